Source: an optimization exercise on an open RTL-to-GDS flow (aim: small area, a short achievable clock period and few clock cycles per item). Production flows keep margins and buffers that such runs may drop. Where RTL was checked, it was by simulation tests only, not by an equivalence proof against the original. Order is by start time. A run may have started before the one above it ended, and the first run may already hold edits. Some runs may be left out. An edit can pass the tests and still lose a function that they never use. Function not checked in runs 17, 18 and 21 to 24: the RTL went through the layout flow alone. No driver is modelled on the clock port, so clocking that relies on it looks cheaper here than on a real chip. Power is estimated from default activity; no workload was simulated.

==> flow/design.v <==
package rosetta_pkg;
    localparam int num_pe = 8;
    localparam int word_w = 8;
    localparam int acc_w = 2 * word_w + $clog2(num_pe) + 1;
    typedef logic [31:0] inst_t;
    typedef logic [7:0]  pc_t;
    typedef logic [4:0]  row_addr_t;
    typedef logic [10:0] waddr_t;
    localparam int op_msb   = 31;
    localparam int op_lsb   = 30;
    localparam int dst_msb  = 29;
    localparam int dst_lsb  = 25;
    localparam int bias_msb = 24;
    localparam int bias_lsb = 20;
    localparam int x_msb    = 19;
    localparam int x_lsb    = 16;
    localparam int wb_msb   = 15;
    localparam int wb_lsb   = 5;
    typedef enum logic [1:0] {
        op_nop  = 2'd0,
        op_mvma = 2'd1,
        op_halt = 2'd2
    } opcode_e;
    typedef enum logic [2:0] {
        st_fetch,
        st_decode,
        st_load,
        st_scan,
        st_drain,
        st_write,
        st_halt
    } seq_state_e;
endpackage
`timescale 1ns/1ps
module mac_lane #(
    parameter int word_w = rosetta_pkg::word_w,
    parameter int acc_w  = rosetta_pkg::acc_w
) (
    input  logic                        clk,
    input  logic                        rst,
    input  logic                        bias_load,
    input  logic signed [word_w-1:0]    bias,
    input  logic                        acc_en,
    input  logic signed [word_w-1:0]    act,
    input  logic signed [word_w-1:0]    weight,
    output logic signed [word_w-1:0]    result
);
    localparam logic signed [acc_w-1:0] sat_max = acc_w'((1 << (word_w - 1)) - 1);
    localparam logic signed [acc_w-1:0] sat_min = -sat_max - 1;
    logic signed [acc_w-1:0]      acc_q;
    logic signed [2*word_w-1:0]   prod;
    assign prod = act * weight;
    always_ff @(posedge clk) begin
        if (rst) begin
            acc_q <= '0;
        end else if (bias_load) begin
            acc_q <= {{(acc_w-word_w){bias[word_w-1]}}, bias};
        end else if (acc_en) begin
            acc_q <= acc_q + prod;
        end
    end
    always_comb begin
        if (acc_q > sat_max) begin
            result = sat_max[word_w-1:0];
        end else if (acc_q < sat_min) begin
            result = sat_min[word_w-1:0];
        end else begin
            result = acc_q[word_w-1:0];
        end
    end
endmodule
`timescale 1ns/1ps
module mac_array #(
    parameter int num_pe = rosetta_pkg::num_pe,
    parameter int word_w = rosetta_pkg::word_w
) (
    input  logic                        clk,
    input  logic                        rst,
    input  logic                        row_load,
    input  logic                        mac_clear,
    input  logic                        mac_step,
    input  logic [$clog2(num_pe)-1:0]   elem_idx,
    input  logic [num_pe*word_w-1:0]    act_row,
    input  logic [num_pe*word_w-1:0]    bias_row,
    input  logic [num_pe*word_w-1:0]    weight_row,
    output logic [num_pe*word_w-1:0]    result_row
);
    localparam int acc_w = 2 * word_w + $clog2(num_pe) + 1;
    logic [num_pe*word_w-1:0]   act_q;
    logic                       step_q;
    logic [$clog2(num_pe)-1:0]  idx_q;
    logic [word_w-1:0]          act_elem;
    always_ff @(posedge clk) begin
        if (row_load) begin
            act_q <= act_row;
        end
        idx_q <= elem_idx;
    end
    always_ff @(posedge clk) begin
        if (rst) begin
            step_q <= 1'b0;
        end else begin
            step_q <= mac_step;
        end
    end
    assign act_elem = act_q[idx_q * word_w +: word_w];
    for (genvar k = 0; k < num_pe; k++) begin : g_lane
        mac_lane #(
            .word_w(word_w),
            .acc_w (acc_w)
        ) lane_inst (
            .clk       (clk),
            .rst       (rst),
            .bias_load (mac_clear),
            .bias      (bias_row[k*word_w +: word_w]),
            .acc_en    (step_q),
            .act       (act_elem),
            .weight    (weight_row[k*word_w +: word_w]),
            .result    (result_row[k*word_w +: word_w])
        );
    end
endmodule
`timescale 1ns/1ps
module zero_skip_unit #(
    parameter int num_pe = rosetta_pkg::num_pe
) (
    input  logic                        clk,
    input  logic                        rst,
    input  logic                        mask_load,
    input  logic                        scan_step,
    input  logic [num_pe-1:0]           mask_in,
    output logic                        elem_valid,
    output logic [$clog2(num_pe)-1:0]   elem_idx,
    output logic                        elem_last
);
    localparam int idx_w = $clog2(num_pe);
    localparam logic [num_pe-1:0] msb_one = {1'b1, {(num_pe-1){1'b0}}};
    logic [num_pe-1:0] mask_q;
    logic [num_pe-1:0] sel;
    logic [num_pe-1:0] rest;
    always_comb begin
        elem_idx = '0;
        for (int i = 0; i < num_pe; i++) begin
            if (mask_q[i]) begin
                elem_idx = idx_w'(num_pe - 1 - i);
            end
        end
    end
    assign sel        = msb_one >> elem_idx;
    assign rest       = mask_q & ~sel;
    assign elem_valid = |mask_q;
    assign elem_last  = elem_valid && !(|rest);
    always_ff @(posedge clk) begin
        if (rst) begin
            mask_q <= '0;
        end else if (mask_load) begin
            mask_q <= mask_in;
        end else if (scan_step) begin
            mask_q <= rest;
        end
    end
endmodule
`timescale 1ns/1ps
module core_sequencer #(
    parameter int num_pe = rosetta_pkg::num_pe
) (
    input  logic                        clk,
    input  logic                        rst,
    input  rosetta_pkg::inst_t          im_rdata,
    output logic                        im_ren,
    output rosetta_pkg::pc_t            im_raddr,
    output logic                        pam_x_ren,
    output logic                        am_x_ren,
    output rosetta_pkg::row_addr_t      x_raddr,
    output logic                        bm_ren,
    output rosetta_pkg::row_addr_t      bm_raddr,
    output logic                        wm_ren,
    output rosetta_pkg::waddr_t         wm_raddr,
    output logic                        am_r_wen,
    output rosetta_pkg::row_addr_t      am_r_waddr,
    output logic                        done,
    input  logic                        elem_valid,
    input  logic                        elem_last,
    input  logic [$clog2(num_pe)-1:0]   elem_idx,
    output logic                        mask_load,
    output logic                        scan_step,
    output logic                        row_load,
    output logic                        mac_step,
    output logic                        mac_clear
);
    rosetta_pkg::seq_state_e    state_q;
    rosetta_pkg::seq_state_e    state_d;
    rosetta_pkg::pc_t           pc_q;
    rosetta_pkg::inst_t         ir_q;
    rosetta_pkg::inst_t         inst;
    rosetta_pkg::opcode_e       opcode;
    logic                       started_q;
    logic                       is_decode;
    logic                       is_scan;
    logic                       is_load;
    assign is_decode = (state_q == rosetta_pkg::st_decode);
    assign is_load   = (state_q == rosetta_pkg::st_load);
    assign is_scan   = (state_q == rosetta_pkg::st_scan);
    assign inst   = is_decode ? im_rdata : ir_q;
    assign opcode = rosetta_pkg::opcode_e'(inst[rosetta_pkg::op_msb:rosetta_pkg::op_lsb]);
    always_comb begin
        state_d = state_q;
        case (state_q)
            rosetta_pkg::st_fetch: begin
                if (im_ren) begin
                    state_d = rosetta_pkg::st_decode;
                end
            end
            rosetta_pkg::st_decode: begin
                case (opcode)
                    rosetta_pkg::op_mvma: state_d = rosetta_pkg::st_load;
                    rosetta_pkg::op_halt: state_d = rosetta_pkg::st_halt;
                    default:              state_d = rosetta_pkg::st_fetch;
                endcase
            end
            rosetta_pkg::st_load:  state_d = rosetta_pkg::st_scan;
            rosetta_pkg::st_scan: begin
                if (!elem_valid || elem_last) begin
                    state_d = rosetta_pkg::st_drain;
                end
            end
            rosetta_pkg::st_drain: state_d = rosetta_pkg::st_write;
            rosetta_pkg::st_write: state_d = rosetta_pkg::st_fetch;
            default:               state_d = rosetta_pkg::st_halt;
        endcase
    end
    always_ff @(posedge clk) begin
        if (rst) begin
            state_q   <= rosetta_pkg::st_fetch;
            pc_q      <= '0;
            started_q <= 1'b0;
        end else begin
            state_q   <= state_d;
            started_q <= 1'b1;
            if (im_ren) begin
                pc_q <= pc_q + rosetta_pkg::pc_t'(1);
            end
        end
    end
    always_ff @(posedge clk) begin
        if (is_decode) begin
            ir_q <= im_rdata;
        end
    end
    assign im_ren   = started_q && (state_q == rosetta_pkg::st_fetch);
    assign im_raddr = pc_q;
    assign pam_x_ren = is_decode && (opcode == rosetta_pkg::op_mvma);
    assign am_x_ren  = pam_x_ren;
    assign bm_ren    = pam_x_ren;
    assign x_raddr   = rosetta_pkg::row_addr_t'(inst[rosetta_pkg::x_msb:rosetta_pkg::x_lsb]);
    assign bm_raddr  = inst[rosetta_pkg::bias_msb:rosetta_pkg::bias_lsb];
    assign mask_load = is_load;
    assign row_load  = is_load;
    assign mac_clear = is_load;
    assign wm_ren    = is_scan && elem_valid;
    assign scan_step = wm_ren;
    assign mac_step  = wm_ren;
    assign wm_raddr  = inst[rosetta_pkg::wb_msb:rosetta_pkg::wb_lsb]
                     + rosetta_pkg::waddr_t'(elem_idx);
    assign am_r_wen   = (state_q == rosetta_pkg::st_write);
    assign am_r_waddr = inst[rosetta_pkg::dst_msb:rosetta_pkg::dst_lsb];
    assign done = (state_q == rosetta_pkg::st_halt);
endmodule
`timescale 1ns/1ps
module rosetta_core #(
    parameter int num_pe = rosetta_pkg::num_pe,
    parameter int word_w = rosetta_pkg::word_w
) (
    input  logic                          clk,
    input  logic                          rst,
    output logic                          im_ren,
    output rosetta_pkg::pc_t              im_raddr,
    input  rosetta_pkg::inst_t            im_rdata,
    output logic                          pam_x_ren,
    output rosetta_pkg::row_addr_t        pam_x_raddr,
    input  logic [num_pe-1:0]             pam_x_rdata,
    output logic                          am_x_ren,
    output rosetta_pkg::row_addr_t        am_x_raddr,
    input  logic [num_pe*word_w-1:0]      am_x_rdata,
    output logic                          bm_ren,
    output rosetta_pkg::row_addr_t        bm_raddr,
    input  logic [num_pe*word_w-1:0]      bm_rdata,
    output logic                          wm_ren,
    output rosetta_pkg::waddr_t           wm_raddr,
    input  logic [num_pe*word_w-1:0]      wm_rdata,
    output logic                          am_r_wen,
    output rosetta_pkg::row_addr_t        am_r_waddr,
    output logic [num_pe*word_w-1:0]      am_r_wdata,
    output logic                          done
);
    rosetta_pkg::row_addr_t     x_raddr;
    logic                       elem_valid;
    logic                       elem_last;
    logic [$clog2(num_pe)-1:0]  elem_idx;
    logic                       mask_load;
    logic                       scan_step;
    logic                       row_load;
    logic                       mac_step;
    logic                       mac_clear;
    assign pam_x_raddr = x_raddr;
    assign am_x_raddr  = x_raddr;
    core_sequencer #(
        .num_pe(num_pe)
    ) sequencer_inst (
        .clk        (clk),
        .rst        (rst),
        .im_rdata   (im_rdata),
        .im_ren     (im_ren),
        .im_raddr   (im_raddr),
        .pam_x_ren  (pam_x_ren),
        .am_x_ren   (am_x_ren),
        .x_raddr    (x_raddr),
        .bm_ren     (bm_ren),
        .bm_raddr   (bm_raddr),
        .wm_ren     (wm_ren),
        .wm_raddr   (wm_raddr),
        .am_r_wen   (am_r_wen),
        .am_r_waddr (am_r_waddr),
        .done       (done),
        .elem_valid (elem_valid),
        .elem_last  (elem_last),
        .elem_idx   (elem_idx),
        .mask_load  (mask_load),
        .scan_step  (scan_step),
        .row_load   (row_load),
        .mac_step   (mac_step),
        .mac_clear  (mac_clear)
    );
    zero_skip_unit #(
        .num_pe(num_pe)
    ) zero_skip_inst (
        .clk        (clk),
        .rst        (rst),
        .mask_load  (mask_load),
        .scan_step  (scan_step),
        .mask_in    (pam_x_rdata),
        .elem_valid (elem_valid),
        .elem_idx   (elem_idx),
        .elem_last  (elem_last)
    );
    mac_array #(
        .num_pe(num_pe),
        .word_w(word_w)
    ) mac_array_inst (
        .clk        (clk),
        .rst        (rst),
        .row_load   (row_load),
        .mac_clear  (mac_clear),
        .mac_step   (mac_step),
        .elem_idx   (elem_idx),
        .act_row    (am_x_rdata),
        .bias_row   (bm_rdata),
        .weight_row (wm_rdata),
        .result_row (am_r_wdata)
    );
endmodule
==> flow/run.sh <==
#!/bin/bash
# synth_recipe.tcl (not shown) runs the flow's synth.tcl, then flattens the netlist and writes it again
# the make line also repeats each setting of config.mk as NAME=value (left out here)
make -C /OpenROAD-flow-scripts/flow DESIGN_CONFIG=/design/flow/config.mk WORK_HOME=/design/flow/orfs CLKGATE_MAP_FILE= SYNTH_SCRIPT=/design/flow/synth_recipe.tcl finish
==> flow/config.mk <==
export PLATFORM = sky130hd
export DESIGN_NAME = rosetta_core
export DESIGN_NICKNAME = rosetta_core
export VERILOG_FILES = /design/flow/design.v
export SDC_FILE = /design/flow/constraint.sdc
export NUM_CORES = 4
export LEC_CHECK = 0
export CAP_MARGIN = 20
export CORE_MARGIN = 2
export CORE_UTILIZATION = 40
export SLEW_MARGIN = 20
==> flow/constraint.sdc <==
create_clock -name core_clock -period 9.0 [get_ports {clk}]
set_input_delay 1.8000 -clock core_clock [delete_from_list [all_inputs] [get_ports {clk}]]
set_output_delay 1.8000 -clock core_clock [all_outputs]
set_load 0.01 [all_outputs]
==> results.yml, run 1 <==
run_status:
  status: "no timing/DRC/antenna violations"
clocking:
  cts_tree: "built"
  htreeDepth: 2
  clockRootBuffer: "clkbuf_16"
  cts_sinks: 275
  postCtsSetupBuffers: 0
  cts_made_buffers: 37
  postCtsResizedCells: 0
  postCtsHoldBufs: 0
  insertion_delay_ps: 590
  clk_pin_slew_ps: 60
  clock_path_buffers: 3
logic_synthesis:
  yosysWarnings: 4
  syn_inst: 4132
  ys.flop_type: "dfxtp_1"
  synth_edf_count: 64
  avgSynthCellArea_um2: 9.711
  ys_ff_latch: 275
  yosysSeqAreaShare_pct: 15.32
  async_flop_share_pct: 0
  syn_area_mm2: 0.04013
  synth_cell_type_count: 74
sta:
  setup_viol: 0
  fin_crit_sh_pct: 81.87
  worst_pin_slew_ps: 1127
  rsz0062_at_grt: "false"
  max_slew_margin_pct: 24.23
  final.min_clock_period_ps: 7368
  final.setup.tns_ps: 0
  fmax_ghz: 0.1357
  worst_slack_ps: 1632
  whs_ps: 474.1
  maxSlewViolCount: 0
  skew_ps: 38.07
  hold_viol_final: 0
place:
  dpl.hpwl_um: 82960
  gp_congestion: 0.8535
  dpl_cell_area_mm2: 0.04475
  place_ws_ps: 1076
  io_buffers: 336
drt:
  drt_wl_total_um: 104500
  antenna_left: 0
  drtIter0Drc: 1424
  vias_per_cell: 5.097
  routed-via-count: 29122
  drc_errors: 0
  dr.pass1.iters: 5
  routedWlPerCell_um: 18.28
run:
  cap_violations: 0
setup_path:
  cp_max_fo: 13
  end_kind: "flop"
  worstPathArrival_ps: 7780
  reg2reg_to: "mac_array_inst.g_lane[7].lane_inst.acc_q[18]$_SDFFE_PP0P_"
  rr_startpoint: "mac_array_inst.idx_q[1]$_DFF_P_"
  crit_required_ps: 9410
  start_kind: "primary input"
  ff2ff_path_depth: 19
  crit_type: "primary input to flop"
  rrSetupSlack_ps: 1730
cells_and_area:
  final_area_mm2: 0.04599
  drive_above_1_share_pct: 3.626
  nets: 5698
  area_growth_syn_to_layout_pct: 14.62
  layout_common_cells: "788 x inv_1, 705 x fa_1, 374 x ha_1"
  final_common_cell: "inv_1"
worst_hold_path:
  hold_path_end: "sequencer_inst.ir_q[24]$_DFF_P_"
  hp-class: "flop to flop"
  hold_depth: 1
  min-delay-start: "sequencer_inst.ir_q[24]$_DFF_P_"
global_routing:
  track_usage_pct: 21.05
  grt_pass1_wl_um: 170500
  grt_pass1_vias: 30764
  grt_max_degree: 143
  grt-ovfl-total: 0
  antenna_found_initial: 13
floorplan:
  dieHeight_um: 320.7
  die_w_um: 320.7
  io_pins: 344
  die_area_mm2: 0.1029
  start_util_pct: 40.24
  placementRows: 116
  core-area_mm2: 0.09971
-- Yosys cell counts, types with 64 or more instances --
cell type	n	area, um^2
clkbuf_1	90	337.8
o21ai_0	117	585.6
a21oi_1	186	930.9
nor2b_1	65	406.6
ha_1	374	4679
mux2i_1	85	850.8
dfxtp_1	211	4224
xnor2_1	128	1121
nand2_1	260	975.9
a211oi_1	84	630.6
and2_1	214	1339
o21a_1	69	518.0
nor2_1	205	769.5
inv_1	788	2958
fa_1	705	14110
edfxtp_1	64	1922
-- flip-flops by register name (all words and copies together), names as in the netlist --
register                               flops
sequencer_inst.ir_q                       27
sequencer_inst.started_q                   1
mac_array_inst.idx_q                       3
mac_array_inst.g_lane.lane_inst.acc_q    160
sequencer_inst.state_q                     3
mac_array_inst.act_q                      64
zero_skip_inst.mask_q                      8
mac_array_inst.step_q                      1
sequencer_inst.pc_q                        8
-- metal layers --
layer | track usage, % | vias to the layer above | share of wire, %
met3 | 4.553 | 99 | 6.6
met4 | 3.912 | 10 | 1.7
met5 | 0 | - | 0.063
met2 | 34.82 | 694 | 47
li1 | - | 13722 | -
met1 | 28.56 | 14597 | 45
-- critical path, cell delays in order --
cell and delay [ps]:
clkdlybuf4s50_1 730, and2_1 740, inv_1 130, fa_1 500, inv_1 50, fa_1 470
fa_1 570, fa_1 450, fa_1 450, ha_1 320, o21ai_0 120, o21ba_2 230
o21ai_0 530, a31oi_1 220, o21ai_0 240, xnor2_1 150, a21oi_1 80
-- stage by stage --
stage,std cells,util [%]
after floorplan,4133,-
after global placement,5644,44.88
after detailed placement,5644,44.88
after CTS,5710,46.11
after global routing,5712,46.12
final,5714,46.13
-- final cells by class --
cell class,instances,area [um^2]
diodes,4,10.01
clock buffers,50,1036
clock inverters,16,186.4
fillers,9611,53720
inverters,789,2967
multi-input cells,2915,30400
flip-flops and latches,275,6150
well taps,1298,1624
repair buffers,367,3618
-- cell families (layout without fill, tap and decap cells) --
group / after synthesis / after routing / synth area share [%]
AOI/OAI and AO/OA: 641 / 641 / 10.08
xor gates and xnor gates: 171 / 171 / 3.732
adders and majority gates: 1080 / 1080 / 46.86
buffers and inverters: 943 / 1222 / 9.099
DFF: 275 / 275 / 15.32
muxes: 127 / 127 / 3.761
other: 1 / 6 / 0.009346
and+or+nand+nor: 894 / 894 / 11.14
-- worst max-delay path by stage --
stage	cells after the start	to	slack, ps	from
6_report	17	mac_array_inst.g_lane[3].lane_inst.acc_q[17]$_SDFFE_PP0P_	1630	wm_rdata[24]
5_1_grt	18	mac_array_inst.g_lane[7].lane_inst.acc_q[13]$_SDFFE_PP0P_	1190	mac_array_inst.idx_q[1]$_DFF_P_
4_1_cts	19	mac_array_inst.g_lane[7].lane_inst.acc_q[18]$_SDFFE_PP0P_	1610	mac_array_inst.idx_q[1]$_DFF_P_
3_5_place_dp	17	mac_array_inst.g_lane[3].lane_inst.acc_q[17]$_SDFFE_PP0P_	1080	wm_rdata[24]
3_3_place_gp	17	mac_array_inst.g_lane[3].lane_inst.acc_q[17]$_SDFFE_PP0P_	1110	wm_rdata[24]
2_1_floorplan	16	mac_array_inst.g_lane[0].lane_inst.acc_q[19]$_SDFFE_PP0P_	2460	wm_rdata[0]
Testbench counts, summed over its fixed seeds: cycles 10,768, items 1,180.
Power of run 1 is left out: the tool's default activity adds up to more than one toggle a clock period on the data nets, which glitch-free logic cannot reach.
==> run 2: changes to the inputs <==
==> flow/design.v (replaced) <==
package rosetta_pkg;
    localparam int num_pe = 8;
    localparam int word_w = 8;
    localparam int acc_w = 2 * word_w + $clog2(num_pe);
    typedef logic [31:0] inst_t;
    typedef logic [7:0]  pc_t;
    typedef logic [4:0]  row_addr_t;
    typedef logic [10:0] waddr_t;
    localparam int op_msb   = 31;
    localparam int op_lsb   = 30;
    localparam int dst_msb  = 29;
    localparam int dst_lsb  = 25;
    localparam int bias_msb = 24;
    localparam int bias_lsb = 20;
    localparam int x_msb    = 19;
    localparam int x_lsb    = 16;
    localparam int wb_msb   = 15;
    localparam int wb_lsb   = 5;
    localparam logic [1:0] op_nop  = 2'd0;
    localparam logic [1:0] op_mvma = 2'd1;
    localparam logic [1:0] op_halt = 2'd2;
endpackage
module mac_lane #(
    parameter int word_w = rosetta_pkg::word_w,
    parameter int acc_w  = rosetta_pkg::acc_w
) (
    input  logic                        clk,
    input  logic                        first,
    input  logic signed [word_w-1:0]    bias,
    input  logic signed [word_w-1:0]    act,
    input  logic signed [word_w-1:0]    weight,
    output logic signed [word_w-1:0]    result
);
    logic signed [acc_w-1:0] acc_q;
    logic [acc_w-1:0]        base;
    logic [acc_w-1:0]        kconst;
    logic [acc_w-1:0]        pp [word_w];
    for (genvar i = 0; i < word_w; i++) begin : g_pp
        logic [word_w-1:0] bits;
        for (genvar j = 0; j < word_w; j++) begin : g_bit
            if ((i == word_w - 1) != (j == word_w - 1)) begin : g_neg
                assign bits[j] = ~(act[i] & weight[j]);
            end else begin : g_pos
                assign bits[j] = act[i] & weight[j];
            end
        end
        assign pp[i] = acc_w'({bits, {i{1'b0}}});
    end
    localparam logic [acc_w-1:0] k_prod = acc_w'((1 << word_w) - (1 << (2 * word_w - 1)));
    localparam logic [acc_w-1:0] k_bias = acc_w'(-(1 << (word_w - 1)));
    assign base   = first ? acc_w'({~bias[word_w-1], bias[word_w-2:0]}) : acc_q;
    assign kconst = first ? k_prod + k_bias : k_prod;
    always_ff @(posedge clk) begin
        acc_q <= base + kconst + pp[0] + pp[1] + pp[2] + pp[3]
               + pp[4] + pp[5] + pp[6] + pp[7];
    end
    logic hi_ones;
    logic hi_zeros;
    assign hi_ones  = &acc_q[acc_w-1:word_w-1];
    assign hi_zeros = ~|acc_q[acc_w-1:word_w-1];
    always_comb begin
        if (hi_ones || hi_zeros) begin
            result = acc_q[word_w-1:0];
        end else if (acc_q[acc_w-1]) begin
            result = {1'b1, {(word_w-1){1'b0}}};
        end else begin
            result = {1'b0, {(word_w-1){1'b1}}};
        end
    end
endmodule
module mac_array #(
    parameter int num_pe = rosetta_pkg::num_pe,
    parameter int word_w = rosetta_pkg::word_w
) (
    input  logic                        clk,
    input  logic                        first,
    input  logic [word_w-1:0]           act_elem,
    input  logic [num_pe*word_w-1:0]    bias_row,
    input  logic [num_pe*word_w-1:0]    weight_row,
    output logic [num_pe*word_w-1:0]    result_row
);
    logic [num_pe*word_w-1:0] w_q;
    logic [word_w-1:0]        act_q;
    always_ff @(posedge clk) begin
        w_q   <= weight_row;
        act_q <= act_elem;
    end
    for (genvar k = 0; k < num_pe; k++) begin : g_lane
        mac_lane #(
            .word_w(word_w),
            .acc_w (rosetta_pkg::acc_w)
        ) lane_inst (
            .clk    (clk),
            .first  (first),
            .bias   (bias_row[k*word_w +: word_w]),
            .act    (act_q),
            .weight (w_q[k*word_w +: word_w]),
            .result (result_row[k*word_w +: word_w])
        );
    end
endmodule
module zero_skip_unit #(
    parameter int num_pe = rosetta_pkg::num_pe
) (
    input  logic [num_pe-1:0]           pres,
    output logic [$clog2(num_pe)-1:0]   idx,
    output logic [num_pe-1:0]           rest
);
    always_comb begin
        idx = '0;
        for (int i = num_pe - 1; i >= 0; i--) begin
            if (pres[i]) begin
                idx = $clog2(num_pe)'(i);
            end
        end
    end
    assign rest = pres & (pres - num_pe'(1));
endmodule
module core_sequencer #(
    parameter int num_pe = rosetta_pkg::num_pe
) (
    input  logic                        clk,
    input  logic                        rst,
    output logic                        im_ren,
    output rosetta_pkg::pc_t            im_raddr,
    input  rosetta_pkg::inst_t          im_rdata,
    output logic                        pam_x_ren,
    output rosetta_pkg::row_addr_t      pam_x_raddr,
    input  logic [num_pe-1:0]           pam_x_rdata,
    output logic                        am_x_ren,
    output rosetta_pkg::row_addr_t      am_x_raddr,
    output logic                        bm_ren,
    output rosetta_pkg::row_addr_t      bm_raddr,
    output logic                        wm_ren,
    output rosetta_pkg::waddr_t         wm_raddr,
    output logic                        am_r_wen,
    output rosetta_pkg::row_addr_t      am_r_waddr,
    output logic                        done,
    output logic [$clog2(num_pe)-1:0]   e1_k,
    output logic                        e1_empty,
    output logic                        e2_first
);
    localparam int idx_w = $clog2(num_pe);
    rosetta_pkg::pc_t   fpc_q;       
    logic               im_v_q;      
    logic               halted_q;
    logic               ir_v_q;      
    logic               ir_mok_q;    
    logic [3:0]         ir_x_q;
    logic [4:0]         ir_bias_q;
    logic [4:0]         ir_dst_q;
    logic [10:0]        ir_wb_q;
    logic               s_v_q;
    logic               s_first_q;
    logic               s_empty_q;
    logic [idx_w-1:0]   s_k_q;
    logic [num_pe-1:0]  s_rest_q;
    logic [3:0]         s_x_q;
    logic [4:0]         s_bias_q;
    logic [4:0]         s_dst_q;
    logic [10:0]        s_wb_q;
    logic               e1_v_q, e1_first_q, e1_last_q, e1_empty_q;
    logic [idx_w-1:0]   e1_k_q;
    logic [4:0]         e1_bias_q, e1_dst_q;
    logic               e2_v_q, e2_first_q, e2_last_q;
    logic [4:0]         e2_dst_q;
    logic               e3_wen_q;
    logic [4:0]         e3_dst_q;
    logic               done_q;
    logic [1:0]         opcode;
    logic               s_last;
    logic               s_free;
    logic               take;
    logic               ir_free;
    logic               adv;
    logic               is_mvma;
    logic               is_halt;
    logic [num_pe-1:0]  mask_pres;
    logic [idx_w-1:0]   mask_idx;
    logic [num_pe-1:0]  mask_rest;
    logic [idx_w-1:0]   rest_idx;
    logic [num_pe-1:0]  rest_rest;
    logic               s_v_d;
    logic               ir_v_d;
    logic               halted_d;
    assign opcode  = im_rdata[rosetta_pkg::op_msb:rosetta_pkg::op_lsb];
    assign is_mvma = (opcode == rosetta_pkg::op_mvma);
    assign is_halt = (opcode == rosetta_pkg::op_halt);
    assign s_last  = ~|s_rest_q;
    assign s_free  = !s_v_q || s_last;
    assign take    = s_free && ir_v_q && ir_mok_q;
    assign ir_free = !ir_v_q || take;
    assign adv     = im_v_q && ir_free && !halted_q;
    for (genvar k = 0; k < num_pe; k++) begin : g_pres
        assign mask_pres[k] = pam_x_rdata[num_pe-1-k];
    end
    zero_skip_unit #(.num_pe(num_pe)) zs_mask (
        .pres (mask_pres),
        .idx  (mask_idx),
        .rest (mask_rest)
    );
    zero_skip_unit #(.num_pe(num_pe)) zs_rest (
        .pres (s_rest_q),
        .idx  (rest_idx),
        .rest (rest_rest)
    );
    assign s_v_d    = take || (s_v_q && !s_last);
    assign ir_v_d   = adv ? is_mvma : (ir_v_q && !take);
    assign halted_d = halted_q || (adv && is_halt);
    assign im_ren   = 1'b1;
    assign im_raddr = adv ? fpc_q + rosetta_pkg::pc_t'(1) : fpc_q;
    always_ff @(posedge clk) begin
        if (rst) begin
            fpc_q    <= '0;
            im_v_q   <= 1'b0;
            halted_q <= 1'b0;
            ir_v_q   <= 1'b0;
            ir_mok_q <= 1'b0;
            s_v_q    <= 1'b0;
            e1_v_q   <= 1'b0;
            e2_v_q   <= 1'b0;
            e3_wen_q <= 1'b0;
            done_q   <= 1'b0;
        end else begin
            fpc_q    <= im_raddr;
            im_v_q   <= 1'b1;
            halted_q <= halted_d;
            ir_v_q   <= ir_v_d;
            ir_mok_q <= ir_v_q && !take;
            s_v_q    <= s_v_d;
            e1_v_q   <= s_v_q;
            e2_v_q   <= e1_v_q;
            e3_wen_q <= e2_v_q && e2_last_q;
            done_q   <= done_q || (halted_d && !ir_v_d && !s_v_d && !s_v_q && !e1_v_q);
        end
    end
    always_ff @(posedge clk) begin
        if (adv) begin
            ir_x_q    <= im_rdata[rosetta_pkg::x_msb:rosetta_pkg::x_lsb];
            ir_bias_q <= im_rdata[rosetta_pkg::bias_msb:rosetta_pkg::bias_lsb];
            ir_dst_q  <= im_rdata[rosetta_pkg::dst_msb:rosetta_pkg::dst_lsb];
            ir_wb_q   <= im_rdata[rosetta_pkg::wb_msb:rosetta_pkg::wb_lsb];
        end
    end
    always_ff @(posedge clk) begin
        if (take) begin
            s_first_q <= 1'b1;
            s_empty_q <= ~|mask_pres;
            s_k_q     <= mask_idx;
            s_rest_q  <= mask_rest;
            s_x_q     <= ir_x_q;
            s_bias_q  <= ir_bias_q;
            s_dst_q   <= ir_dst_q;
            s_wb_q    <= ir_wb_q;
        end else begin
            s_first_q <= 1'b0;
            s_k_q     <= rest_idx;
            s_rest_q  <= rest_rest;
        end
    end
    always_ff @(posedge clk) begin
        e1_first_q <= s_first_q;
        e1_last_q  <= s_last;
        e1_empty_q <= s_empty_q;
        e1_k_q     <= s_k_q;
        e1_bias_q  <= s_bias_q;
        e1_dst_q   <= s_dst_q;
        e2_first_q <= e1_first_q;
        e2_last_q  <= e1_last_q;
        e2_dst_q   <= e1_dst_q;
        e3_dst_q   <= e2_dst_q;
    end
    assign pam_x_ren   = ir_v_q;
    assign pam_x_raddr = {1'b0, ir_x_q};
    assign wm_ren      = s_v_q && !s_empty_q;
    assign wm_raddr    = s_wb_q + rosetta_pkg::waddr_t'(s_k_q);
    assign am_x_ren    = wm_ren;
    assign am_x_raddr  = {1'b0, s_x_q};
    assign bm_ren      = e1_v_q && e1_first_q;
    assign bm_raddr    = e1_bias_q;
    assign am_r_wen    = e3_wen_q;
    assign am_r_waddr  = e3_dst_q;
    assign done        = done_q;
    assign e1_k        = e1_k_q;
    assign e1_empty    = e1_empty_q;
    assign e2_first    = e2_first_q;
endmodule
module rosetta_core #(
    parameter int num_pe = rosetta_pkg::num_pe,
    parameter int word_w = rosetta_pkg::word_w
) (
    input  logic                          clk,
    input  logic                          rst,
    output logic                          im_ren,
    output rosetta_pkg::pc_t              im_raddr,
    input  rosetta_pkg::inst_t            im_rdata,
    output logic                          pam_x_ren,
    output rosetta_pkg::row_addr_t        pam_x_raddr,
    input  logic [num_pe-1:0]             pam_x_rdata,
    output logic                          am_x_ren,
    output rosetta_pkg::row_addr_t        am_x_raddr,
    input  logic [num_pe*word_w-1:0]      am_x_rdata,
    output logic                          bm_ren,
    output rosetta_pkg::row_addr_t        bm_raddr,
    input  logic [num_pe*word_w-1:0]      bm_rdata,
    output logic                          wm_ren,
    output rosetta_pkg::waddr_t           wm_raddr,
    input  logic [num_pe*word_w-1:0]      wm_rdata,
    output logic                          am_r_wen,
    output rosetta_pkg::row_addr_t        am_r_waddr,
    output logic [num_pe*word_w-1:0]      am_r_wdata,
    output logic                          done
);
    logic [$clog2(num_pe)-1:0]  e1_k;
    logic                       e1_empty;
    logic                       e2_first;
    logic [word_w-1:0]          act_elem;
    core_sequencer #(
        .num_pe(num_pe)
    ) sequencer_inst (
        .clk         (clk),
        .rst         (rst),
        .im_ren      (im_ren),
        .im_raddr    (im_raddr),
        .im_rdata    (im_rdata),
        .pam_x_ren   (pam_x_ren),
        .pam_x_raddr (pam_x_raddr),
        .pam_x_rdata (pam_x_rdata),
        .am_x_ren    (am_x_ren),
        .am_x_raddr  (am_x_raddr),
        .bm_ren      (bm_ren),
        .bm_raddr    (bm_raddr),
        .wm_ren      (wm_ren),
        .wm_raddr    (wm_raddr),
        .am_r_wen    (am_r_wen),
        .am_r_waddr  (am_r_waddr),
        .done        (done),
        .e1_k        (e1_k),
        .e1_empty    (e1_empty),
        .e2_first    (e2_first)
    );
    assign act_elem = e1_empty ? '0 : am_x_rdata[e1_k * word_w +: word_w];
    mac_array #(
        .num_pe(num_pe),
        .word_w(word_w)
    ) mac_array_inst (
        .clk        (clk),
        .first      (e2_first),
        .act_elem   (act_elem),
        .bias_row   (bm_rdata),
        .weight_row (wm_rdata),
        .result_row (am_r_wdata)
    );
endmodule
==> results.yml, run 2 <==
logic_synthesis:
  synth_edf_count: 51
  syn_inst: 3205
  synth-compound-area-share_pct: 6.799
  synth_cell_type_count: 65
  synthTopCellsByArea: "fa_1 26%, ha_1 18%, dfxtp_1 17%"
  yosysMostFrequentCell: "ha_1"
  syn_area_mm2: 0.03217
  yosysSeqAreaShare_pct: 22.19
  synth_simple_gate_area_share_pct: 14.79
  synth_top_area_share_pct: 25.83
  avgSynthCellArea_um2: 10.04
  ys.flop_type: "dfxtp_1"
  synth_comb_area_leader: "adder cells"
  synth_common_cells: "454 x ha_1, 415 x fa_1, 393 x inv_1, 349 x nand2_1, 306 x and2_1"
  synth-xor-area-share_pct: 3.808
  ys_ff_latch: 331
  async_flop_share_pct: 0
  muxShareOfSynthArea_pct: 2.991
  synthAdderAreaFrac_pct: 43.49
  yosys.area.top_type: "fa_1"
  yosysWarnings: 5
place:
  io_buffers: 335
  gp_congestion: 0.8337
  dpl.hpwl_um: 59940
drt:
  drt_wl_total_um: 77000
  routed-via-count: 22681
  vias_per_cell: 4.950
  drc_errors: 0
  antenna_left: 0
  drtIter0Drc: 800
  dr.pass1.iters: 6
  routedWlPerCell_um: 16.80
cells_and_area:
  regMostFlops: "mac_array_inst.g_lane.lane_inst.acc_q"
  nets: 4601
  largestRegisters: "mac_array_inst.g_lane.lane_inst.acc_q x152, mac_array_inst.w_q x64"
  final_common_cell: "ha_1"
  fill_cells: 7523
  drive_above_1_share_pct: 3.712
  area_growth_syn_to_layout_pct: 18.01
  largest_reg_flops: 152
  layout_common_cells: "454 x ha_1, 415 x fa_1, 393 x inv_1"
floorplan:
  core-area_mm2: 0.07926
  start_util_pct: 40.58
  placementRows: 103
  dieHeight_um: 287.6
  die_area_mm2: 0.08270
  io_pins: 344
  die_w_um: 287.6
setup_path:
  critPathMaxStageDelay_ps: 520
  crit_end: "mac_array_inst.g_lane[0].lane_inst.acc_q[15]$_DFF_P_"
  critPathTopFamily: "adder cells"
  crit_chain: "clkdlybuf4s50_1, nand2_1, o21ai_0, fa_1, fa_1, fa_1, fa_1, inv_1, fa_1, inv_1, ha_1, nor2b_1, o21ai_0, a21oi_1, a211oi_1, o21ai_0, xor2_1"
  worst-path-buf-inv: 3
  crit_path_start: "bm_rdata[6]"
  end_kind: "flop"
  start_kind: "primary input"
  reg2reg_to: "mac_array_inst.g_lane[6].lane_inst.acc_q[17]$_DFF_P_"
  cp_max_fo: 4
  worstSetupPathDepth: 17
  rrSetupSlack_ps: 2860
  ff2ff_path_depth: 15
  cp_slowest_cell: "fa_1"
  crit_required_ps: 9410
  rr_startpoint: "sequencer_inst.e2_first_q$_DFF_P_"
  crit_type: "primary input to flop"
  worst_path_most_repeated_cell: "fa_1"
  worstPathArrival_ps: 6590
clocking:
  insertion_delay_ps: 600
  cts_tree: "built"
  clockRootBuffer: "clkbuf_16"
  clock_path_buffers: 3
  cts_made_buffers: 42
  postCtsResizedCells: 0
  clk_pin_slew_ps: 60
  postCtsHoldBufs: 0
  postCtsSetupBuffers: 0
  cts_sinks: 331
  htreeDepth: 2
sta:
  final.setup.tns_ps: 0
  max_slew_margin_pct: 32.18
  maxSlewViolCount: 0
  rsz0062_at_grt: "false"
  fmax_ghz: 0.1620
  fin_crit_sh_pct: 68.57
  worst_pin_slew_ps: 1017
  hold_viol_final: 0
  final.min_clock_period_ps: 6171
  skew_ps: 56.90
  setup_viol: 0
global_routing:
  grt-ovfl-total: 0
  track_usage_pct: 19.24
  antenna_found_initial: 3
  grt_pass1_wl_um: 127000
  grt_pass1_vias: 24327
  grt_max_degree: 65
run_status:
  status: "no timing/DRC/antenna violations"
run:
  cap_violations: 0
worst_hold_path:
  hp-class: "flop to flop"
-- run 2: changes by cell type in the layout (fill, tap and decap cells not counted), moves of 25 or more --
cell,previous run,this run
a211oi_1,84,17
a21oi_1,186,90
and2_1,214,306
dfxtp_1,210,270
fa_1,705,415
ha_1,374,454
inv_1,788,393
mux2i_1,84,41
nand2_1,260,349
nor2_1,205,80
o21a_1,69,37
xnor2_1,128,103
-- run 2: cell type report --
type                    count  area, um^2  share of cell area [%]
multi-input cells        2377       23140                   60.96
flip-flops and latches    331        7152                   18.84
repair buffers            352        3493                   9.203
inverters                 394        1480                   3.900
well taps                1050        1314                   3.461
clock buffers              54        1126                   2.967
clock inverters            21       247.7                  0.6527
diodes                      3       7.507                 0.01978
-- run 2: cells by family (layout without fill, tap and decap cells) --
| kind of cell | count (synthesis) | in the layout |
|---|---|---|
| buf+inv | 498 | 821 |
| mux | 74 | 74 |
| fa+ha+maj | 869 | 869 |
| simple gates | 937 | 937 |
| flops | 331 | 331 |
| xor+xnor | 139 | 139 |
| other cells | 2 | 6 |
| compound gates | 355 | 355 |
-- run 2: stage by stage --
step / instance area, um^2 / hold slack, ps / std cells / setup slack (ps) / utilization, %
floorplan: 32170 / 309.6 / 3206 / 3033 / -
global placement: 36580 / 311.3 / 4504 / 2279 / 46.15
detailed placement: 36580 / 313.2 / 4504 / 2297 / 46.15
CTS: 37950 / 324.0 / 4579 / 2716 / 47.88
global route: 37950 / 331.2 / 4580 / 2461 / 47.89
finish: 37960 / 323.8 / 4582 / 2829 / 47.89
-- run 2: worst min-delay path by stage --
| stage | slack [ps] | endpoint | depth (start not counted) | startpoint |
|---|---|---|---|---|
| floorplan | 310 | sequencer_inst.e1_first_q$_DFF_P_ | 0 | sequencer_inst.s_first_q$_DFF_P_ |
| global placement | 310 | sequencer_inst.e2_dst_q[4]$_DFF_P_ | 0 | sequencer_inst.e1_dst_q[4]$_DFF_P_ |
| detailed placement | 310 | sequencer_inst.e1_first_q$_DFF_P_ | 0 | sequencer_inst.s_first_q$_DFF_P_ |
| CTS | 320 | sequencer_inst.e2_dst_q[0]$_DFF_P_ | 0 | sequencer_inst.e1_dst_q[0]$_DFF_P_ |
| global route | 330 | sequencer_inst.e3_dst_q[3]$_DFF_P_ | 0 | sequencer_inst.e2_dst_q[3]$_DFF_P_ |
| finish | 320 | sequencer_inst.e2_dst_q[0]$_DFF_P_ | 0 | sequencer_inst.e1_dst_q[0]$_DFF_P_ |
-- run 2: per-layer routing --
| layer | up-vias | wire length, um | global-route usage [%] | part of all wire [%] |
|---|---|---|---|---|
| met5 | - | 0 | 0 | 0 |
| met4 | 0 | 1223 | 3.659 | 1.6 |
| met3 | 67 | 4706 | 3.867 | 6.1 |
| met2 | 429 | 36850 | 32.91 | 48 |
| met1 | 11113 | 34210 | 25.28 | 44 |
| li1 | 11072 | - | - | - |
-- run 2: worst reg2reg max path, stage by stage, from the launching register on --
cell and delay (ps):
dfxtp_4 560, clkinv_2 690, buf_4 530, o21ai_0 340, fa_1 490, fa_1 510
fa_1 430, fa_1 520, fa_1 420, ha_1 340, nor2b_1 140, o21ai_0 210
a21boi_0 190, o31ai_1 360, and4b_1 250, nor3_1 50
Testbench counts for the RTL of run 2, summed over its fixed seeds: cycles 4,897, items 1,180.
Power of run 2 is not shown: the default activity estimate is doubtful for this run.
==> run 3: changes to the inputs <==
--- a/flow/design.v
+++ b/flow/design.v
@@ -26,33 +26,37 @@
 ) (
     input  logic                        clk,
     input  logic                        first,
-    input  logic signed [word_w-1:0]    bias,
-    input  logic signed [word_w-1:0]    act,
-    input  logic signed [word_w-1:0]    weight,
-    output logic signed [word_w-1:0]    result
+    input  logic [word_w-1:0]           bias,
+    input  logic [word_w/2-1:0]         bd_one,
+    input  logic [word_w/2-1:0]         bd_two,
+    input  logic [word_w/2-1:0]         bd_neg,
+    input  logic [word_w-1:0]           weight,
+    output logic [word_w-1:0]           result
 );
-    logic signed [acc_w-1:0] acc_q;
-    logic [acc_w-1:0]        base;
-    logic [acc_w-1:0]        kconst;
-    logic [acc_w-1:0]        pp [word_w];
-    for (genvar i = 0; i < word_w; i++) begin : g_pp
-        logic [word_w-1:0] bits;
-        for (genvar j = 0; j < word_w; j++) begin : g_bit
-            if ((i == word_w - 1) != (j == word_w - 1)) begin : g_neg
-                assign bits[j] = ~(act[i] & weight[j]);
-            end else begin : g_pos
-                assign bits[j] = act[i] & weight[j];
-            end
+    localparam int nd = word_w / 2;
+    logic [acc_w-1:0] acc_q;
+    logic [acc_w-1:0] base;
+    logic [acc_w-1:0] kconst;
+    logic [acc_w-1:0] negrow;
+    logic [acc_w-1:0] pp [nd];
+    logic [word_w+1:0] wx;
+    assign wx = {weight[word_w-1], weight, 1'b0};
+    for (genvar d = 0; d < nd; d++) begin : g_pp
+        logic [word_w:0] s;
+        for (genvar j = 0; j <= word_w; j++) begin : g_bit
+            assign s[j] = ((bd_one[d] & wx[j+1]) | (bd_two[d] & wx[j])) ^ bd_neg[d];
         end
-        assign pp[i] = acc_w'({bits, {i{1'b0}}});
+        assign pp[d]     = acc_w'({~s[word_w], s[word_w-1:0]}) << (2 * d);
+        assign negrow[2*d]   = bd_neg[d];
+        assign negrow[2*d+1] = 1'b0;
     end
-    localparam logic [acc_w-1:0] k_prod = acc_w'((1 << word_w) - (1 << (2 * word_w - 1)));
+    assign negrow[acc_w-1:word_w] = '0;
+    localparam logic [acc_w-1:0] k_prod = acc_w'(-(((1 << word_w) * ((1 << (2 * nd)) - 1)) / 3));
     localparam logic [acc_w-1:0] k_bias = acc_w'(-(1 << (word_w - 1)));
     assign base   = first ? acc_w'({~bias[word_w-1], bias[word_w-2:0]}) : acc_q;
     assign kconst = first ? k_prod + k_bias : k_prod;
     always_ff @(posedge clk) begin
-        acc_q <= base + kconst + pp[0] + pp[1] + pp[2] + pp[3]
-               + pp[4] + pp[5] + pp[6] + pp[7];
+        acc_q <= base + kconst + negrow + pp[0] + pp[1] + pp[2] + pp[3];
     end
     logic hi_ones;
     logic hi_zeros;
@@ -79,11 +83,25 @@
     input  logic [num_pe*word_w-1:0]    weight_row,
     output logic [num_pe*word_w-1:0]    result_row
 );
+    localparam int nd = word_w / 2;
     logic [num_pe*word_w-1:0] w_q;
-    logic [word_w-1:0]        act_q;
+    logic [num_pe*word_w-1:0] b_q;
+    logic [nd-1:0]            one_d, two_d, neg_d;
+    logic [nd-1:0]            one_q, two_q, neg_q;
+    logic [word_w:0]          ax;
+    assign ax = {act_elem, 1'b0};
+    for (genvar d = 0; d < nd; d++) begin : g_enc
+        assign one_d[d] = ax[2*d+1] ^ ax[2*d];
+        assign two_d[d] = (ax[2*d+2] & ~ax[2*d+1] & ~ax[2*d])
+                        | (~ax[2*d+2] & ax[2*d+1] & ax[2*d]);
+        assign neg_d[d] = ax[2*d+2];
+    end
     always_ff @(posedge clk) begin
         w_q   <= weight_row;
-        act_q <= act_elem;
+        b_q   <= bias_row;
+        one_q <= one_d;
+        two_q <= two_d;
+        neg_q <= neg_d;
     end
     for (genvar k = 0; k < num_pe; k++) begin : g_lane
         mac_lane #(
@@ -92,8 +110,10 @@
         ) lane_inst (
             .clk    (clk),
             .first  (first),
-            .bias   (bias_row[k*word_w +: word_w]),
-            .act    (act_q),
+            .bias   (b_q[k*word_w +: word_w]),
+            .bd_one (one_q),
+            .bd_two (two_q),
+            .bd_neg (neg_q),
             .weight (w_q[k*word_w +: word_w]),
             .result (result_row[k*word_w +: word_w])
         );
@@ -161,7 +181,7 @@
     logic [10:0]        s_wb_q;
     logic               e1_v_q, e1_first_q, e1_last_q, e1_empty_q;
     logic [idx_w-1:0]   e1_k_q;
-    logic [4:0]         e1_bias_q, e1_dst_q;
+    logic [4:0]         e1_dst_q;
     logic               e2_v_q, e2_first_q, e2_last_q;
     logic [4:0]         e2_dst_q;
     logic               e3_wen_q;
@@ -263,7 +283,6 @@
         e1_last_q  <= s_last;
         e1_empty_q <= s_empty_q;
         e1_k_q     <= s_k_q;
-        e1_bias_q  <= s_bias_q;
         e1_dst_q   <= s_dst_q;
         e2_first_q <= e1_first_q;
         e2_last_q  <= e1_last_q;
@@ -276,8 +295,8 @@
     assign wm_raddr    = s_wb_q + rosetta_pkg::waddr_t'(s_k_q);
     assign am_x_ren    = wm_ren;
     assign am_x_raddr  = {1'b0, s_x_q};
-    assign bm_ren      = e1_v_q && e1_first_q;
-    assign bm_raddr    = e1_bias_q;
+    assign bm_ren      = s_v_q && s_first_q;
+    assign bm_raddr    = s_bias_q;
     assign am_r_wen    = e3_wen_q;
     assign am_r_waddr  = e3_dst_q;
     assign done        = done_q;
==> results.yml, run 3 <==
run_status:
  status: "no timing/DRC/antenna violations"
drt:
  drc_errors: 0
  drtIter0Drc: 1165
  antenna_left: 0
  drt_wl_total_um: 82270
  vias_per_cell: 5.215
  dr.pass1.iters: 5
  routedWlPerCell_um: 18.27
  routed-via-count: 23478
logic_synthesis:
  yosys.area.top_type: "dfxtp_1"
  yosysWarnings: 5
  syn_inst: 3215
  yosysMostFrequentCell: "inv_1"
  ys.flop_type: "dfxtp_1"
  synth_cell_type_count: 81
  avgSynthCellArea_um2: 9.636
  syn_area_mm2: 0.03098
  async_flop_share_pct: 0
  synth_common_cells: "356 x inv_1, 343 x dfxtp_1, 333 x ha_1, 280 x xnor2_1, 224 x a22oi_1"
  synth_edf_count: 51
  yosysSeqAreaShare_pct: 27.11
  synth_top_area_share_pct: 22.16
  synthTopCellsByArea: "dfxtp_1 22%, ha_1 13%, fa_1 13%"
  ys_ff_latch: 394
sta:
  fmax_ghz: 0.1600
  fin_crit_sh_pct: 69.45
  hold_viol_final: 0
  final.setup.tns_ps: 0
  maxSlewViolCount: 0
  rsz0062_at_grt: "false"
  final.min_clock_period_ps: 6250
  skew_ps: 22.86
  max_slew_margin_pct: 31.39
  worst_pin_slew_ps: 1029
  whs_ps: 321.9
  setup_viol: 0
place:
  dpl.hpwl_um: 60470
  io_buffers: 335
  dpl_cell_area_mm2: 0.03498
  gp_congestion: 0.8678
cells_and_area:
  largest_reg_flops: 152
  nets: 4197
  largestRegisters: "mac_array_inst.g_lane.lane_inst.acc_q x152, mac_array_inst.b_q x64, mac_array_inst.w_q x64"
  fill_cells: 7362
  fin_util_pct: 47.50
  area.sequential_mm2: 0.008424
  area_growth_syn_to_layout_pct: 18.18
  multi_input_area_mm2: 0.02040
  regMostFlops: "mac_array_inst.g_lane.lane_inst.acc_q"
  final_common_cell: "inv_1"
  layout_common_cells: "356 x inv_1, 335 x clkdlybuf4s50_1, 333 x ha_1"
  final_area_mm2: 0.03661
  drive_above_1_share_pct: 5.146
worst_hold_path:
  hold_path_end: "sequencer_inst.e2_dst_q[2]$_DFF_P_"
  hp-class: "flop to flop"
  min-delay-start: "sequencer_inst.e1_dst_q[2]$_DFF_P_"
  hold_depth: 0
run:
  cap_violations: 0
clocking:
  htreeDepth: 2
  cts_sinks: 394
  cts_made_buffers: 48
  cts_tree: "built"
  clock_path_buffers: 3
  postCtsResizedCells: 0
  insertion_delay_ps: 610
  clk_pin_slew_ps: 60
  clockRootBuffer: "clkbuf_16"
  postCtsSetupBuffers: 0
  postCtsHoldBufs: 0
floorplan:
  start_util_pct: 40.19
  placementRows: 102
  core-area_mm2: 0.07708
  die_area_mm2: 0.07969
  dieHeight_um: 282.3
  io_pins: 344
  die_w_um: 282.3
setup_path:
  start_kind: "flop"
  end_kind: "flop"
  crit_chain: "buf_4, clkinv_2, buf_4, xnor2_1, fa_1, fa_1, inv_1, ha_1, ha_1, fa_1, a211oi_1, nor3_1, o311ai_0, o311ai_0"
  ff2ff_path_depth: 14
  crit_type: "flop to flop"
  reg2reg_to: "mac_array_inst.g_lane[4].lane_inst.acc_q[17]$_DFF_P_"
  worst_path_most_repeated_cell: "fa_1"
  cp_max_fo: 39
  critPathMaxStageDelay_ps: 860
  rr_startpoint: "mac_array_inst.neg_q[1]$_DFF_P_"
  crit_required_ps: 9440
  worstPathArrival_ps: 6690
  rrSetupSlack_ps: 2750
  cp_slowest_cell: "clkinv_2"
power_and_ir_drop:
  peakVddDrop_uv: 156.5
  p_leak_nw: 15.66
  total_power_mw: 12.72
  p_per_area_mw_per_mm2: 347.3
global_routing:
  antenna_found_initial: 8
  grt-ovfl-total: 0
  grt_pass1_wl_um: 131500
  track_usage_pct: 20.80
  grt_max_degree: 66
  grt_pass1_vias: 24195
## run 3: worst max-delay path by stage
stage | slack [ps] | startpoint | end | cells after the start
after global routing | 2370 | mac_array_inst.neg_q[1]$_DFF_P_ | mac_array_inst.g_lane[4].lane_inst.acc_q[17]$_DFF_P_ | 15
after floorplan | 4140 | sequencer_inst.e2_first_q$_DFF_P_ | mac_array_inst.g_lane[2].lane_inst.acc_q[17]$_DFF_P_ | 15
after CTS | 2720 | mac_array_inst.neg_q[1]$_DFF_P_ | mac_array_inst.g_lane[4].lane_inst.acc_q[17]$_DFF_P_ | 14
after detailed placement | 2720 | mac_array_inst.neg_q[1]$_DFF_P_ | mac_array_inst.g_lane[4].lane_inst.acc_q[17]$_DFF_P_ | 14
after global placement | 2820 | mac_array_inst.neg_q[1]$_DFF_P_ | mac_array_inst.g_lane[4].lane_inst.acc_q[17]$_DFF_P_ | 14
final | 2750 | mac_array_inst.neg_q[1]$_DFF_P_ | mac_array_inst.g_lane[4].lane_inst.acc_q[17]$_DFF_P_ | 14
## run 3: critical path: cells and delay by family, from the launching register on
family	cells	cell delay [ps]
fa+ha+maj	5	1910
compound gates	3	1300
simple gates	1	150
buf+inv	4	2150
xor+xnor	1	220
flops	1	310
## run 3: cell families after synthesis
logic type | count (synthesis) | synth area share (%)
buffers and inverters | 557 | 7.055
multiplexers | 82 | 3.413
flip-flops | 394 | 27.11
other | 2 | 0.02424
AND/OR/NAND/NOR | 542 | 8.647
adder cells (fa/ha/maj) | 541 | 26.89
AO/OA/AOI/OAI | 679 | 15.05
XOR/XNOR | 418 | 11.82
## run 3: power breakdown
| part | internal, mW | switching [mW] |
|---|---|---|
| logic | 3.73 | 4.30 |
| clock network | 1.20 | 0.815 |
| registers | 2.31 | 0.363 |
## run 3: cell type report
class,instances,area share [%]
clock inverters,30,1.029
inverters,359,3.687
diodes,3,0.02050
well taps,1040,3.554
repair buffers,354,9.582
flip-flops and latches,394,23.01
multi-input cells,2265,55.72
clock buffers,57,3.400
## run 3: stage by stage
stage | setup slack (ps) | cells
2_1_floorplan | 4143 | 3216
3_3_place_gp | 2819 | 4412
3_5_place_dp | 2721 | 4412
4_1_cts | 2716 | 4499
5_1_grt | 2368 | 4499
6_report | 2750 | 4502
## run 3: routing by layer
layer / up-vias / share of wire, % / global-route usage (%)
li1: 11467 / - / -
met1: 11294 / 46 / 27.25
met2: 597 / 46 / 34.99
met3: 110 / 5.9 / 4.279
met4: 10 / 2.0 / 5.101
met5: - / 0.081 / 0
Testbench counts for the RTL of run 3, summed over its fixed seeds: cycles 4,897, items 1,180.
==> run 4: changes to the inputs <==
--- a/flow/config.mk
+++ b/flow/config.mk
@@ -5,7 +5,9 @@
 export SDC_FILE = /design/flow/constraint.sdc
 export NUM_CORES = 4
 export LEC_CHECK = 0
+export ABC_CLOCK_PERIOD_IN_PS = 4000
 export CAP_MARGIN = 20
 export CORE_MARGIN = 2
-export CORE_UTILIZATION = 40
+export CORE_UTILIZATION = 60
+export SETUP_SLACK_MARGIN = 5
 export SLEW_MARGIN = 20
==> results.yml, run 4 <==
run_status:
  status: "no timing/DRC/antenna violations"
sta:
  max_slew_margin_pct: 48.62
  fin_crit_sh_pct: 48.82
  rsz0062_at_grt: "true"
  final.min_clock_period_ps: 4394
  maxSlewViolCount: 0
  skew_ps: 38.64
  hold_viol_final: 0
  final.setup.tns_ps: 0
  fmax_ghz: 0.2276
  setup_viol: 0
  worst_pin_slew_ps: 769.9
logic_synthesis:
  yosysMostFrequentCell: "inv_1"
  syn_inst: 3215
  synth_cell_type_count: 81
  synth-xor-area-share_pct: 11.82
  avgSynthCellArea_um2: 9.636
  ys.flop_type: "dfxtp_1"
  yosysWarnings: 5
  async_flop_share_pct: 0
  yosys.area.top_type: "dfxtp_1"
  synth-compound-area-share_pct: 15.05
  synth_comb_area_leader: "adder cells"
  synthTopCellsByArea: "dfxtp_1 22%, ha_1 13%, fa_1 13%"
  synth_simple_gate_area_share_pct: 8.647
  synthAdderAreaFrac_pct: 26.89
  yosysSeqAreaShare_pct: 27.11
  synth_common_cells: "356 x inv_1, 343 x dfxtp_1, 333 x ha_1, 280 x xnor2_1, 224 x a22oi_1"
  muxShareOfSynthArea_pct: 3.413
  ys_ff_latch: 394
  synth_top_area_share_pct: 22.16
  synth_edf_count: 51
  syn_area_mm2: 0.03098
cells_and_area:
  drive_above_1_share_pct: 26.97
  fill_cells: 2784
  largest_reg_flops: 152
  regMostFlops: "mac_array_inst.g_lane.lane_inst.acc_q"
  layout_common_cells: "314 x inv_1, 268 x ha_1, 261 x clkdlybuf4s50_1"
  area_growth_syn_to_layout_pct: 38.23
  final_area_mm2: 0.04283
  largestRegisters: "mac_array_inst.g_lane.lane_inst.acc_q x152, mac_array_inst.b_q x64, mac_array_inst.w_q x64"
  nets: 4439
  final_common_cell: "inv_1"
  area.sequential_mm2: 0.008578
  fin_util_pct: 83.65
  multi_input_area_mm2: 0.02383
floorplan:
  die_area_mm2: 0.05347
  placementRows: 83
  dieHeight_um: 231.2
  start_util_pct: 60.51
  io_pins: 344
  die_w_um: 231.2
  core-area_mm2: 0.05120
place:
  gp_congestion: 0.9054
  io_buffers: 335
  dpl.hpwl_um: 57970
  dpl_cell_area_mm2: 0.03477
clocking:
  insertion_delay_ps: 630
  clockRootBuffer: "clkbuf_16"
  clock_path_buffers: 3
  cts_sinks: 394
  clk_pin_slew_ps: 60
  cts_tree: "built"
  cts_made_buffers: 45
  htreeDepth: 2
setup_path:
  end_kind: "flop"
  crit_type: "flop to flop"
  rr_startpoint: "sequencer_inst.s_rest_q[1]$_SDFF_PN0_"
  crit_required_ps: 9510
  crit_path_start: "sequencer_inst.s_rest_q[1]$_SDFF_PN0_"
  cp_max_fo: 4
  worstPathArrival_ps: 4900
  start_kind: "flop"
drt:
  antenna_left: 0
  drtIter0Drc: 2141
  vias_per_cell: 6.253
  drc_errors: 0
  drt_wl_total_um: 106000
  routed-via-count: 27406
  routedWlPerCell_um: 24.19
  dr.pass1.iters: 6
worst_hold_path:
  min-delay-start: "sequencer_inst.e1_first_q$_DFF_P_"
  hp-class: "flop to flop"
power_and_ir_drop:
  peakVddDrop_uv: 323.1
  p_per_area_mw_per_mm2: 376.2
  p_leak_nw: 17.98
  total_power_mw: 16.11
global_routing:
  grt_pass1_wl_um: 150100
  grt_max_degree: 45
  track_usage_pct: 35.73
  grt_pass1_vias: 27556
  antenna_found_initial: 3
  grt-ovfl-total: 0
run:
  cap_violations: 0
-- run 4: cell types whose count changed in the layout (fill, tap and decap cells not counted), moves of 48 or more --
cell             before  now
dfxtp_1             330  259
buf_6                 0   48
clkdlybuf4s50_1     335  261
ha_1                333  268
buf_4                18  137
ha_4                  0   59
a22oi_2               0   66
a22oi_1             224  158
-- run 4: what timing repair did --
| item | CTS | global route |
|---|---|---|
| cloned | 16 | 8 |
| pin swaps | 160 | 268 |
| resized for setup | 538 | 496 |
| hold buffers | 0 | 0 |
| setup buffers | 135 | 86 |
| endpoints found under the setup margin | 188 | 131 |
-- run 4: layout make-up --
class	count	share of cell area, %
well taps	680	1.987
repair inverters	1	0.02629
flip-flops and latches	394	20.03
multi-input cells	2266	55.63
repair buffers	597	15.23
clock buffers	51	2.825
diodes	3	0.01753
inverters	359	3.214
clock inverters	32	1.037
-- run 4: kinds of logic after synthesis --
| family | Yosys count |
|---|---|
| AOI/OAI and AO/OA | 679 |
| buffers and inverters | 557 |
| and+or+nand+nor | 542 |
| adders and majority gates | 541 |
| xor gates and xnor gates | 418 |
| DFF | 394 |
| muxes | 82 |
| other | 2 |
-- run 4: through the flow --
| stage | hold WS, ps | setup slack (ps) | instances |
|---|---|---|---|
| 6_report | 323.8 | 4606 | 4383 |
| 5_1_grt | 332.9 | 4502 | 4380 |
| 4_1_cts | 324.2 | 4761 | 4286 |
| 3_5_place_dp | 311.8 | 3409 | 4052 |
| 3_3_place_gp | 310.5 | 3514 | 4052 |
| 2_1_floorplan | 309.5 | 4895 | 3216 |
-- run 4: worst max-delay path, cell delays in order (launching register included) --
cell	delay (ps)
dfxtp_4	350
or3_4	400
o311a_4	400
buf_6	130
nor3_4	200
nand3_2	150
buf_6	150
buf_4	120
buf_4	120
buf_4	120
buf_4	130
buf_4	120
buf_4	120
buf_6	110
buf_6	110
buf_6	110
buf_6	110
buf_4	120
buf_4	130
buf_6	100
buf_6	110
buf_6	110
buf_6	110
buf_4	120
buf_4	130
buf_4	130
mux2_4	280
-- run 4: final timing paths --
check | to | slack [ps] | cells past startpoint
worst min-delay path | sequencer_inst.e2_first_q$_DFF_P_ | 320 | 0
worst min register to register | sequencer_inst.e2_first_q$_DFF_P_ | 320 | 0
worst max-delay path | sequencer_inst.fpc_q[5]$_SDFF_PP0_ | 4610 | 26
worst max register to register | sequencer_inst.fpc_q[5]$_SDFF_PP0_ | 4610 | 26
-- run 4: per-layer routing --
| metal | vias up | GRT usage (%) | routed length (um) |
|---|---|---|---|
| li1 | 11962 | - | - |
| met1 | 13408 | 44.17 | 38440 |
| met2 | 1538 | 60.32 | 50190 |
| met3 | 496 | 7.000 | 10640 |
| met4 | 2 | 16.27 | 6749 |
| met5 | - | 0 | 14 |
-- run 4: report_power, final --
| part | internal [mW] | switching [mW] |
|---|---|---|
| sequential | 2.36 | 0.478 |
| clock | 1.19 | 0.862 |
| combinational | 5.13 | 6.10 |
==> run 5: changes to the inputs <==
--- a/flow/config.mk
+++ b/flow/config.mk
@@ -5,7 +5,6 @@
 export SDC_FILE = /design/flow/constraint.sdc
 export NUM_CORES = 4
 export LEC_CHECK = 0
-export ABC_CLOCK_PERIOD_IN_PS = 4000
 export CAP_MARGIN = 20
 export CORE_MARGIN = 2
 export CORE_UTILIZATION = 60
==> results.yml, run 5 <==
sta:
  maxSlewViolCount: 0
  hold_viol_final: 0
  rsz0062_at_grt: "true"
  final.min_clock_period_ps: 4394
  final.setup.tns_ps: 0
  whs_ps: 323.8
  fmax_ghz: 0.2276
  setup_viol: 0
  skew_ps: 38.64
  worst_pin_slew_ps: 769.9
  fin_crit_sh_pct: 48.82
  max_slew_margin_pct: 48.62
logic_synthesis:
  syn_inst: 3215
  ys_ff_latch: 394
  synth_cell_type_count: 81
  yosysWarnings: 5
  syn_area_mm2: 0.03098
  synth_common_cells: "356 x inv_1, 343 x dfxtp_1, 333 x ha_1, 280 x xnor2_1, 224 x a22oi_1"
  synth_edf_count: 51
  synth_top_area_share_pct: 22.16
  ys.flop_type: "dfxtp_1"
  yosys.area.top_type: "dfxtp_1"
  async_flop_share_pct: 0
  avgSynthCellArea_um2: 9.636
  yosysMostFrequentCell: "inv_1"
  yosysSeqAreaShare_pct: 27.11
  synthTopCellsByArea: "dfxtp_1 22%, ha_1 13%, fa_1 13%"
clocking:
  clock_path_buffers: 3
  htreeDepth: 2
  cts_made_buffers: 45
  clockRootBuffer: "clkbuf_16"
  cts_sinks: 394
  postCtsHoldBufs: 0
  clk_pin_slew_ps: 60
  cts_tree: "built"
  insertion_delay_ps: 630
setup_path:
  crit_type: "flop to flop"
  crit_path_start: "sequencer_inst.s_rest_q[1]$_SDFF_PN0_"
  crit_required_ps: 9510
  crit_end: "sequencer_inst.fpc_q[5]$_SDFF_PP0_"
  worstPathArrival_ps: 4900
  start_kind: "flop"
  cp_max_fo: 4
  rr_startpoint: "sequencer_inst.s_rest_q[1]$_SDFF_PN0_"
  reg2reg_to: "sequencer_inst.fpc_q[5]$_SDFF_PP0_"
  ff2ff_path_depth: 26
  end_kind: "flop"
  rrSetupSlack_ps: 4610
cells_and_area:
  area_growth_syn_to_layout_pct: 38.23
  nets: 4439
  drive_above_1_share_pct: 26.97
  largestRegisters: "mac_array_inst.g_lane.lane_inst.acc_q x152, mac_array_inst.b_q x64, mac_array_inst.w_q x64"
  final_area_mm2: 0.04283
  multi_input_area_mm2: 0.02383
  final_common_cell: "inv_1"
  layout_common_cells: "314 x inv_1, 268 x ha_1, 261 x clkdlybuf4s50_1"
  area.sequential_mm2: 0.008578
  regMostFlops: "mac_array_inst.g_lane.lane_inst.acc_q"
  fill_cells: 2784
  largest_reg_flops: 152
place:
  gp_congestion: 0.9054
  dpl.hpwl_um: 57970
  dpl_cell_area_mm2: 0.03477
  io_buffers: 335
drt:
  drt_wl_total_um: 106000
  drtIter0Drc: 2141
  drc_errors: 0
  antenna_left: 0
  routed-via-count: 27406
  routedWlPerCell_um: 24.19
  vias_per_cell: 6.253
  dr.pass1.iters: 6
power_and_ir_drop:
  peakVddDrop_uv: 323.1
  p_leak_nw: 17.98
  p_per_area_mw_per_mm2: 376.2
  total_power_mw: 16.11
global_routing:
  grt_pass1_wl_um: 150100
  grt_max_degree: 45
  grt_pass1_vias: 27556
  grt-ovfl-total: 0
  antenna_found_initial: 3
  track_usage_pct: 35.73
floorplan:
  start_util_pct: 60.51
  die_w_um: 231.2
  placementRows: 83
  dieHeight_um: 231.2
  core-area_mm2: 0.05120
  io_pins: 344
  die_area_mm2: 0.05347
run:
  cap_violations: 0
run_status:
  status: "no timing/DRC/antenna violations"
worst_hold_path:
  min-delay-start: "sequencer_inst.e1_first_q$_DFF_P_"
  hp-class: "flop to flop"
[run 5: cell counts in the layout (fill, tap and decap cells not counted)]
No cell type changed its count.
[run 5: worst min-delay path by stage]
stage                                               to  slack (ps)  depth (start not counted)
CTS                  sequencer_inst.e2_first_q$_DFF_P_         320                          0
global placement    sequencer_inst.e2_dst_q[4]$_DFF_P_         310                          0
floorplan            sequencer_inst.e2_first_q$_DFF_P_         310                          0
detailed placement   sequencer_inst.e2_first_q$_DFF_P_         310                          0
global route        sequencer_inst.e3_dst_q[3]$_DFF_P_         330                          0
finish               sequencer_inst.e2_first_q$_DFF_P_         320                          0
[run 5: where the power goes]
group | switching (mW) | internal, mW
registers | 0.478 | 2.36
logic | 6.10 | 5.13
clock network | 0.862 | 1.19
[run 5: per-layer routing]
metal / share of wire (%) / vias up / GRT usage, %
li1: - / 11962 / -
met1: 36 / 13408 / 44.17
met2: 47 / 1538 / 60.32
met3: 10 / 496 / 7.000
met4: 6.4 / 2 / 16.27
met5: 0.013 / - / 0
[run 5: kinds of logic (layout without fill, tap and decap cells)]
family / Yosys count / count (layout) / synth area share [%]
flip-flops: 394 / 394 / 27.11
XOR/XNOR: 418 / 418 / 11.82
AND/OR/NAND/NOR: 542 / 543 / 8.647
other: 2 / 6 / 0.02424
adder cells (fa/ha/maj): 541 / 541 / 26.89
multiplexers: 82 / 82 / 3.413
buffers and inverters: 557 / 1040 / 7.055
AO/OA/AOI/OAI: 679 / 679 / 15.05
[run 5: repair_timing]
item,4_1_cts,5_1_grt
setup buffers,135,86
gates cloned,16,8
setup endpoints to repair,188,131
pin swaps,160,268
gates resized for setup,538,496
[run 5: worst max-delay path, stage by stage (launching register included)]
cell	delay [ps]
dfxtp_4	350
or3_4	400
o311a_4	400
buf_6	130
nor3_4	200
nand3_2	150
buf_6	150
buf_4	120
buf_4	120
buf_4	120
buf_4	130
buf_4	120
buf_4	120
buf_6	110
buf_6	110
buf_6	110
buf_6	110
buf_4	120
buf_4	130
buf_6	100
buf_6	110
buf_6	110
buf_6	110
buf_4	120
buf_4	130
buf_4	130
mux2_4	280
[run 5: area by class of cell]
class / count / share of cell area (%)
clock inverters: 32 / 1.037
flip-flops and latches: 394 / 20.03
repair buffers: 597 / 15.23
multi-input cells: 2266 / 55.63
inverters: 359 / 3.214
diodes: 3 / 0.01753
clock buffers: 51 / 2.825
repair inverters: 1 / 0.02629
well taps: 680 / 1.987
[run 5: metrics by stage]
| stage | setup slack (ps) | util [%] | cells |
|---|---|---|---|
| 2_1_floorplan | 4895 | - | 3216 |
| 3_3_place_gp | 3514 | 67.92 | 4052 |
| 3_5_place_dp | 3409 | 67.92 | 4052 |
| 4_1_cts | 4761 | 77.96 | 4286 |
| 5_1_grt | 4502 | 83.63 | 4380 |
| 6_report | 4606 | 83.65 | 4383 |
==> run 6: changes to the inputs <==
--- a/flow/design.v
+++ b/flow/design.v
@@ -34,29 +34,117 @@
     output logic [word_w-1:0]           result
 );
     localparam int nd = word_w / 2;
-    logic [acc_w-1:0] acc_q;
-    logic [acc_w-1:0] base;
-    logic [acc_w-1:0] kconst;
-    logic [acc_w-1:0] negrow;
-    logic [acc_w-1:0] pp [nd];
+    logic [acc_w-1:0]  acc_q;
+    logic [acc_w-1:0]  base;
+    logic [acc_w-1:0]  row_a;
+    logic [acc_w-1:0]  row_b;
     logic [word_w+1:0] wx;
     assign wx = {weight[word_w-1], weight, 1'b0};
+    logic [word_w:0] s0, s1, s2, s3;
+    logic [word_w:0] srow [nd];
     for (genvar d = 0; d < nd; d++) begin : g_pp
-        logic [word_w:0] s;
         for (genvar j = 0; j <= word_w; j++) begin : g_bit
-            assign s[j] = ((bd_one[d] & wx[j+1]) | (bd_two[d] & wx[j])) ^ bd_neg[d];
+            assign srow[d][j] = ((bd_one[d] & wx[j+1]) | (bd_two[d] & wx[j])) ^ bd_neg[d];
         end
-        assign pp[d]     = acc_w'({~s[word_w], s[word_w-1:0]}) << (2 * d);
-        assign negrow[2*d]   = bd_neg[d];
-        assign negrow[2*d+1] = 1'b0;
-    end
-    assign negrow[acc_w-1:word_w] = '0;
-    localparam logic [acc_w-1:0] k_prod = acc_w'(-(((1 << word_w) * ((1 << (2 * nd)) - 1)) / 3));
-    localparam logic [acc_w-1:0] k_bias = acc_w'(-(1 << (word_w - 1)));
-    assign base   = first ? acc_w'({~bias[word_w-1], bias[word_w-2:0]}) : acc_q;
-    assign kconst = first ? k_prod + k_bias : k_prod;
+    end
+    assign s0 = srow[0];
+    assign s1 = srow[1];
+    assign s2 = srow[2];
+    assign s3 = srow[3];
+    assign base = first ? {{(acc_w-word_w){bias[word_w-1]}}, bias} : acc_q;
+    logic hs1, hc2, hs3, hc4, fs5, fc6, hs7, hc8, fs9, fc10, hs11, hc12, fs13, fc14, hs15, hc16, fs17, fc18, hs19, hc20, fs21, fc22, hs23, hc24, fs25, fc26, hs27, hc28, hs29, hc30, fs31, fc32, fs33, fc34, fs35, fc36, fs37, fc38, fs39, fc40, fs41, fc42, fs43, fc44, fs45, fc46, fs47, fc48, hs49, hc50, hs51, hc52, hs53, hc54, fs55, fc56, fs57, fc58, fs59, fc60, fs61, fc62, fs63, fc64, fs65, fc66, fs67, fc68, fs69, fc70, fs71, fc72, fs73, fc74, fs75, fc76, fs77, fc78, fs79, fc80, hs81, hc82, hs83, hc84, hs85, hc86, hs87, hc88;
+    assign hs1 = base[4] ^ s0[4];
+    assign hc2 = base[4] & s0[4];
+    assign hs3 = base[5] ^ s0[5];
+    assign hc4 = base[5] & s0[5];
+    assign fs5 = base[6] ^ s0[6] ^ s1[4];
+    assign fc6 = (base[6] & s0[6]) | (base[6] & s1[4]) | (s0[6] & s1[4]);
+    assign hs7 = s2[2] ^ s3[0];
+    assign hc8 = s2[2] & s3[0];
+    assign fs9 = base[7] ^ s0[7] ^ s1[5];
+    assign fc10 = (base[7] & s0[7]) | (base[7] & s1[5]) | (s0[7] & s1[5]);
+    assign hs11 = s2[3] ^ s3[1];
+    assign hc12 = s2[3] & s3[1];
+    assign fs13 = base[8] ^ s1[6] ^ s2[4];
+    assign fc14 = (base[8] & s1[6]) | (base[8] & s2[4]) | (s1[6] & s2[4]);
+    assign hs15 = s3[2] ^ s0[8];
+    assign hc16 = s3[2] & s0[8];
+    assign fs17 = base[9] ^ s1[7] ^ s2[5];
+    assign fc18 = (base[9] & s1[7]) | (base[9] & s2[5]) | (s1[7] & s2[5]);
+    assign hs19 = s3[3] ^ s0[8];
+    assign hc20 = s3[3] & s0[8];
+    assign fs21 = base[10] ^ s2[6] ^ s3[4];
+    assign fc22 = (base[10] & s2[6]) | (base[10] & s3[4]) | (s2[6] & s3[4]);
+    assign hs23 = ~s0[8] ^ ~s1[8];
+    assign hc24 = ~s0[8] & ~s1[8];
+    assign fs25 = ~(base[11] ^ s2[7]);
+    assign fc26 = base[11] | s2[7];
+    assign hs27 = base[2] ^ s0[2];
+    assign hc28 = base[2] & s0[2];
+    assign hs29 = base[3] ^ s0[3];
+    assign hc30 = base[3] & s0[3];
+    assign fs31 = hs1 ^ s1[2] ^ s2[0];
+    assign fc32 = (hs1 & s1[2]) | (hs1 & s2[0]) | (s1[2] & s2[0]);
+    assign fs33 = hs3 ^ s1[3] ^ s2[1];
+    assign fc34 = (hs3 & s1[3]) | (hs3 & s2[1]) | (s1[3] & s2[1]);
+    assign fs35 = fs5 ^ hs7 ^ bd_neg[3];
+    assign fc36 = (fs5 & hs7) | (fs5 & bd_neg[3]) | (hs7 & bd_neg[3]);
+    assign fs37 = fs9 ^ hs11 ^ fc6;
+    assign fc38 = (fs9 & hs11) | (fs9 & fc6) | (hs11 & fc6);
+    assign fs39 = fs13 ^ hs15 ^ fc10;
+    assign fc40 = (fs13 & hs15) | (fs13 & fc10) | (hs15 & fc10);
+    assign fs41 = fs17 ^ hs19 ^ fc14;
+    assign fc42 = (fs17 & hs19) | (fs17 & fc14) | (hs19 & fc14);
+    assign fs43 = fs21 ^ hs23 ^ fc18;
+    assign fc44 = (fs21 & hs23) | (fs21 & fc18) | (hs23 & fc18);
+    assign fs45 = fs25 ^ s3[5] ^ fc22;
+    assign fc46 = (fs25 & s3[5]) | (fs25 & fc22) | (s3[5] & fc22);
+    assign fs47 = base[12] ^ s3[6] ^ ~s2[8];
+    assign fc48 = (base[12] & s3[6]) | (base[12] & ~s2[8]) | (s3[6] & ~s2[8]);
+    assign hs49 = ~base[13];
+    assign hc50 = base[13];
+    assign hs51 = base[0] ^ s0[0];
+    assign hc52 = base[0] & s0[0];
+    assign hs53 = base[1] ^ s0[1];
+    assign hc54 = base[1] & s0[1];
+    assign fs55 = hs27 ^ s1[0] ^ bd_neg[1];
+    assign fc56 = (hs27 & s1[0]) | (hs27 & bd_neg[1]) | (s1[0] & bd_neg[1]);
+    assign fs57 = hs29 ^ s1[1] ^ hc28;
+    assign fc58 = (hs29 & s1[1]) | (hs29 & hc28) | (s1[1] & hc28);
+    assign fs59 = fs31 ^ bd_neg[2] ^ hc30;
+    assign fc60 = (fs31 & bd_neg[2]) | (fs31 & hc30) | (bd_neg[2] & hc30);
+    assign fs61 = fs33 ^ hc2 ^ fc32;
+    assign fc62 = (fs33 & hc2) | (fs33 & fc32) | (hc2 & fc32);
+    assign fs63 = fs35 ^ hc4 ^ fc34;
+    assign fc64 = (fs35 & hc4) | (fs35 & fc34) | (hc4 & fc34);
+    assign fs65 = fs37 ^ hc8 ^ fc36;
+    assign fc66 = (fs37 & hc8) | (fs37 & fc36) | (hc8 & fc36);
+    assign fs67 = fs39 ^ hc12 ^ fc38;
+    assign fc68 = (fs39 & hc12) | (fs39 & fc38) | (hc12 & fc38);
+    assign fs69 = fs41 ^ hc16 ^ fc40;
+    assign fc70 = (fs41 & hc16) | (fs41 & fc40) | (hc16 & fc40);
+    assign fs71 = fs43 ^ hc20 ^ fc42;
+    assign fc72 = (fs43 & hc20) | (fs43 & fc42) | (hc20 & fc42);
+    assign fs73 = fs45 ^ hc24 ^ fc44;
+    assign fc74 = (fs45 & hc24) | (fs45 & fc44) | (hc24 & fc44);
+    assign fs75 = fs47 ^ fc26 ^ fc46;
+    assign fc76 = (fs47 & fc26) | (fs47 & fc46) | (fc26 & fc46);
+    assign fs77 = hs49 ^ s3[7] ^ fc48;
+    assign fc78 = (hs49 & s3[7]) | (hs49 & fc48) | (s3[7] & fc48);
+    assign fs79 = base[14] ^ ~s3[8] ^ hc50;
+    assign fc80 = (base[14] & ~s3[8]) | (base[14] & hc50) | (~s3[8] & hc50);
+    assign hs81 = ~base[15];
+    assign hc82 = base[15];
+    assign hs83 = ~base[16];
+    assign hc84 = base[16];
+    assign hs85 = ~base[17];
+    assign hc86 = base[17];
+    assign hs87 = ~base[18];
+    assign hc88 = base[18];
+    assign row_a = {hs87, hs85, hs83, hs81, fs79, fs77, fs75, fs73, fs71, fs69, fs67, fs65, fs63, fs61, fs59, fs57, fs55, hs53, hs51};
+    assign row_b = {hc86, hc84, hc82, fc80, fc78, fc76, fc74, fc72, fc70, fc68, fc66, fc64, fc62, fc60, fc58, fc56, hc54, hc52, bd_neg[0]};
     always_ff @(posedge clk) begin
-        acc_q <= base + kconst + negrow + pp[0] + pp[1] + pp[2] + pp[3];
+        acc_q <= row_a + row_b;
     end
     logic hi_ones;
     logic hi_zeros;
@@ -88,6 +176,7 @@
     logic [num_pe*word_w-1:0] b_q;
     logic [nd-1:0]            one_d, two_d, neg_d;
     logic [nd-1:0]            one_q, two_q, neg_q;
+    logic [num_pe-1:0]        first_q;       
     logic [word_w:0]          ax;
     assign ax = {act_elem, 1'b0};
     for (genvar d = 0; d < nd; d++) begin : g_enc
@@ -102,6 +191,7 @@
         one_q <= one_d;
         two_q <= two_d;
         neg_q <= neg_d;
+        first_q <= {num_pe{first}};
     end
     for (genvar k = 0; k < num_pe; k++) begin : g_lane
         mac_lane #(
@@ -109,7 +199,7 @@
             .acc_w (rosetta_pkg::acc_w)
         ) lane_inst (
             .clk    (clk),
-            .first  (first),
+            .first  (first_q[k]),
             .bias   (b_q[k*word_w +: word_w]),
             .bd_one (one_q),
             .bd_two (two_q),
@@ -158,10 +248,10 @@
     output logic                        done,
     output logic [$clog2(num_pe)-1:0]   e1_k,
     output logic                        e1_empty,
-    output logic                        e2_first
+    output logic                        e1_first
 );
     localparam int idx_w = $clog2(num_pe);
-    rosetta_pkg::pc_t   fpc_q;       
+    rosetta_pkg::pc_t   na_q;        
     logic               im_v_q;      
     logic               halted_q;
     logic               ir_v_q;      
@@ -171,6 +261,9 @@
     logic [4:0]         ir_dst_q;
     logic [10:0]        ir_wb_q;
     logic               s_v_q;
+    logic               s_last_q;    
+    logic               s_rd_q;      
+    logic [10:0]        s_wa_q;      
     logic               s_first_q;
     logic               s_empty_q;
     logic [idx_w-1:0]   s_k_q;
@@ -182,7 +275,7 @@
     logic               e1_v_q, e1_first_q, e1_last_q, e1_empty_q;
     logic [idx_w-1:0]   e1_k_q;
     logic [4:0]         e1_dst_q;
-    logic               e2_v_q, e2_first_q, e2_last_q;
+    logic               e2_v_q, e2_last_q;
     logic [4:0]         e2_dst_q;
     logic               e3_wen_q;
     logic [4:0]         e3_dst_q;
@@ -206,7 +299,7 @@
     assign opcode  = im_rdata[rosetta_pkg::op_msb:rosetta_pkg::op_lsb];
     assign is_mvma = (opcode == rosetta_pkg::op_mvma);
     assign is_halt = (opcode == rosetta_pkg::op_halt);
-    assign s_last  = ~|s_rest_q;
+    assign s_last  = s_last_q;
     assign s_free  = !s_v_q || s_last;
     assign take    = s_free && ir_v_q && ir_mok_q;
     assign ir_free = !ir_v_q || take;
@@ -228,26 +321,30 @@
     assign ir_v_d   = adv ? is_mvma : (ir_v_q && !take);
     assign halted_d = halted_q || (adv && is_halt);
     assign im_ren   = 1'b1;
-    assign im_raddr = adv ? fpc_q + rosetta_pkg::pc_t'(1) : fpc_q;
+    assign im_raddr = na_q;
     always_ff @(posedge clk) begin
         if (rst) begin
-            fpc_q    <= '0;
+            na_q     <= '0;
             im_v_q   <= 1'b0;
             halted_q <= 1'b0;
             ir_v_q   <= 1'b0;
             ir_mok_q <= 1'b0;
             s_v_q    <= 1'b0;
+            s_rd_q   <= 1'b0;
             e1_v_q   <= 1'b0;
             e2_v_q   <= 1'b0;
             e3_wen_q <= 1'b0;
             done_q   <= 1'b0;
         end else begin
-            fpc_q    <= im_raddr;
-            im_v_q   <= 1'b1;
+            if (adv) begin
+                na_q <= na_q + rosetta_pkg::pc_t'(1);
+            end
+            im_v_q   <= !adv;
             halted_q <= halted_d;
             ir_v_q   <= ir_v_d;
             ir_mok_q <= ir_v_q && !take;
             s_v_q    <= s_v_d;
+            s_rd_q   <= take ? |mask_pres : s_v_d;
             e1_v_q   <= s_v_q;
             e2_v_q   <= e1_v_q;
             e3_wen_q <= e2_v_q && e2_last_q;
@@ -263,9 +360,11 @@
         end
     end
     always_ff @(posedge clk) begin
+        s_wa_q <= (take ? ir_wb_q : s_wb_q) + rosetta_pkg::waddr_t'(take ? mask_idx : rest_idx);
         if (take) begin
             s_first_q <= 1'b1;
             s_empty_q <= ~|mask_pres;
+            s_last_q  <= ~|mask_rest;
             s_k_q     <= mask_idx;
             s_rest_q  <= mask_rest;
             s_x_q     <= ir_x_q;
@@ -274,6 +373,7 @@
             s_wb_q    <= ir_wb_q;
         end else begin
             s_first_q <= 1'b0;
+            s_last_q  <= ~|rest_rest;
             s_k_q     <= rest_idx;
             s_rest_q  <= rest_rest;
         end
@@ -284,15 +384,14 @@
         e1_empty_q <= s_empty_q;
         e1_k_q     <= s_k_q;
         e1_dst_q   <= s_dst_q;
-        e2_first_q <= e1_first_q;
         e2_last_q  <= e1_last_q;
         e2_dst_q   <= e1_dst_q;
         e3_dst_q   <= e2_dst_q;
     end
     assign pam_x_ren   = ir_v_q;
     assign pam_x_raddr = {1'b0, ir_x_q};
-    assign wm_ren      = s_v_q && !s_empty_q;
-    assign wm_raddr    = s_wb_q + rosetta_pkg::waddr_t'(s_k_q);
+    assign wm_ren      = s_rd_q;
+    assign wm_raddr    = s_wa_q;
     assign am_x_ren    = wm_ren;
     assign am_x_raddr  = {1'b0, s_x_q};
     assign bm_ren      = s_v_q && s_first_q;
@@ -302,7 +401,7 @@
     assign done        = done_q;
     assign e1_k        = e1_k_q;
     assign e1_empty    = e1_empty_q;
-    assign e2_first    = e2_first_q;
+    assign e1_first    = e1_first_q;
 endmodule
 module rosetta_core #(
     parameter int num_pe = rosetta_pkg::num_pe,
@@ -332,7 +431,7 @@
 );
     logic [$clog2(num_pe)-1:0]  e1_k;
     logic                       e1_empty;
-    logic                       e2_first;
+    logic                       e1_first;
     logic [word_w-1:0]          act_elem;
     core_sequencer #(
         .num_pe(num_pe)
@@ -356,7 +455,7 @@
         .done        (done),
         .e1_k        (e1_k),
         .e1_empty    (e1_empty),
-        .e2_first    (e2_first)
+        .e1_first    (e1_first)
     );
     assign act_elem = e1_empty ? '0 : am_x_rdata[e1_k * word_w +: word_w];
     mac_array #(
@@ -364,7 +463,7 @@
         .word_w(word_w)
     ) mac_array_inst (
         .clk        (clk),
-        .first      (e2_first),
+        .first      (e1_first),
         .act_elem   (act_elem),
         .bias_row   (bm_rdata),
         .weight_row (wm_rdata),
--- a/flow/config.mk
+++ b/flow/config.mk
@@ -7,6 +7,6 @@
 export LEC_CHECK = 0
 export CAP_MARGIN = 20
 export CORE_MARGIN = 2
-export CORE_UTILIZATION = 60
-export SETUP_SLACK_MARGIN = 5
+export CORE_UTILIZATION = 55
+export SETUP_SLACK_MARGIN = 4.5
 export SLEW_MARGIN = 20
==> results.yml, run 6 <==
worst_hold_path:
  hp-class: "flop to flop"
  min-delay-start: "sequencer_inst.e1_dst_q[3]$_DFF_P_"
  hold_path_end: "sequencer_inst.e2_dst_q[3]$_DFF_P_"
  hold_depth: 0
global_routing:
  track_usage_pct: 30.57
  grt_max_degree: 58
  grt-ovfl-total: 0
  antenna_found_initial: 7
  grt_pass1_wl_um: 137700
  grt_pass1_vias: 25555
logic_synthesis:
  syn_area_mm2: 0.03050
  synth_cell_type_count: 81
  yosysMostFrequentCell: "dfxtp_1"
  avgSynthCellArea_um2: 9.430
  yosysSeqAreaShare_pct: 28.03
  syn_inst: 3234
  synth_top_area_share_pct: 24.09
  ys_ff_latch: 407
  synth_common_cells: "367 x dfxtp_1, 335 x inv_1, 334 x xnor2_1, 244 x ha_1, 225 x a22oi_1"
  synth_edf_count: 40
  ys.flop_type: "dfxtp_1"
  yosys.area.top_type: "dfxtp_1"
  yosysWarnings: 5
  async_flop_share_pct: 0
  synthTopCellsByArea: "dfxtp_1 24%, fa_1 14%, ha_1 10%"
sta:
  hold_viol_final: 0
  final.setup.tns_ps: 0
  fmax_ghz: 0.2189
  fin_crit_sh_pct: 50.77
  max_slew_margin_pct: 50.07
  skew_ps: 34.27
  worst_pin_slew_ps: 747.9
  rsz0062_at_grt: "true"
  maxSlewViolCount: 0
  whs_ps: 324.0
  final.min_clock_period_ps: 4569
  setup_viol: 0
setup_path:
  rr_startpoint: "mac_array_inst.first_q[0]$_DFF_P_"
  rrSetupSlack_ps: 4430
  cp_max_fo: 7
  crit_required_ps: 9530
  crit_type: "flop to flop"
  end_kind: "flop"
  start_kind: "flop"
  worstPathArrival_ps: 5100
  reg2reg_to: "mac_array_inst.g_lane[4].lane_inst.acc_q[18]$_DFF_P_"
  ff2ff_path_depth: 14
cells_and_area:
  drive_above_1_share_pct: 10.71
  fin_util_pct: 68.81
  layout_common_cells: "349 x dfxtp_1, 335 x clkdlybuf4s50_1, 334 x inv_1"
  nets: 4212
  final_common_cell: "dfxtp_1"
  largest_reg_flops: 152
  regMostFlops: "mac_array_inst.g_lane.lane_inst.acc_q"
  largestRegisters: "mac_array_inst.g_lane.lane_inst.acc_q x152, mac_array_inst.b_q x64, mac_array_inst.w_q x64"
  final_area_mm2: 0.03784
  area_growth_syn_to_layout_pct: 24.07
  fill_cells: 4346
  diodes: 0
drt:
  dr.pass1.iters: 5
  route.met3.wl_um: 7228
  routedWlPerCell_um: 21.04
  drc_errors: 0
  met1_length_um: 36910
  vias_per_cell: 5.803
  drtIter0Drc: 1902
  antenna_left: 0
  routed-via-count: 24977
  drt_wl_total_um: 90540
  top_layer: "met5"
  wl_met2_um: 43140
place:
  io_buffers: 335
  gp_congestion: 0.8894
  dpl_cell_area_mm2: 0.03409
  dpl.hpwl_um: 58390
clocking:
  clock_path_buffers: 3
  clk_pin_slew_ps: 60
  insertion_delay_ps: 620
  cts_sinks: 407
  htreeDepth: 2
  cts_made_buffers: 47
  postCtsHoldBufs: 0
  cts_tree: "built"
  clockRootBuffer: "clkbuf_16"
run_status:
  status: "no timing/DRC/antenna violations"
run:
  cap_violations: 0
floorplan:
  die_area_mm2: 0.05735
  dieHeight_um: 239.5
  start_util_pct: 55.46
  die_w_um: 239.5
  core-area_mm2: 0.05499
  placementRows: 86
  io_pins: 344
power_and_ir_drop:
  p_leak_nw: 16.21
  peakVddDrop_uv: 213.3
  p_per_area_mw_per_mm2: 281.2
[run 6: metrics by stage]
step	total power, mW	setup WS, ps	instances
detailed placement	8.135	3360	4125
global placement	7.958	3358	4125
global route	11.50	4297	4304
finish	10.64	4431	4304
floorplan	6.703	4468	3235
CTS	10.34	4319	4267
[run 6: cell type report]
| type | instances | area, um^2 | share of cell area [%] |
|---|---|---|---|
| flip-flops and latches | 407 | 8601 | 22.73 |
| clock inverters | 28 | 374.1 | 0.9888 |
| clock buffers | 60 | 1326 | 3.505 |
| well taps | 748 | 935.9 | 2.474 |
| repair buffers | 445 | 4797 | 12.68 |
| inverters | 340 | 1289 | 3.406 |
| multi-input cells | 2276 | 20510 | 54.21 |
[run 6: cell families (layout without fill, tap and decap cells)]
group	count (synthesis)	in the layout	share of synthesized area (%)
DFF	407	407	28.03
buffers and inverters	553	873	7.110
muxes	67	67	2.954
AOI/OAI and AO/OA	790	790	17.08
xor gates and xnor gates	437	437	12.55
and+or+nand+nor	514	515	7.898
other	2	3	0.02463
adders and majority gates	464	464	24.35
[run 6: report_power, final]
group | internal (mW) | switching, mW
logic | 2.72 | 3.18
registers | 2.32 | 0.355
clock network | 1.21 | 0.853
total | 6.25 | 4.39
[run 6: layer usage]
metal,track usage (%),vias up
li1,-,11607
met1,38.35,12263
met2,52.29,888
met3,6.800,207
met4,9.678,12
met5,0,-
[run 6: repair_timing]
action                     in CTS  in global routing
pin swaps                       5                 32
setup buffers                  47                 31
gates cloned                    7                  6
resized for setup              94                128
setup endpoints to repair     133                105
[run 6: critical path: stages, from the launching register on]
cell and delay [ps]:
dfxtp_4 460, buf_16 200, buf_4 130, o21ai_2 80, fa_1 560, fa_1 440, fa_1 570, ha_2 340
a2111oi_4 380, a211oi_1 110, a221oi_2 350, a211oi_2 160, a311o_1 390, a21oi_2 160, xnor2_1 120
[run 6: worst max-delay path by stage]
stage / from / to / slack, ps / cells past startpoint
6_report: mac_array_inst.first_q[0]$_DFF_P_ / mac_array_inst.g_lane[4].lane_inst.acc_q[18]$_DFF_P_ / 4430 / 14
5_1_grt: mac_array_inst.first_q[0]$_DFF_P_ / mac_array_inst.g_lane[4].lane_inst.acc_q[18]$_DFF_P_ / 4300 / 16
4_1_cts: mac_array_inst.first_q[0]$_DFF_P_ / mac_array_inst.g_lane[4].lane_inst.acc_q[18]$_DFF_P_ / 4320 / 14
3_5_place_dp: mac_array_inst.neg_q[2]$_DFF_P_ / mac_array_inst.g_lane[7].lane_inst.acc_q[18]$_DFF_P_ / 3360 / 17
3_3_place_gp: mac_array_inst.neg_q[2]$_DFF_P_ / mac_array_inst.g_lane[7].lane_inst.acc_q[18]$_DFF_P_ / 3360 / 17
2_1_floorplan: mac_array_inst.one_q[1]$_DFF_P_ / mac_array_inst.g_lane[4].lane_inst.acc_q[18]$_DFF_P_ / 4470 / 15
Testbench counts for the RTL of run 6, summed over its fixed seeds: cycles 4,944, items 1,180.
==> run 7: changes to the inputs <==
==> flow/flow/run.sh (new file) <==
#!/bin/bash
# The standard layout, with plain buf_1 cells as the port buffers instead of the
# delay buffers buffer_ports picks by itself. The whole make output goes to layout.log.
set -euo pipefail
bash standard.sh "BUFFER_PORTS_ARGS=-buffer_cell sky130_fd_sc_hd__buf_1" finish > layout.log 2>&1
==> flow/standard.sh (new file) <==
#!/bin/bash
# synth_recipe.tcl (not shown) runs the flow's synth.tcl, then flattens the netlist and writes it again
# the make line also repeats each setting of config.mk as NAME=value (left out here)
make -C /OpenROAD-flow-scripts/flow DESIGN_CONFIG=/design/flow/config.mk WORK_HOME=/design/flow/orfs CLKGATE_MAP_FILE= SYNTH_SCRIPT=/design/flow/synth_recipe.tcl "${@:-finish}"
removed: flow/run.sh
==> results.yml, run 7 <==
setup_path:
  worstPathArrival_ps: 5010
  crit_chain: "buf_16, a22oi_1, xor2_1, fa_1, inv_1, fa_1, fa_1, ha_4, a2111oi_4, o21ai_2, a221oi_2, a211oi_2, a311o_1, a21oi_2, xnor2_1"
  worst_path_most_repeated_cell: "fa_1"
  worst-path-buf-inv: 2
  cp_slowest_cell: "fa_1"
  crit_type: "flop to flop"
  reg2reg_to: "mac_array_inst.g_lane[4].lane_inst.acc_q[18]$_DFF_P_"
  crit_required_ps: 9530
  start_kind: "flop"
  end_kind: "flop"
  critPathMaxStageDelay_ps: 540
  cp_max_fo: 21
  critPathTopFamily: "adder cells"
  rrSetupSlack_ps: 4520
  rr_startpoint: "mac_array_inst.one_q[0]$_DFF_P_"
  ff2ff_path_depth: 15
logic_synthesis:
  async_flop_share_pct: 0
  syn_area_mm2: 0.03050
  syn_inst: 3234
  yosysSeqAreaShare_pct: 28.03
  yosys.area.top_type: "dfxtp_1"
  ys_ff_latch: 407
  synth_top_area_share_pct: 24.09
  synth_edf_count: 40
  synth_cell_type_count: 81
  synthTopCellsByArea: "dfxtp_1 24%, fa_1 14%, ha_1 10%"
  ys.flop_type: "dfxtp_1"
  avgSynthCellArea_um2: 9.430
  synth_common_cells: "367 x dfxtp_1, 335 x inv_1, 334 x xnor2_1, 244 x ha_1, 225 x a22oi_1"
  yosysMostFrequentCell: "dfxtp_1"
  yosysWarnings: 5
global_routing:
  grt_max_degree: 54
  grt_pass1_wl_um: 136000
  antenna_found_initial: 5
  track_usage_pct: 30.20
  grt_pass1_vias: 25458
  grt-ovfl-total: 0
power_and_ir_drop:
  power_frac_comb_pct: 54.3
  p_seq_share_pct: 26.2
  peakVddDrop_uv: 207.8
  p_leak_nw: 15.28
  p_per_area_mw_per_mm2: 286.2
  intPower_mw: 5.900
  p_sw_mw: 4.271
  p_sw_share_pct: 41.99
  p_clk_share_pct: 19.6
clocking:
  cts_sinks: 407
  cts_tree: "built"
  insertion_delay_ps: 620
  clk_pin_slew_ps: 70
  cts_made_buffers: 47
  clock_path_buffers: 3
  postCtsHoldBufs: 0
  htreeDepth: 2
  clockRootBuffer: "clkbuf_16"
place:
  place_ws_ps: 3312
  dp.cells: 4127
  io_buffers: 335
  gp_congestion: 0.8913
  dpl.hpwl_um: 58410
cells_and_area:
  stdcell_count: 4290
  layout_common_cells: "346 x dfxtp_1, 335 x inv_1, 335 x buf_1"
  fill_cells: 4564
  final_common_cell: "dfxtp_1"
  drive_above_1_share_pct: 9.350
  fin_util_pct: 64.63
  largest_reg_flops: 152
  largestRegisters: "mac_array_inst.g_lane.lane_inst.acc_q x152, mac_array_inst.b_q x64, mac_array_inst.w_q x64"
  area_growth_syn_to_layout_pct: 16.53
  nets: 4197
  regMostFlops: "mac_array_inst.g_lane.lane_inst.acc_q"
sta:
  rsz0062_at_grt: "true"
  hold_viol_final: 0
  worst_pin_slew_ps: 806.3
  setup_viol: 0
  worst_slack_ps: 4520
  fin_crit_sh_pct: 49.78
  final.setup.tns_ps: 0
  skew_ps: 47.11
  max_slew_margin_pct: 46.00
  maxSlewViolCount: 0
  fmax_ghz: 0.2232
  final.min_clock_period_ps: 4480
  whs_ps: 325.7
floorplan:
  start_util_pct: 55.46
  io_pins: 344
  core-area_mm2: 0.05499
  die_area_mm2: 0.05735
  dieHeight_um: 239.5
  die_w_um: 239.5
  placementRows: 86
drt:
  routed-via-count: 24872
  drtIter0Drc: 1695
  routedWlPerCell_um: 20.85
  drc_errors: 0
  drt_wl_total_um: 89450
  vias_per_cell: 5.798
  antenna_left: 0
  dr.pass1.iters: 5
worst_hold_path:
  hold_path_end: "sequencer_inst.e3_dst_q[0]$_DFF_P_"
  hold_depth: 0
  hp-class: "flop to flop"
  min-delay-start: "sequencer_inst.e2_dst_q[0]$_DFF_P_"
run_status:
  status: "no timing/DRC/antenna violations"
run:
  cap_violations: 0
-- run 7: cell counts after synthesis --
Identical to the previous run, type by type.
-- run 7: routing by layer --
layer	part of all wire [%]	vias up	track usage (%)	wire, um
li1	-	11585	-	-
met2	48	959	51.38	42550
met1	41	12149	38.66	36590
met3	8.2	175	5.716	7301
met5	0.026	-	0	23
met4	3.3	4	9.811	2986
-- run 7: worst max path at each step --
| stage | startpoint | end | slack, ps | cells after the start |
|---|---|---|---|---|
| CTS | mac_array_inst.first_q[0]$_DFF_P_ | mac_array_inst.g_lane[4].lane_inst.acc_q[18]$_DFF_P_ | 4430 | 14 |
| floorplan | mac_array_inst.one_q[1]$_DFF_P_ | mac_array_inst.g_lane[4].lane_inst.acc_q[18]$_DFF_P_ | 4470 | 15 |
| finish | mac_array_inst.one_q[0]$_DFF_P_ | mac_array_inst.g_lane[4].lane_inst.acc_q[18]$_DFF_P_ | 4520 | 15 |
| detailed placement | mac_array_inst.one_q[0]$_DFF_P_ | mac_array_inst.g_lane[4].lane_inst.acc_q[18]$_DFF_P_ | 3310 | 14 |
| global placement | mac_array_inst.one_q[0]$_DFF_P_ | mac_array_inst.g_lane[4].lane_inst.acc_q[18]$_DFF_P_ | 3490 | 14 |
| global route | mac_array_inst.one_q[0]$_DFF_P_ | mac_array_inst.g_lane[4].lane_inst.acc_q[18]$_DFF_P_ | 4380 | 15 |
-- run 7: what timing repair did --
item,CTS,global route
gates resized for setup,93,104
hold endpoints to repair,0,0
pin swaps,9,26
setup endpoints to repair,92,46
setup buffers,26,33
gates cloned,8,7
-- run 7: metrics by stage --
| stage | total power, mW | area (um^2) |
|---|---|---|
| after floorplan | 6.703 | 30550 |
| final | 10.17 | 35540 |
| after detailed placement | 7.864 | 32000 |
| after global routing | 11.03 | 35530 |
| after CTS | 9.988 | 34550 |
| after global placement | 7.723 | 32000 |
-- run 7: cell type report --
type / instances / area (um^2) / share of cell area [%]
diodes: 2 / 5.005 / 0.01408
clock buffers: 58 / 1259 / 3.542
clock inverters: 29 / 346.6 / 0.9753
inverters: 340 / 1280 / 3.602
multi-input cells: 2275 / 20350 / 57.27
flip-flops and latches: 407 / 8607 / 24.22
well taps: 748 / 935.9 / 2.634
repair buffers: 431 / 2753 / 7.746
-- run 7: cells by family after synthesis --
kind of cell | Yosys count | share of synthesized area (%)
XOR/XNOR | 437 | 12.55
AO/OA/AOI/OAI | 790 | 17.08
adder cells (fa/ha/maj) | 464 | 24.35
other | 2 | 0.02463
AND/OR/NAND/NOR | 514 | 7.898
flip-flops | 407 | 28.03
multiplexers | 67 | 2.954
buffers and inverters | 553 | 7.110
-- run 7: power by group through the flow --
| stage | Clock [mW] | Sequential, mW | Combinational [mW] |
|---|---|---|---|
| 6_report | 1.99 | 2.66 | 5.52 |
| 5_1_grt | 2.10 | 2.72 | 6.21 |
| 4_1_cts | 2.03 | 2.65 | 5.31 |
| 3_5_place_dp | 0 | 2.69 | 5.18 |
| 3_3_place_gp | 0 | 2.68 | 5.04 |
| 2_1_floorplan | 0 | 2.55 | 4.15 |
==> run 8: changes to the inputs <==
--- a/flow/design.v
+++ b/flow/design.v
@@ -34,7 +34,10 @@
     output logic [word_w-1:0]           result
 );
     localparam int nd = word_w / 2;
+    localparam int split = 10;
     logic [acc_w-1:0]  acc_q;
+    logic              c_q;
+    logic              cin;
     logic [acc_w-1:0]  base;
     logic [acc_w-1:0]  row_a;
     logic [acc_w-1:0]  row_b;
@@ -52,7 +55,8 @@
     assign s2 = srow[2];
     assign s3 = srow[3];
     assign base = first ? {{(acc_w-word_w){bias[word_w-1]}}, bias} : acc_q;
-    logic hs1, hc2, hs3, hc4, fs5, fc6, hs7, hc8, fs9, fc10, hs11, hc12, fs13, fc14, hs15, hc16, fs17, fc18, hs19, hc20, fs21, fc22, hs23, hc24, fs25, fc26, hs27, hc28, hs29, hc30, fs31, fc32, fs33, fc34, fs35, fc36, fs37, fc38, fs39, fc40, fs41, fc42, fs43, fc44, fs45, fc46, fs47, fc48, hs49, hc50, hs51, hc52, hs53, hc54, fs55, fc56, fs57, fc58, fs59, fc60, fs61, fc62, fs63, fc64, fs65, fc66, fs67, fc68, fs69, fc70, fs71, fc72, fs73, fc74, fs75, fc76, fs77, fc78, fs79, fc80, hs81, hc82, hs83, hc84, hs85, hc86, hs87, hc88;
+    assign cin  = c_q & ~first;
+    logic hs1, hc2, hs3, hc4, fs5, fc6, hs7, hc8, fs9, fc10, hs11, hc12, fs13, fc14, hs15, hc16, fs17, fc18, hs19, hc20, fs21, fc22, fs23, fc24, fs25, fc26, hs27, hc28, hs29, hc30, fs31, fc32, fs33, fc34, fs35, fc36, fs37, fc38, fs39, fc40, fs41, fc42, fs43, fc44, fs45, fc46, fs47, fc48, hs49, hc50, hs51, hc52, hs53, hc54, fs55, fc56, fs57, fc58, fs59, fc60, fs61, fc62, fs63, fc64, fs65, fc66, fs67, fc68, fs69, fc70, fs71, fc72, fs73, fc74, fs75, fc76, fs77, fc78, fs79, fc80, hs81, hc82, hs83, hc84, hs85, hc86, hs87, hc88;
     assign hs1 = base[4] ^ s0[4];
     assign hc2 = base[4] & s0[4];
     assign hs3 = base[5] ^ s0[5];
@@ -75,8 +79,8 @@
     assign hc20 = s3[3] & s0[8];
     assign fs21 = base[10] ^ s2[6] ^ s3[4];
     assign fc22 = (base[10] & s2[6]) | (base[10] & s3[4]) | (s2[6] & s3[4]);
-    assign hs23 = ~s0[8] ^ ~s1[8];
-    assign hc24 = ~s0[8] & ~s1[8];
+    assign fs23 = ~s0[8] ^ ~s1[8] ^ cin;
+    assign fc24 = (~s0[8] & ~s1[8]) | (~s0[8] & cin) | (~s1[8] & cin);
     assign fs25 = ~(base[11] ^ s2[7]);
     assign fc26 = base[11] | s2[7];
     assign hs27 = base[2] ^ s0[2];
@@ -95,8 +99,8 @@
     assign fc40 = (fs13 & hs15) | (fs13 & fc10) | (hs15 & fc10);
     assign fs41 = fs17 ^ hs19 ^ fc14;
     assign fc42 = (fs17 & hs19) | (fs17 & fc14) | (hs19 & fc14);
-    assign fs43 = fs21 ^ hs23 ^ fc18;
-    assign fc44 = (fs21 & hs23) | (fs21 & fc18) | (hs23 & fc18);
+    assign fs43 = fs21 ^ fs23 ^ fc18;
+    assign fc44 = (fs21 & fs23) | (fs21 & fc18) | (fs23 & fc18);
     assign fs45 = fs25 ^ s3[5] ^ fc22;
     assign fc46 = (fs25 & s3[5]) | (fs25 & fc22) | (s3[5] & fc22);
     assign fs47 = base[12] ^ s3[6] ^ ~s2[8];
@@ -125,8 +129,8 @@
     assign fc70 = (fs41 & hc16) | (fs41 & fc40) | (hc16 & fc40);
     assign fs71 = fs43 ^ hc20 ^ fc42;
     assign fc72 = (fs43 & hc20) | (fs43 & fc42) | (hc20 & fc42);
-    assign fs73 = fs45 ^ hc24 ^ fc44;
-    assign fc74 = (fs45 & hc24) | (fs45 & fc44) | (hc24 & fc44);
+    assign fs73 = fs45 ^ fc24 ^ fc44;
+    assign fc74 = (fs45 & fc24) | (fs45 & fc44) | (fc24 & fc44);
     assign fs75 = fs47 ^ fc26 ^ fc46;
     assign fc76 = (fs47 & fc26) | (fs47 & fc46) | (fc26 & fc46);
     assign fs77 = hs49 ^ s3[7] ^ fc48;
@@ -143,17 +147,28 @@
     assign hc88 = base[18];
     assign row_a = {hs87, hs85, hs83, hs81, fs79, fs77, fs75, fs73, fs71, fs69, fs67, fs65, fs63, fs61, fs59, fs57, fs55, hs53, hs51};
     assign row_b = {hc86, hc84, hc82, fc80, fc78, fc76, fc74, fc72, fc70, fc68, fc66, fc64, fc62, fc60, fc58, fc56, hc54, hc52, bd_neg[0]};
+    logic [split:0]         lo_sum;
+    logic [acc_w-split-1:0] hi_sum;
+    assign lo_sum = {1'b0, row_a[split-1:0]} + {1'b0, row_b[split-1:0]};
+    assign hi_sum = row_a[acc_w-1:split] + row_b[acc_w-1:split];
     always_ff @(posedge clk) begin
-        acc_q <= row_a + row_b;
+        acc_q <= {hi_sum, lo_sum[split-1:0]};
+        c_q   <= lo_sum[split];
     end
-    logic hi_ones;
-    logic hi_zeros;
-    assign hi_ones  = &acc_q[acc_w-1:word_w-1];
-    assign hi_zeros = ~|acc_q[acc_w-1:word_w-1];
+    logic [acc_w-split-1:0] hi;
+    logic                   hi_zero, hi_ones, hi_ones_m1;
+    logic                   t_zeros, t_ones, t_neg;
+    assign hi         = acc_q[acc_w-1:split];
+    assign hi_zero    = ~|hi;
+    assign hi_ones    = &hi;
+    assign hi_ones_m1 = &hi[acc_w-split-1:1] & ~hi[0];
+    assign t_zeros    = (c_q ? hi_ones : hi_zero) & ~|acc_q[split-1:word_w-1];
+    assign t_ones     = (c_q ? hi_ones_m1 : hi_ones) & &acc_q[split-1:word_w-1];
+    assign t_neg      = hi[acc_w-split-1] ^ (c_q & &hi[acc_w-split-2:0]);
     always_comb begin
-        if (hi_ones || hi_zeros) begin
+        if (t_ones || t_zeros) begin
             result = acc_q[word_w-1:0];
-        end else if (acc_q[acc_w-1]) begin
+        end else if (t_neg) begin
             result = {1'b1, {(word_w-1){1'b0}}};
         end else begin
             result = {1'b0, {(word_w-1){1'b1}}};
--- a/flow/config.mk
+++ b/flow/config.mk
@@ -8,5 +8,5 @@
 export CAP_MARGIN = 20
 export CORE_MARGIN = 2
 export CORE_UTILIZATION = 55
-export SETUP_SLACK_MARGIN = 4.5
+export SETUP_SLACK_MARGIN = 5
 export SLEW_MARGIN = 20
==> results.yml, run 8 <==
logic_synthesis:
  avgSynthCellArea_um2: 9.843
  syn_area_mm2: 0.03037
  ys.flop_type: "dfxtp_1"
  yosysSeqAreaShare_pct: 28.68
  synth_common_cells: "375 x dfxtp_1, 315 x xnor2_1, 267 x inv_1, 236 x ha_1, 233 x fa_1"
  synthTopCellsByArea: "dfxtp_1 25%, fa_1 15%, ha_1 9.7%"
  synth_edf_count: 40
  yosysMostFrequentCell: "dfxtp_1"
  yosys.area.top_type: "dfxtp_1"
  async_flop_share_pct: 0
  ys_ff_latch: 415
  syn_inst: 3085
  synth_top_area_share_pct: 24.72
  yosysWarnings: 5
  synth_cell_type_count: 70
setup_path:
  end_kind: "output port"
  crit_type: "flop to output port"
  critPathTopFamily: "simple AND/OR/NAND/NOR gates"
  worstPathArrival_ps: 2350
  cp_slowest_cell: "or4_4"
  worst-path-buf-inv: 2
  cp_max_fo: 8
  crit_chain: "or4_4, nor2_4, nand3_4, nand3b_1, buf_6, nand2_1, clkbuf_2"
  critPathMaxStageDelay_ps: 550
  worstSetupPathDepth: 7
  crit_required_ps: 7200
  start_kind: "flop"
  ff2ff_path_depth: 13
cells_and_area:
  nets: 4140
  area_growth_syn_to_layout_pct: 22.46
  fin_util_pct: 67.76
  largestRegisters: "mac_array_inst.g_lane.lane_inst.acc_q x152, mac_array_inst.b_q x64, mac_array_inst.w_q x64"
  final_area_mm2: 0.03719
  largest_reg_flops: 152
  diodes: 0
  layout_common_cells: "326 x dfxtp_1, 303 x xnor2_1, 283 x buf_1"
  regMostFlops: "mac_array_inst.g_lane.lane_inst.acc_q"
  drive_above_1_share_pct: 19.22
  final_common_cell: "dfxtp_1"
drt:
  routedWlPerCell_um: 20.72
  drt_wl_total_um: 86630
  drc_errors: 0
  routed-via-count: 24077
  dr.pass1.iters: 5
  drtIter0Drc: 1491
  antenna_left: 0
  vias_per_cell: 5.760
run_status:
  status: "no timing/DRC/antenna violations"
power_and_ir_drop:
  p_per_area_mw_per_mm2: 272.9
  peakVddDrop_uv: 159.7
  p_leak_nw: 15.66
global_routing:
  grt_pass1_vias: 23663
  grt-ovfl-total: 0
  grt_pass1_wl_um: 131800
  grt_max_degree: 57
  track_usage_pct: 29.63
  antenna_found_initial: 1
clocking:
  htreeDepth: 2
  cts_tree: "built"
  cts_sinks: 415
  clockRootBuffer: "clkbuf_16"
  insertion_delay_ps: 610
  clk_pin_slew_ps: 60
  clock_path_buffers: 3
  cts_made_buffers: 49
floorplan:
  core-area_mm2: 0.05488
  io_pins: 344
  die_w_um: 239.0
  placementRows: 86
  die_area_mm2: 0.05710
  dieHeight_um: 239.0
  start_util_pct: 55.33
sta:
  fin_crit_sh_pct: 46.09
  skew_ps: 13.61
  hold_viol_final: 0
  worst_pin_slew_ps: 917.5
  whs_ps: 324.7
  rsz0062_at_grt: "true"
  max_slew_margin_pct: 38.75
  final.min_clock_period_ps: 4148
  final.setup.tns_ps: 0
  worst_slack_ps: 4852
  setup_viol: 0
  fmax_ghz: 0.2411
  maxSlewViolCount: 0
worst_hold_path:
  hold_depth: 0
  hp-class: "flop to flop"
place:
  gp_congestion: 0.8471
  dpl.hpwl_um: 54090
  io_buffers: 335
  dpl_cell_area_mm2: 0.03186
  place_ws_ps: 3597
run:
  cap_violations: 0
-- run 8: cell count changes after synthesis, moves of 20 or more --
cell and change:
o21ai_0 -82, inv_1 -68, nand3_1 +35, o21ai_1 -31, a21bo_2 +29, mux2_2 +27
a21boi_0 -26, o21a_1 -23, xor2_1 +22, nand2b_1 -21, a211oi_1 +20
-- run 8: layout make-up --
class	count	area, um^2
fill	4353	17690
inverter	269	1033
clock inverter	22	331.6
tap	704	880.8
multi-input combinational	2202	21090
clock buffer	68	1451
timing repair buffer	500	3591
sequential	415	8812
-- run 8: repair_timing --
action	4_1_cts	5_1_grt
cloned	12	3
setup buffers	75	53
pin swaps	75	117
resized for setup	259	264
setup endpoints to repair	166	106
hold buffers	0	0
-- run 8: report_power, final --
part,leakage [nW],internal (mW),total (mW),switching [mW]
logic,11.3,2.47,5.20,2.73
clock network,0.873,1.34,2.18,0.844
registers,3.52,2.39,2.77,0.382
-- run 8: metrics by stage --
step                cells  power, mW
floorplan            3086      6.297
global placement     3947      7.148
detailed placement   3947      7.294
CTS                  4124      9.778
global route         4180      10.97
finish               4180      10.15
-- run 8: logic make-up (layout without fill, tap and decap cells) --
kind of cell	after synthesis	count (layout)	share of synthesized area [%]
buf+inv	469	859	6.123
xor+xnor	440	440	12.69
mux	84	84	3.795
simple gates	533	533	8.249
flops	415	415	28.68
other cells	2	3	0.02473
compound gates	672	672	15.32
fa+ha+maj	470	470	25.12
-- run 8: routing by layer --
metal  vias to the layer above  GRT usage, %  share of wire [%]
met2                       923         47.75                 46
li1                      11291             -                  -
met1                     11708         40.91                 43
met3                       151         5.577                8.2
met5                         -             0              0.083
met4                         4         7.936                2.8
-- run 8: path summary, 6_finish.rpt --
kind	start	slack, ps	endpoint
worst max-delay path	mac_array_inst.g_lane[4].lane_inst.c_q$_DFF_P_	4850	am_r_wdata[35]
worst min-delay path	sequencer_inst.e1_dst_q[2]$_DFF_P_	320	sequencer_inst.e2_dst_q[2]$_DFF_P_
worst max register to register	mac_array_inst.two_q[0]$_DFF_P_	4880	mac_array_inst.g_lane[1].lane_inst.acc_q[18]$_DFF_P_
worst min register to register	sequencer_inst.e1_dst_q[2]$_DFF_P_	320	sequencer_inst.e2_dst_q[2]$_DFF_P_
Testbench counts for the RTL of run 8, summed over its fixed seeds: cycles 4,944, items 1,180.
==> run 9: changes to the inputs <==
--- a/flow/config.mk
+++ b/flow/config.mk
@@ -8,5 +8,5 @@
 export CAP_MARGIN = 20
 export CORE_MARGIN = 2
 export CORE_UTILIZATION = 55
-export SETUP_SLACK_MARGIN = 5
+export SETUP_SLACK_MARGIN = 4.5
 export SLEW_MARGIN = 20
==> results.yml, run 9 <==
run_status:
  status: "no timing/DRC/antenna violations"
logic_synthesis:
  synth_cell_type_count: 70
  yosysWarnings: 5
  syn_area_mm2: 0.03037
  synth_edf_count: 40
  ys_ff_latch: 415
  ys.flop_type: "dfxtp_1"
  synthTopCellsByArea: "dfxtp_1 25%, fa_1 15%, ha_1 9.7%"
  yosys.area.top_type: "dfxtp_1"
  syn_inst: 3085
  yosysMostFrequentCell: "dfxtp_1"
  synth_top_area_share_pct: 24.72
  async_flop_share_pct: 0
  avgSynthCellArea_um2: 9.843
  synth_common_cells: "375 x dfxtp_1, 315 x xnor2_1, 267 x inv_1, 236 x ha_1, 233 x fa_1"
  yosysSeqAreaShare_pct: 28.68
setup_path:
  critPathTopFamily: "adder cells"
  worst-path-buf-inv: 4
  crit_required_ps: 9470
  worst_path_most_repeated_cell: "fa_1"
  worstPathArrival_ps: 4890
  crit_chain: "buf_6, xor2_1, fa_1, inv_1, fa_1, inv_1, fa_1, inv_1, ha_1, fa_1, a21oi_1, o211ai_1, o41ai_2, xnor2_1"
  crit_type: "flop to flop"
  cp_max_fo: 30
  critPathMaxStageDelay_ps: 570
  start_kind: "flop"
  end_kind: "flop"
  cp_slowest_cell: "dfxtp_4"
power_and_ir_drop:
  peakVddDrop_uv: 165.3
  p_clk_share_pct: 22.2
  p_sw_share_pct: 38.72
  p_leak_nw: 14.45
  p_sw_mw: 3.650
  intPower_mw: 5.776
  p_per_area_mw_per_mm2: 275.2
  p_seq_share_pct: 28.9
  power_frac_comb_pct: 48.9
place:
  dp.cells: 3946
  dpl_cell_area_mm2: 0.03184
  gp_congestion: 0.8469
  dpl.hpwl_um: 54450
  io_buffers: 335
drt:
  dr.pass1.iters: 5
  drc_errors: 0
  vias_per_cell: 5.704
  wl_met2_um: 36660
  routed-via-count: 23163
  drt_wl_total_um: 78910
  antenna_left: 0
  route.met3.wl_um: 5726
  routedWlPerCell_um: 19.43
  met1_length_um: 34040
  top_layer: "met5"
  drtIter0Drc: 1249
sta:
  final.setup.tns_ps: 0
  skew_ps: 25.57
  setup_viol: 0
  maxSlewViolCount: 0
  final.min_clock_period_ps: 4422
  worst_pin_slew_ps: 878.0
  whs_ps: 325.7
  fin_crit_sh_pct: 49.13
  fmax_ghz: 0.2262
  max_slew_margin_pct: 41.39
  hold_viol_final: 0
  rsz0062_at_grt: "true"
clocking:
  clockRootBuffer: "clkbuf_16"
  insertion_delay_ps: 600
  clock_path_buffers: 3
  cts_sinks: 415
  cts_tree: "built"
  cts_made_buffers: 49
  htreeDepth: 2
  clk_pin_slew_ps: 60
cells_and_area:
  area_growth_syn_to_layout_pct: 12.81
  multi_input_area_mm2: 0.01992
  largestRegisters: "mac_array_inst.g_lane.lane_inst.acc_q x152, mac_array_inst.b_q x64, mac_array_inst.w_q x64"
  regMostFlops: "mac_array_inst.g_lane.lane_inst.acc_q"
  final_area_mm2: 0.03426
  layout_common_cells: "362 x dfxtp_1, 335 x buf_1, 310 x xnor2_1"
  fill_cells: 4714
  drive_above_1_share_pct: 7.926
  stdcell_count: 4061
  fin_util_pct: 62.42
  final_common_cell: "dfxtp_1"
  largest_reg_flops: 152
  nets: 4022
  area.sequential_mm2: 0.008750
global_routing:
  track_usage_pct: 27.43
  antenna_found_initial: 3
  grt_pass1_wl_um: 125000
  grt_max_degree: 57
  grt_pass1_vias: 23825
  grt-ovfl-total: 0
floorplan:
  core-area_mm2: 0.05488
  dieHeight_um: 239.0
  die_area_mm2: 0.05710
  start_util_pct: 55.33
  die_w_um: 239.0
  placementRows: 86
  io_pins: 344
worst_hold_path:
  hp-class: "flop to flop"
run:
  cap_violations: 0
run 9: cell count changes in the layout (fill, tap and decap cells not counted), moves of 29 or more:
cell,change
dfxtp_1,+36
nand2_1,+35
buf_1,+52
dfxtp_2,-29
buf_6,-41
o21ai_0,+31
buf_4,-84
run 9: logic make-up after synthesis:
family / after synthesis / share of synthesized area (%)
compound gates: 672 / 15.32
xor+xnor: 440 / 12.69
fa+ha+maj: 470 / 25.12
buf+inv: 469 / 6.123
flops: 415 / 28.68
mux: 84 / 3.795
other cells: 2 / 0.02473
simple gates: 533 / 8.249
run 9: power groups by stage:
| stage | Combinational [mW] | Clock [mW] | Sequential (mW) |
|---|---|---|---|
| 3_5_place_dp | 4.55 | 0 | 2.76 |
| 6_report | 4.61 | 2.09 | 2.72 |
| 5_1_grt | 5.26 | 2.22 | 2.79 |
| 3_3_place_gp | 4.39 | 0 | 2.75 |
| 4_1_cts | 4.61 | 2.14 | 2.72 |
| 2_1_floorplan | 3.67 | 0 | 2.62 |
run 9: area by class of cell:
| class | instances | share of cell area (%) |
|---|---|---|
| multi-input combinational | 2202 | 58.14 |
| timing repair buffer | 382 | 5.800 |
| sequential | 415 | 25.54 |
| inverter | 269 | 2.962 |
| antenna | 1 | 0.007305 |
| clock inverter | 19 | 0.8181 |
| tap | 704 | 2.571 |
| clock buffer | 69 | 4.156 |
run 9: routing by layer:
metal,vias to the layer above,global-route usage [%]
li1,11029,-
met1,11279,36.28
met2,710,45.26
met3,143,5.439
met4,2,8.655
met5,-,0
run 9: worst paths after layout:
path / from / end / slack [ps] / cells after the start
max reg2reg: mac_array_inst.neg_q[3]$_DFF_P_ / mac_array_inst.g_lane[4].lane_inst.acc_q[18]$_DFF_P_ / 4580 / 14
min reg2reg: sequencer_inst.e1_dst_q[2]$_DFF_P_ / sequencer_inst.e2_dst_q[2]$_DFF_P_ / 330 / 0
min: sequencer_inst.e1_dst_q[2]$_DFF_P_ / sequencer_inst.e2_dst_q[2]$_DFF_P_ / 330 / 0
max: mac_array_inst.neg_q[3]$_DFF_P_ / mac_array_inst.g_lane[4].lane_inst.acc_q[18]$_DFF_P_ / 4580 / 14
run 9: stage by stage:
step                      worst slack [ps]  total power, mW
after floorplan                       4601            6.290
after global placement                3807            7.142
after detailed placement              3786            7.309
after CTS                             4483            9.473
after global routing                  4347            10.26
final                                 4578            9.426
run 9: timing repair:
action | 4_1_cts | 5_1_grt
resized for setup | 52 | 36
pin swaps | 1 | 2
gates cloned | 1 | 4
setup endpoints to repair | 50 | 33
hold buffers | 0 | 0
setup buffers | 8 | 13
==> run 10: changes to the inputs <==
--- a/flow/config.mk
+++ b/flow/config.mk
@@ -8,5 +8,6 @@
 export CAP_MARGIN = 20
 export CORE_MARGIN = 2
 export CORE_UTILIZATION = 55
-export SETUP_SLACK_MARGIN = 4.5
+export SETUP_SLACK_MARGIN = 5
 export SLEW_MARGIN = 20
+export TNS_END_PERCENT = 10
==> results.yml, run 10 <==
run_status:
  status: "no timing/DRC/antenna violations"
setup_path:
  crit_end: "mac_array_inst.g_lane[4].lane_inst.acc_q[18]$_DFF_P_"
  cp_slowest_cell: "fa_1"
  ff2ff_path_depth: 16
  crit_chain: "or2_4, buf_4, nand2_4, xnor2_4, inv_2, fa_1, fa_1, inv_1, fa_1, inv_2, ha_4, fa_2, a21oi_2, o211ai_1, o41ai_2, xnor2_1"
  critPathMaxStageDelay_ps: 520
  cp_max_fo: 7
  critPathTopFamily: "adder cells"
  worstSetupPathDepth: 16
  crit_type: "flop to flop"
  start_kind: "flop"
  worst_path_most_repeated_cell: "fa_1"
  crit_required_ps: 9530
  crit_path_start: "mac_array_inst.two_q[0]$_DFF_P_"
  rrSetupSlack_ps: 4880
  worstPathArrival_ps: 4650
  rr_startpoint: "mac_array_inst.two_q[0]$_DFF_P_"
  reg2reg_to: "mac_array_inst.g_lane[4].lane_inst.acc_q[18]$_DFF_P_"
  worst-path-buf-inv: 4
  end_kind: "flop"
cells_and_area:
  nets: 4123
  fin_util_pct: 65.69
  layout_common_cells: "354 x dfxtp_1, 321 x buf_1, 305 x xnor2_1"
  drive_above_1_share_pct: 14.03
  largestRegisters: "mac_array_inst.g_lane.lane_inst.acc_q x152, mac_array_inst.b_q x64, mac_array_inst.w_q x64"
  area_growth_syn_to_layout_pct: 18.72
  regMostFlops: "mac_array_inst.g_lane.lane_inst.acc_q"
  stdcell_count: 4164
  final_area_mm2: 0.03605
  final_common_cell: "dfxtp_1"
  fill_cells: 4567
  largest_reg_flops: 152
power_and_ir_drop:
  p_per_area_mw_per_mm2: 268.2
  peakVddDrop_uv: 172.4
  p_leak_nw: 15.25
  p_seq_share_pct: 28.3
  power_frac_comb_pct: 50.7
  p_clk_share_pct: 21.1
  total_power_mw: 9.669
  p_sw_mw: 3.829
  p_sw_share_pct: 39.60
  intPower_mw: 5.840
global_routing:
  met1_usage_pct: 38.56
  grt_max_degree: 56
  track_usage_pct: 29.82
  grt-ovfl-total: 0
  antenna_found_initial: 2
  grt_use_met2_pct: 51.33
  top_usage_layer: "met2"
  grt_pass1_wl_um: 132800
  globalRouteMet3Util_pct: 4.838
  grt_pass1_vias: 24505
floorplan:
  io_pins: 344
  start_util_pct: 55.33
  die_w_um: 239.0
  placementRows: 86
  die_area_mm2: 0.05710
  core-area_mm2: 0.05488
  dieHeight_um: 239.0
clocking:
  clk_pin_slew_ps: 70
  insertion_delay_ps: 620
  cts_tree: "built"
  clock_path_buffers: 3
  postCtsHoldBufs: 0
  htreeDepth: 2
  clockRootBuffer: "clkbuf_16"
  cts_made_buffers: 47
  cts_sinks: 415
sta:
  hold_viol_final: 0
  skew_ps: 25.22
  whs_ps: 317.3
  final.setup.tns_ps: 0
  maxSlewViolCount: 0
  setup_viol: 0
  worst_pin_slew_ps: 856.9
  worst_slack_ps: 4879
  final.min_clock_period_ps: 4121
  max_slew_margin_pct: 42.80
  rsz0062_at_grt: "true"
  fin_crit_sh_pct: 45.79
  fmax_ghz: 0.2427
logic_synthesis:
  synth_comb_area_leader: "adder cells"
  muxShareOfSynthArea_pct: 3.795
  synthTopCellsByArea: "dfxtp_1 25%, fa_1 15%, ha_1 9.7%"
  yosysWarnings: 5
  yosysMostFrequentCell: "dfxtp_1"
  synth-xor-area-share_pct: 12.69
  yosys.area.top_type: "dfxtp_1"
  synth_cell_type_count: 70
  syn_area_mm2: 0.03037
  synth_top_area_share_pct: 24.72
  synthAdderAreaFrac_pct: 25.12
  ys.flop_type: "dfxtp_1"
  synth_common_cells: "375 x dfxtp_1, 315 x xnor2_1, 267 x inv_1, 236 x ha_1, 233 x fa_1"
  avgSynthCellArea_um2: 9.843
  ys_ff_latch: 415
  syn_inst: 3085
  async_flop_share_pct: 0
  yosysSeqAreaShare_pct: 28.68
  synth_edf_count: 40
  synth_simple_gate_area_share_pct: 8.249
  synth-compound-area-share_pct: 15.32
drt:
  routedWlPerCell_um: 20.63
  dr.pass1.iters: 5
  drtIter0Drc: 1442
  routed-via-count: 23942
  vias_per_cell: 5.750
  antenna_left: 0
  drc_errors: 0
  drt_wl_total_um: 85890
place:
  place_ws_ps: 3744
  dp.cells: 3948
  dpl_cell_area_mm2: 0.03186
  io_buffers: 335
  gp_congestion: 0.8817
  dpl.hpwl_um: 54670
worst_hold_path:
  hp-class: "flop to flop"
run:
  cap_violations: 0
-- run 10: layout make-up --
class	instances	area (um^2)	share of cell area, %
timing repair inverter	1	16.27	0.04512
antenna	3	7.507	0.02082
sequential	415	8767	24.32
tap	704	880.8	2.443
clock buffer	62	1303	3.613
multi-input combinational	2202	20440	56.70
clock inverter	24	321.6	0.8920
inverter	269	1041	2.888
timing repair buffer	484	3272	9.076
-- run 10: cell families (layout without fill, tap and decap cells) --
family / after synthesis / after routing
compound gates: 672 / 672
fa+ha+maj: 470 / 470
other cells: 2 / 6
simple gates: 533 / 533
buf+inv: 469 / 840
flops: 415 / 415
mux: 84 / 84
xor+xnor: 440 / 440
-- run 10: worst reg2reg max path: cells and delay by family (launching register included) --
family / cells / cell delay, ps
compound gates: 3 / 620
xor+xnor: 2 / 310
fa+ha+maj: 5 / 2040
buf+inv: 4 / 320
flops: 1 / 360
simple gates: 2 / 420
-- run 10: worst min-delay path by stage --
stage                                                  start                                  to  slack [ps]  cells past startpoint
after global placement    sequencer_inst.e1_dst_q[3]$_DFF_P_  sequencer_inst.e2_dst_q[3]$_DFF_P_         310                      0
after detailed placement  sequencer_inst.e2_dst_q[4]$_DFF_P_  sequencer_inst.e3_dst_q[4]$_DFF_P_         310                      0
after global routing       sequencer_inst.e1_first_q$_DFF_P_   mac_array_inst.first_q[0]$_DFF_P_         330                      0
final                     sequencer_inst.e1_dst_q[1]$_DFF_P_  sequencer_inst.e2_dst_q[1]$_DFF_P_         320                      0
after floorplan            sequencer_inst.e1_first_q$_DFF_P_   mac_array_inst.first_q[0]$_DFF_P_         310                      0
after CTS                 sequencer_inst.e1_dst_q[1]$_DFF_P_  sequencer_inst.e2_dst_q[1]$_DFF_P_         320                      0
-- run 10: power groups by stage --
stage          sequential, mW  clock (mW)  combinational (mW)
2_1_floorplan            2.62           0                3.67
3_3_place_gp             2.74           0                4.42
3_5_place_dp             2.75           0                4.57
4_1_cts                  2.72        2.08                4.87
5_1_grt                  2.78        2.16                5.55
6_report                 2.73        2.04                4.90
-- run 10: metal layers --
| layer | vias up | share of wire, % |
|---|---|---|
| met5 | - | 0 |
| met2 | 853 | 49 |
| li1 | 11245 | - |
| met4 | 0 | 3.0 |
| met1 | 11672 | 41 |
| met3 | 172 | 7.0 |
-- run 10: repair_timing --
item                                    CTS  global route
resized for setup                       227            46
endpoints found under the setup margin  159           104
gates cloned                             13             3
pin swaps                                95            31
setup buffers                           101            10
==> run 11: changes to the inputs <==
--- a/flow/config.mk
+++ b/flow/config.mk
@@ -7,7 +7,7 @@
 export LEC_CHECK = 0
 export CAP_MARGIN = 20
 export CORE_MARGIN = 2
-export CORE_UTILIZATION = 55
+export CORE_UTILIZATION = 65
 export SETUP_SLACK_MARGIN = 5
 export SLEW_MARGIN = 20
 export TNS_END_PERCENT = 10
==> results.yml, run 11 <==
run:
  cap_violations: 0
setup_path:
  ff2ff_path_depth: 14
  end_kind: "flop"
  crit_required_ps: 9520
  crit_type: "flop to flop"
  start_kind: "flop"
  worstPathArrival_ps: 4640
  critPathMaxStageDelay_ps: 550
  rrSetupSlack_ps: 4870
  rr_startpoint: "mac_array_inst.one_q[0]$_DFF_P_"
  cp_slowest_cell: "fa_1"
  reg2reg_to: "mac_array_inst.g_lane[1].lane_inst.acc_q[18]$_DFF_P_"
  crit_chain: "or2_4, buf_12, nand2_8, xnor2_4, inv_2, fa_1, fa_1, fa_1, ha_2, fa_2, a21oi_2, o211ai_1, o41ai_2, xnor2_1"
  worst_path_most_repeated_cell: "fa_1"
  cp_max_fo: 5
floorplan:
  core-area_mm2: 0.04636
  placementRows: 79
  io_pins: 344
  dieHeight_um: 220.1
  start_util_pct: 65.50
  die_area_mm2: 0.04846
  die_w_um: 220.1
sta:
  skew_ps: 17.50
  max_slew_margin_pct: 41.37
  final.setup.tns_ps: 0
  final.min_clock_period_ps: 4126
  fin_crit_sh_pct: 45.84
  rsz0062_at_grt: "true"
  setup_viol: 0
  worst_slack_ps: 4874
  fmax_ghz: 0.2424
  maxSlewViolCount: 0
  hold_viol_final: 0
  worst_pin_slew_ps: 878.3
cells_and_area:
  largestRegisters: "mac_array_inst.g_lane.lane_inst.acc_q x152, mac_array_inst.b_q x64, mac_array_inst.w_q x64"
  nets: 4101
  area_growth_syn_to_layout_pct: 17.87
  layout_common_cells: "350 x dfxtp_1, 319 x buf_1, 306 x xnor2_1"
  fill_cells: 3196
  regMostFlops: "mac_array_inst.g_lane.lane_inst.acc_q"
  drive_above_1_share_pct: 14.24
  final_common_cell: "dfxtp_1"
  largest_reg_flops: 152
global_routing:
  track_usage_pct: 35.70
  grt-ovfl-total: 0
  antenna_found_initial: 3
  grt_max_degree: 57
  grt_pass1_wl_um: 133600
  grt_pass1_vias: 25053
logic_synthesis:
  synth_top_area_share_pct: 24.72
  syn_inst: 3085
  yosysMostFrequentCell: "dfxtp_1"
  syn_area_mm2: 0.03037
  yosysSeqAreaShare_pct: 28.68
  ys_ff_latch: 415
  avgSynthCellArea_um2: 9.843
  async_flop_share_pct: 0
  yosys.area.top_type: "dfxtp_1"
  synthTopCellsByArea: "dfxtp_1 25%, fa_1 15%, ha_1 9.7%"
  synth_edf_count: 40
  synth_common_cells: "375 x dfxtp_1, 315 x xnor2_1, 267 x inv_1, 236 x ha_1, 233 x fa_1"
  synth_cell_type_count: 70
  yosysWarnings: 5
  ys.flop_type: "dfxtp_1"
run_status:
  status: "no timing/DRC/antenna violations"
clocking:
  htreeDepth: 2
  clock_path_buffers: 3
  cts_made_buffers: 45
  cts_tree: "built"
  cts_sinks: 415
  insertion_delay_ps: 610
  clockRootBuffer: "clkbuf_16"
  clk_pin_slew_ps: 60
drt:
  vias_per_cell: 6.075
  antenna_left: 0
  drt_wl_total_um: 86650
  drtIter0Drc: 1908
  routed-via-count: 24578
  routedWlPerCell_um: 21.42
  drc_errors: 0
  dr.pass1.iters: 5
place:
  dpl.hpwl_um: 53710
  place_ws_ps: 3562
  gp_congestion: 0.8758
  io_buffers: 335
worst_hold_path:
  min-delay-start: "sequencer_inst.e1_first_q$_DFF_P_"
  hp-class: "flop to flop"
  hold_path_end: "mac_array_inst.first_q[0]$_DFF_P_"
  hold_depth: 0
power_and_ir_drop:
  p_per_area_mw_per_mm2: 272.8
  peakVddDrop_uv: 218.8
  p_leak_nw: 15.10
run 11: layer usage:
layer / GRT usage (%) / wire length (um) / share of wire (%)
met3: 7.450 / 7734 / 8.9
met4: 17.81 / 4533 / 5.2
met1: 43.82 / 33250 / 38
met2: 59.87 / 41130 / 47
met5: 0 / 0 / 0
run 11: kinds of logic after synthesis:
kind of cell	share of synthesized area, %
AOI/OAI and AO/OA	15.32
xor gates and xnor gates	12.69
adders and majority gates	25.12
buffers and inverters	6.123
DFF	28.68
muxes	3.795
other	0.02473
and+or+nand+nor	8.249
run 11: cell type report:
class / instances / area [um^2] / share of cell area (%)
Multi-Input combinational cell: 2202 / 20560 / 57.45
Clock inverter: 27 / 360.3 / 1.007
Timing Repair inverter: 1 / 16.27 / 0.04545
Antenna cell: 4 / 10.01 / 0.02797
Timing Repair Buffer: 464 / 3034 / 8.477
Clock buffer: 57 / 1222 / 3.415
Sequential cell: 415 / 8777 / 24.52
Inverter: 269 / 1049 / 2.929
Tap cell: 607 / 759.5 / 2.122
run 11: worst max path at each step:
stage                                                              start                                                   end  slack [ps]  depth (start not counted)
floorplan                              mac_array_inst.first_q[0]$_DFF_P_  mac_array_inst.g_lane[4].lane_inst.acc_q[18]$_DFF_P_        4850                         16
global placement                       mac_array_inst.first_q[0]$_DFF_P_  mac_array_inst.g_lane[4].lane_inst.acc_q[18]$_DFF_P_        3640                         15
detailed placement                     mac_array_inst.first_q[0]$_DFF_P_  mac_array_inst.g_lane[4].lane_inst.acc_q[18]$_DFF_P_        3560                         15
CTS                 mac_array_inst.g_lane[1].lane_inst.acc_q[14]$_DFF_P_                                        am_r_wdata[11]        4870                          6
global route                             mac_array_inst.one_q[0]$_DFF_P_  mac_array_inst.g_lane[1].lane_inst.acc_q[18]$_DFF_P_        4790                         14
finish                                   mac_array_inst.one_q[0]$_DFF_P_  mac_array_inst.g_lane[1].lane_inst.acc_q[18]$_DFF_P_        4870                         14
run 11: stage by stage:
stage,util (%),area [um^2],std cells,hold WS (ps),power [mW]
2_1_floorplan,-,30420,3086,309.6,6.291
3_3_place_gp,68.40,31710,3847,311.5,7.099
3_5_place_dp,68.40,31710,3847,312.1,7.326
4_1_cts,76.04,35250,4021,326.4,9.566
5_1_grt,77.20,35790,4045,336.3,10.51
6_report,77.21,35790,4046,326.5,9.765
run 11: report_power, final:
| group | internal (mW) | total (mW) | switching, mW | leakage, nW |
|---|---|---|---|---|
| sequential | 2.37 | 2.75 | 0.375 | 3.52 |
| combinational | 2.30 | 5.02 | 2.72 | 10.8 |
| clock | 1.18 | 1.99 | 0.818 | 0.760 |
run 11: worst max-delay path: cells and delay by family, from the launching register on:
family,cells,cell delay (ps)
AOI/OAI and AO/OA,3,590
buffers and inverters,2,210
adders and majority gates,5,2180
DFF,1,370
xor gates and xnor gates,2,300
and+or+nand+nor,2,370
run 11: repair_timing:
item                                    in CTS  in global routing
setup buffers                               77                 20
resized for setup                          200                 94
cloned                                      13                  1
pin swaps                                   90                 73
hold buffers                                 0                  0
endpoints found under the setup margin     171                104
==> run 12: changes to the inputs <==
--- a/flow/design.v
+++ b/flow/design.v
@@ -165,13 +165,13 @@
     assign t_zeros    = (c_q ? hi_ones : hi_zero) & ~|acc_q[split-1:word_w-1];
     assign t_ones     = (c_q ? hi_ones_m1 : hi_ones) & &acc_q[split-1:word_w-1];
     assign t_neg      = hi[acc_w-split-1] ^ (c_q & &hi[acc_w-split-2:0]);
-    always_comb begin
+    always_ff @(posedge clk) begin
         if (t_ones || t_zeros) begin
-            result = acc_q[word_w-1:0];
+            result <= acc_q[word_w-1:0];
         end else if (t_neg) begin
-            result = {1'b1, {(word_w-1){1'b0}}};
+            result <= {1'b1, {(word_w-1){1'b0}}};
         end else begin
-            result = {1'b0, {(word_w-1){1'b1}}};
+            result <= {1'b0, {(word_w-1){1'b1}}};
         end
     end
 endmodule
@@ -294,6 +294,8 @@
     logic [4:0]         e2_dst_q;
     logic               e3_wen_q;
     logic [4:0]         e3_dst_q;
+    logic               e4_wen_q;
+    logic [4:0]         e4_dst_q;
     logic               done_q;
     logic [1:0]         opcode;
     logic               s_last;
@@ -349,6 +351,7 @@
             e1_v_q   <= 1'b0;
             e2_v_q   <= 1'b0;
             e3_wen_q <= 1'b0;
+            e4_wen_q <= 1'b0;
             done_q   <= 1'b0;
         end else begin
             if (adv) begin
@@ -363,7 +366,8 @@
             e1_v_q   <= s_v_q;
             e2_v_q   <= e1_v_q;
             e3_wen_q <= e2_v_q && e2_last_q;
-            done_q   <= done_q || (halted_d && !ir_v_d && !s_v_d && !s_v_q && !e1_v_q);
+            e4_wen_q <= e3_wen_q;
+            done_q   <= done_q || (halted_d && !ir_v_d && !s_v_d && !s_v_q && !e1_v_q && !e2_v_q);
         end
     end
     always_ff @(posedge clk) begin
@@ -402,6 +406,7 @@
         e2_last_q  <= e1_last_q;
         e2_dst_q   <= e1_dst_q;
         e3_dst_q   <= e2_dst_q;
+        e4_dst_q   <= e3_dst_q;
     end
     assign pam_x_ren   = ir_v_q;
     assign pam_x_raddr = {1'b0, ir_x_q};
@@ -411,8 +416,8 @@
     assign am_x_raddr  = {1'b0, s_x_q};
     assign bm_ren      = s_v_q && s_first_q;
     assign bm_raddr    = s_bias_q;
-    assign am_r_wen    = e3_wen_q;
-    assign am_r_waddr  = e3_dst_q;
+    assign am_r_wen    = e4_wen_q;
+    assign am_r_waddr  = e4_dst_q;
     assign done        = done_q;
     assign e1_k        = e1_k_q;
     assign e1_empty    = e1_empty_q;
--- a/flow/config.mk
+++ b/flow/config.mk
@@ -7,7 +7,7 @@
 export LEC_CHECK = 0
 export CAP_MARGIN = 20
 export CORE_MARGIN = 2
-export CORE_UTILIZATION = 65
+export CORE_UTILIZATION = 55
 export SETUP_SLACK_MARGIN = 5
 export SLEW_MARGIN = 20
-export TNS_END_PERCENT = 10
+export TNS_END_PERCENT = 0
==> results.yml, run 12 <==
place:
  dpl_cell_area_mm2: 0.03323
  io_buffers: 335
  gp_congestion: 0.8498
  dpl.hpwl_um: 56740
sta:
  final.setup.tns_ps: 0
  hold_viol_final: 0
  fmax_ghz: 0.2369
  maxSlewViolCount: 0
  max_slew_margin_pct: 24.16
  skew_ps: 15.82
  rsz0062_at_grt: "true"
  final.min_clock_period_ps: 4221
  fin_crit_sh_pct: 46.90
  whs_ps: 325.2
  worst_pin_slew_ps: 1125
  setup_viol: 0
clocking:
  insertion_delay_ps: 610
  clock_path_buffers: 3
  htreeDepth: 2
  clk_pin_slew_ps: 60
  cts_made_buffers: 52
  clockRootBuffer: "clkbuf_16"
  cts_tree: "built"
  cts_sinks: 485
drt:
  routedWlPerCell_um: 20.65
  routed-via-count: 24070
  drc_errors: 0
  drt_wl_total_um: 87400
  antenna_left: 0
  dr.pass1.iters: 8
  vias_per_cell: 5.686
  drtIter0Drc: 1627
global_routing:
  grt_max_degree: 46
  grt_pass1_wl_um: 137300
  antenna_found_initial: 0
  grt-ovfl-total: 0
  track_usage_pct: 29.44
  grt_pass1_vias: 24378
logic_synthesis:
  synth_edf_count: 40
  avgSynthCellArea_um2: 10.10
  yosysWarnings: 5
  yosysMostFrequentCell: "dfxtp_1"
  syn_inst: 3136
  synth_common_cells: "445 x dfxtp_1, 349 x xnor2_1, 260 x inv_1, 236 x ha_1, 233 x fa_1"
  synthTopCellsByArea: "dfxtp_1 28%, fa_1 15%, xnor2_1 9.7%"
  ys.flop_type: "dfxtp_1"
  synth_cell_type_count: 71
  ys_ff_latch: 485
  async_flop_share_pct: 0
  syn_area_mm2: 0.03167
  yosysSeqAreaShare_pct: 31.92
  synth_top_area_share_pct: 28.13
  yosys.area.top_type: "dfxtp_1"
setup_path:
  cp_slowest_cell: "fa_1"
  worstPathArrival_ps: 4720
  critPathTopFamily: "adder cells"
  start_kind: "flop"
  crit_type: "flop to flop"
  cp_max_fo: 7
  crit_chain: "buf_16, or2_4, buf_6, nand2_1, xor2_2, fa_1, fa_1, fa_1, ha_2, fa_2, a21o_1, a211oi_2, nor2_1, o22ai_1, xnor2_1"
  crit_required_ps: 9490
  end_kind: "flop"
  critPathMaxStageDelay_ps: 560
  worst_path_most_repeated_cell: "fa_1"
  worst-path-buf-inv: 2
floorplan:
  placementRows: 87
  die_area_mm2: 0.05951
  core-area_mm2: 0.05660
  die_w_um: 244.0
  start_util_pct: 55.95
  io_pins: 344
  dieHeight_um: 244.0
cells_and_area:
  regMostFlops: "mac_array_inst.g_lane.lane_inst.acc_q"
  final_area_mm2: 0.03693
  final_common_cell: "dfxtp_1"
  layout_common_cells: "429 x dfxtp_1, 341 x xnor2_1, 335 x buf_1"
  diodes: 0
  fin_util_pct: 65.25
  fill_cells: 4686
  nets: 4136
  drive_above_1_share_pct: 10.87
  largest_reg_flops: 152
  area_growth_syn_to_layout_pct: 16.62
power_and_ir_drop:
  p_seq_share_pct: 31.3
  p_per_area_mw_per_mm2: 281.3
  power_frac_comb_pct: 46.8
  p_leak_nw: 15.66
  p_clk_share_pct: 21.9
  total_power_mw: 10.39
  intPower_mw: 6.440
  p_sw_share_pct: 38.01
  peakVddDrop_uv: 186.8
  p_sw_mw: 3.948
worst_hold_path:
  hp-class: "flop to flop"
run:
  cap_violations: 0
run_status:
  status: "no timing/DRC/antenna violations"
-- run 12: per-stage QoR --
step,worst slack [ps],cells
floorplan,4902,3137
global placement,3516,4052
detailed placement,3513,4052
CTS,4794,4227
global route,4639,4233
finish,4779,4233
-- run 12: cell families after synthesis --
logic type / share of synthesized area, %
compound gates: 13.92
xor+xnor: 12.00
fa+ha+maj: 24.12
buf+inv: 5.776
flops: 31.92
mux: 4.073
other cells: 0.02371
simple gates: 8.163
-- run 12: power by group through the flow --
stage	clock (mW)	combinational [mW]	sequential, mW
after detailed placement	0	4.63	3.28
final	2.28	4.86	3.25
after global placement	0	4.47	3.27
after global routing	2.41	5.48	3.32
after CTS	2.33	4.74	3.24
after floorplan	0	3.64	3.21
-- run 12: per-layer routing --
layer	global-route usage [%]	routed length, um	up-vias
met2	44.97	38120	940
met4	9.110	2701	0
met3	5.312	7347	153
met1	42.48	39220	11650
met5	0	0	-
li1	-	-	11327
-- run 12: final cells by class --
class	count	area, um^2	area share [%]
Tap cell	756	945.9	2.561
Inverter	263	1007	2.727
Timing Repair Buffer	439	2843	7.697
Sequential cell	485	10150	27.50
Clock buffer	67	1440	3.899
Clock inverter	31	387.9	1.050
Multi-Input combinational cell	2192	20150	54.57
-- run 12: timing repair --
| item | CTS | global route |
|---|---|---|
| setup endpoints to repair | 117 | 68 |
| endpoints found under the hold margin | 0 | 0 |
| gates cloned | 13 | 0 |
| hold buffers | 0 | 0 |
| resized for setup | 129 | 42 |
| pin swaps | 41 | 64 |
| setup buffers | 64 | 6 |
-- run 12: path summary, 6_finish.rpt --
kind / cells after the start / from / slack (ps) / to
worst min register to register: 0 / sequencer_inst.s_k_q[0]$_DFF_P_ / 330 / sequencer_inst.e1_k_q[0]$_DFF_P_
worst max-delay path: 15 / mac_array_inst.two_q[1]$_DFF_P_ / 4780 / mac_array_inst.g_lane[0].lane_inst.acc_q[18]$_DFF_P_
worst max register to register: 15 / mac_array_inst.two_q[1]$_DFF_P_ / 4780 / mac_array_inst.g_lane[0].lane_inst.acc_q[18]$_DFF_P_
worst min-delay path: 0 / sequencer_inst.s_k_q[0]$_DFF_P_ / 330 / sequencer_inst.e1_k_q[0]$_DFF_P_
Testbench counts for the RTL of run 12, summed over its fixed seeds: cycles 4,952, items 1,180.
==> run 13: changes to the inputs <==
--- a/flow/design.v
+++ b/flow/design.v
@@ -165,13 +165,13 @@
     assign t_zeros    = (c_q ? hi_ones : hi_zero) & ~|acc_q[split-1:word_w-1];
     assign t_ones     = (c_q ? hi_ones_m1 : hi_ones) & &acc_q[split-1:word_w-1];
     assign t_neg      = hi[acc_w-split-1] ^ (c_q & &hi[acc_w-split-2:0]);
-    always_ff @(posedge clk) begin
+    always_comb begin
         if (t_ones || t_zeros) begin
-            result <= acc_q[word_w-1:0];
+            result = acc_q[word_w-1:0];
         end else if (t_neg) begin
-            result <= {1'b1, {(word_w-1){1'b0}}};
+            result = {1'b1, {(word_w-1){1'b0}}};
         end else begin
-            result <= {1'b0, {(word_w-1){1'b1}}};
+            result = {1'b0, {(word_w-1){1'b1}}};
         end
     end
 endmodule
@@ -294,8 +294,6 @@
     logic [4:0]         e2_dst_q;
     logic               e3_wen_q;
     logic [4:0]         e3_dst_q;
-    logic               e4_wen_q;
-    logic [4:0]         e4_dst_q;
     logic               done_q;
     logic [1:0]         opcode;
     logic               s_last;
@@ -351,7 +349,6 @@
             e1_v_q   <= 1'b0;
             e2_v_q   <= 1'b0;
             e3_wen_q <= 1'b0;
-            e4_wen_q <= 1'b0;
             done_q   <= 1'b0;
         end else begin
             if (adv) begin
@@ -366,8 +363,7 @@
             e1_v_q   <= s_v_q;
             e2_v_q   <= e1_v_q;
             e3_wen_q <= e2_v_q && e2_last_q;
-            e4_wen_q <= e3_wen_q;
-            done_q   <= done_q || (halted_d && !ir_v_d && !s_v_d && !s_v_q && !e1_v_q && !e2_v_q);
+            done_q   <= done_q || (halted_d && !ir_v_d && !s_v_d && !s_v_q && !e1_v_q);
         end
     end
     always_ff @(posedge clk) begin
@@ -406,7 +402,6 @@
         e2_last_q  <= e1_last_q;
         e2_dst_q   <= e1_dst_q;
         e3_dst_q   <= e2_dst_q;
-        e4_dst_q   <= e3_dst_q;
     end
     assign pam_x_ren   = ir_v_q;
     assign pam_x_raddr = {1'b0, ir_x_q};
@@ -416,8 +411,8 @@
     assign am_x_raddr  = {1'b0, s_x_q};
     assign bm_ren      = s_v_q && s_first_q;
     assign bm_raddr    = s_bias_q;
-    assign am_r_wen    = e4_wen_q;
-    assign am_r_waddr  = e4_dst_q;
+    assign am_r_wen    = e3_wen_q;
+    assign am_r_waddr  = e3_dst_q;
     assign done        = done_q;
     assign e1_k        = e1_k_q;
     assign e1_empty    = e1_empty_q;
==> flow/flow/run.sh (replaced) <==
#!/bin/bash
# The standard layout, with plain buf_1 cells as the port buffers instead of the
# delay buffers buffer_ports picks by itself. The whole make output goes to layout.log.
set -euo pipefail
bash standard.sh "BUFFER_PORTS_ARGS=-buffer_cell sky130_fd_sc_hd__buf_1" SETUP_SLACK_MARGIN=5.5 finish > layout.log 2>&1
--- a/flow/config.mk
+++ b/flow/config.mk
@@ -8,6 +8,5 @@
 export CAP_MARGIN = 20
 export CORE_MARGIN = 2
 export CORE_UTILIZATION = 55
-export SETUP_SLACK_MARGIN = 5
 export SLEW_MARGIN = 20
 export TNS_END_PERCENT = 0
==> results.yml, run 13 <==
run_status:
  status: "no timing/DRC/antenna violations"
sta:
  setup_viol: 0
  skew_ps: 28.66
  whs_ps: 323.8
  rsz0062_at_grt: "true"
  worst_slack_ps: 4820
  max_slew_margin_pct: 39.13
  maxSlewViolCount: 0
  hold_viol_final: 0
  worst_pin_slew_ps: 911.8
  fmax_ghz: 0.2393
  final.min_clock_period_ps: 4180
  final.setup.tns_ps: 0
  fin_crit_sh_pct: 46.44
floorplan:
  die_area_mm2: 0.05710
  core-area_mm2: 0.05488
  die_w_um: 239.0
  start_util_pct: 55.33
  io_pins: 344
  dieHeight_um: 239.0
  placementRows: 86
setup_path:
  cp_max_fo: 5
  crit_type: "flop to flop"
  worstPathArrival_ps: 4660
  crit_required_ps: 9480
  start_kind: "flop"
  end_kind: "flop"
power_and_ir_drop:
  p_per_area_mw_per_mm2: 270.5
  power_frac_comb_pct: 50.1
  peakVddDrop_uv: 167.2
  total_power_mw: 9.426
  p_leak_nw: 14.66
  intPower_mw: 5.680
  p_clk_share_pct: 20.9
  p_seq_share_pct: 29.0
  p_sw_mw: 3.746
  p_sw_share_pct: 39.74
cells_and_area:
  largest_reg_flops: 152
  stdcell_count: 4083
  fill_cells: 4637
  nets: 4048
  drive_above_1_share_pct: 11.28
  largestRegisters: "mac_array_inst.g_lane.lane_inst.acc_q x152, mac_array_inst.b_q x64, mac_array_inst.w_q x64"
  diodes: 0
  final_common_cell: "dfxtp_1"
  regMostFlops: "mac_array_inst.g_lane.lane_inst.acc_q"
  layout_common_cells: "353 x dfxtp_1, 319 x buf_1, 307 x xnor2_1"
  area_growth_syn_to_layout_pct: 14.77
drt:
  drtIter0Drc: 1368
  drt_wl_total_um: 82850
  routed-via-count: 23611
  routedWlPerCell_um: 20.29
  dr.pass1.iters: 5
  drc_errors: 0
  vias_per_cell: 5.783
  antenna_left: 0
logic_synthesis:
  synth-compound-area-share_pct: 15.32
  synth_common_cells: "375 x dfxtp_1, 315 x xnor2_1, 267 x inv_1, 236 x ha_1, 233 x fa_1"
  synth-xor-area-share_pct: 12.69
  synth_simple_gate_area_share_pct: 8.249
  yosysWarnings: 5
  yosysSeqAreaShare_pct: 28.68
  ys_ff_latch: 415
  muxShareOfSynthArea_pct: 3.795
  async_flop_share_pct: 0
  synthTopCellsByArea: "dfxtp_1 25%, fa_1 15%, ha_1 9.7%"
  synth_edf_count: 40
  synthAdderAreaFrac_pct: 25.12
  yosysMostFrequentCell: "dfxtp_1"
  synth_cell_type_count: 70
  yosys.area.top_type: "dfxtp_1"
  ys.flop_type: "dfxtp_1"
  synth_comb_area_leader: "adder cells"
  syn_area_mm2: 0.03037
  syn_inst: 3085
  avgSynthCellArea_um2: 9.843
  synth_top_area_share_pct: 24.72
clocking:
  clk_pin_slew_ps: 60
  clockRootBuffer: "clkbuf_16"
  cts_sinks: 415
  cts_made_buffers: 48
  cts_tree: "built"
  postCtsHoldBufs: 0
  insertion_delay_ps: 610
  htreeDepth: 2
  clock_path_buffers: 3
place:
  gp_congestion: 0.8781
  dp.cells: 3945
  io_buffers: 335
  dpl.hpwl_um: 55500
  place_ws_ps: 3735
global_routing:
  track_usage_pct: 29.13
  antenna_found_initial: 0
  grt_pass1_vias: 23929
  grt_max_degree: 66
  grt-ovfl-total: 0
  grt_pass1_wl_um: 129800
worst_hold_path:
  hp-class: "flop to flop"
run:
  cap_violations: 0
-- run 13: final cells by class --
type                       instances  area, um^2  share of cell area, %
clock inverter                    26       274.0                 0.7862
clock buffer                      58        1300                  3.730
inverter                         269        1044                  2.994
tap                              704       880.8                  2.527
timing repair buffer             409        2395                  6.872
multi-input combinational       2202       20200                  57.96
sequential                       415        8758                  25.13
-- run 13: routing by layer --
metal	GRT usage, %	part of all wire (%)
met1	38.47	43
met2	48.49	48
met3	4.965	6.5
met4	9.754	3.0
met5	0	0
-- run 13: worst max-delay path, stage by stage (launching register included) --
cell      delay (ps)
dfxtp_4          350
buf_12           110
or2_4            290
buf_12           160
nand2_4           50
xnor2_2          130
inv_1            100
fa_1             480
fa_1             510
inv_1             60
fa_1             500
inv_1             40
ha_2             180
fa_2             360
a21oi_2          170
o211ai_1         160
o41ai_2          300
xnor2_1          110
-- run 13: metrics by stage --
stage | instance area, um^2 | utilization (%)
floorplan | 30790 | -
global placement | 32000 | 58.32
detailed placement | 32000 | 58.32
CTS | 34830 | 63.47
global route | 34850 | 63.51
finish | 34850 | 63.51
-- run 13: power by group through the flow --
stage / registers, mW / logic, mW / clock network, mW
global placement: 2.75 / 4.49 / 0
detailed placement: 2.76 / 4.64 / 0
finish: 2.73 / 4.72 / 1.97
global route: 2.79 / 5.36 / 2.09
CTS: 2.73 / 4.74 / 2.02
floorplan: 2.62 / 3.74 / 0
-- run 13: what timing repair did --
item / 4_1_cts / 5_1_grt
gates cloned: 8 / 0
setup endpoints to repair: 205 / 185
gates resized for setup: 143 / 1
pin swaps: 63 / 0
setup buffers: 44 / 2
-- run 13: final timing paths --
path | startpoint | endpoint | slack [ps] | cells after the start
min reg2reg | sequencer_inst.e1_dst_q[4]$_DFF_P_ | sequencer_inst.e2_dst_q[4]$_DFF_P_ | 320 | 0
max | mac_array_inst.one_q[0]$_DFF_P_ | mac_array_inst.g_lane[4].lane_inst.acc_q[18]$_DFF_P_ | 4820 | 17
min | sequencer_inst.e1_dst_q[4]$_DFF_P_ | sequencer_inst.e2_dst_q[4]$_DFF_P_ | 320 | 0
max reg2reg | mac_array_inst.one_q[0]$_DFF_P_ | mac_array_inst.g_lane[4].lane_inst.acc_q[18]$_DFF_P_ | 4820 | 17
-- run 13: cells by family after synthesis --
family	Yosys count
AO/OA/AOI/OAI	672
AND/OR/NAND/NOR	533
adder cells (fa/ha/maj)	470
buffers and inverters	469
XOR/XNOR	440
flip-flops	415
multiplexers	84
other	2
Testbench counts for the RTL of run 13, summed over its fixed seeds: cycles 4,944, items 1,180.
==> run 14: changes to the inputs <==
==> flow/flow/run.sh (replaced) <==
#!/bin/bash
# The standard layout, with plain buf_1 cells as the port buffers instead of the
# delay buffers buffer_ports picks by itself. The whole make output goes to layout.log.
set -euo pipefail
bash standard.sh "BUFFER_PORTS_ARGS=-buffer_cell sky130_fd_sc_hd__buf_1" finish > layout.log 2>&1
--- a/flow/config.mk
+++ b/flow/config.mk
@@ -7,6 +7,7 @@
 export LEC_CHECK = 0
 export CAP_MARGIN = 20
 export CORE_MARGIN = 2
-export CORE_UTILIZATION = 55
+export CORE_UTILIZATION = 60
+export SETUP_SLACK_MARGIN = 5
 export SLEW_MARGIN = 20
 export TNS_END_PERCENT = 0
==> results.yml, run 14 <==
logic_synthesis:
  synth_top_area_share_pct: 24.72
  syn_inst: 3085
  ys.flop_type: "dfxtp_1"
  async_flop_share_pct: 0
  yosys.area.top_type: "dfxtp_1"
  syn_area_mm2: 0.03037
  synth_common_cells: "375 x dfxtp_1, 315 x xnor2_1, 267 x inv_1, 236 x ha_1, 233 x fa_1"
  yosysWarnings: 5
  ys_ff_latch: 415
  avgSynthCellArea_um2: 9.843
  yosysMostFrequentCell: "dfxtp_1"
  synthTopCellsByArea: "dfxtp_1 25%, fa_1 15%, ha_1 9.7%"
  yosysSeqAreaShare_pct: 28.68
  synth_edf_count: 40
  synth_cell_type_count: 70
cells_and_area:
  layout_common_cells: "353 x dfxtp_1, 325 x buf_1, 305 x xnor2_1"
  final_common_cell: "dfxtp_1"
  regMostFlops: "mac_array_inst.g_lane.lane_inst.acc_q"
  largest_reg_flops: 152
  nets: 4098
  largestRegisters: "mac_array_inst.g_lane.lane_inst.acc_q x152, mac_array_inst.b_q x64, mac_array_inst.w_q x64"
  drive_above_1_share_pct: 12.80
  final_area_mm2: 0.03566
  fill_cells: 3809
  area_growth_syn_to_layout_pct: 17.44
sta:
  hold_viol_final: 0
  max_slew_margin_pct: 41.01
  final.setup.tns_ps: 0
  maxSlewViolCount: 0
  setup_viol: 0
  worst_pin_slew_ps: 883.7
  fin_crit_sh_pct: 46.18
  rsz0062_at_grt: "true"
  skew_ps: 27.86
  worst_slack_ps: 4844
  fmax_ghz: 0.2406
  final.min_clock_period_ps: 4156
drt:
  drc_errors: 0
  vias_per_cell: 5.894
  routed-via-count: 24194
  drt_wl_total_um: 85640
  drtIter0Drc: 1807
  antenna_left: 0
  routedWlPerCell_um: 20.86
  dr.pass1.iters: 5
floorplan:
  die_w_um: 229.0
  io_pins: 344
  start_util_pct: 60.65
  placementRows: 82
  die_area_mm2: 0.05243
  dieHeight_um: 229.0
  core-area_mm2: 0.05007
clocking:
  cts_sinks: 415
  htreeDepth: 2
  clk_pin_slew_ps: 60
  clockRootBuffer: "clkbuf_16"
  clock_path_buffers: 3
  cts_tree: "built"
  postCtsHoldBufs: 0
  cts_made_buffers: 47
  insertion_delay_ps: 620
global_routing:
  track_usage_pct: 32.40
  grt_pass1_vias: 25042
  grt_pass1_wl_um: 134300
  antenna_found_initial: 1
  grt-ovfl-total: 0
  grt_max_degree: 42
setup_path:
  rr_startpoint: "mac_array_inst.first_q[0]$_DFF_P_"
  worst-path-buf-inv: 6
  worst_path_most_repeated_cell: "fa_1"
  reg2reg_to: "mac_array_inst.g_lane[4].lane_inst.acc_q[18]$_DFF_P_"
  end_kind: "flop"
  crit_path_start: "mac_array_inst.first_q[0]$_DFF_P_"
  start_kind: "flop"
  critPathTopFamily: "adder cells"
  crit_required_ps: 9480
  cp_slowest_cell: "fa_1"
  cp_max_fo: 26
  crit_chain: "buf_12, inv_16, buf_16, a21oi_1, fa_1, inv_1, fa_1, inv_1, fa_1, inv_2, ha_4, fa_2, a21oi_2, o211ai_1, o41ai_2, xnor2_1"
  crit_type: "flop to flop"
  rrSetupSlack_ps: 4840
  critPathMaxStageDelay_ps: 530
  ff2ff_path_depth: 16
  worstPathArrival_ps: 4630
run:
  cap_violations: 0
worst_hold_path:
  hold_depth: 0
  hp-class: "flop to flop"
  hold_path_end: "sequencer_inst.e3_dst_q[2]$_DFF_P_"
  min-delay-start: "sequencer_inst.e2_dst_q[2]$_DFF_P_"
power_and_ir_drop:
  p_per_area_mw_per_mm2: 271.5
  p_sw_share_pct: 39.66
  peakVddDrop_uv: 201.2
  p_seq_share_pct: 28.3
  total_power_mw: 9.681
  p_sw_mw: 3.840
  p_clk_share_pct: 21.1
  p_leak_nw: 15.08
  intPower_mw: 5.841
  power_frac_comb_pct: 50.6
place:
  gp_congestion: 0.8630
  place_ws_ps: 3530
  dpl.hpwl_um: 53860
  io_buffers: 335
  dpl_cell_area_mm2: 0.03180
run_status:
  status: "no timing/DRC/antenna violations"
## run 14: layout make-up
| class | instances | area (um^2) | area share (%) |
|---|---|---|---|
| multi-input cells | 2202 | 20330 | 57.01 |
| diodes | 2 | 5.005 | 0.01403 |
| repair inverters | 2 | 17.52 | 0.04912 |
| clock inverters | 25 | 346.6 | 0.9719 |
| repair buffers | 458 | 3022 | 8.473 |
| clock buffers | 60 | 1285 | 3.603 |
| flip-flops and latches | 415 | 8771 | 24.59 |
| well taps | 672 | 840.8 | 2.358 |
| inverters | 269 | 1042 | 2.923 |
## run 14: power by group through the flow
stage               logic [mW]  clock network, mW  registers, mW
global placement          4.39                  0           2.75
CTS                       4.80               2.08           2.73
floorplan                 3.67                  0           2.62
global route              5.53               2.15           2.79
finish                    4.90               2.05           2.74
detailed placement        4.56                  0           2.76
## run 14: cells by family after synthesis
family                     count (synthesis)  synth area share (%)
xor gates and xnor gates                 440                 12.69
other                                      2               0.02473
and+or+nand+nor                          533                 8.249
buffers and inverters                    469                 6.123
DFF                                      415                 28.68
AOI/OAI and AO/OA                        672                 15.32
adders and majority gates                470                 25.12
muxes                                     84                 3.795
## run 14: worst max path at each step
stage               cells after the start                                              endpoint
global placement                       15  mac_array_inst.g_lane[4].lane_inst.acc_q[18]$_DFF_P_
detailed placement                     15  mac_array_inst.g_lane[4].lane_inst.acc_q[18]$_DFF_P_
finish                                 16  mac_array_inst.g_lane[4].lane_inst.acc_q[18]$_DFF_P_
global route                           19  mac_array_inst.g_lane[6].lane_inst.acc_q[18]$_DFF_P_
floorplan                              15  mac_array_inst.g_lane[4].lane_inst.acc_q[18]$_DFF_P_
CTS                                     7                                        am_r_wdata[38]
## run 14: timing repair
action / in CTS / in global routing
pin swaps: 98 / 24
setup buffers: 83 / 4
resized for setup: 213 / 19
endpoints found under the setup margin: 168 / 109
cloned: 16 / 1
## run 14: routing by layer
| metal | wire length [um] | vias to the layer above | track usage, % |
|---|---|---|---|
| met1 | 33830 | 11829 | 40.77 |
| met3 | 7819 | 210 | 7.460 |
| met2 | 40990 | 956 | 54.69 |
| met4 | 2897 | 2 | 11.14 |
| met5 | 95 | - | 1.287 |
| li1 | - | 11197 | - |
## run 14: stage by stage
| stage | cells | util, % | hold WS [ps] |
|---|---|---|---|
| 3_3_place_gp | 3914 | 63.52 | 310.5 |
| 2_1_floorplan | 3086 | - | 309.6 |
| 6_report | 4105 | 71.23 | 324.2 |
| 5_1_grt | 4104 | 71.22 | 327.8 |
| 3_5_place_dp | 3914 | 63.52 | 311.8 |
| 4_1_cts | 4098 | 70.88 | 323.3 |
==> run 15: changes to the inputs <==
--- a/flow/config.mk
+++ b/flow/config.mk
@@ -7,7 +7,7 @@
 export LEC_CHECK = 0
 export CAP_MARGIN = 20
 export CORE_MARGIN = 2
-export CORE_UTILIZATION = 60
+export CORE_UTILIZATION = 55
 export SETUP_SLACK_MARGIN = 5
 export SLEW_MARGIN = 20
 export TNS_END_PERCENT = 0
==> results.yml, run 15 <==
global_routing:
  grt-ovfl-total: 0
  grt_max_degree: 65
  antenna_found_initial: 2
  grt_pass1_wl_um: 129700
  track_usage_pct: 28.93
  grt_pass1_vias: 24298
logic_synthesis:
  synth_top_area_share_pct: 24.72
  async_flop_share_pct: 0
  syn_inst: 3085
  synth_cell_type_count: 70
  ys_ff_latch: 415
  yosysSeqAreaShare_pct: 28.68
  synth_edf_count: 40
  synth_common_cells: "375 x dfxtp_1, 315 x xnor2_1, 267 x inv_1, 236 x ha_1, 233 x fa_1"
  ys.flop_type: "dfxtp_1"
  yosys.area.top_type: "dfxtp_1"
  yosysMostFrequentCell: "dfxtp_1"
  synthTopCellsByArea: "dfxtp_1 25%, fa_1 15%, ha_1 9.7%"
  syn_area_mm2: 0.03037
  yosysWarnings: 5
  avgSynthCellArea_um2: 9.843
clocking:
  htreeDepth: 2
  cts_sinks: 415
  cts_tree: "built"
  clockRootBuffer: "clkbuf_16"
  cts_made_buffers: 49
  clock_path_buffers: 3
  insertion_delay_ps: 610
  clk_pin_slew_ps: 60
  postCtsHoldBufs: 0
sta:
  worst_pin_slew_ps: 923.3
  setup_viol: 0
  max_slew_margin_pct: 38.37
  maxSlewViolCount: 0
  fin_crit_sh_pct: 46.03
  rsz0062_at_grt: "true"
  final.min_clock_period_ps: 4143
  fmax_ghz: 0.2414
  worst_slack_ps: 4857
  final.setup.tns_ps: 0
  skew_ps: 30.48
  hold_viol_final: 0
drt:
  vias_per_cell: 5.736
  routedWlPerCell_um: 20.08
  routed-via-count: 23603
  drt_wl_total_um: 82620
  dr.pass1.iters: 5
  drc_errors: 0
  drtIter0Drc: 1399
  antenna_left: 0
cells_and_area:
  layout_common_cells: "359 x dfxtp_1, 328 x buf_1, 306 x xnor2_1"
  nets: 4072
  regMostFlops: "mac_array_inst.g_lane.lane_inst.acc_q"
  fill_cells: 4646
  largest_reg_flops: 152
  largestRegisters: "mac_array_inst.g_lane.lane_inst.acc_q x152, mac_array_inst.b_q x64, mac_array_inst.w_q x64"
  drive_above_1_share_pct: 11.67
  final_common_cell: "dfxtp_1"
  area_growth_syn_to_layout_pct: 15.91
worst_hold_path:
  min-delay-start: "sequencer_inst.e2_dst_q[1]$_DFF_P_"
  hp-class: "flop to flop"
  hold_depth: 0
setup_path:
  critPathMaxStageDelay_ps: 550
  crit_required_ps: 9520
  worstPathArrival_ps: 4660
  crit_type: "flop to flop"
  rrSetupSlack_ps: 4860
  cp_max_fo: 4
  worst_path_most_repeated_cell: "fa_1"
  crit_chain: "buf_16, or2_4, buf_6, nand2_2, xnor2_2, inv_1, fa_1, fa_1, fa_1, ha_4, fa_2, a21oi_2, o211ai_1, o41ai_2, xnor2_1"
  ff2ff_path_depth: 15
  cp_slowest_cell: "fa_1"
  rr_startpoint: "mac_array_inst.one_q[0]$_DFF_P_"
  start_kind: "flop"
  end_kind: "flop"
  crit_path_start: "mac_array_inst.one_q[0]$_DFF_P_"
run:
  cap_violations: 0
power_and_ir_drop:
  peakVddDrop_uv: 177.3
  p_per_area_mw_per_mm2: 273.0
  p_leak_nw: 14.85
place:
  place_ws_ps: 3590
  gp_congestion: 0.8772
  io_buffers: 335
  dpl.hpwl_um: 54760
floorplan:
  die_w_um: 239.0
  placementRows: 86
  io_pins: 344
  core-area_mm2: 0.05488
  die_area_mm2: 0.05710
  dieHeight_um: 239.0
  start_util_pct: 55.33
run_status:
  status: "no timing/DRC/antenna violations"
[run 15: cell count changes in the layout (fill, tap and decap cells not counted), moves of 4 or more]
cell	before	now
dfxtp_1	353	359
bufbuf_16	14	7
buf_8	10	5
clkbuf_1	7	11
inv_2	2	6
buf_4	71	55
inv_6	5	1
inv_1	264	260
[run 15: per-layer routing]
layer | GRT usage, % | wire (um)
met1 | 37.00 | 34550
met2 | 49.92 | 40090
met3 | 5.069 | 5761
met4 | 8.731 | 2213
met5 | 0 | 9
[run 15: metrics by stage]
stage | power [mW] | area, um^2 | std cells | utilization (%) | hold slack (ps)
2_1_floorplan | 6.290 | 30400 | 3086 | - | 309.6
3_3_place_gp | 7.175 | 31840 | 3946 | 58.03 | 310.3
3_5_place_dp | 7.332 | 31840 | 3946 | 58.03 | 313.6
4_1_cts | 9.618 | 34990 | 4102 | 63.76 | 316.1
5_1_grt | 10.43 | 35190 | 4114 | 64.13 | 324.9
6_report | 9.608 | 35200 | 4115 | 64.14 | 314.7
[run 15: cell type report]
| class | count | area, um^2 | area share [%] |
|---|---|---|---|
| Clock buffer | 68 | 1380 | 3.921 |
| Clock inverter | 24 | 335.3 | 0.9527 |
| Antenna cell | 1 | 2.502 | 0.007110 |
| Timing Repair Buffer | 432 | 2586 | 7.348 |
| Sequential cell | 415 | 8756 | 24.88 |
| Inverter | 269 | 1039 | 2.951 |
| Multi-Input combinational cell | 2202 | 20220 | 57.44 |
| Tap cell | 704 | 880.8 | 2.503 |
[run 15: final timing paths]
path / end
max: mac_array_inst.g_lane[1].lane_inst.acc_q[18]$_DFF_P_
min: sequencer_inst.e3_dst_q[1]$_DFF_P_
max reg2reg: mac_array_inst.g_lane[1].lane_inst.acc_q[18]$_DFF_P_
min reg2reg: sequencer_inst.e3_dst_q[1]$_DFF_P_
[run 15: worst max-delay path: cells and delay by family, from the launching register on]
| family | cells | cell delay [ps] |
|---|---|---|
| AOI/OAI and AO/OA | 3 | 650 |
| xor gates and xnor gates | 2 | 270 |
| DFF | 1 | 360 |
| buffers and inverters | 3 | 350 |
| adders and majority gates | 5 | 2050 |
| and+or+nand+nor | 2 | 370 |
[run 15: kinds of logic (layout without fill, tap and decap cells)]
logic type / after synthesis / after routing / share of synthesized area (%)
AOI/OAI and AO/OA: 672 / 672 / 15.32
xor gates and xnor gates: 440 / 440 / 12.69
adders and majority gates: 470 / 470 / 25.12
buffers and inverters: 469 / 793 / 6.123
DFF: 415 / 415 / 28.68
muxes: 84 / 84 / 3.795
other: 2 / 4 / 0.02473
and+or+nand+nor: 533 / 533 / 8.249
[run 15: power breakdown]
part / switching [mW] / total [mW] / internal (mW) / leakage, nW
clock: 0.843 / 2.10 / 1.26 / 0.831
combinational: 2.61 / 4.79 / 2.18 / 10.5
sequential: 0.351 / 2.72 / 2.37 / 3.52
total: 3.80 / 9.61 / 5.81 / 14.8
[run 15: what timing repair did]
action | in CTS | in global routing
pin swaps | 84 | 28
hold endpoints to repair | 0 | 0
resized for setup | 165 | 23
setup buffers | 57 | 11
endpoints found under the setup margin | 170 | 110
gates cloned | 7 | 1
==> run 16: changes to the inputs <==
--- a/flow/design.v
+++ b/flow/design.v
@@ -165,13 +165,13 @@
     assign t_zeros    = (c_q ? hi_ones : hi_zero) & ~|acc_q[split-1:word_w-1];
     assign t_ones     = (c_q ? hi_ones_m1 : hi_ones) & &acc_q[split-1:word_w-1];
     assign t_neg      = hi[acc_w-split-1] ^ (c_q & &hi[acc_w-split-2:0]);
-    always_comb begin
+    always_ff @(posedge clk) begin
         if (t_ones || t_zeros) begin
-            result = acc_q[word_w-1:0];
+            result <= acc_q[word_w-1:0];
         end else if (t_neg) begin
-            result = {1'b1, {(word_w-1){1'b0}}};
+            result <= {1'b1, {(word_w-1){1'b0}}};
         end else begin
-            result = {1'b0, {(word_w-1){1'b1}}};
+            result <= {1'b0, {(word_w-1){1'b1}}};
         end
     end
 endmodule
@@ -294,6 +294,8 @@
     logic [4:0]         e2_dst_q;
     logic               e3_wen_q;
     logic [4:0]         e3_dst_q;
+    logic               e4_wen_q;
+    logic [4:0]         e4_dst_q;
     logic               done_q;
     logic [1:0]         opcode;
     logic               s_last;
@@ -349,6 +351,7 @@
             e1_v_q   <= 1'b0;
             e2_v_q   <= 1'b0;
             e3_wen_q <= 1'b0;
+            e4_wen_q <= 1'b0;
             done_q   <= 1'b0;
         end else begin
             if (adv) begin
@@ -363,7 +366,8 @@
             e1_v_q   <= s_v_q;
             e2_v_q   <= e1_v_q;
             e3_wen_q <= e2_v_q && e2_last_q;
-            done_q   <= done_q || (halted_d && !ir_v_d && !s_v_d && !s_v_q && !e1_v_q);
+            e4_wen_q <= e3_wen_q;
+            done_q   <= done_q || (halted_d && !ir_v_d && !s_v_d && !s_v_q && !e1_v_q && !e2_v_q);
         end
     end
     always_ff @(posedge clk) begin
@@ -402,6 +406,7 @@
         e2_last_q  <= e1_last_q;
         e2_dst_q   <= e1_dst_q;
         e3_dst_q   <= e2_dst_q;
+        e4_dst_q   <= e3_dst_q;
     end
     assign pam_x_ren   = ir_v_q;
     assign pam_x_raddr = {1'b0, ir_x_q};
@@ -411,8 +416,8 @@
     assign am_x_raddr  = {1'b0, s_x_q};
     assign bm_ren      = s_v_q && s_first_q;
     assign bm_raddr    = s_bias_q;
-    assign am_r_wen    = e3_wen_q;
-    assign am_r_waddr  = e3_dst_q;
+    assign am_r_wen    = e4_wen_q;
+    assign am_r_waddr  = e4_dst_q;
     assign done        = done_q;
     assign e1_k        = e1_k_q;
     assign e1_empty    = e1_empty_q;
==> flow/flow/run.sh (replaced) <==
#!/bin/bash
set -euo pipefail
here=$(pwd)
bash standard.sh "BUFFER_PORTS_ARGS=-buffer_cell sky130_fd_sc_hd__buf_1" \
  "POST_CTS_TCL=$here/flow/skew.tcl" SETUP_SLACK_MARGIN=5.5 finish > layout.log 2>&1
==> flow/flow/skew.tcl (new file) <==
# Runs after CTS (POST_CTS_TCL). The accumulator flip-flops launch only into their own
# loop and the result register, and capture the multiplier tree, whose inputs come from
# other flip-flops. Their clock is delayed so those register-to-register paths gain;
# no path from an input or to an output starts or ends at them.
# Each group of them on one clock net gets its own branch: a delay cell feeding a
# clock buffer sized for the group.
set dly_cell sky130_fd_sc_hd__clkdlybuf4s25_1
set groups [dict create]
foreach inst [get_cells -hierarchical {*lane_inst.acc_q* *lane_inst.c_q*}] {
  set pin [get_pins -of_objects $inst -filter "name == CLK"]
  set net [get_full_name [get_nets -of_objects $pin]]
  dict lappend groups $net [get_full_name $pin]
}
set n 0
dict for {net pins} $groups {
  set k [llength $pins]
  if {$k <= 4} {
    set drv_cell sky130_fd_sc_hd__clkbuf_4
  } elseif {$k <= 12} {
    set drv_cell sky130_fd_sc_hd__clkbuf_8
  } else {
    set drv_cell sky130_fd_sc_hd__clkbuf_16
  }
  set b [insert_buffer -buffer_cell $drv_cell -net $net -load_pins $pins \
    -buffer_name skewdrv_$n -net_name skewnet_a_$n]
  set a_pin [get_full_name [get_pins -of_objects [get_cells $b] -filter "direction == input"]]
  insert_buffer -buffer_cell $dly_cell -net $net -load_pins [list $a_pin] \
    -buffer_name skewdly_$n -net_name skewnet_b_$n
  incr n
}
puts "skew: $n clock groups of accumulator flip-flops delayed"
detailed_placement
check_placement -verbose
--- a/flow/config.mk
+++ b/flow/config.mk
@@ -8,6 +8,5 @@
 export CAP_MARGIN = 20
 export CORE_MARGIN = 2
 export CORE_UTILIZATION = 55
-export SETUP_SLACK_MARGIN = 5
 export SLEW_MARGIN = 20
 export TNS_END_PERCENT = 0
==> results.yml, run 16 <==
run_status:
  status: "no timing/DRC/antenna violations"
run:
  cap_violations: 0
drt:
  vias_per_cell: 5.674
  drc_errors: 0
  antenna_left: 0
  drt_wl_total_um: 85100
  drtIter0Drc: 1732
  routed-via-count: 24232
  routedWlPerCell_um: 19.92
  dr.pass1.iters: 5
setup_path:
  critPathMaxStageDelay_ps: 670
  crit_chain: "buf_12, xor2_1, fa_1, inv_1, fa_1, fa_1, ha_1, o311ai_0, o21ai_0"
  crit_type: "flop to flop"
  end_kind: "flop"
  start_kind: "flop"
  worst-path-buf-inv: 2
  worstPathArrival_ps: 4710
  crit_required_ps: 9820
  worst_path_most_repeated_cell: "fa_1"
  cp_slowest_cell: "dfxtp_4"
  critPathTopFamily: "adder cells"
  cp_max_fo: 36
cells_and_area:
  diodes: 0
  regMostFlops: "mac_array_inst.g_lane.lane_inst.acc_q"
  nets: 4171
  final_common_cell: "dfxtp_1"
  layout_common_cells: "432 x dfxtp_1, 339 x xnor2_1, 335 x buf_1"
  drive_above_1_share_pct: 10.47
  area_growth_syn_to_layout_pct: 17.07
  largest_reg_flops: 152
  fin_util_pct: 65.50
clocking:
  insertion_delay_ps: 1050
  clk_pin_slew_ps: 60
  cts_sinks: 485
  cts_tree: "built"
place:
  io_buffers: 335
  gp_congestion: 0.8443
  dpl.hpwl_um: 56750
sta:
  maxSlewViolCount: 0
  final.min_clock_period_ps: 3888
  final.setup.tns_ps: 0
  rsz0062_at_grt: "true"
  worst_pin_slew_ps: 1092
  hold_viol_final: 0
  setup_viol: 0
  max_slew_margin_pct: 27.19
  skew_ps: 457.6
  fin_crit_sh_pct: 43.20
  fmax_ghz: 0.2572
floorplan:
  placementRows: 87
  die_w_um: 244.0
  io_pins: 344
  dieHeight_um: 244.0
  core-area_mm2: 0.05660
  die_area_mm2: 0.05951
  start_util_pct: 55.95
power_and_ir_drop:
  p_seq_share_pct: 29.6
  peakVddDrop_uv: 202.6
  power_frac_comb_pct: 43.5
  p_per_area_mw_per_mm2: 296.2
  p_sw_share_pct: 37.31
  p_clk_share_pct: 26.9
  intPower_mw: 6.883
  p_leak_nw: 15.65
  p_sw_mw: 4.097
logic_synthesis:
  synth_edf_count: 40
  yosysMostFrequentCell: "dfxtp_1"
  muxShareOfSynthArea_pct: 4.073
  async_flop_share_pct: 0
  yosysSeqAreaShare_pct: 31.92
  ys_ff_latch: 485
  synth-xor-area-share_pct: 12.00
  synth_cell_type_count: 71
  yosys.area.top_type: "dfxtp_1"
  yosysWarnings: 5
  synthAdderAreaFrac_pct: 24.12
  avgSynthCellArea_um2: 10.10
  synth_common_cells: "445 x dfxtp_1, 349 x xnor2_1, 260 x inv_1, 236 x ha_1, 233 x fa_1"
  syn_inst: 3136
  ys.flop_type: "dfxtp_1"
  syn_area_mm2: 0.03167
  synth-compound-area-share_pct: 13.92
  synth_top_area_share_pct: 28.13
  synth_simple_gate_area_share_pct: 8.163
  synth_comb_area_leader: "adder cells"
  synthTopCellsByArea: "dfxtp_1 28%, fa_1 15%, xnor2_1 9.7%"
global_routing:
  grt_pass1_wl_um: 134500
  grt_pass1_vias: 24792
  antenna_found_initial: 0
  grt-ovfl-total: 0
  grt_max_degree: 97
  track_usage_pct: 28.52
worst_hold_path:
  hp-class: "flop to flop"
-- run 16: changes by cell type after synthesis, moves of 14 or more --
cell	before	now
a21o_1	77	108
nand3_1	65	36
xor2_1	125	85
xnor2_1	315	349
a21bo_2	29	1
dfxtp_1	375	445
o21bai_1	36	4
clkbuf_1	98	81
o211ai_1	16	2
o21ai_0	83	62
nor2b_1	14	32
-- run 16: metrics by stage --
stage / area, um^2 / setup WS [ps] / hold WS (ps) / instances / total power [mW]
detailed placement: 33430 / 3730 / 312.1 / 4049 / 7.933
global placement: 33430 / 3824 / 310.3 / 4049 / 7.765
floorplan: 32200 / 5127 / 309.6 / 3137 / 6.887
global route: 37070 / 5010 / 328.1 / 4271 / 11.84
finish: 37070 / 5112 / 315.4 / 4271 / 10.98
-- run 16: routing by layer --
metal	share of wire [%]	wire, um	vias up	GRT usage [%]
li1	-	-	11414	-
met1	46	38970	11712	41.30
met2	43	36500	957	42.66
met3	8.8	7489	149	6.541
met4	2.5	2141	0	8.124
met5	0	0	-	0
-- run 16: layout make-up, clock buffers not listed --
| class | count | area (um^2) |
|---|---|---|
| timing repair buffer | 399 | 2210 |
| fill | 4617 | 19530 |
| multi-input combinational | 2192 | 20120 |
| sequential | 485 | 10150 |
| clock inverter | 40 | 429.2 |
| tap | 756 | 945.9 |
| inverter | 263 | 1021 |
-- run 16: worst paths after layout --
path                            cells after the start                                                  end  slack [ps]                       startpoint
worst max-delay path                                9       mac_array_inst.g_lane[3].lane_inst.c_q$_DFF_P_        5110  mac_array_inst.neg_q[1]$_DFF_P_
worst min-delay path                                3  mac_array_inst.g_lane[5].lane_inst.acc_q[0]$_DFF_P_         320   mac_array_inst.b_q[40]$_DFF_P_
worst max register to register                      9       mac_array_inst.g_lane[3].lane_inst.c_q$_DFF_P_        5110  mac_array_inst.neg_q[1]$_DFF_P_
worst min register to register                      3  mac_array_inst.g_lane[5].lane_inst.acc_q[0]$_DFF_P_         320   mac_array_inst.b_q[40]$_DFF_P_
-- run 16: tightest hold or removal path, delay by kind of cell, from the launching register on --
| kind | cells | cell delay (ps) |
|---|---|---|
| fa+ha+maj | 2 | 260 |
| mux | 1 | 140 |
| flops | 1 | 320 |
-- run 16: kinds of logic after synthesis --
logic type | Yosys count
flops | 485
xor+xnor | 434
compound gates | 640
other cells | 2
buf+inv | 460
mux | 97
simple gates | 547
fa+ha+maj | 471
-- run 16: power by group through the flow --
stage               clock, mW  sequential [mW]  combinational (mW)
floorplan                   0             3.21                3.67
global placement            0             3.27                4.50
detailed placement          0             3.28                4.65
global route             3.09             3.31                5.43
finish                   2.95             3.25                4.78
Testbench counts for the RTL of run 16, summed over its fixed seeds: cycles 4,952, items 1,180.
==> run 17: changes to the inputs <==
--- a/flow/design.v
+++ b/flow/design.v
@@ -56,87 +56,87 @@
     assign s3 = srow[3];
     assign base = first ? {{(acc_w-word_w){bias[word_w-1]}}, bias} : acc_q;
     assign cin  = c_q & ~first;
-    logic hs1, hc2, hs3, hc4, fs5, fc6, hs7, hc8, fs9, fc10, hs11, hc12, fs13, fc14, hs15, hc16, fs17, fc18, hs19, hc20, fs21, fc22, fs23, fc24, fs25, fc26, hs27, hc28, hs29, hc30, fs31, fc32, fs33, fc34, fs35, fc36, fs37, fc38, fs39, fc40, fs41, fc42, fs43, fc44, fs45, fc46, fs47, fc48, hs49, hc50, hs51, hc52, hs53, hc54, fs55, fc56, fs57, fc58, fs59, fc60, fs61, fc62, fs63, fc64, fs65, fc66, fs67, fc68, fs69, fc70, fs71, fc72, fs73, fc74, fs75, fc76, fs77, fc78, fs79, fc80, hs81, hc82, hs83, hc84, hs85, hc86, hs87, hc88;
-    assign hs1 = base[4] ^ s0[4];
-    assign hc2 = base[4] & s0[4];
-    assign hs3 = base[5] ^ s0[5];
-    assign hc4 = base[5] & s0[5];
-    assign fs5 = base[6] ^ s0[6] ^ s1[4];
-    assign fc6 = (base[6] & s0[6]) | (base[6] & s1[4]) | (s0[6] & s1[4]);
-    assign hs7 = s2[2] ^ s3[0];
-    assign hc8 = s2[2] & s3[0];
-    assign fs9 = base[7] ^ s0[7] ^ s1[5];
-    assign fc10 = (base[7] & s0[7]) | (base[7] & s1[5]) | (s0[7] & s1[5]);
-    assign hs11 = s2[3] ^ s3[1];
-    assign hc12 = s2[3] & s3[1];
-    assign fs13 = base[8] ^ s1[6] ^ s2[4];
-    assign fc14 = (base[8] & s1[6]) | (base[8] & s2[4]) | (s1[6] & s2[4]);
-    assign hs15 = s3[2] ^ s0[8];
-    assign hc16 = s3[2] & s0[8];
-    assign fs17 = base[9] ^ s1[7] ^ s2[5];
-    assign fc18 = (base[9] & s1[7]) | (base[9] & s2[5]) | (s1[7] & s2[5]);
-    assign hs19 = s3[3] ^ s0[8];
-    assign hc20 = s3[3] & s0[8];
-    assign fs21 = base[10] ^ s2[6] ^ s3[4];
-    assign fc22 = (base[10] & s2[6]) | (base[10] & s3[4]) | (s2[6] & s3[4]);
-    assign fs23 = ~s0[8] ^ ~s1[8] ^ cin;
-    assign fc24 = (~s0[8] & ~s1[8]) | (~s0[8] & cin) | (~s1[8] & cin);
-    assign fs25 = ~(base[11] ^ s2[7]);
-    assign fc26 = base[11] | s2[7];
-    assign hs27 = base[2] ^ s0[2];
-    assign hc28 = base[2] & s0[2];
-    assign hs29 = base[3] ^ s0[3];
-    assign hc30 = base[3] & s0[3];
-    assign fs31 = hs1 ^ s1[2] ^ s2[0];
-    assign fc32 = (hs1 & s1[2]) | (hs1 & s2[0]) | (s1[2] & s2[0]);
-    assign fs33 = hs3 ^ s1[3] ^ s2[1];
-    assign fc34 = (hs3 & s1[3]) | (hs3 & s2[1]) | (s1[3] & s2[1]);
-    assign fs35 = fs5 ^ hs7 ^ bd_neg[3];
-    assign fc36 = (fs5 & hs7) | (fs5 & bd_neg[3]) | (hs7 & bd_neg[3]);
-    assign fs37 = fs9 ^ hs11 ^ fc6;
-    assign fc38 = (fs9 & hs11) | (fs9 & fc6) | (hs11 & fc6);
-    assign fs39 = fs13 ^ hs15 ^ fc10;
-    assign fc40 = (fs13 & hs15) | (fs13 & fc10) | (hs15 & fc10);
-    assign fs41 = fs17 ^ hs19 ^ fc14;
-    assign fc42 = (fs17 & hs19) | (fs17 & fc14) | (hs19 & fc14);
-    assign fs43 = fs21 ^ fs23 ^ fc18;
-    assign fc44 = (fs21 & fs23) | (fs21 & fc18) | (fs23 & fc18);
-    assign fs45 = fs25 ^ s3[5] ^ fc22;
-    assign fc46 = (fs25 & s3[5]) | (fs25 & fc22) | (s3[5] & fc22);
-    assign fs47 = base[12] ^ s3[6] ^ ~s2[8];
-    assign fc48 = (base[12] & s3[6]) | (base[12] & ~s2[8]) | (s3[6] & ~s2[8]);
-    assign hs49 = ~base[13];
-    assign hc50 = base[13];
-    assign hs51 = base[0] ^ s0[0];
-    assign hc52 = base[0] & s0[0];
-    assign hs53 = base[1] ^ s0[1];
-    assign hc54 = base[1] & s0[1];
-    assign fs55 = hs27 ^ s1[0] ^ bd_neg[1];
-    assign fc56 = (hs27 & s1[0]) | (hs27 & bd_neg[1]) | (s1[0] & bd_neg[1]);
-    assign fs57 = hs29 ^ s1[1] ^ hc28;
-    assign fc58 = (hs29 & s1[1]) | (hs29 & hc28) | (s1[1] & hc28);
-    assign fs59 = fs31 ^ bd_neg[2] ^ hc30;
-    assign fc60 = (fs31 & bd_neg[2]) | (fs31 & hc30) | (bd_neg[2] & hc30);
-    assign fs61 = fs33 ^ hc2 ^ fc32;
-    assign fc62 = (fs33 & hc2) | (fs33 & fc32) | (hc2 & fc32);
-    assign fs63 = fs35 ^ hc4 ^ fc34;
-    assign fc64 = (fs35 & hc4) | (fs35 & fc34) | (hc4 & fc34);
-    assign fs65 = fs37 ^ hc8 ^ fc36;
-    assign fc66 = (fs37 & hc8) | (fs37 & fc36) | (hc8 & fc36);
-    assign fs67 = fs39 ^ hc12 ^ fc38;
-    assign fc68 = (fs39 & hc12) | (fs39 & fc38) | (hc12 & fc38);
-    assign fs69 = fs41 ^ hc16 ^ fc40;
-    assign fc70 = (fs41 & hc16) | (fs41 & fc40) | (hc16 & fc40);
-    assign fs71 = fs43 ^ hc20 ^ fc42;
-    assign fc72 = (fs43 & hc20) | (fs43 & fc42) | (hc20 & fc42);
-    assign fs73 = fs45 ^ fc24 ^ fc44;
-    assign fc74 = (fs45 & fc24) | (fs45 & fc44) | (fc24 & fc44);
-    assign fs75 = fs47 ^ fc26 ^ fc46;
-    assign fc76 = (fs47 & fc26) | (fs47 & fc46) | (fc26 & fc46);
-    assign fs77 = hs49 ^ s3[7] ^ fc48;
-    assign fc78 = (hs49 & s3[7]) | (hs49 & fc48) | (s3[7] & fc48);
-    assign fs79 = base[14] ^ ~s3[8] ^ hc50;
-    assign fc80 = (base[14] & ~s3[8]) | (base[14] & hc50) | (~s3[8] & hc50);
+    logic hs1, hc2, hs3, hc4, hs5, hc6, hs7, hc8, fs9, fc10, hs11, hc12, hs13, hc14, fs15, fc16, fs17, fc18, fs19, fc20, fs21, fc22, fs23, fc24, fs25, fc26, hs27, hc28, hs29, hc30, fs31, fc32, fs33, fc34, fs35, fc36, fs37, fc38, fs39, fc40, fs41, fc42, fs43, fc44, fs45, fc46, fs47, fc48, hs49, hc50, fs51, fc52, hs53, hc54, fs55, fc56, fs57, fc58, fs59, fc60, fs61, fc62, fs63, fc64, fs65, fc66, fs67, fc68, fs69, fc70, fs71, fc72, fs73, fc74, fs75, fc76, fs77, fc78, fs79, fc80, hs81, hc82, hs83, hc84, hs85, hc86, hs87, hc88;
+    assign hs1 = s0[6] ^ s1[4];
+    assign hc2 = s0[6] & s1[4];
+    assign hs3 = s0[7] ^ s1[5];
+    assign hc4 = s0[7] & s1[5];
+    assign hs5 = s1[6] ^ s2[4];
+    assign hc6 = s1[6] & s2[4];
+    assign hs7 = s1[7] ^ s2[5];
+    assign hc8 = s1[7] & s2[5];
+    assign fs9 = s2[6] ^ s3[4] ^ ~s0[8];
+    assign fc10 = (s2[6] & s3[4]) | (s2[6] & ~s0[8]) | (s3[4] & ~s0[8]);
+    assign hs11 = s0[4] ^ s1[2];
+    assign hc12 = s0[4] & s1[2];
+    assign hs13 = s0[5] ^ s1[3];
+    assign hc14 = s0[5] & s1[3];
+    assign fs15 = hs1 ^ s2[2] ^ s3[0];
+    assign fc16 = (hs1 & s2[2]) | (hs1 & s3[0]) | (s2[2] & s3[0]);
+    assign fs17 = hs3 ^ s2[3] ^ s3[1];
+    assign fc18 = (hs3 & s2[3]) | (hs3 & s3[1]) | (s2[3] & s3[1]);
+    assign fs19 = hs5 ^ s3[2] ^ s0[8];
+    assign fc20 = (hs5 & s3[2]) | (hs5 & s0[8]) | (s3[2] & s0[8]);
+    assign fs21 = hs7 ^ s3[3] ^ s0[8];
+    assign fc22 = (hs7 & s3[3]) | (hs7 & s0[8]) | (s3[3] & s0[8]);
+    assign fs23 = fs9 ^ ~s1[8] ^ cin;
+    assign fc24 = (fs9 & ~s1[8]) | (fs9 & cin) | (~s1[8] & cin);
+    assign fs25 = ~(s2[7] ^ s3[5]);
+    assign fc26 = s2[7] | s3[5];
+    assign hs27 = s0[2] ^ s1[0];
+    assign hc28 = s0[2] & s1[0];
+    assign hs29 = s0[3] ^ s1[1];
+    assign hc30 = s0[3] & s1[1];
+    assign fs31 = hs11 ^ s2[0] ^ bd_neg[2];
+    assign fc32 = (hs11 & s2[0]) | (hs11 & bd_neg[2]) | (s2[0] & bd_neg[2]);
+    assign fs33 = hs13 ^ s2[1] ^ hc12;
+    assign fc34 = (hs13 & s2[1]) | (hs13 & hc12) | (s2[1] & hc12);
+    assign fs35 = fs15 ^ bd_neg[3] ^ hc14;
+    assign fc36 = (fs15 & bd_neg[3]) | (fs15 & hc14) | (bd_neg[3] & hc14);
+    assign fs37 = fs17 ^ hc2 ^ fc16;
+    assign fc38 = (fs17 & hc2) | (fs17 & fc16) | (hc2 & fc16);
+    assign fs39 = fs19 ^ hc4 ^ fc18;
+    assign fc40 = (fs19 & hc4) | (fs19 & fc18) | (hc4 & fc18);
+    assign fs41 = fs21 ^ hc6 ^ fc20;
+    assign fc42 = (fs21 & hc6) | (fs21 & fc20) | (hc6 & fc20);
+    assign fs43 = fs23 ^ hc8 ^ fc22;
+    assign fc44 = (fs23 & hc8) | (fs23 & fc22) | (hc8 & fc22);
+    assign fs45 = fs25 ^ fc10 ^ fc24;
+    assign fc46 = (fs25 & fc10) | (fs25 & fc24) | (fc10 & fc24);
+    assign fs47 = s3[6] ^ ~s2[8] ^ fc26;
+    assign fc48 = (s3[6] & ~s2[8]) | (s3[6] & fc26) | (~s2[8] & fc26);
+    assign hs49 = ~s3[7];
+    assign hc50 = s3[7];
+    assign fs51 = s0[0] ^ bd_neg[0] ^ base[0];
+    assign fc52 = (s0[0] & bd_neg[0]) | (s0[0] & base[0]) | (bd_neg[0] & base[0]);
+    assign hs53 = s0[1] ^ base[1];
+    assign hc54 = s0[1] & base[1];
+    assign fs55 = hs27 ^ bd_neg[1] ^ base[2];
+    assign fc56 = (hs27 & bd_neg[1]) | (hs27 & base[2]) | (bd_neg[1] & base[2]);
+    assign fs57 = hs29 ^ hc28 ^ base[3];
+    assign fc58 = (hs29 & hc28) | (hs29 & base[3]) | (hc28 & base[3]);
+    assign fs59 = fs31 ^ hc30 ^ base[4];
+    assign fc60 = (fs31 & hc30) | (fs31 & base[4]) | (hc30 & base[4]);
+    assign fs61 = fs33 ^ fc32 ^ base[5];
+    assign fc62 = (fs33 & fc32) | (fs33 & base[5]) | (fc32 & base[5]);
+    assign fs63 = fs35 ^ fc34 ^ base[6];
+    assign fc64 = (fs35 & fc34) | (fs35 & base[6]) | (fc34 & base[6]);
+    assign fs65 = fs37 ^ fc36 ^ base[7];
+    assign fc66 = (fs37 & fc36) | (fs37 & base[7]) | (fc36 & base[7]);
+    assign fs67 = fs39 ^ fc38 ^ base[8];
+    assign fc68 = (fs39 & fc38) | (fs39 & base[8]) | (fc38 & base[8]);
+    assign fs69 = fs41 ^ fc40 ^ base[9];
+    assign fc70 = (fs41 & fc40) | (fs41 & base[9]) | (fc40 & base[9]);
+    assign fs71 = fs43 ^ fc42 ^ base[10];
+    assign fc72 = (fs43 & fc42) | (fs43 & base[10]) | (fc42 & base[10]);
+    assign fs73 = fs45 ^ fc44 ^ base[11];
+    assign fc74 = (fs45 & fc44) | (fs45 & base[11]) | (fc44 & base[11]);
+    assign fs75 = fs47 ^ fc46 ^ base[12];
+    assign fc76 = (fs47 & fc46) | (fs47 & base[12]) | (fc46 & base[12]);
+    assign fs77 = hs49 ^ fc48 ^ base[13];
+    assign fc78 = (hs49 & fc48) | (hs49 & base[13]) | (fc48 & base[13]);
+    assign fs79 = ~s3[8] ^ hc50 ^ base[14];
+    assign fc80 = (~s3[8] & hc50) | (~s3[8] & base[14]) | (hc50 & base[14]);
     assign hs81 = ~base[15];
     assign hc82 = base[15];
     assign hs83 = ~base[16];
@@ -145,8 +145,8 @@
     assign hc86 = base[17];
     assign hs87 = ~base[18];
     assign hc88 = base[18];
-    assign row_a = {hs87, hs85, hs83, hs81, fs79, fs77, fs75, fs73, fs71, fs69, fs67, fs65, fs63, fs61, fs59, fs57, fs55, hs53, hs51};
-    assign row_b = {hc86, hc84, hc82, fc80, fc78, fc76, fc74, fc72, fc70, fc68, fc66, fc64, fc62, fc60, fc58, fc56, hc54, hc52, bd_neg[0]};
+    assign row_a = {hc86, hc84, hc82, fc80, fc78, fc76, fc74, fc72, fc70, fc68, fc66, fc64, fc62, fc60, fc58, fc56, hc54, fc52, fs51};
+    assign row_b = {hs87, hs85, hs83, hs81, fs79, fs77, fs75, fs73, fs71, fs69, fs67, fs65, fs63, fs61, fs59, fs57, fs55, hs53, 1'b0};
     logic [split:0]         lo_sum;
     logic [acc_w-split-1:0] hi_sum;
     assign lo_sum = {1'b0, row_a[split-1:0]} + {1'b0, row_b[split-1:0]};
@@ -275,6 +275,7 @@
     logic [4:0]         ir_bias_q;
     logic [4:0]         ir_dst_q;
     logic [10:0]        ir_wb_q;
+    logic [7:0]         ir_wbh1_q;   
     logic               s_v_q;
     logic               s_last_q;    
     logic               s_rd_q;      
@@ -311,6 +312,7 @@
     logic [idx_w-1:0]   rest_idx;
     logic [num_pe-1:0]  rest_rest;
     logic               s_v_d;
+    logic [3:0]         first_lo;
     logic               ir_v_d;
     logic               halted_d;
     assign opcode  = im_rdata[rosetta_pkg::op_msb:rosetta_pkg::op_lsb];
@@ -335,6 +337,7 @@
         .rest (rest_rest)
     );
     assign s_v_d    = take || (s_v_q && !s_last);
+    assign first_lo = {1'b0, ir_wb_q[2:0]} + {1'b0, mask_idx};
     assign ir_v_d   = adv ? is_mvma : (ir_v_q && !take);
     assign halted_d = halted_q || (adv && is_halt);
     assign im_ren   = 1'b1;
@@ -376,10 +379,15 @@
             ir_bias_q <= im_rdata[rosetta_pkg::bias_msb:rosetta_pkg::bias_lsb];
             ir_dst_q  <= im_rdata[rosetta_pkg::dst_msb:rosetta_pkg::dst_lsb];
             ir_wb_q   <= im_rdata[rosetta_pkg::wb_msb:rosetta_pkg::wb_lsb];
+            ir_wbh1_q <= im_rdata[rosetta_pkg::wb_msb:rosetta_pkg::wb_lsb+3] + 8'd1;
         end
     end
     always_ff @(posedge clk) begin
-        s_wa_q <= (take ? ir_wb_q : s_wb_q) + rosetta_pkg::waddr_t'(take ? mask_idx : rest_idx);
+        if (take) begin
+            s_wa_q <= {first_lo[3] ? ir_wbh1_q : ir_wb_q[10:3], first_lo[2:0]};
+        end else begin
+            s_wa_q <= s_wb_q + rosetta_pkg::waddr_t'(rest_idx);
+        end
         if (take) begin
             s_first_q <= 1'b1;
             s_empty_q <= ~|mask_pres;
==> flow/flow/run.sh (replaced) <==
#!/bin/bash
set -euo pipefail
here=$(pwd)
bash standard.sh "BUFFER_PORTS_ARGS=-buffer_cell sky130_fd_sc_hd__buf_1" \
  "POST_CTS_TCL=$here/flow/skew.tcl" SETUP_SLACK_MARGIN=5.8 finish > layout.log 2>&1
--- a/flow/flow/skew.tcl
+++ b/flow/flow/skew.tcl
@@ -2,9 +2,11 @@
 # loop and the result register, and capture the multiplier tree, whose inputs come from
 # other flip-flops. Their clock is delayed so those register-to-register paths gain;
 # no path from an input or to an output starts or ends at them.
-# Each group of them on one clock net gets its own branch: a delay cell feeding a
+# Each group of them on one clock net gets its own branch: delay cells feeding a
 # clock buffer sized for the group.
-set dly_cell sky130_fd_sc_hd__clkdlybuf4s25_1
+# delay cells in the order the clock passes them
+set dly_cells {sky130_fd_sc_hd__clkdlybuf4s50_1 sky130_fd_sc_hd__clkdlybuf4s25_1}
+if {[info exists ::env(SKEW_DLY_CELLS)]} { set dly_cells $::env(SKEW_DLY_CELLS) }
 set groups [dict create]
 foreach inst [get_cells -hierarchical {*lane_inst.acc_q* *lane_inst.c_q*}] {
   set pin [get_pins -of_objects $inst -filter "name == CLK"]
@@ -23,9 +25,14 @@
   }
   set b [insert_buffer -buffer_cell $drv_cell -net $net -load_pins $pins \
     -buffer_name skewdrv_$n -net_name skewnet_a_$n]
-  set a_pin [get_full_name [get_pins -of_objects [get_cells $b] -filter "direction == input"]]
-  insert_buffer -buffer_cell $dly_cell -net $net -load_pins [list $a_pin] \
-    -buffer_name skewdly_$n -net_name skewnet_b_$n
+  # delay cells inserted last first, each in front of the one after it
+  set m 0
+  foreach dly_cell [lreverse $dly_cells] {
+    set a_pin [get_full_name [get_pins -of_objects [get_cells $b] -filter "direction == input"]]
+    set b [insert_buffer -buffer_cell $dly_cell -net $net -load_pins [list $a_pin] \
+      -buffer_name skewdly_${n}_$m -net_name skewnet_b_${n}_$m]
+    incr m
+  }
   incr n
 }
 puts "skew: $n clock groups of accumulator flip-flops delayed"
==> results.yml, run 17 <==
setup_path:
  critPathTopFamily: "adder cells"
  worst-path-buf-inv: 5
  worst_path_most_repeated_cell: "fa_1"
  crit_chain: "buf_12, or2_4, buf_12, nand2_8, xnor2_4, inv_2, fa_1, fa_1, inv_1, fa_1, inv_1, fa_1, ha_2, fa_2, a21oi_2, o211ai_1, o41ai_2, xnor2_1"
  start_kind: "flop"
  critPathMaxStageDelay_ps: 530
  rrSetupSlack_ps: 5150
  cp_max_fo: 4
  crit_type: "flop to flop"
  worstPathArrival_ps: 5230
  end_kind: "flop"
  cp_slowest_cell: "fa_1"
  crit_required_ps: 10380
sta:
  worst_pin_slew_ps: 1023
  final.min_clock_period_ps: 3845
  skew_ps: 968.0
  fmax_ghz: 0.2601
  setup_viol: 0
  max_slew_margin_pct: 31.63
  whs_ps: -46.28
  hold_viol_final: 4
  rsz0062_at_grt: "true"
  final.setup.tns_ps: 0
  fin_crit_sh_pct: 42.72
  maxSlewViolCount: 0
drt:
  dr.pass1.iters: 6
  drtIter0Drc: 1275
  drc_errors: 0
  vias_per_cell: 5.484
  antenna_left: 0
  drt_wl_total_um: 83260
  routedWlPerCell_um: 18.56
  routed-via-count: 24600
logic_synthesis:
  yosysMostFrequentCell: "dfxtp_1"
  synth_cell_type_count: 71
  yosysSeqAreaShare_pct: 32.34
  synth_common_cells: "434 x dfxtp_1, 383 x inv_1, 355 x xnor2_1, 231 x ha_1, 227 x fa_1"
  yosysWarnings: 5
  ys_ff_latch: 493
  synth_edf_count: 59
  synth_top_area_share_pct: 26.86
  yosys.area.top_type: "dfxtp_1"
  ys.flop_type: "dfxtp_1"
  syn_area_mm2: 0.03235
  syn_inst: 3275
  async_flop_share_pct: 0
  synthTopCellsByArea: "dfxtp_1 27%, fa_1 14%, xnor2_1 9.6%"
  avgSynthCellArea_um2: 9.877
global_routing:
  grt_max_degree: 68
  antenna_found_initial: 2
  grt_pass1_wl_um: 132800
  grt_pass1_vias: 25837
  grt-ovfl-total: 0
  track_usage_pct: 27.47
floorplan:
  start_util_pct: 55.85
  placementRows: 88
  die_area_mm2: 0.06077
  core-area_mm2: 0.05792
  die_w_um: 246.5
  dieHeight_um: 246.5
  io_pins: 344
power_and_ir_drop:
  p_per_area_mw_per_mm2: 264.7
  peakVddDrop_uv: 209.6
  p_leak_nw: 15.88
clocking:
  insertion_delay_ps: 1570
  clk_pin_slew_ps: 90
  cts_tree: "built"
  cts_sinks: 493
place:
  dp.cells: 4200
  io_buffers: 335
  dpl_cell_area_mm2: 0.03424
  dpl.hpwl_um: 54660
  gp_congestion: 0.8827
run:
  cap_violations: 0
cells_and_area:
  drive_above_1_share_pct: 9.648
  area.sequential_mm2: 0.01050
  fin_util_pct: 65.98
  layout_common_cells: "421 x dfxtp_1, 375 x inv_1, 349 x xnor2_1"
  diodes: 0
  multi_input_area_mm2: 0.02000
  largest_reg_flops: 152
  final_common_cell: "dfxtp_1"
  nets: 4369
  regMostFlops: "mac_array_inst.g_lane.lane_inst.acc_q"
  fill_cells: 4720
  final_area_mm2: 0.03821
  stdcell_count: 4486
  area_growth_syn_to_layout_pct: 18.13
run_status:
  so.violations: "hold timing"
  status: "finished with violations"
worst_hold_path:
  hp-class: "flop to flop"
-- run 17: cell types whose count changed after synthesis, moves of 17 or more --
cell / previous run / this run
o21ai_0: 62 / 79
a21o_1: 108 / 46
mux2i_1: 22 / 48
a21bo_2: 1 / 35
inv_1: 260 / 383
nand3_1: 36 / 78
edfxtp_1: 40 / 59
o21bai_1: 4 / 34
o211ai_1: 2 / 19
a21oi_1: 118 / 155
mux2_2: 57 / 26
-- run 17: per-stage QoR --
stage	setup slack (ps)	power, mW	hold slack (ps)
global placement	3593	6.714	309.7
global route	5039	10.88	17.91
detailed placement	3568	6.849	314.3
floorplan	4607	6.025	309.6
finish	5155	10.12	-46.28
-- run 17: metal layers --
| metal | part of all wire [%] | wire (um) | GRT usage [%] |
|---|---|---|---|
| met1 | 42 | 34960 | 34.94 |
| met2 | 48 | 40310 | 45.96 |
| met3 | 6.7 | 5553 | 5.675 |
| met4 | 2.9 | 2422 | 10.36 |
| met5 | 0.016 | 13 | 0 |
-- run 17: layout make-up, clock buffers not listed --
cell class,count,area share [%]
clock inverters,28,0.7138
inverters,387,3.821
multi-input cells,2201,52.34
flip-flops and latches,493,27.48
well taps,765,2.505
repair buffers,424,6.172
-- run 17: worst paths after layout --
check,from,to,depth (start not counted)
worst max register to register,mac_array_inst.two_q[0]$_DFF_P_,mac_array_inst.g_lane[2].lane_inst.acc_q[18]$_DFF_P_,18
worst min register to register,mac_array_inst.w_q[0]$_DFF_P_,mac_array_inst.g_lane[0].lane_inst.acc_q[1]$_DFF_P_,4
worst max-delay path,mac_array_inst.two_q[0]$_DFF_P_,mac_array_inst.g_lane[2].lane_inst.acc_q[18]$_DFF_P_,18
worst min-delay path,mac_array_inst.w_q[0]$_DFF_P_,mac_array_inst.g_lane[0].lane_inst.acc_q[1]$_DFF_P_,4
-- run 17: cells by family (layout without fill, tap and decap cells) --
| family | after synthesis | count (layout) | synth area share, % |
|---|---|---|---|
| DFF | 493 | 493 | 32.34 |
| other | 2 | 3 | 0.02322 |
| AOI/OAI and AO/OA | 647 | 647 | 13.58 |
| adders and majority gates | 459 | 459 | 23.01 |
| xor gates and xnor gates | 453 | 453 | 12.27 |
| and+or+nand+nor | 547 | 547 | 8.003 |
| muxes | 92 | 92 | 3.686 |
| buffers and inverters | 582 | 1027 | 7.090 |
-- run 17: power breakdown --
group          switching, mW  leakage, nW  internal, mW
clock network           1.16         1.39          2.02
logic                   1.98         10.3          1.70
registers              0.396         4.20          2.86
total                   3.53         15.9          6.59
-- run 17: worst register-to-register path, delay by kind of cell, from the launching register on --
| kind | cells | cell delay, ps |
|---|---|---|
| compound gates | 3 | 620 |
| xor+xnor | 2 | 260 |
| fa+ha+maj | 6 | 2570 |
| buf+inv | 5 | 460 |
| flops | 1 | 350 |
| simple gates | 2 | 350 |
==> run 18: changes to the inputs <==
--- a/flow/flow/skew.tcl
+++ b/flow/flow/skew.tcl
@@ -5,7 +5,7 @@
 # Each group of them on one clock net gets its own branch: delay cells feeding a
 # clock buffer sized for the group.
 # delay cells in the order the clock passes them
-set dly_cells {sky130_fd_sc_hd__clkdlybuf4s50_1 sky130_fd_sc_hd__clkdlybuf4s25_1}
+set dly_cells {sky130_fd_sc_hd__clkdlybuf4s50_1}
 if {[info exists ::env(SKEW_DLY_CELLS)]} { set dly_cells $::env(SKEW_DLY_CELLS) }
 set groups [dict create]
 foreach inst [get_cells -hierarchical {*lane_inst.acc_q* *lane_inst.c_q*}] {
==> results.yml, run 18 <==
worst_hold_path:
  hold_depth: 2
  hp-class: "flop to flop"
clocking:
  clk_pin_slew_ps: 60
  insertion_delay_ps: 1290
  cts_sinks: 493
  cts_tree: "built"
run:
  cap_violations: 0
sta:
  rsz0062_at_grt: "true"
  final.min_clock_period_ps: 4043
  whs_ps: -64.22
  fmax_ghz: 0.2473
  final.setup.tns_ps: 0
  setup_viol: 0
  max_slew_margin_pct: 31.63
  hold_viol_final: 1
  skew_ps: 688.9
  worst_pin_slew_ps: 1023
  fin_crit_sh_pct: 44.93
  maxSlewViolCount: 0
power_and_ir_drop:
  peakVddDrop_uv: 210.0
  total_power_mw: 9.768
  p_per_area_mw_per_mm2: 259.1
  p_leak_nw: 15.70
drt:
  vias_per_cell: 5.471
  antenna_left: 0
  drt_wl_total_um: 81890
  routed-via-count: 24262
  dr.pass1.iters: 5
  drtIter0Drc: 1353
  drc_errors: 0
  routedWlPerCell_um: 18.47
logic_synthesis:
  synth_common_cells: "434 x dfxtp_1, 383 x inv_1, 355 x xnor2_1, 231 x ha_1, 227 x fa_1"
  ys_ff_latch: 493
  yosysWarnings: 5
  avgSynthCellArea_um2: 9.877
  syn_inst: 3275
  synth_edf_count: 59
  synth_cell_type_count: 71
  yosysMostFrequentCell: "dfxtp_1"
  synthTopCellsByArea: "dfxtp_1 27%, fa_1 14%, xnor2_1 9.6%"
  async_flop_share_pct: 0
  synth_top_area_share_pct: 26.86
  syn_area_mm2: 0.03235
  yosys.area.top_type: "dfxtp_1"
  yosysSeqAreaShare_pct: 32.34
  ys.flop_type: "dfxtp_1"
floorplan:
  placementRows: 88
  core-area_mm2: 0.05792
  start_util_pct: 55.85
  die_w_um: 246.5
  dieHeight_um: 246.5
  io_pins: 344
  die_area_mm2: 0.06077
cells_and_area:
  largest_reg_flops: 152
  drive_above_1_share_pct: 10.00
  layout_common_cells: "421 x dfxtp_1, 375 x inv_1, 348 x xnor2_1"
  area_growth_syn_to_layout_pct: 16.55
  nets: 4318
  fill_cells: 4766
  multi_input_area_mm2: 0.02001
  regMostFlops: "mac_array_inst.g_lane.lane_inst.acc_q"
  diodes: 0
  area.sequential_mm2: 0.01050
  final_common_cell: "dfxtp_1"
place:
  io_buffers: 335
  gp_congestion: 0.8827
  dpl.hpwl_um: 54660
global_routing:
  grt_pass1_wl_um: 131300
  grt_pass1_vias: 25355
  grt_max_degree: 68
  antenna_found_initial: 3
  grt-ovfl-total: 0
  track_usage_pct: 27.16
run_status:
  status: "finished with violations"
  so.violations: "hold timing"
setup_path:
  worstPathArrival_ps: 5170
  ff2ff_path_depth: 25
  crit_type: "flop to flop"
  end_kind: "flop"
  cp_max_fo: 4
  start_kind: "flop"
  rrSetupSlack_ps: 4960
  crit_required_ps: 10130
## run 18: cell counts after synthesis
No cell type changed its count.
## run 18: metal layers
metal | global-route usage (%) | part of all wire [%] | vias to the layer above
met2 | 45.63 | 48 | 635
met5 | 0 | 0.028 | -
li1 | - | - | 11697
met1 | 34.91 | 43 | 11779
met4 | 9.284 | 2.5 | 4
met3 | 5.392 | 6.5 | 147
## run 18: stage by stage
stage | instance area (um^2) | setup WS, ps | hold WS (ps) | instances | util [%]
floorplan | 32820 | 4607 | 309.6 | 3276 | -
global placement | 34240 | 3593 | 309.7 | 4200 | 59.11
detailed placement | 34240 | 3568 | 314.3 | 4200 | 59.11
global route | 37700 | 4819 | 36.18 | 4435 | 65.10
finish | 37700 | 4957 | -64.22 | 4435 | 65.10
## run 18: worst paths after layout
check	startpoint	end
worst max-delay path	mac_array_inst.two_q[0]$_DFF_P_	mac_array_inst.g_lane[4].lane_inst.acc_q[18]$_DFF_P_
worst min-delay path	mac_array_inst.b_q[16]$_DFF_P_	mac_array_inst.g_lane[2].lane_inst.acc_q[0]$_DFF_P_
worst max register to register	mac_array_inst.two_q[0]$_DFF_P_	mac_array_inst.g_lane[4].lane_inst.acc_q[18]$_DFF_P_
worst min register to register	mac_array_inst.b_q[16]$_DFF_P_	mac_array_inst.g_lane[2].lane_inst.acc_q[0]$_DFF_P_
## run 18: critical path, cell delays in order (launching register included)
cell      delay [ps]
dfxtp_4          350
buf_12           120
or2_4            250
buf_12           150
nand2_8           70
xnor2_4          130
inv_2             60
buf_4            130
buf_4            120
buf_4            120
buf_4            120
buf_4            120
buf_4            120
buf_4            120
buf_4            120
nor2_1           100
nor2_1            60
fa_1             470
fa_1             540
inv_2             50
ha_4             160
fa_2             370
a21oi_2          180
o211ai_1         160
o41ai_2          250
xnor2_1          110
## run 18: logic make-up after synthesis
group	share of synthesized area (%)
AO/OA/AOI/OAI	13.58
buffers and inverters	7.090
AND/OR/NAND/NOR	8.003
flip-flops	32.34
adder cells (fa/ha/maj)	23.01
XOR/XNOR	12.27
multiplexers	3.686
other	0.02322
## run 18: final cells by class, clock buffers not listed
| type | count | share of cell area (%) |
|---|---|---|
| Sequential cell | 493 | 27.85 |
| Tap cell | 765 | 2.539 |
| Inverter | 387 | 3.873 |
| Multi-Input combinational cell | 2201 | 53.07 |
| Timing Repair Buffer | 412 | 5.914 |
| Clock inverter | 28 | 0.7235 |
## run 18: report_power, final
part	total, mW	internal, mW	switching, mW
sequential	3.26	2.86	0.395
combinational	3.63	1.67	1.96
clock	2.88	1.79	1.09
==> run 19: changes to the inputs <==
==> flow/design.v: back to that of run 8 <==
==> flow/flow/run.sh (replaced) <==
#!/bin/bash
# The standard layout, with plain buf_1 cells as the port buffers instead of the
# delay buffers buffer_ports picks by itself. The whole make output goes to layout.log.
set -euo pipefail
bash standard.sh "BUFFER_PORTS_ARGS=-buffer_cell sky130_fd_sc_hd__buf_1" finish > layout.log 2>&1
--- a/flow/config.mk
+++ b/flow/config.mk
@@ -8,5 +8,8 @@
 export CAP_MARGIN = 20
 export CORE_MARGIN = 2
 export CORE_UTILIZATION = 55
+export CTS_CLUSTER_DIAMETER = 60
+export CTS_CLUSTER_SIZE = 20
+export SETUP_SLACK_MARGIN = 5
 export SLEW_MARGIN = 20
 export TNS_END_PERCENT = 0
removed: flow/flow/skew.tcl
==> results.yml, run 19 <==
run_status:
  status: "no timing/DRC/antenna violations"
logic_synthesis:
  synth_cell_type_count: 70
  syn_area_mm2: 0.03037
  yosysWarnings: 5
  yosysSeqAreaShare_pct: 28.68
  synth_common_cells: "375 x dfxtp_1, 315 x xnor2_1, 267 x inv_1, 236 x ha_1, 233 x fa_1"
  synthTopCellsByArea: "dfxtp_1 25%, fa_1 15%, ha_1 9.7%"
  avgSynthCellArea_um2: 9.843
  ys_ff_latch: 415
  yosys.area.top_type: "dfxtp_1"
  yosysMostFrequentCell: "dfxtp_1"
  synth_edf_count: 40
  syn_inst: 3085
  synth_top_area_share_pct: 24.72
  async_flop_share_pct: 0
  ys.flop_type: "dfxtp_1"
setup_path:
  worstPathArrival_ps: 4670
  crit_required_ps: 9500
  crit_type: "flop to flop"
  worst_path_most_repeated_cell: "fa_1"
  cp_slowest_cell: "fa_1"
  start_kind: "flop"
  critPathMaxStageDelay_ps: 560
  cp_max_fo: 4
  end_kind: "flop"
  crit_chain: "buf_16, or2_4, buf_6, nand2_2, xnor2_2, inv_1, fa_1, fa_1, fa_1, ha_4, fa_2, a21oi_2, o211ai_1, o41ai_2, xnor2_1"
cells_and_area:
  largest_reg_flops: 152
  layout_common_cells: "361 x dfxtp_1, 335 x buf_1, 306 x xnor2_1"
  largestRegisters: "mac_array_inst.g_lane.lane_inst.acc_q x152, mac_array_inst.b_q x64, mac_array_inst.w_q x64"
  fill_cells: 4663
  final_common_cell: "dfxtp_1"
  area.sequential_mm2: 0.008753
  nets: 4067
  drive_above_1_share_pct: 11.08
  multi_input_area_mm2: 0.02023
  area_growth_syn_to_layout_pct: 15.36
  regMostFlops: "mac_array_inst.g_lane.lane_inst.acc_q"
  fin_util_pct: 63.83
drt:
  drtIter0Drc: 1429
  drc_errors: 0
  dr.pass1.iters: 6
  drt_wl_total_um: 82400
  vias_per_cell: 5.763
  routedWlPerCell_um: 20.09
  routed-via-count: 23636
  antenna_left: 0
global_routing:
  track_usage_pct: 29.05
  grt_pass1_vias: 24304
  grt_max_degree: 65
  top_usage_layer: "met2"
  grt_pass1_wl_um: 129500
  antenna_found_initial: 2
  grt_use_met2_pct: 48.78
  grt-ovfl-total: 0
  met1_usage_pct: 37.25
  globalRouteMet3Util_pct: 5.600
sta:
  fmax_ghz: 0.2400
  skew_ps: 13.60
  max_slew_margin_pct: 38.98
  final.setup.tns_ps: 0
  hold_viol_final: 0
  setup_viol: 0
  maxSlewViolCount: 0
  final.min_clock_period_ps: 4167
  fin_crit_sh_pct: 46.30
  worst_pin_slew_ps: 914.0
  rsz0062_at_grt: "true"
place:
  gp_congestion: 0.8772
  io_buffers: 335
  dpl.hpwl_um: 54760
worst_hold_path:
  hp-class: "flop to flop"
floorplan:
  core-area_mm2: 0.05488
  start_util_pct: 55.33
  io_pins: 344
  dieHeight_um: 239.0
  die_w_um: 239.0
  die_area_mm2: 0.05710
  placementRows: 86
power_and_ir_drop:
  p_per_area_mw_per_mm2: 269.1
  peakVddDrop_uv: 194.4
  p_seq_share_pct: 28.8
  intPower_mw: 5.583
  p_sw_share_pct: 40.78
  p_sw_mw: 3.844
  p_clk_share_pct: 20.3
  power_frac_comb_pct: 50.8
  p_leak_nw: 14.77
clocking:
  insertion_delay_ps: 580
  cts_sinks: 415
  clk_pin_slew_ps: 70
  cts_made_buffers: 43
  clockRootBuffer: "clkbuf_16"
  htreeDepth: 2
  clock_path_buffers: 3
  cts_tree: "built"
run:
  cap_violations: 0
[run 19: cell types whose count changed in the layout (fill, tap and decap cells not counted), sizes merged, moves of 37 or more]
cell	previous run	this run
a21oi	155	118
clkbuf	110	47
clkdlybuf4s50	39	0
dfxtp	434	375
inv	391	282
xnor2	355	315
[run 19: repair_timing]
item,in CTS,in global routing
setup buffers,63,6
hold buffers,0,0
endpoints found under the setup margin,170,111
gates resized for setup,142,30
pin swaps,76,42
gates cloned,8,0
[run 19: power groups by stage]
stage / sequential (mW) / combinational (mW) / clock, mW
after floorplan: 2.62 / 3.67 / 0
after global placement: 2.74 / 4.43 / 0
after detailed placement: 2.75 / 4.58 / 0
after CTS: 2.71 / 4.74 / 1.96
after global routing: 2.77 / 5.44 / 2.04
final: 2.72 / 4.79 / 1.92
[run 19: path summary, 6_finish.rpt]
| path | from | endpoint | slack [ps] | depth (start not counted) |
|---|---|---|---|---|
| hold / removal | sequencer_inst.e1_first_q$_DFF_P_ | mac_array_inst.first_q[0]$_DFF_P_ | 330 | 0 |
| setup / recovery | mac_array_inst.one_q[0]$_DFF_P_ | mac_array_inst.g_lane[1].lane_inst.acc_q[18]$_DFF_P_ | 4830 | 15 |
| hold reg to reg | sequencer_inst.e1_first_q$_DFF_P_ | mac_array_inst.first_q[0]$_DFF_P_ | 330 | 0 |
| setup reg to reg | mac_array_inst.one_q[0]$_DFF_P_ | mac_array_inst.g_lane[1].lane_inst.acc_q[18]$_DFF_P_ | 4830 | 15 |
[run 19: final cells by class]
| type | instances | share of cell area (%) |
|---|---|---|
| inverters | 269 | 2.965 |
| well taps | 704 | 2.515 |
| repair buffers | 433 | 7.426 |
| clock buffers | 47 | 3.247 |
| diodes | 2 | 0.01429 |
| flip-flops and latches | 415 | 24.99 |
| clock inverters | 29 | 1.097 |
| multi-input cells | 2202 | 57.75 |
[run 19: critical path: cells and delay by family, from the launching register on]
kind / cells / cell delay [ps]
AO/OA/AOI/OAI: 3 / 630
XOR/XNOR: 2 / 280
flip-flops: 1 / 360
AND/OR/NAND/NOR: 2 / 370
adder cells (fa/ha/maj): 5 / 2070
buffers and inverters: 3 / 350
[run 19: logic make-up after synthesis]
group	Yosys count	synth area share, %
xor gates and xnor gates	440	12.69
buffers and inverters	469	6.123
and+or+nand+nor	533	8.249
muxes	84	3.795
DFF	415	28.68
adders and majority gates	470	25.12
other	2	0.02473
AOI/OAI and AO/OA	672	15.32
[run 19: metrics by stage]
step                      cells  cell area (um^2)  hold WS (ps)  power, mW  setup WS (ps)
after floorplan            3086             30400         309.6      6.290           4826
after global placement     3946             31840         310.3      7.175           3625
after detailed placement   3946             31840         313.6      7.332           3590
after CTS                  4093             34840         329.0      9.415           4827
after global routing       4100             35030         335.6      10.25           4694
final                      4101             35030         328.2      9.427           4833
[run 19: layer usage]
metal / share of wire, % / up-vias
met3: 7.3 / 169
met5: 0 / -
met2: 48 / 820
met4: 3.3 / 0
met1: 42 / 11529
li1: - / 11118
Testbench counts for the RTL of run 19, summed over its fixed seeds: cycles 4,944, items 1,180.
==> run 20: changes to the inputs <==
--- a/flow/config.mk
+++ b/flow/config.mk
@@ -8,8 +8,8 @@
 export CAP_MARGIN = 20
 export CORE_MARGIN = 2
 export CORE_UTILIZATION = 55
-export CTS_CLUSTER_DIAMETER = 60
-export CTS_CLUSTER_SIZE = 20
+export CTS_CLUSTER_DIAMETER = 80
+export CTS_CLUSTER_SIZE = 25
 export SETUP_SLACK_MARGIN = 5
 export SLEW_MARGIN = 20
 export TNS_END_PERCENT = 0
==> results.yml, run 20 <==
global_routing:
  grt-ovfl-total: 0
  grt_pass1_vias: 23931
  grt_max_degree: 65
  track_usage_pct: 28.48
  antenna_found_initial: 4
  grt_pass1_wl_um: 127700
logic_synthesis:
  synth_cell_type_count: 70
  yosysMostFrequentCell: "dfxtp_1"
  avgSynthCellArea_um2: 9.843
  yosys.area.top_type: "dfxtp_1"
  syn_area_mm2: 0.03037
  async_flop_share_pct: 0
  ys.flop_type: "dfxtp_1"
  syn_inst: 3085
  ys_ff_latch: 415
  yosysSeqAreaShare_pct: 28.68
  synth_edf_count: 40
  synthTopCellsByArea: "dfxtp_1 25%, fa_1 15%, ha_1 9.7%"
  synth_top_area_share_pct: 24.72
  synth_common_cells: "375 x dfxtp_1, 315 x xnor2_1, 267 x inv_1, 236 x ha_1, 233 x fa_1"
  yosysWarnings: 5
cells_and_area:
  drive_above_1_share_pct: 9.944
  layout_common_cells: "362 x dfxtp_1, 335 x buf_1, 306 x xnor2_1"
  final_area_mm2: 0.03453
  largest_reg_flops: 152
  regMostFlops: "mac_array_inst.g_lane.lane_inst.acc_q"
  final_common_cell: "dfxtp_1"
  fill_cells: 4681
  largestRegisters: "mac_array_inst.g_lane.lane_inst.acc_q x152, mac_array_inst.b_q x64, mac_array_inst.w_q x64"
  area.sequential_mm2: 0.008752
  fin_util_pct: 62.91
  area_growth_syn_to_layout_pct: 13.70
  multi_input_area_mm2: 0.02016
  nets: 4048
worst_hold_path:
  min-delay-start: "sequencer_inst.s_k_q[1]$_DFF_P_"
  hp-class: "flop to flop"
  hold_depth: 0
sta:
  worst_pin_slew_ps: 893.8
  setup_viol: 0
  rsz0062_at_grt: "true"
  hold_viol_final: 0
  final.setup.tns_ps: 0
  fin_crit_sh_pct: 46.65
  max_slew_margin_pct: 40.33
  skew_ps: 25.28
  fmax_ghz: 0.2382
  final.min_clock_period_ps: 4198
  maxSlewViolCount: 0
setup_path:
  worstPathArrival_ps: 2400
  crit_type: "flop to output port"
  rr_startpoint: "mac_array_inst.one_q[0]$_DFF_P_"
  crit_required_ps: 7200
  cp_max_fo: 8
  ff2ff_path_depth: 14
  end_kind: "output port"
  crit_path_start: "mac_array_inst.g_lane[4].lane_inst.c_q$_DFF_P_"
  start_kind: "flop"
  rrSetupSlack_ps: 4810
place:
  dpl.hpwl_um: 54760
  io_buffers: 335
  gp_congestion: 0.8772
  dpl_cell_area_mm2: 0.03184
run:
  cap_violations: 0
floorplan:
  io_pins: 344
  die_w_um: 239.0
  die_area_mm2: 0.05710
  core-area_mm2: 0.05488
  placementRows: 86
  dieHeight_um: 239.0
  start_util_pct: 55.33
clocking:
  clk_pin_slew_ps: 100
  cts_made_buffers: 30
  htreeDepth: 1
  cts_sinks: 415
  cts_tree: "built"
  clock_path_buffers: 3
  clockRootBuffer: "clkbuf_16"
  postCtsHoldBufs: 0
  insertion_delay_ps: 630
drt:
  drc_errors: 0
  vias_per_cell: 5.748
  dr.pass1.iters: 5
  drt_wl_total_um: 81760
  routed-via-count: 23419
  drtIter0Drc: 1360
  antenna_left: 0
  routedWlPerCell_um: 20.07
power_and_ir_drop:
  peakVddDrop_uv: 187.5
  p_leak_nw: 14.53
  p_per_area_mw_per_mm2: 261.7
run_status:
  status: "no timing/DRC/antenna violations"
-- run 20: cell counts after synthesis --
No cell type changed its count.
-- run 20: critical path, stage by stage (launching register included) --
cell,delay [ps]
dfxtp_1,350
or4_1,520
nor2_1,190
nand3_4,170
nand3b_1,130
buf_4,160
nand2_1,100
buf_1,150
-- run 20: kinds of logic (layout without fill, tap and decap cells) --
| logic type | count (synthesis) | count (layout) | synth area share (%) |
|---|---|---|---|
| AO/OA/AOI/OAI | 672 | 672 | 15.32 |
| buffers and inverters | 469 | 752 | 6.123 |
| XOR/XNOR | 440 | 440 | 12.69 |
| AND/OR/NAND/NOR | 533 | 533 | 8.249 |
| flip-flops | 415 | 415 | 28.68 |
| other | 2 | 4 | 0.02473 |
| adder cells (fa/ha/maj) | 470 | 470 | 25.12 |
| multiplexers | 84 | 84 | 3.795 |
-- run 20: area by class of cell --
| class | instances | area share (%) |
|---|---|---|
| Antenna cell | 1 | 0.007248 |
| Clock buffer | 35 | 2.319 |
| Clock inverter | 21 | 0.9930 |
| Inverter | 269 | 3.037 |
| Multi-Input combinational cell | 2202 | 58.38 |
| Sequential cell | 415 | 25.35 |
| Tap cell | 704 | 2.551 |
| Timing Repair Buffer | 426 | 7.328 |
| Timing Repair inverter | 1 | 0.03262 |
-- run 20: through the flow --
stage | hold WS (ps) | power [mW] | setup slack [ps] | cells
2_1_floorplan | 309.6 | 6.290 | 4826 | 3086
3_3_place_gp | 310.3 | 7.175 | 3625 | 3946
3_5_place_dp | 313.6 | 7.332 | 3590 | 3946
4_1_cts | 330.6 | 9.065 | 4791 | 4055
5_1_grt | 335.2 | 9.851 | 4671 | 4074
6_report | 323.9 | 9.035 | 4802 | 4074
-- run 20: worst paths after layout --
path                                                                             end
worst max-delay path                                                  am_r_wdata[37]
worst min-delay path                                sequencer_inst.e1_k_q[1]$_DFF_P_
worst max register to register  mac_array_inst.g_lane[1].lane_inst.acc_q[18]$_DFF_P_
worst min register to register                      sequencer_inst.e1_k_q[1]$_DFF_P_
-- run 20: power by group --
| group | internal (mW) | leakage, nW | switching (mW) |
|---|---|---|---|
| combinational | 2.16 | 10.4 | 2.58 |
| clock | 0.762 | 0.556 | 0.822 |
| sequential | 2.36 | 3.52 | 0.350 |
| total | 5.28 | 14.5 | 3.75 |
-- run 20: what timing repair did --
item                       in CTS  in global routing
setup endpoints to repair     171                113
setup buffers                  46                 16
gates cloned                    7                  2
pin swaps                      63                 21
gates resized for setup       131                 21
-- run 20: layer usage --
metal | vias up | track usage (%) | wire [um]
met5 | - | 0 | 26
met4 | 4 | 8.428 | 2283
met3 | 144 | 5.127 | 5860
met2 | 752 | 48.71 | 39140
met1 | 11445 | 36.80 | 34450
li1 | 11074 | - | -
==> run 21: changes to the inputs <==
--- a/flow/design.v
+++ b/flow/design.v
@@ -34,7 +34,7 @@
     output logic [word_w-1:0]           result
 );
     localparam int nd = word_w / 2;
-    localparam int split = 10;
+    localparam int split = 13;
     logic [acc_w-1:0]  acc_q;
     logic              c_q;
     logic              cin;
@@ -56,7 +56,7 @@
     assign s3 = srow[3];
     assign base = first ? {{(acc_w-word_w){bias[word_w-1]}}, bias} : acc_q;
     assign cin  = c_q & ~first;
-    logic hs1, hc2, hs3, hc4, fs5, fc6, hs7, hc8, fs9, fc10, hs11, hc12, fs13, fc14, hs15, hc16, fs17, fc18, hs19, hc20, fs21, fc22, fs23, fc24, fs25, fc26, hs27, hc28, hs29, hc30, fs31, fc32, fs33, fc34, fs35, fc36, fs37, fc38, fs39, fc40, fs41, fc42, fs43, fc44, fs45, fc46, fs47, fc48, hs49, hc50, hs51, hc52, hs53, hc54, fs55, fc56, fs57, fc58, fs59, fc60, fs61, fc62, fs63, fc64, fs65, fc66, fs67, fc68, fs69, fc70, fs71, fc72, fs73, fc74, fs75, fc76, fs77, fc78, fs79, fc80, hs81, hc82, hs83, hc84, hs85, hc86, hs87, hc88;
+    logic hs1, hc2, hs3, hc4, fs5, fc6, hs7, hc8, fs9, fc10, hs11, hc12, fs13, fc14, hs15, hc16, fs17, fc18, hs19, hc20, fs21, fc22, hs23, hc24, fs25, fc26, hs27, hc28, hs29, hc30, fs31, fc32, fs33, fc34, fs35, fc36, fs37, fc38, fs39, fc40, fs41, fc42, fs43, fc44, fs45, fc46, fs47, fc48, fs49, fc50, hs51, hc52, hs53, hc54, fs55, fc56, fs57, fc58, fs59, fc60, fs61, fc62, fs63, fc64, fs65, fc66, fs67, fc68, fs69, fc70, fs71, fc72, fs73, fc74, fs75, fc76, fs77, fc78, fs79, fc80, hs81, hc82, hs83, hc84, hs85, hc86, hs87, hc88;
     assign hs1 = base[4] ^ s0[4];
     assign hc2 = base[4] & s0[4];
     assign hs3 = base[5] ^ s0[5];
@@ -79,8 +79,8 @@
     assign hc20 = s3[3] & s0[8];
     assign fs21 = base[10] ^ s2[6] ^ s3[4];
     assign fc22 = (base[10] & s2[6]) | (base[10] & s3[4]) | (s2[6] & s3[4]);
-    assign fs23 = ~s0[8] ^ ~s1[8] ^ cin;
-    assign fc24 = (~s0[8] & ~s1[8]) | (~s0[8] & cin) | (~s1[8] & cin);
+    assign hs23 = ~s0[8] ^ ~s1[8];
+    assign hc24 = ~s0[8] & ~s1[8];
     assign fs25 = ~(base[11] ^ s2[7]);
     assign fc26 = base[11] | s2[7];
     assign hs27 = base[2] ^ s0[2];
@@ -99,14 +99,14 @@
     assign fc40 = (fs13 & hs15) | (fs13 & fc10) | (hs15 & fc10);
     assign fs41 = fs17 ^ hs19 ^ fc14;
     assign fc42 = (fs17 & hs19) | (fs17 & fc14) | (hs19 & fc14);
-    assign fs43 = fs21 ^ fs23 ^ fc18;
-    assign fc44 = (fs21 & fs23) | (fs21 & fc18) | (fs23 & fc18);
+    assign fs43 = fs21 ^ hs23 ^ fc18;
+    assign fc44 = (fs21 & hs23) | (fs21 & fc18) | (hs23 & fc18);
     assign fs45 = fs25 ^ s3[5] ^ fc22;
     assign fc46 = (fs25 & s3[5]) | (fs25 & fc22) | (s3[5] & fc22);
     assign fs47 = base[12] ^ s3[6] ^ ~s2[8];
     assign fc48 = (base[12] & s3[6]) | (base[12] & ~s2[8]) | (s3[6] & ~s2[8]);
-    assign hs49 = ~base[13];
-    assign hc50 = base[13];
+    assign fs49 = ~(base[13] ^ s3[7]);
+    assign fc50 = base[13] | s3[7];
     assign hs51 = base[0] ^ s0[0];
     assign hc52 = base[0] & s0[0];
     assign hs53 = base[1] ^ s0[1];
@@ -129,14 +129,14 @@
     assign fc70 = (fs41 & hc16) | (fs41 & fc40) | (hc16 & fc40);
     assign fs71 = fs43 ^ hc20 ^ fc42;
     assign fc72 = (fs43 & hc20) | (fs43 & fc42) | (hc20 & fc42);
-    assign fs73 = fs45 ^ fc24 ^ fc44;
-    assign fc74 = (fs45 & fc24) | (fs45 & fc44) | (fc24 & fc44);
+    assign fs73 = fs45 ^ hc24 ^ fc44;
+    assign fc74 = (fs45 & hc24) | (fs45 & fc44) | (hc24 & fc44);
     assign fs75 = fs47 ^ fc26 ^ fc46;
     assign fc76 = (fs47 & fc26) | (fs47 & fc46) | (fc26 & fc46);
-    assign fs77 = hs49 ^ s3[7] ^ fc48;
-    assign fc78 = (hs49 & s3[7]) | (hs49 & fc48) | (s3[7] & fc48);
-    assign fs79 = base[14] ^ ~s3[8] ^ hc50;
-    assign fc80 = (base[14] & ~s3[8]) | (base[14] & hc50) | (~s3[8] & hc50);
+    assign fs77 = fs49 ^ cin ^ fc48;
+    assign fc78 = (fs49 & cin) | (fs49 & fc48) | (cin & fc48);
+    assign fs79 = base[14] ^ ~s3[8] ^ fc50;
+    assign fc80 = (base[14] & ~s3[8]) | (base[14] & fc50) | (~s3[8] & fc50);
     assign hs81 = ~base[15];
     assign hc82 = base[15];
     assign hs83 = ~base[16];
@@ -318,7 +318,7 @@
     assign s_free  = !s_v_q || s_last;
     assign take    = s_free && ir_v_q && ir_mok_q;
     assign ir_free = !ir_v_q || take;
-    assign adv     = im_v_q && ir_free && !halted_q;
+    assign adv     = im_v_q && !halted_q && (ir_free || !(is_mvma || is_halt));
     for (genvar k = 0; k < num_pe; k++) begin : g_pres
         assign mask_pres[k] = pam_x_rdata[num_pe-1-k];
     end
@@ -333,7 +333,7 @@
         .rest (rest_rest)
     );
     assign s_v_d    = take || (s_v_q && !s_last);
-    assign ir_v_d   = adv ? is_mvma : (ir_v_q && !take);
+    assign ir_v_d   = (adv && is_mvma) || (ir_v_q && !take);
     assign halted_d = halted_q || (adv && is_halt);
     assign im_ren   = 1'b1;
     assign im_raddr = na_q;
@@ -367,7 +367,7 @@
         end
     end
     always_ff @(posedge clk) begin
-        if (adv) begin
+        if (adv && is_mvma) begin
             ir_x_q    <= im_rdata[rosetta_pkg::x_msb:rosetta_pkg::x_lsb];
             ir_bias_q <= im_rdata[rosetta_pkg::bias_msb:rosetta_pkg::bias_lsb];
             ir_dst_q  <= im_rdata[rosetta_pkg::dst_msb:rosetta_pkg::dst_lsb];
==> results.yml, run 21 <==
drt:
  drt_wl_total_um: 79240
  dr.pass1.iters: 5
  antenna_left: 0
  drtIter0Drc: 1258
  routedWlPerCell_um: 19.64
  routed-via-count: 22915
  vias_per_cell: 5.680
  drc_errors: 0
global_routing:
  grt_max_degree: 66
  antenna_found_initial: 1
  globalRouteMet3Util_pct: 4.356
  grt-ovfl-total: 0
  track_usage_pct: 27.41
  top_usage_layer: "met2"
  grt_pass1_vias: 23437
  grt_pass1_wl_um: 125500
  grt_use_met2_pct: 46.01
  met1_usage_pct: 37.10
cells_and_area:
  area_growth_syn_to_layout_pct: 10.70
  fin_util_pct: 61.46
  area.sequential_mm2: 0.008752
  nets: 3975
  drive_above_1_share_pct: 8.095
  regMostFlops: "mac_array_inst.g_lane.lane_inst.acc_q"
  stdcell_count: 4034
  multi_input_area_mm2: 0.02022
  fill_cells: 4640
  largestRegisters: "mac_array_inst.g_lane.lane_inst.acc_q x152, mac_array_inst.b_q x64, mac_array_inst.w_q x64"
  diodes: 0
  largest_reg_flops: 152
  layout_common_cells: "360 x dfxtp_1, 331 x buf_1, 296 x xnor2_1"
  final_common_cell: "dfxtp_1"
clocking:
  clock_path_buffers: 3
  cts_tree: "built"
  clk_pin_slew_ps: 90
  cts_sinks: 415
  clockRootBuffer: "clkbuf_16"
  insertion_delay_ps: 620
  htreeDepth: 1
  cts_made_buffers: 30
place:
  gp_congestion: 0.8558
  io_buffers: 335
  dp.cells: 3947
  dpl.hpwl_um: 55520
setup_path:
  crit_required_ps: 7200
  worstPathArrival_ps: 2500
  crit_type: "flop to output port"
  critPathMaxStageDelay_ps: 530
  crit_chain: "or4_1, nor4_2, a21o_1, a41oi_4, mux2_4, buf_2"
  ff2ff_path_depth: 13
  cp_max_fo: 7
  start_kind: "flop"
  end_kind: "output port"
  cp_slowest_cell: "or4_1"
worst_hold_path:
  hp-class: "flop to flop"
  hold_depth: 0
sta:
  worst_pin_slew_ps: 1002
  whs_ps: 327.7
  fin_crit_sh_pct: 47.76
  hold_viol_final: 0
  setup_viol: 0
  final.setup.tns_ps: 0
  rsz0062_at_grt: "true"
  final.min_clock_period_ps: 4298
  skew_ps: 21.32
  fmax_ghz: 0.2326
  max_slew_margin_pct: 33.10
  maxSlewViolCount: 0
floorplan:
  die_area_mm2: 0.05741
  placementRows: 86
  core-area_mm2: 0.05499
  dieHeight_um: 239.6
  die_w_um: 239.6
  start_util_pct: 55.52
  io_pins: 344
logic_synthesis:
  synth_common_cells: "375 x dfxtp_1, 296 x xnor2_1, 254 x ha_1, 227 x a22oi_1, 225 x fa_1"
  yosys.area.top_type: "dfxtp_1"
  synthTopCellsByArea: "dfxtp_1 25%, fa_1 15%, ha_1 10%"
  yosysSeqAreaShare_pct: 28.53
  synth_edf_count: 40
  ys.flop_type: "dfxtp_1"
  ys_ff_latch: 415
  async_flop_share_pct: 0
  synth_cell_type_count: 70
  yosysMostFrequentCell: "dfxtp_1"
  syn_inst: 3053
  yosysWarnings: 5
  synth_top_area_share_pct: 24.59
  syn_area_mm2: 0.03053
  avgSynthCellArea_um2: 9.999
run_status:
  status: "no timing/DRC/antenna violations"
run:
  cap_violations: 0
## run 21: what timing repair did
action / CTS / global route
setup endpoints to repair: 145 / 134
setup buffers: 22 / 8
pin swaps: 4 / 3
hold buffers: 0 / 0
resized for setup: 59 / 21
gates cloned: 0 / 1
## run 21: worst max-delay path: cells and delay by family, from the launching register on
family / cells / cell delay, ps
flops: 1 / 330
simple gates: 2 / 670
compound gates: 2 / 330
buf+inv: 1 / 150
mux: 1 / 390
## run 21: kinds of logic after synthesis
group / after synthesis / share of synthesized area, %
AO/OA/AOI/OAI: 683 / 15.41
XOR/XNOR: 434 / 12.45
adder cells (fa/ha/maj): 480 / 25.20
buffers and inverters: 430 / 5.623
flip-flops: 415 / 28.53
multiplexers: 121 / 4.963
other: 2 / 0.02460
AND/OR/NAND/NOR: 488 / 7.804
## run 21: layer usage
metal | wire (um) | up-vias
met4 | 1566 | 2
met3 | 4759 | 95
met2 | 37580 | 646
met5 | 13 | -
met1 | 35320 | 11217
li1 | - | 10955
## run 21: worst paths after layout
path / start / endpoint / slack [ps]
min: sequencer_inst.e1_first_q$_DFF_P_ / mac_array_inst.first_q[0]$_DFF_P_ / 330
max reg2reg: mac_array_inst.one_q[0]$_DFF_P_ / mac_array_inst.g_lane[4].lane_inst.acc_q[11]$_DFF_P_ / 4730
min reg2reg: sequencer_inst.e1_first_q$_DFF_P_ / mac_array_inst.first_q[0]$_DFF_P_ / 330
max: mac_array_inst.g_lane[4].lane_inst.c_q$_DFF_P_ / am_r_wdata[32] / 4700
## run 21: final cells by class
class | instances | share of cell area [%]
Clock buffer | 37 | 2.421
Clock inverter | 19 | 0.7960
Inverter | 223 | 2.492
Multi-Input combinational cell | 2209 | 59.82
Sequential cell | 415 | 25.90
Tap cell | 748 | 2.769
Timing Repair Buffer | 383 | 5.798
## run 21: stage by stage
| stage | setup slack, ps | instance area [um^2] |
|---|---|---|
| after floorplan | 4962 | 30610 |
| after global placement | 3819 | 32000 |
| after detailed placement | 3819 | 32000 |
| after CTS | 4644 | 33610 |
| after global routing | 4550 | 33790 |
| final | 4702 | 33790 |
Power of run 21 is not shown: the default activity estimate is doubtful for this run.
==> run 22: changes to the inputs <==
--- a/flow/design.v
+++ b/flow/design.v
@@ -34,7 +34,7 @@
     output logic [word_w-1:0]           result
 );
     localparam int nd = word_w / 2;
-    localparam int split = 13;
+    localparam int split = 10;
     logic [acc_w-1:0]  acc_q;
     logic              c_q;
     logic              cin;
@@ -56,7 +56,7 @@
     assign s3 = srow[3];
     assign base = first ? {{(acc_w-word_w){bias[word_w-1]}}, bias} : acc_q;
     assign cin  = c_q & ~first;
-    logic hs1, hc2, hs3, hc4, fs5, fc6, hs7, hc8, fs9, fc10, hs11, hc12, fs13, fc14, hs15, hc16, fs17, fc18, hs19, hc20, fs21, fc22, hs23, hc24, fs25, fc26, hs27, hc28, hs29, hc30, fs31, fc32, fs33, fc34, fs35, fc36, fs37, fc38, fs39, fc40, fs41, fc42, fs43, fc44, fs45, fc46, fs47, fc48, fs49, fc50, hs51, hc52, hs53, hc54, fs55, fc56, fs57, fc58, fs59, fc60, fs61, fc62, fs63, fc64, fs65, fc66, fs67, fc68, fs69, fc70, fs71, fc72, fs73, fc74, fs75, fc76, fs77, fc78, fs79, fc80, hs81, hc82, hs83, hc84, hs85, hc86, hs87, hc88;
+    logic hs1, hc2, hs3, hc4, fs5, fc6, hs7, hc8, fs9, fc10, hs11, hc12, fs13, fc14, hs15, hc16, fs17, fc18, hs19, hc20, fs21, fc22, fs23, fc24, fs25, fc26, hs27, hc28, hs29, hc30, fs31, fc32, fs33, fc34, fs35, fc36, fs37, fc38, fs39, fc40, fs41, fc42, fs43, fc44, fs45, fc46, fs47, fc48, hs49, hc50, hs51, hc52, hs53, hc54, fs55, fc56, fs57, fc58, fs59, fc60, fs61, fc62, fs63, fc64, fs65, fc66, fs67, fc68, fs69, fc70, fs71, fc72, fs73, fc74, fs75, fc76, fs77, fc78, fs79, fc80, hs81, hc82, hs83, hc84, hs85, hc86, hs87, hc88;
     assign hs1 = base[4] ^ s0[4];
     assign hc2 = base[4] & s0[4];
     assign hs3 = base[5] ^ s0[5];
@@ -79,8 +79,8 @@
     assign hc20 = s3[3] & s0[8];
     assign fs21 = base[10] ^ s2[6] ^ s3[4];
     assign fc22 = (base[10] & s2[6]) | (base[10] & s3[4]) | (s2[6] & s3[4]);
-    assign hs23 = ~s0[8] ^ ~s1[8];
-    assign hc24 = ~s0[8] & ~s1[8];
+    assign fs23 = ~s0[8] ^ ~s1[8] ^ cin;
+    assign fc24 = (~s0[8] & ~s1[8]) | (~s0[8] & cin) | (~s1[8] & cin);
     assign fs25 = ~(base[11] ^ s2[7]);
     assign fc26 = base[11] | s2[7];
     assign hs27 = base[2] ^ s0[2];
@@ -99,14 +99,14 @@
     assign fc40 = (fs13 & hs15) | (fs13 & fc10) | (hs15 & fc10);
     assign fs41 = fs17 ^ hs19 ^ fc14;
     assign fc42 = (fs17 & hs19) | (fs17 & fc14) | (hs19 & fc14);
-    assign fs43 = fs21 ^ hs23 ^ fc18;
-    assign fc44 = (fs21 & hs23) | (fs21 & fc18) | (hs23 & fc18);
+    assign fs43 = fs21 ^ fs23 ^ fc18;
+    assign fc44 = (fs21 & fs23) | (fs21 & fc18) | (fs23 & fc18);
     assign fs45 = fs25 ^ s3[5] ^ fc22;
     assign fc46 = (fs25 & s3[5]) | (fs25 & fc22) | (s3[5] & fc22);
     assign fs47 = base[12] ^ s3[6] ^ ~s2[8];
     assign fc48 = (base[12] & s3[6]) | (base[12] & ~s2[8]) | (s3[6] & ~s2[8]);
-    assign fs49 = ~(base[13] ^ s3[7]);
-    assign fc50 = base[13] | s3[7];
+    assign hs49 = ~base[13];
+    assign hc50 = base[13];
     assign hs51 = base[0] ^ s0[0];
     assign hc52 = base[0] & s0[0];
     assign hs53 = base[1] ^ s0[1];
@@ -129,14 +129,14 @@
     assign fc70 = (fs41 & hc16) | (fs41 & fc40) | (hc16 & fc40);
     assign fs71 = fs43 ^ hc20 ^ fc42;
     assign fc72 = (fs43 & hc20) | (fs43 & fc42) | (hc20 & fc42);
-    assign fs73 = fs45 ^ hc24 ^ fc44;
-    assign fc74 = (fs45 & hc24) | (fs45 & fc44) | (hc24 & fc44);
+    assign fs73 = fs45 ^ fc24 ^ fc44;
+    assign fc74 = (fs45 & fc24) | (fs45 & fc44) | (fc24 & fc44);
     assign fs75 = fs47 ^ fc26 ^ fc46;
     assign fc76 = (fs47 & fc26) | (fs47 & fc46) | (fc26 & fc46);
-    assign fs77 = fs49 ^ cin ^ fc48;
-    assign fc78 = (fs49 & cin) | (fs49 & fc48) | (cin & fc48);
-    assign fs79 = base[14] ^ ~s3[8] ^ fc50;
-    assign fc80 = (base[14] & ~s3[8]) | (base[14] & fc50) | (~s3[8] & fc50);
+    assign fs77 = hs49 ^ s3[7] ^ fc48;
+    assign fc78 = (hs49 & s3[7]) | (hs49 & fc48) | (s3[7] & fc48);
+    assign fs79 = base[14] ^ ~s3[8] ^ hc50;
+    assign fc80 = (base[14] & ~s3[8]) | (base[14] & hc50) | (~s3[8] & hc50);
     assign hs81 = ~base[15];
     assign hc82 = base[15];
     assign hs83 = ~base[16];
==> results.yml, run 22 <==
sta:
  final.min_clock_period_ps: 4179
  hold_viol_final: 0
  worst_pin_slew_ps: 887.5
  final.setup.tns_ps: 0
  whs_ps: 326.2
  skew_ps: 15.20
  setup_viol: 0
  rsz0062_at_grt: "true"
  fmax_ghz: 0.2393
  max_slew_margin_pct: 40.75
  fin_crit_sh_pct: 46.44
  maxSlewViolCount: 0
cells_and_area:
  area.sequential_mm2: 0.008761
  fill_cells: 4623
  diodes: 0
  drive_above_1_share_pct: 11.28
  nets: 4061
  layout_common_cells: "353 x dfxtp_1, 327 x buf_1, 310 x xnor2_1"
  multi_input_area_mm2: 0.02029
  final_common_cell: "dfxtp_1"
  regMostFlops: "mac_array_inst.g_lane.lane_inst.acc_q"
  area_growth_syn_to_layout_pct: 14.95
  largestRegisters: "mac_array_inst.g_lane.lane_inst.acc_q x152, mac_array_inst.b_q x64, mac_array_inst.w_q x64"
  largest_reg_flops: 152
setup_path:
  end_kind: "output port"
  cp_max_fo: 8
  rr_startpoint: "mac_array_inst.two_q[0]$_DFF_P_"
  reg2reg_to: "mac_array_inst.g_lane[0].lane_inst.acc_q[18]$_DFF_P_"
  crit_chain: "nor3_1, a2bb2oi_1, o21ai_4, nor2_1, a21o_1, buf_1"
  critPathTopFamily: "compound AO/OA/AOI/OAI gates"
  worst-path-buf-inv: 1
  worstPathArrival_ps: 2380
  crit_end: "am_r_wdata[53]"
  cp_slowest_cell: "dfxtp_1"
  critPathMaxStageDelay_ps: 360
  ff2ff_path_depth: 16
  start_kind: "flop"
  rrSetupSlack_ps: 4830
  worstSetupPathDepth: 6
  crit_required_ps: 7200
  crit_path_start: "mac_array_inst.g_lane[6].lane_inst.acc_q[7]$_DFF_P_"
  crit_type: "flop to output port"
floorplan:
  core-area_mm2: 0.05488
  io_pins: 344
  dieHeight_um: 239.0
  die_area_mm2: 0.05714
  start_util_pct: 55.37
  placementRows: 86
  die_w_um: 239.0
logic_synthesis:
  ys_ff_latch: 415
  syn_inst: 3082
  synth_edf_count: 40
  syn_area_mm2: 0.03038
  yosysMostFrequentCell: "dfxtp_1"
  ys.flop_type: "dfxtp_1"
  avgSynthCellArea_um2: 9.859
  synth_top_area_share_pct: 24.71
  yosysSeqAreaShare_pct: 28.66
  synthTopCellsByArea: "dfxtp_1 25%, fa_1 15%, ha_1 9.8%"
  yosys.area.top_type: "dfxtp_1"
  synth_common_cells: "375 x dfxtp_1, 320 x xnor2_1, 273 x inv_1, 238 x ha_1, 233 x fa_1"
  yosysWarnings: 5
  async_flop_share_pct: 0
  synth_cell_type_count: 72
clocking:
  postCtsHoldBufs: 0
  cts_made_buffers: 30
  htreeDepth: 1
  cts_tree: "built"
  insertion_delay_ps: 630
  clockRootBuffer: "clkbuf_16"
  cts_sinks: 415
  clock_path_buffers: 3
  clk_pin_slew_ps: 90
drt:
  drt_wl_total_um: 85040
  routed-via-count: 23607
  drc_errors: 0
  drtIter0Drc: 1657
  vias_per_cell: 5.782
  antenna_left: 0
  routedWlPerCell_um: 20.83
  dr.pass1.iters: 6
global_routing:
  grt-ovfl-total: 0
  grt_pass1_wl_um: 132700
  track_usage_pct: 29.72
  grt_max_degree: 57
  antenna_found_initial: 2
  grt_pass1_vias: 23788
place:
  dpl.hpwl_um: 55880
  gp_congestion: 0.8550
  io_buffers: 335
run_status:
  status: "no timing/DRC/antenna violations"
worst_hold_path:
  hp-class: "flop to flop"
run:
  cap_violations: 0
==> run 22: through the flow <==
stage          cell area [um^2]  setup slack, ps  std cells  util (%)
2_1_floorplan             30440             4974       3083         -
3_3_place_gp              31850             3746       3943     58.05
3_5_place_dp              31850             3680       3943     58.05
4_1_cts                   34820             4822       4083     63.46
5_1_grt                   34930             4708       4083     63.64
6_report                  34930             4821       4083     63.64
==> run 22: timing repair <==
item / 4_1_cts / 5_1_grt
resized for setup: 189 / 20
setup buffers: 72 / 0
pin swaps: 70 / 13
setup endpoints to repair: 179 / 113
gates cloned: 13 / 0
==> run 22: cell families after synthesis <==
kind of cell | count (synthesis) | share of synthesized area, %
compound gates | 671 | 15.29
simple gates | 525 | 8.207
buf+inv | 474 | 6.189
fa+ha+maj | 472 | 25.19
xor+xnor | 438 | 12.63
flops | 415 | 28.66
mux | 85 | 3.813
other cells | 2 | 0.02472
==> run 22: how the worst min path moves through the flow <==
stage | slack [ps] | startpoint | depth (start not counted) | endpoint
after floorplan | 310 | sequencer_inst.e1_first_q$_DFF_P_ | 0 | mac_array_inst.first_q[0]$_DFF_P_
after global placement | 310 | sequencer_inst.s_k_q[0]$_DFF_P_ | 0 | sequencer_inst.e1_k_q[0]$_DFF_P_
after detailed placement | 310 | sequencer_inst.e1_dst_q[1]$_DFF_P_ | 0 | sequencer_inst.e2_dst_q[1]$_DFF_P_
after CTS | 330 | sequencer_inst.e1_dst_q[0]$_DFF_P_ | 0 | sequencer_inst.e2_dst_q[0]$_DFF_P_
after global routing | 330 | sequencer_inst.e1_dst_q[0]$_DFF_P_ | 0 | sequencer_inst.e2_dst_q[0]$_DFF_P_
final | 330 | sequencer_inst.e1_dst_q[0]$_DFF_P_ | 0 | sequencer_inst.e2_dst_q[0]$_DFF_P_
==> run 22: cell type report <==
class | count | share of cell area (%)
repair inverters | 1 | 0.02508
clock buffers | 33 | 2.243
clock inverters | 22 | 0.9708
repair buffers | 439 | 8.025
well taps | 704 | 2.522
multi-input cells | 2194 | 58.11
inverters | 275 | 3.024
flip-flops and latches | 415 | 25.08
==> run 22: worst reg2reg max path: stages, from the launching register on <==
cell and delay (ps):
dfxtp_4 360, buf_12 120, or2_4 290, buf_12 150, nand2_1 100, xnor2_2 130, inv_1 90, fa_1 550
fa_1 440, fa_1 460, ha_2 230, fa_2 370, a21oi_2 180, o211ai_1 140, nor3_2 200, o21bai_1 110
xnor2_1 130
==> run 22: metal layers <==
| layer | track usage, % | vias up | part of all wire, % |
|---|---|---|---|
| li1 | - | 11101 | - |
| met1 | 42.48 | 11477 | 45 |
| met2 | 45.45 | 899 | 43 |
| met3 | 6.663 | 128 | 8.8 |
| met4 | 7.708 | 2 | 2.7 |
| met5 | 0 | - | 0.015 |
Power of run 22 is not shown: the default activity estimate is doubtful for this run.
==> run 23: changes to the inputs <==
--- a/flow/design.v
+++ b/flow/design.v
@@ -278,7 +278,6 @@
     logic               s_v_q;
     logic               s_last_q;    
     logic               s_rd_q;      
-    logic [10:0]        s_wa_q;      
     logic               s_first_q;
     logic               s_empty_q;
     logic [idx_w-1:0]   s_k_q;
@@ -375,7 +374,6 @@
         end
     end
     always_ff @(posedge clk) begin
-        s_wa_q <= (take ? ir_wb_q : s_wb_q) + rosetta_pkg::waddr_t'(take ? mask_idx : rest_idx);
         if (take) begin
             s_first_q <= 1'b1;
             s_empty_q <= ~|mask_pres;
@@ -406,7 +404,7 @@
     assign pam_x_ren   = ir_v_q;
     assign pam_x_raddr = {1'b0, ir_x_q};
     assign wm_ren      = s_rd_q;
-    assign wm_raddr    = s_wa_q;
+    assign wm_raddr    = s_wb_q + rosetta_pkg::waddr_t'(s_k_q);
     assign am_x_ren    = wm_ren;
     assign am_x_raddr  = {1'b0, s_x_q};
     assign bm_ren      = s_v_q && s_first_q;
==> results.yml, run 23 <==
setup_path:
  critPathMaxStageDelay_ps: 420
  worst_path_most_repeated_cell: "nand2_1"
  cp_max_fo: 6
  crit_type: "flop to output port"
  rrSetupSlack_ps: 4850
  crit_path_start: "mac_array_inst.g_lane[1].lane_inst.acc_q[10]$_DFF_P_"
  crit_required_ps: 7200
  crit_chain: "nand2_1, nor3_1, xor2_2, nand3b_1, buf_6, nand2_1, buf_1"
  reg2reg_to: "mac_array_inst.g_lane[2].lane_inst.acc_q[18]$_DFF_P_"
  start_kind: "flop"
  end_kind: "output port"
  ff2ff_path_depth: 16
  cp_slowest_cell: "dfxtp_1"
  rr_startpoint: "mac_array_inst.two_q[0]$_DFF_P_"
  worstPathArrival_ps: 2380
cells_and_area:
  drive_above_1_share_pct: 12.59
  area_growth_syn_to_layout_pct: 16.02
  nets: 4024
  largestRegisters: "mac_array_inst.g_lane.lane_inst.acc_q x152, mac_array_inst.b_q x64, mac_array_inst.w_q x64"
  regMostFlops: "mac_array_inst.g_lane.lane_inst.acc_q"
  final_common_cell: "dfxtp_1"
  largest_reg_flops: 152
  layout_common_cells: "334 x dfxtp_1, 324 x buf_1, 311 x xnor2_1"
place:
  io_buffers: 335
  dpl.hpwl_um: 53750
  gp_congestion: 0.8483
logic_synthesis:
  ys.flop_type: "dfxtp_1"
  yosysSeqAreaShare_pct: 28.61
  yosysMostFrequentCell: "dfxtp_1"
  yosys.area.top_type: "dfxtp_1"
  ys_ff_latch: 404
  yosysWarnings: 5
  synthTopCellsByArea: "dfxtp_1 24%, fa_1 16%, ha_1 9.9%"
  synth_common_cells: "353 x dfxtp_1, 322 x xnor2_1, 269 x inv_1, 238 x ha_1, 233 x fa_1"
  synth_top_area_share_pct: 23.51
  async_flop_share_pct: 0
  syn_area_mm2: 0.03006
  syn_inst: 3016
  synth_edf_count: 51
  synth_cell_type_count: 70
  avgSynthCellArea_um2: 9.966
sta:
  fmax_ghz: 0.2392
  fin_crit_sh_pct: 46.45
  maxSlewViolCount: 0
  skew_ps: 22.64
  hold_viol_final: 0
  max_slew_margin_pct: 39.70
  rsz0062_at_grt: "true"
  final.setup.tns_ps: 0
  worst_pin_slew_ps: 903.2
  final.min_clock_period_ps: 4181
  setup_viol: 0
global_routing:
  grt_pass1_vias: 23940
  antenna_found_initial: 2
  grt_max_degree: 42
  grt_pass1_wl_um: 134800
  grt-ovfl-total: 0
  track_usage_pct: 30.67
run:
  cap_violations: 0
clocking:
  clk_pin_slew_ps: 90
  htreeDepth: 1
  clock_path_buffers: 3
  cts_tree: "built"
  cts_made_buffers: 31
  clockRootBuffer: "clkbuf_16"
  insertion_delay_ps: 640
  cts_sinks: 404
drt:
  routed-via-count: 23482
  antenna_left: 0
  dr.pass1.iters: 5
  vias_per_cell: 5.811
  routedWlPerCell_um: 21.46
  drt_wl_total_um: 86740
  drtIter0Drc: 1568
  drc_errors: 0
run_status:
  status: "no timing/DRC/antenna violations"
worst_hold_path:
  min-delay-start: "sequencer_inst.e1_first_q$_DFF_P_"
  hp-class: "flop to flop"
  hold_path_end: "mac_array_inst.first_q[0]$_DFF_P_"
  hold_depth: 0
floorplan:
  die_w_um: 237.8
  core-area_mm2: 0.05392
  io_pins: 344
  placementRows: 85
  dieHeight_um: 237.8
  start_util_pct: 55.74
  die_area_mm2: 0.05654
[run 23: cell types whose count changed in the layout (fill, tap and decap cells not counted), moves of 5 or more]
cell,previous run,this run
edfxtp_1,40,51
dfxtp_1,353,334
mux2_2,51,56
nand2_1,189,161
a21oi_1,112,102
o21ai_0,79,74
dfxtp_2,12,6
buf_6,7,14
nor3_1,29,24
nand3_1,57,49
buf_4,54,70
[run 23: cell type report]
cell class                 count  area (um^2)
multi-input combinational   2148        20110
inverter                     270         1037
timing repair buffer         463         3063
antenna                        1        2.502
fill                        4460        19050
clock inverter                24        332.8
clock buffer                  34        797.0
timing repair inverter         1        8.758
sequential                   404         8655
tap                          696        870.8
[run 23: worst max-delay path, delay by kind of cell, from the launching register on]
| kind | cells | cell delay, ps |
|---|---|---|
| xor+xnor | 1 | 370 |
| flops | 1 | 420 |
| buf+inv | 2 | 250 |
| simple gates | 4 | 700 |
[run 23: through the flow]
step / instance area [um^2] / setup WS [ps] / hold WS (ps) / instances / util, %
global route: 34870 / 4716 / 341.6 / 4040 / 64.67
CTS: 34650 / 4834 / 329.8 / 4032 / 64.25
detailed placement: 31540 / 3640 / 311.8 / 3874 / 58.49
finish: 34870 / 4819 / 328.7 / 4041 / 64.68
floorplan: 30090 / 4909 / 309.6 / 3017 / -
global placement: 31540 / 3677 / 309.4 / 3874 / 58.49
[run 23: metal layers]
layer / GRT usage [%] / wire length [um]
met1: 40.02 / 36040
met2: 51.25 / 41030
met3: 5.563 / 6407
met4: 10.63 / 3244
met5: 0 / 23
[run 23: what timing repair did]
item / 4_1_cts / 5_1_grt
cloned: 15 / 1
endpoints found under the setup margin: 178 / 122
pin swaps: 81 / 23
resized for setup: 183 / 29
setup buffers: 85 / 7
hold buffers: 0 / 0
[run 23: kinds of logic after synthesis]
kind of cell | synth area share (%)
compound gates | 15.16
xor+xnor | 12.79
fa+ha+maj | 25.53
buf+inv | 6.144
flops | 28.61
mux | 3.959
other cells | 0.02499
simple gates | 7.793
[run 23: worst max path at each step]
stage / to / slack (ps) / cells after the start
2_1_floorplan: mac_array_inst.g_lane[4].lane_inst.acc_q[18]$_DFF_P_ / 4910 / 16
3_3_place_gp: mac_array_inst.g_lane[4].lane_inst.acc_q[18]$_DFF_P_ / 3680 / 16
3_5_place_dp: mac_array_inst.g_lane[4].lane_inst.acc_q[18]$_DFF_P_ / 3640 / 16
4_1_cts: am_r_wdata[19] / 4830 / 6
5_1_grt: am_r_wdata[11] / 4720 / 7
6_report: am_r_wdata[11] / 4820 / 7
Power of run 23 is not shown: the default activity estimate is doubtful for this run.
==> run 24: changes to the inputs <==
--- a/flow/design.v
+++ b/flow/design.v
@@ -34,7 +34,7 @@
     output logic [word_w-1:0]           result
 );
     localparam int nd = word_w / 2;
-    localparam int split = 10;
+    localparam int split = 13;
     logic [acc_w-1:0]  acc_q;
     logic              c_q;
     logic              cin;
@@ -56,7 +56,7 @@
     assign s3 = srow[3];
     assign base = first ? {{(acc_w-word_w){bias[word_w-1]}}, bias} : acc_q;
     assign cin  = c_q & ~first;
-    logic hs1, hc2, hs3, hc4, fs5, fc6, hs7, hc8, fs9, fc10, hs11, hc12, fs13, fc14, hs15, hc16, fs17, fc18, hs19, hc20, fs21, fc22, fs23, fc24, fs25, fc26, hs27, hc28, hs29, hc30, fs31, fc32, fs33, fc34, fs35, fc36, fs37, fc38, fs39, fc40, fs41, fc42, fs43, fc44, fs45, fc46, fs47, fc48, hs49, hc50, hs51, hc52, hs53, hc54, fs55, fc56, fs57, fc58, fs59, fc60, fs61, fc62, fs63, fc64, fs65, fc66, fs67, fc68, fs69, fc70, fs71, fc72, fs73, fc74, fs75, fc76, fs77, fc78, fs79, fc80, hs81, hc82, hs83, hc84, hs85, hc86, hs87, hc88;
+    logic hs1, hc2, hs3, hc4, fs5, fc6, hs7, hc8, fs9, fc10, hs11, hc12, fs13, fc14, hs15, hc16, fs17, fc18, hs19, hc20, fs21, fc22, hs23, hc24, fs25, fc26, hs27, hc28, hs29, hc30, fs31, fc32, fs33, fc34, fs35, fc36, fs37, fc38, fs39, fc40, fs41, fc42, fs43, fc44, fs45, fc46, fs47, fc48, fs49, fc50, hs51, hc52, hs53, hc54, fs55, fc56, fs57, fc58, fs59, fc60, fs61, fc62, fs63, fc64, fs65, fc66, fs67, fc68, fs69, fc70, fs71, fc72, fs73, fc74, fs75, fc76, fs77, fc78, fs79, fc80, hs81, hc82, hs83, hc84, hs85, hc86, hs87, hc88;
     assign hs1 = base[4] ^ s0[4];
     assign hc2 = base[4] & s0[4];
     assign hs3 = base[5] ^ s0[5];
@@ -79,8 +79,8 @@
     assign hc20 = s3[3] & s0[8];
     assign fs21 = base[10] ^ s2[6] ^ s3[4];
     assign fc22 = (base[10] & s2[6]) | (base[10] & s3[4]) | (s2[6] & s3[4]);
-    assign fs23 = ~s0[8] ^ ~s1[8] ^ cin;
-    assign fc24 = (~s0[8] & ~s1[8]) | (~s0[8] & cin) | (~s1[8] & cin);
+    assign hs23 = ~s0[8] ^ ~s1[8];
+    assign hc24 = ~s0[8] & ~s1[8];
     assign fs25 = ~(base[11] ^ s2[7]);
     assign fc26 = base[11] | s2[7];
     assign hs27 = base[2] ^ s0[2];
@@ -99,14 +99,14 @@
     assign fc40 = (fs13 & hs15) | (fs13 & fc10) | (hs15 & fc10);
     assign fs41 = fs17 ^ hs19 ^ fc14;
     assign fc42 = (fs17 & hs19) | (fs17 & fc14) | (hs19 & fc14);
-    assign fs43 = fs21 ^ fs23 ^ fc18;
-    assign fc44 = (fs21 & fs23) | (fs21 & fc18) | (fs23 & fc18);
+    assign fs43 = fs21 ^ hs23 ^ fc18;
+    assign fc44 = (fs21 & hs23) | (fs21 & fc18) | (hs23 & fc18);
     assign fs45 = fs25 ^ s3[5] ^ fc22;
     assign fc46 = (fs25 & s3[5]) | (fs25 & fc22) | (s3[5] & fc22);
     assign fs47 = base[12] ^ s3[6] ^ ~s2[8];
     assign fc48 = (base[12] & s3[6]) | (base[12] & ~s2[8]) | (s3[6] & ~s2[8]);
-    assign hs49 = ~base[13];
-    assign hc50 = base[13];
+    assign fs49 = ~(base[13] ^ s3[7]);
+    assign fc50 = base[13] | s3[7];
     assign hs51 = base[0] ^ s0[0];
     assign hc52 = base[0] & s0[0];
     assign hs53 = base[1] ^ s0[1];
@@ -129,14 +129,14 @@
     assign fc70 = (fs41 & hc16) | (fs41 & fc40) | (hc16 & fc40);
     assign fs71 = fs43 ^ hc20 ^ fc42;
     assign fc72 = (fs43 & hc20) | (fs43 & fc42) | (hc20 & fc42);
-    assign fs73 = fs45 ^ fc24 ^ fc44;
-    assign fc74 = (fs45 & fc24) | (fs45 & fc44) | (fc24 & fc44);
+    assign fs73 = fs45 ^ hc24 ^ fc44;
+    assign fc74 = (fs45 & hc24) | (fs45 & fc44) | (hc24 & fc44);
     assign fs75 = fs47 ^ fc26 ^ fc46;
     assign fc76 = (fs47 & fc26) | (fs47 & fc46) | (fc26 & fc46);
-    assign fs77 = hs49 ^ s3[7] ^ fc48;
-    assign fc78 = (hs49 & s3[7]) | (hs49 & fc48) | (s3[7] & fc48);
-    assign fs79 = base[14] ^ ~s3[8] ^ hc50;
-    assign fc80 = (base[14] & ~s3[8]) | (base[14] & hc50) | (~s3[8] & hc50);
+    assign fs77 = fs49 ^ cin ^ fc48;
+    assign fc78 = (fs49 & cin) | (fs49 & fc48) | (cin & fc48);
+    assign fs79 = base[14] ^ ~s3[8] ^ fc50;
+    assign fc80 = (base[14] & ~s3[8]) | (base[14] & fc50) | (~s3[8] & fc50);
     assign hs81 = ~base[15];
     assign hc82 = base[15];
     assign hs83 = ~base[16];
==> results.yml, run 24 <==
logic_synthesis:
  ys.flop_type: "dfxtp_1"
  async_flop_share_pct: 0
  yosysWarnings: 5
  syn_area_mm2: 0.02979
  synth_common_cells: "353 x dfxtp_1, 312 x xnor2_1, 254 x ha_1, 233 x inv_1, 227 x a22oi_1"
  avgSynthCellArea_um2: 10.04
  synthTopCellsByArea: "dfxtp_1 24%, fa_1 15%, ha_1 11%"
  synth_cell_type_count: 76
  ys_ff_latch: 404
  synth_top_area_share_pct: 23.72
  yosysSeqAreaShare_pct: 28.86
  yosysMostFrequentCell: "dfxtp_1"
  synth_edf_count: 51
  yosys.area.top_type: "dfxtp_1"
  syn_inst: 2968
cells_and_area:
  multi_input_area_mm2: 0.01963
  regMostFlops: "mac_array_inst.g_lane.lane_inst.acc_q"
  nets: 3890
  fill_cells: 4619
  largest_reg_flops: 152
  area_growth_syn_to_layout_pct: 11.27
  area.sequential_mm2: 0.008640
  stdcell_count: 3898
  fin_util_pct: 61.72
  drive_above_1_share_pct: 7.529
  final_common_cell: "dfxtp_1"
  layout_common_cells: "340 x dfxtp_1, 335 x buf_1, 312 x xnor2_1"
  final_area_mm2: 0.03315
  largestRegisters: "mac_array_inst.g_lane.lane_inst.acc_q x152, mac_array_inst.b_q x64, mac_array_inst.w_q x64"
global_routing:
  grt_pass1_wl_um: 123800
  grt-ovfl-total: 0
  grt_max_degree: 66
  globalRouteMet3Util_pct: 4.558
  grt_use_met2_pct: 47.03
  top_usage_layer: "met2"
  grt_pass1_vias: 23045
  antenna_found_initial: 1
  track_usage_pct: 27.80
  met1_usage_pct: 37.51
drt:
  vias_per_cell: 5.743
  drtIter0Drc: 1510
  routed-via-count: 22388
  routedWlPerCell_um: 20.07
  antenna_left: 0
  drt_wl_total_um: 78230
  drc_errors: 0
  dr.pass1.iters: 7
setup_path:
  crit_chain: "or4_1, o41ai_2, a41oi_2, mux2_2, buf_1"
  start_kind: "flop"
  cp_max_fo: 7
  critPathTopFamily: "compound AO/OA/AOI/OAI gates"
  critPathMaxStageDelay_ps: 550
  crit_type: "flop to output port"
  worstPathArrival_ps: 2620
  worst-path-buf-inv: 1
  cp_slowest_cell: "or4_1"
  end_kind: "output port"
  crit_required_ps: 7200
  rrSetupSlack_ps: 4630
clocking:
  clock_path_buffers: 3
  clk_pin_slew_ps: 90
  clockRootBuffer: "clkbuf_16"
  insertion_delay_ps: 620
  cts_tree: "built"
  htreeDepth: 1
  cts_made_buffers: 30
  cts_sinks: 404
sta:
  final.setup.tns_ps: 0
  worst_pin_slew_ps: 945.3
  maxSlewViolCount: 0
  fin_crit_sh_pct: 49.16
  setup_viol: 0
  skew_ps: 26.01
  fmax_ghz: 0.2260
  hold_viol_final: 0
  rsz0062_at_grt: "true"
  max_slew_margin_pct: 36.91
  final.min_clock_period_ps: 4425
power_and_ir_drop:
  intPower_mw: 5.113
  p_per_area_mw_per_mm2: 262.6
  p_sw_mw: 3.592
  p_leak_nw: 14.15
  p_seq_share_pct: 30.5
  p_clk_share_pct: 17.8
  peakVddDrop_uv: 186.7
  total_power_mw: 8.705
  power_frac_comb_pct: 51.7
  p_sw_share_pct: 41.27
floorplan:
  dieHeight_um: 236.7
  start_util_pct: 55.47
  core-area_mm2: 0.05371
  io_pins: 344
  die_area_mm2: 0.05605
  die_w_um: 236.7
  placementRows: 85
worst_hold_path:
  hp-class: "flop to flop"
place:
  io_buffers: 335
  gp_congestion: 0.8543
  dp.cells: 3812
  dpl_cell_area_mm2: 0.03127
  dpl.hpwl_um: 53030
run:
  cap_violations: 0
run_status:
  status: "no timing/DRC/antenna violations"
-- run 24: cell types whose count changed after synthesis, sizes merged, moves of 25 or more --
cell,previous run,this run
nand3,55,24
nor2,109,84
inv,270,235
a21oi,110,155
o21ai,75,105
-- run 24: area by class of cell --
| cell class | instances | area share (%) |
|---|---|---|
| Clock inverter | 24 | 1.117 |
| Tap cell | 696 | 2.627 |
| Multi-Input combinational cell | 2125 | 59.20 |
| Clock buffer | 32 | 2.351 |
| Antenna cell | 1 | 0.007549 |
| Inverter | 235 | 2.668 |
| Timing Repair Buffer | 381 | 5.963 |
| Sequential cell | 404 | 26.06 |
-- run 24: power by group through the flow --
stage	Clock [mW]	Sequential [mW]	Combinational, mW
global placement	0	2.68	4.28
finish	1.55	2.66	4.50
floorplan	0	2.55	3.57
global route	1.65	2.72	5.12
CTS	1.59	2.65	4.50
detailed placement	0	2.69	4.43
-- run 24: worst paths after layout --
path                                                                           start                                        endpoint  depth (start not counted)
worst max-delay path            mac_array_inst.g_lane[4].lane_inst.acc_q[14]$_DFF_P_                                  am_r_wdata[34]                          5
worst min-delay path                              sequencer_inst.e2_dst_q[3]$_DFF_P_              sequencer_inst.e3_dst_q[3]$_DFF_P_                          0
worst max register to register                       mac_array_inst.one_q[0]$_DFF_P_  mac_array_inst.g_lane[7].lane_inst.c_q$_DFF_P_                         13
worst min register to register                    sequencer_inst.e2_dst_q[3]$_DFF_P_              sequencer_inst.e3_dst_q[3]$_DFF_P_                          0
-- run 24: per-stage QoR --
| stage | hold slack [ps] | setup slack (ps) |
|---|---|---|
| 2_1_floorplan | 309.6 | 4970 |
| 3_3_place_gp | 311.1 | 3790 |
| 3_5_place_dp | 312.1 | 3736 |
| 4_1_cts | 333.9 | 4539 |
| 5_1_grt | 336.6 | 4467 |
| 6_report | 332.5 | 4575 |
-- run 24: kinds of logic after synthesis --
logic type      share of synthesized area, %
compound gates                         15.22
xor+xnor                               13.02
fa+ha+maj                              25.89
buf+inv                                5.875
flops                                  28.86
mux                                    4.590
other cells                          0.02521
simple gates                           6.518
-- run 24: metal layers --
metal	routed length [um]	share of wire, %	vias up
li1	-	-	10632
met1	34420	44	11000
met2	37200	48	646
met3	4882	6.2	108
met4	1705	2.2	2
met5	13	0.017	-
-- run 24: repair_timing --
item / 4_1_cts / 5_1_grt
gates resized for setup: 43 / 14
cloned: 1 / 1
endpoints found under the setup margin: 173 / 116
setup buffers: 25 / 2
pin swaps: 1 / 1
hold buffers: 0 / 0

[re-timing with driven ports]
No port has a modelled driver above. Below, the same layouts with a new extraction and two added sets of constraints. Step 1, drivers: a clkbuf_16 drives clk and a buf_2 each remaining input, both assumed. Step 2, shift: input delay + t, output delay - t, t = (earliest + latest rising clock arrival at the registers) / 2. This alone moves slack from input paths to output paths. Three values: ideal, step 1, step 2; two values: the first two.
run | t (ns) | slack for setup (ns) | worst hold slack (ns) | worst setup path at the end | clock arrival spread, ns | worst data-port slew with drivers (ns)
run 1 | 0.635 | 1.632 / 1.677 / 1.042 | 0.474 / 0.474 / 0.474 | input to register | 0.040 / 0.041 | 0.13
run 2 | 0.633 | 2.829 / 2.859 / 2.227 | 0.324 / 0.324 / 0.324 | input to register | 0.057 / 0.057 | 0.15
run 3 | 0.657 | 2.750 / 2.750 / 2.750 | 0.322 / 0.322 / 0.322 | register to register | 0.030 / 0.031 | 0.17
run 4 | 0.678 | 4.606 / 4.547 / 4.606 | 0.324 / 0.324 / 0.324 | register to register | 0.039 / 0.039 | 0.08
run 5 | 0.678 | 4.606 / 4.547 / 4.606 | 0.324 / 0.324 / 0.324 | register to register | 0.039 / 0.039 | 0.08
run 6 | 0.665 | 4.431 / 4.431 / 4.431 | 0.324 / 0.324 / 0.324 | register to register | 0.040 / 0.040 | 0.11
run 7 | 0.659 | 4.520 / 4.520 / 4.520 | 0.326 / 0.326 / 0.326 | register to register | 0.049 / 0.049 | 0.11
run 8 | 0.667 | 4.852 / 4.792 / 4.729 | 0.325 / 0.325 / 0.325 | input to register | 0.017 / 0.018 | 0.08
run 9 | 0.651 | 4.578 / 4.578 / 4.578 | 0.326 / 0.326 / 0.326 | register to register | 0.026 / 0.026 | 0.07
run 10 | 0.666 | 4.879 / 4.820 / 4.660 | 0.317 / 0.317 / 0.317 | input to register | 0.026 / 0.026 | 0.11
run 11 | 0.659 | 4.874 / 4.844 / 4.703 | 0.326 / 0.326 / 0.326 | input to register | 0.020 / 0.020 | 0.12
run 12 | 0.666 | 4.779 / 4.779 / 4.669 | 0.325 / 0.325 / 0.325 | input to register | 0.019 / 0.018 | 0.08
run 13 | 0.657 | 4.820 / 4.805 / 4.730 | 0.324 / 0.324 / 0.324 | input to register | 0.033 / 0.034 | 0.08
run 14 | 0.663 | 4.844 / 4.807 / 4.716 | 0.324 / 0.324 / 0.324 | input to register | 0.031 / 0.032 | 0.10
run 15 | 0.656 | 4.857 / 4.796 / 4.772 | 0.315 / 0.315 / 0.315 | input to register | 0.032 / 0.032 | 0.11
run 16 | 0.889 | 5.112 / 5.112 / 4.502 | 0.315 / 0.315 / 0.315 | input to register | 0.467 / 0.468 | 0.07
run 17 | 1.144 | 5.155 / 5.155 / 4.222 | -0.046 / -0.046 / -0.046 | input to register | 0.983 / 0.982 | 0.11
run 18 | 1.003 | 4.957 / 4.957 / 4.364 | -0.064 / -0.064 / -0.064 | input to register | 0.700 / 0.700 | 0.10
run 19 | 0.639 | 4.833 / 4.797 / 4.793 | 0.328 / 0.328 / 0.328 | input to register | 0.016 / 0.017 | 0.11
run 20 | 0.682 | 4.802 / 4.740 / 4.777 | 0.324 / 0.324 / 0.324 | input to register | 0.028 / 0.028 | 0.11
run 21 | 0.675 | 4.702 / 4.641 / 4.543 | 0.328 / 0.328 / 0.328 | input to register | 0.023 / 0.022 | 0.09
run 22 | 0.680 | 4.821 / 4.756 / 4.835 | 0.326 / 0.326 / 0.326 | register to register | 0.017 / 0.017 | 0.07
run 23 | 0.687 | 4.819 / 4.758 / 4.850 | 0.329 / 0.329 / 0.329 | register to register | 0.026 / 0.026 | 0.10
run 24 | 0.670 | 4.575 / 4.512 / 4.628 | 0.332 / 0.332 / 0.332 | register to register | 0.030 / 0.030 | 0.12
In run 16, run 17 and run 18 the clock reaches the registers at very different times; t lies between them, and the last value is a rough guide only. For run 17, which loses most, drivers alone change the setup slack by 0.000 ns; drivers and shift together by -0.933 ns.
